What follows belongs to an exercise in optimizing a design on an open flow for small area, a short achievable clock period and few clock cycles per item; a production flow would make more cautious choices.
RTL that was checked went through simulation tests only; none was proved equivalent to the original.
Order is by start time. A run may have started before the one above it ended, and the first run may already hold edits.
The series may have gaps, and a smaller design here may also do less where the tests do not look.
No functional check of the RTL was part of runs 2, 5 to 8 and 12.
Power figures rest on the tool's default switching activity, not on a simulated workload.

$ cat flow/run.sh
#!/bin/bash
# synth_recipe.tcl (not shown) runs the flow's synth.tcl, then flattens the netlist and writes it again
# the make line also repeats each setting of config.mk as NAME=value (left out here)
make -C /OpenROAD-flow-scripts/flow DESIGN_CONFIG=/design/flow/config.mk WORK_HOME=/design/flow/orfs CLKGATE_MAP_FILE= SYNTH_SCRIPT=/design/flow/synth_recipe.tcl finish
$ cat flow/config.mk
export PLATFORM = sky130hd
export DESIGN_NAME = flash_loader_top
export DESIGN_NICKNAME = flash_loader_top
export VERILOG_FILES = /design/flow/design.v
export SDC_FILE = /design/flow/constraint.sdc
export NUM_CORES = 4
export LEC_CHECK = 0
export CAP_MARGIN = 20
export CORE_MARGIN = 2
export CORE_UTILIZATION = 60
export SETUP_SLACK_MARGIN = 2.8
export SLEW_MARGIN = 20
export SYNTH_HIERARCHICAL = 1
export SYNTH_MINIMUM_KEEP_SIZE = 0
$ cat flow/constraint.sdc
create_clock -name core_clock -period 5.0 [get_ports {clk}]
set_input_delay 1.0000 -clock core_clock [delete_from_list [all_inputs] [get_ports {clk}]]
set_output_delay 1.0000 -clock core_clock [all_outputs]
set_load 0.01 [all_outputs]
$ cat flow/design.v
package flash_loader_pkg;
    localparam int BUS_WIDTH  = 8;
    localparam int WORD_WIDTH = 32;
    typedef enum logic [BUS_WIDTH-1:0] {
        REG_DATA0 = 8'h00,
        REG_DATA1 = 8'h01,
        REG_DATA2 = 8'h02,
        REG_DATA3 = 8'h03,
        REG_CTRL  = 8'h04
    } reg_addr_e;
    localparam int CTL_FILL_BIT       = 0;
    localparam int CTL_SAVE_BEGIN_BIT = 1;
    localparam int CTL_SAVE_END_BIT   = 2;
    localparam int STAT_DONE_BIT      = 0;
    localparam int STAT_PING_BUSY_BIT = 1;
    localparam int STAT_PONG_BUSY_BIT = 2;
    typedef enum logic [1:0] {
        BUF_IDLE,
        BUF_BUSY,
        BUF_DONE
    } buf_state_e;
    typedef enum logic [2:0] {
        S_IDLE,
        S_WAIT_SEGMENT,
        S_READ_WORD,
        S_WAIT_DATA,
        S_WRITE_WORD,
        S_NEXT,
        S_DONE
    } loader_state_e;
endpackage
`timescale 1ns/1ps
`timescale 1ns/1ps
`timescale 1ns/1ps
`timescale 1ns/1ps
module loader_nor3 (
    input  logic [2:0] a_i,
    output logic       y_o
);
    assign y_o = ~|a_i;
endmodule
module loader_nor2 (
    input  logic [1:0] a_i,
    output logic       y_o
);
    assign y_o = ~|a_i;
endmodule
`timescale 1ns/1ps
import flash_loader_pkg::*;
module flash_loader_top #(
    parameter int SEGMENT_WORDS   = 16,
    parameter int FLASH_ADDR_BITS = 12
) (
    input  logic                                    clk,
    input  logic                                    reset_n,
    input  logic                                    stb_i,
    input  logic                                    we_i,
    input  logic [flash_loader_pkg::BUS_WIDTH-1:0]  adr_wr_i,
    input  logic [flash_loader_pkg::BUS_WIDTH-1:0]  adr_rd_i,
    input  logic [flash_loader_pkg::BUS_WIDTH-1:0]  dat_i,
    output logic [flash_loader_pkg::BUS_WIDTH-1:0]  dat_o,
    output logic                                    ack_o,
    input  logic                                    fill_we_i,
    input  logic [$clog2(SEGMENT_WORDS):0]          fill_addr_i,
    input  logic [flash_loader_pkg::WORD_WIDTH-1:0] fill_data_i,
    output logic                                    ping_busy_o,
    output logic                                    pong_busy_o,
    output logic                                    done_o,
    output logic                                    flash_valid_o,
    output logic [FLASH_ADDR_BITS-1:0]              flash_addr_o,
    output logic [flash_loader_pkg::WORD_WIDTH-1:0] flash_data_o,
    input  logic                                    flash_ready_i
);
    localparam int IDX_BITS = $clog2(SEGMENT_WORDS);
    localparam int PTR_BITS = IDX_BITS + 1;
    localparam int CNT_BITS = IDX_BITS + 2;
    localparam int WORDS    = 2 * SEGMENT_WORDS;
    logic                       wr;
    logic                       ctrl_wr;
    logic                       fill_start;
    logic [3:0]                 data_sel_q;
    logic [BUS_WIDTH-1:0]       wr_data_q;
    logic [BUS_WIDTH-1:0]       data_q [4];
    logic                       save_begin;
    logic                       save_end;
    logic [2*BUS_WIDTH-1:0]     staged;
    logic [FLASH_ADDR_BITS-1:0] begin_addr_q;
    logic [FLASH_ADDR_BITS-1:0] end_addr_q;
    assign ack_o      = stb_i;
    assign wr         = stb_i & we_i;
    logic wr_hi_zero;
    logic wr_lo_ctrl;
    loader_nor3 wr_hi_zero_inst (.a_i(adr_wr_i[7:5]), .y_o(wr_hi_zero));
    loader_nor3 wr_lo_ctrl_inst (.a_i({adr_wr_i[4:3], ~adr_wr_i[2]}), .y_o(wr_lo_ctrl));
    assign ctrl_wr    = wr & wr_hi_zero & wr_lo_ctrl & ~adr_wr_i[1] & ~adr_wr_i[0];
    assign fill_start = ctrl_wr & dat_i[CTL_FILL_BIT];
    always_ff @(posedge clk or negedge reset_n) begin
        if (!reset_n) begin
            data_sel_q <= '0;
        end else begin
            for (int i = 0; i < 4; i++) begin
                data_sel_q[i] <= wr & (adr_wr_i == BUS_WIDTH'(i));
            end
        end
    end
    always_ff @(posedge clk) begin
        wr_data_q <= dat_i;
    end
    always_ff @(posedge clk or negedge reset_n) begin
        if (!reset_n) begin
            for (int i = 0; i < 4; i++) begin
                data_q[i] <= '0;
            end
        end else begin
            for (int i = 0; i < 4; i++) begin
                if (data_sel_q[i]) begin
                    data_q[i] <= wr_data_q;
                end
            end
        end
    end
    assign save_begin = ctrl_wr & dat_i[CTL_SAVE_BEGIN_BIT];
    assign save_end   = ctrl_wr & dat_i[CTL_SAVE_END_BIT];
    assign staged     = {data_sel_q[1] ? wr_data_q : data_q[1],
                         data_sel_q[0] ? wr_data_q : data_q[0]};
    always_ff @(posedge clk or negedge reset_n) begin
        if (!reset_n) begin
            begin_addr_q <= '0;
            end_addr_q   <= '0;
        end else begin
            if (save_begin) begin
                begin_addr_q <= staged[FLASH_ADDR_BITS-1:0];
            end
            if (save_end) begin
                end_addr_q <= staged[FLASH_ADDR_BITS-1:0];
            end
        end
    end
    logic       hi_zero_a;
    logic       hi_zero_b;
    logic [7:0] lo_mux;
    loader_nor3 hi_zero_a_inst (.a_i(adr_rd_i[7:5]), .y_o(hi_zero_a));
    loader_nor2 hi_zero_b_inst (.a_i(adr_rd_i[4:3]), .y_o(hi_zero_b));
    always_comb begin
        case (adr_rd_i[2:0])
            3'd0:    lo_mux = data_q[0];
            3'd1:    lo_mux = data_q[1];
            3'd2:    lo_mux = data_q[2];
            3'd3:    lo_mux = data_q[3];
            3'd4:    lo_mux = {5'b0, pong_busy_o, ping_busy_o, done_o};
            default: lo_mux = '0;
        endcase
    end
    assign dat_o = {BUS_WIDTH{hi_zero_a & hi_zero_b}} & lo_mux;
    logic [WORD_WIDTH-1:0] mem [WORDS];
    logic [WORD_WIDTH-1:0] rd_data;
    logic [WORDS-1:0]      rd_sel;
    logic [CNT_BITS-1:0]   wr_cnt_q;    
    logic [CNT_BITS-1:0]   rd_cnt_q;    
    always_ff @(posedge clk) begin
        if (fill_we_i) begin
            mem[fill_addr_i] <= fill_data_i;
        end
    end
    always_comb begin
        for (int i = 0; i < WORDS; i++) begin
            rd_sel[i] = (rd_cnt_q[PTR_BITS-1:0] == PTR_BITS'(i));
        end
        rd_data = '0;
        for (int i = 0; i < WORDS; i++) begin
            rd_data = rd_data | ({WORD_WIDTH{rd_sel[i]}} & mem[i]);
        end
    end
    logic                       running_q;
    logic                       first_q;      
    logic                       occ_q;        
    logic [1:0]                 full_q;
    logic                       half_q;       
    logic                       half_last_q;  
    logic [FLASH_ADDR_BITS-1:0] addr_q;
    logic [WORD_WIDTH-1:0]      out_q;
    logic                       xfer;
    logic                       at_end;
    logic                       more;
    logic                       load;
    logic                       finish;
    assign flash_valid_o = occ_q & (running_q | fill_start);
    assign flash_addr_o  = addr_q;
    assign flash_data_o  = out_q;
    assign xfer   = flash_valid_o & flash_ready_i;
    assign at_end = (addr_q == end_addr_q);
    assign more   = first_q | ~at_end;
    assign load   = (~occ_q | xfer) & (wr_cnt_q != rd_cnt_q) & more;
    assign finish = running_q & ~first_q & at_end & (~occ_q | xfer)
                  & (wr_cnt_q[IDX_BITS-1:0] == '0);
    always_ff @(posedge clk or negedge reset_n) begin
        if (!reset_n) begin
            running_q <= 1'b0;
            done_o    <= 1'b0;
            first_q   <= 1'b1;
            occ_q     <= 1'b0;
            wr_cnt_q  <= '0;
            rd_cnt_q  <= '0;
            full_q    <= '0;
        end else begin
            if (finish) begin
                running_q <= 1'b0;
                done_o    <= 1'b1;
                first_q   <= 1'b1;
                occ_q     <= 1'b0;
                wr_cnt_q  <= '0;
                rd_cnt_q  <= '0;
                full_q    <= '0;
            end else begin
                if (fill_start) begin
                    running_q <= 1'b1;
                    done_o    <= 1'b0;
                end
                if (load) begin
                    first_q  <= 1'b0;
                    occ_q    <= 1'b1;
                    rd_cnt_q <= rd_cnt_q + 1'b1;
                end else if (xfer) begin
                    occ_q    <= 1'b0;
                end
                if (fill_we_i) begin
                    wr_cnt_q <= wr_cnt_q + 1'b1;
                end
                for (int h = 0; h < 2; h++) begin
                    if (fill_we_i && fill_addr_i == {1'(h), IDX_BITS'(SEGMENT_WORDS - 1)}) begin
                        full_q[h] <= 1'b1;
                    end else if (xfer && half_last_q && half_q == 1'(h)) begin
                        full_q[h] <= 1'b0;
                    end
                end
            end
        end
    end
    assign ping_busy_o = full_q[0] & running_q;
    assign pong_busy_o = full_q[1] & running_q;
    always_ff @(posedge clk or negedge reset_n) begin
        if (!reset_n) begin
            addr_q      <= '0;
            half_q      <= 1'b0;
            half_last_q <= 1'b0;
        end else begin
            if (save_begin) begin
                addr_q <= staged[FLASH_ADDR_BITS-1:0];
            end else if (finish) begin
                addr_q <= begin_addr_q;
            end else if (load && !first_q) begin
                addr_q <= addr_q + 1'b1;
            end
            if (load) begin
                half_q      <= rd_cnt_q[IDX_BITS];
                half_last_q <= (rd_cnt_q[IDX_BITS-1:0] == IDX_BITS'(SEGMENT_WORDS - 1));
            end
        end
    end
    always_ff @(posedge clk) begin
        if (load) begin
            out_q <= rd_data;
        end
    end
endmodule
==> results of run 1 <==
[per-stage QoR]
stage / hold WS (ns) / setup slack (ns) / util, %
after floorplan: 0.4344 / 1.985 / -
after global placement: 0.4469 / 0.8396 / 65.36
after detailed placement: 0.4525 / 0.8164 / 65.37
after CTS: 0.2879 / 1.819 / 74.36
after global routing: 0.3064 / 1.838 / 75.51
final: 0.2889 / 1.846 / 75.53
[worst min-delay path by stage]
stage | to | from
5_1_grt | wr_cnt_q[0]$_DFFE_PN0P_ | reset_n
2_1_floorplan | begin_addr_q[9]$_DFFE_PN0P_ | begin_addr_q[9]$_DFFE_PN0P_
6_report | wr_cnt_q[4]$_DFFE_PN0P_ | reset_n
4_1_cts | wr_cnt_q[0]$_DFFE_PN0P_ | reset_n
3_3_place_gp | begin_addr_q[9]$_DFFE_PN0P_ | begin_addr_q[9]$_DFFE_PN0P_
3_5_place_dp | begin_addr_q[6]$_DFFE_PN0P_ | begin_addr_q[6]$_DFFE_PN0P_
[Yosys stat by module, one instance, submodules excluded]
module            copies in the design  flops+latches  area (sq um)
flash_loader_top                     1           1156         43400
loader_nor2                          1              0         3.754
loader_nor3                          3              0         10.01
[sequential cells by signal, indices dropped and copies added (netlist names)]
| register | flops |
|---|---|
| end_addr_q | 12 |
| wr_cnt_q | 6 |
| half_q | 1 |
| rd_cnt_q | 6 |
| begin_addr_q | 12 |
| data_sel_q | 4 |
| data_q | 32 |
| occ_q | 1 |
| done_o | 1 |
| mem | 1024 |
| first_q | 1 |
| out_q | 32 |
| wr_data_q | 8 |
| running_q | 1 |
| half_last_q | 1 |
| full_q | 2 |
| addr_q | 12 |
[area by class of cell]
type,instances,area share [%]
diodes,6,0.02776
clock buffers,146,5.629
clock inverters,72,1.550
inverters,20,0.1550
multi-input cells,1179,18.42
flip-flops and latches,1156,63.24
well taps,950,2.198
repair buffers,446,8.784
[power groups by stage]
stage                     registers (mW)  logic (mW)  clock network, mW
after floorplan                     11.5        2.91                  0
after global placement              11.7        5.35                  0
after detailed placement            11.7        5.41                  0
after CTS                           11.3        6.99               8.81
after global routing                11.3        7.73               9.22
final                               11.3        7.68               8.83
[metal layers]
layer | vias to the layer above | GRT usage (%) | part of all wire (%)
li1 | 11170 | - | -
met1 | 14700 | 57.99 | 34
met2 | 2690 | 62.46 | 44
met3 | 549 | 11.69 | 16
met4 | 4 | 20.89 | 6.4
met5 | - | 0 | 0.018
[worst register-to-register path: stages (launching register included)]
cell and delay [ns]:
dfrtp_4 0.56, buf_4 0.17, buf_12 0.16, and4_4 0.26
buf_8 0.16, a22o_1 0.25, a221oi_2 0.37, nand4_1 0.15
or4_4 0.54
[cell usage in the layout, fill, tap and decap left out, types with 27 or more instances in the layout]
master,instances
edfxtp_1,1056
a22oi_1,194
buf_4,186
clkbuf_16,122
nand2_1,98
a22o_1,75
dfrtp_1,75
nand4_1,67
buf_6,67
mux2i_1,59
buf_12,58
buf_2,56
mux2_2,54
nor2_1,49
a221oi_1,48
a222oi_1,45
nor2_4,41
clkdlybuf4s50_1,32
nand3_1,30
a21oi_1,28
o21ai_0,27
[cells by family after synthesis]
| kind of cell | Yosys count | synth area share [%] |
|---|---|---|
| simple gates | 438 | 5.317 |
| flops | 1156 | 78.68 |
| xor+xnor | 28 | 0.5646 |
| mux | 119 | 2.935 |
| buf+inv | 158 | 1.674 |
| fa+ha+maj | 9 | 0.2593 |
| compound gates | 582 | 10.57 |
[what timing repair did]
action,CTS,global route
setup buffers,153,39
pin swaps,95,61
resized for setup,557,87
cloned,12,6
setup endpoints to repair,1187,289
==> flow_metrics.tcl, run 1 <==
set metrics [dict create \
    cpPeakStageDelay_ns 0.31 \
    tns_ns 0 \
    worstHoldPathType "in -> async" \
    p_leak_nw 18.60 \
    grt_antenna_before_repair 6 \
    ctsHtreeMaxLevel 3 \
    p_per_area_nw_per_um2 513.7 \
    grt_remaining_overflow 0 \
    cts_buffers 115 \
    path_max_fanout 2 \
    crit_type "in -> out" \
    critical_path_buf_inv_count 2 \
    synthFlopType "edfxtp_1" \
    drv_slew 0 \
    synth-async-reset-ratio_pct 7.958 \
    slew_headroom_pct 21.12 \
    grt_pass1_vias 27480 \
    cts.clk_slew.worst_paths_ns 0.06 \
    grt_pass1_wl_mm 213.8 \
    synth_common_cells "1056 x edfxtp_1, 200 x a22oi_1, 109 x nand2_1, 96 x nor2_1, 91 x dfrtp_1" \
    drtIter0Drc 5467 \
    fin_cells 3975 \
    num_vias 29110 \
    grt_usage_pct 42.07 \
    drtPass1Iterations 10 \
    die-area_sq_um 74560 \
    p_clk_share_pct 31.8 \
    yosys.area.top_type "edfxtp_1" \
    setup_viol 0 \
    power_frac_comb_pct 27.6 \
    via_per_inst 7.324 \
    crit_path_cell_trace "buf_6 > nor3_4 > nand4bb_4 > o31a_1 > nor2b_2 > buf_2" \
    power.internal_mw 19.14 \
    synth_cell_types 81 \
    syn_inst 2490 \
    root_buffer "clkbuf_16" \
    multiInputGateArea_sq_um 9962 \
    ir_worst_vdd_uv 418.6 \
    crit_required_ns 4.00 \
    outcome "finished clean" \
    layout.nets 2994 \
    start_util_pct 60.66 \
    grt_max_degree 56 \
    rr_endpoint "out_q[11]$_DFFE_PP_" \
    cts.path.max_buffers 3 \
    regArea_sq_um 34200 \
    worstPathArrival_ns 2.15 \
    swShare_pct 31.11 \
    syn_avg_cell_area_sq_um 17.44 \
    yosys_register_bits 1156 \
    period_needed_ns 3.154 \
    postRouteAntennaNets 0 \
    cts.sinks 1156 \
    synth.most_common_cell "edfxtp_1" \
    die_width_um 273.1 \
    seqPwrFrac_pct 40.6 \
    startpoint_type "input pin" \
    io-pin-count 124 \
    p_sw_mw 8.644 \
    rsz0062_at_grt "yes" \
    finalPower_mw 27.78 \
    hpwl_mm 81.52 \
    stdcell_area_sq_um 54080 \
    cpLargestDelayFamily "simple AND/OR/NAND/NOR gates" \
    cp_num_cells 6 \
    maxCapViolCount 0 \
    fmax_mhz 317.0 \
    r2r_setup_slack_ns 2.10 \
    place.gp.congestion 0.8612 \
    die_h_um 273.1 \
    reg2reg_depth 8 \
    place_area_sq_um 46810 \
    yosys_warnings 8 \
    end_kind "primary output" \
    fillers 4176 \
    worstReg2RegStart "rd_cnt_q[3]$_DFFE_PN0P_" \
    syn2layout_area_growth_pct 24.51 \
    synth_top_area_share_pct 73.00 \
    netlist_top_cells_area "edfxtp_1 73%, dfrtp_1 5.2%, a22oi_1 3.5%" \
    clk_latency_ns 0.70 \
    dp_cells 3540 \
    synth_edf_count 1056 \
    skew_ns 0.03475 \
    tightestPinTransition_ns 1.180 \
    core_area_sq_um 71610 \
    crit_start "adr_wr_i[7]" \
    cts_tree "done" \
    wl_per_cell_um 39.85 \
    remaining_drc_errors 0 \
    cts_hold_buf 0 \
    totalWireLength_mm 158.4 \
    cpMaxStageDelayCell "o31a_1" \
    hold_violations 0 \
    final_layout_size_suffix_gt1_share_pct 28.65 \
    crit_end "flash_valid_o" \
    port_buffers 123 \
    seq_area_frac_synth_pct 78.68 \
    fin_crit_sh_pct 63.09 \
    num_rows 98 \
    synthesis.area_sq_um 43440 \
]
Testbench counts, summed over its fixed seeds: cycles 27,394, words 21,815.
==> run 2, diff against run 1 <==
--- a/flow/design.v
+++ b/flow/design.v
@@ -46,4 +46,41 @@
     assign y_o = ~|a_i;
 endmodule
+module loader_nand2 (
+    input  logic [1:0] a_i,
+    output logic       y_o
+);
+    assign y_o = ~&a_i;
+endmodule
+module loader_nand4 (
+    input  logic [3:0] a_i,
+    output logic       y_o
+);
+    assign y_o = ~&a_i;
+endmodule
+module loader_and3 (
+    input  logic [2:0] a_i,
+    output logic       y_o
+);
+    assign y_o = &a_i;
+endmodule
+module loader_aoi22 (
+    input  logic [1:0] a_i,
+    input  logic [1:0] b_i,
+    output logic       y_o
+);
+    assign y_o = ~((&a_i) | (&b_i));
+endmodule
+module loader_dec3 (
+    input  logic [2:0] a_i,
+    output logic [3:0] dsel_o,
+    output logic       ssel_o
+);
+    always_comb begin
+        for (int i = 0; i < 4; i++) begin
+            dsel_o[i] = (a_i == 3'(i));
+        end
+        ssel_o = (a_i == 3'd4);
+    end
+endmodule
 `timescale 1ns/1ps
 import flash_loader_pkg::*;
@@ -82,6 +119,6 @@
     logic [BUS_WIDTH-1:0]       wr_data_q;
     logic [BUS_WIDTH-1:0]       data_q [4];
-    logic                       save_begin;
-    logic                       save_end;
+    logic                       save_begin_q;
+    logic                       save_end_q;
     logic [2*BUS_WIDTH-1:0]     staged;
     logic [FLASH_ADDR_BITS-1:0] begin_addr_q;
@@ -89,17 +126,17 @@
     assign ack_o      = stb_i;
     assign wr         = stb_i & we_i;
-    logic wr_hi_zero;
-    logic wr_lo_ctrl;
-    loader_nor3 wr_hi_zero_inst (.a_i(adr_wr_i[7:5]), .y_o(wr_hi_zero));
-    loader_nor3 wr_lo_ctrl_inst (.a_i({adr_wr_i[4:3], ~adr_wr_i[2]}), .y_o(wr_lo_ctrl));
-    assign ctrl_wr    = wr & wr_hi_zero & wr_lo_ctrl & ~adr_wr_i[1] & ~adr_wr_i[0];
+    assign ctrl_wr    = wr & (adr_wr_i == BUS_WIDTH'(REG_CTRL));
     assign fill_start = ctrl_wr & dat_i[CTL_FILL_BIT];
     always_ff @(posedge clk or negedge reset_n) begin
         if (!reset_n) begin
-            data_sel_q <= '0;
+            data_sel_q   <= '0;
+            save_begin_q <= 1'b0;
+            save_end_q   <= 1'b0;
         end else begin
             for (int i = 0; i < 4; i++) begin
                 data_sel_q[i] <= wr & (adr_wr_i == BUS_WIDTH'(i));
             end
+            save_begin_q <= ctrl_wr & dat_i[CTL_SAVE_BEGIN_BIT];
+            save_end_q   <= ctrl_wr & dat_i[CTL_SAVE_END_BIT];
         end
     end
@@ -120,8 +157,5 @@
         end
     end
-    assign save_begin = ctrl_wr & dat_i[CTL_SAVE_BEGIN_BIT];
-    assign save_end   = ctrl_wr & dat_i[CTL_SAVE_END_BIT];
-    assign staged     = {data_sel_q[1] ? wr_data_q : data_q[1],
-                         data_sel_q[0] ? wr_data_q : data_q[0]};
+    assign staged = {data_q[1], data_q[0]};
     always_ff @(posedge clk or negedge reset_n) begin
         if (!reset_n) begin
@@ -129,8 +163,8 @@
             end_addr_q   <= '0;
         end else begin
-            if (save_begin) begin
+            if (save_begin_q) begin
                 begin_addr_q <= staged[FLASH_ADDR_BITS-1:0];
             end
-            if (save_end) begin
+            if (save_end_q) begin
                 end_addr_q <= staged[FLASH_ADDR_BITS-1:0];
             end
@@ -139,18 +173,18 @@
     logic       hi_zero_a;
     logic       hi_zero_b;
+    logic [3:0] dsel;       
+    logic       ssel;       
     logic [7:0] lo_mux;
+    logic [7:0] status;
     loader_nor3 hi_zero_a_inst (.a_i(adr_rd_i[7:5]), .y_o(hi_zero_a));
     loader_nor2 hi_zero_b_inst (.a_i(adr_rd_i[4:3]), .y_o(hi_zero_b));
-    always_comb begin
-        case (adr_rd_i[2:0])
-            3'd0:    lo_mux = data_q[0];
-            3'd1:    lo_mux = data_q[1];
-            3'd2:    lo_mux = data_q[2];
-            3'd3:    lo_mux = data_q[3];
-            3'd4:    lo_mux = {5'b0, pong_busy_o, ping_busy_o, done_o};
-            default: lo_mux = '0;
-        endcase
-    end
-    assign dat_o = {BUS_WIDTH{hi_zero_a & hi_zero_b}} & lo_mux;
+    loader_dec3 rd_dec_inst    (.a_i(adr_rd_i[2:0]), .dsel_o(dsel), .ssel_o(ssel));
+    assign status = {5'b0, pong_busy_o, ping_busy_o, done_o};
+    for (genvar b = 0; b < BUS_WIDTH; b++) begin : g_dat
+        assign lo_mux[b] = (dsel[0] & data_q[0][b]) | (dsel[1] & data_q[1][b])
+                         | (dsel[2] & data_q[2][b]) | (dsel[3] & data_q[3][b])
+                         | (ssel & status[b]);
+        loader_and3 dat_and_inst (.a_i({hi_zero_a, hi_zero_b, lo_mux[b]}), .y_o(dat_o[b]));
+    end
     logic [WORD_WIDTH-1:0] mem [WORDS];
     logic [WORD_WIDTH-1:0] rd_data;
@@ -167,30 +201,37 @@
             rd_sel[i] = (rd_cnt_q[PTR_BITS-1:0] == PTR_BITS'(i));
         end
-        rd_data = '0;
-        for (int i = 0; i < WORDS; i++) begin
-            rd_data = rd_data | ({WORD_WIDTH{rd_sel[i]}} & mem[i]);
-        end
-    end
-    logic                       running_q;
-    logic                       first_q;      
-    logic                       occ_q;        
-    logic [1:0]                 full_q;
-    logic                       half_q;       
-    logic                       half_last_q;  
-    logic [FLASH_ADDR_BITS-1:0] addr_q;
-    logic [WORD_WIDTH-1:0]      out_q;
-    logic                       xfer;
-    logic                       at_end;
-    logic                       more;
-    logic                       load;
-    logic                       finish;
-    assign flash_valid_o = occ_q & (running_q | fill_start);
-    assign flash_addr_o  = addr_q;
-    assign flash_data_o  = out_q;
+    end
+    for (genvar b = 0; b < WORD_WIDTH; b++) begin : g_rd
+        logic [WORDS/2-1:0] t1;    
+        logic [WORDS/8-1:0] t2;    
+        logic [WORDS/16-1:0] t3;   
+        for (genvar i = 0; i < WORDS/2; i++) begin : g_t1
+            loader_aoi22 aoi_inst (.a_i({rd_sel[2*i], mem[2*i][b]}), .b_i({rd_sel[2*i+1], mem[2*i+1][b]}),
+                                   .y_o(t1[i]));
+        end
+        for (genvar i = 0; i < WORDS/8; i++) begin : g_t2
+            loader_nand4 nand_inst (.a_i(t1[4*i+3:4*i]), .y_o(t2[i]));
+        end
+        for (genvar i = 0; i < WORDS/16; i++) begin : g_t3
+            loader_nor2 nor_inst (.a_i(t2[2*i+1:2*i]), .y_o(t3[i]));
+        end
+        loader_nand2 out_inst (.a_i(t3), .y_o(rd_data[b]));
+    end
+    logic       running_q;
+    logic       first_q;
+    logic [1:0] full_q;
+    logic       half_q;         
+    logic       half_last_q;    
+    logic       xfer;
+    logic       at_end;
+    logic       more;
+    logic       load;
+    logic       finish;
     assign xfer   = flash_valid_o & flash_ready_i;
-    assign at_end = (addr_q == end_addr_q);
+    assign at_end = (flash_addr_o == end_addr_q);
     assign more   = first_q | ~at_end;
-    assign load   = (~occ_q | xfer) & (wr_cnt_q != rd_cnt_q) & more;
-    assign finish = running_q & ~first_q & at_end & (~occ_q | xfer)
+    assign load   = (running_q | fill_start) & (~flash_valid_o | flash_ready_i)
+                  & (wr_cnt_q != rd_cnt_q) & more;
+    assign finish = running_q & ~first_q & at_end & (~flash_valid_o | flash_ready_i)
                   & (wr_cnt_q[IDX_BITS-1:0] == '0);
     always_ff @(posedge clk or negedge reset_n) begin
@@ -199,5 +240,4 @@
             done_o    <= 1'b0;
             first_q   <= 1'b1;
-            occ_q     <= 1'b0;
             wr_cnt_q  <= '0;
             rd_cnt_q  <= '0;
@@ -208,5 +248,4 @@
                 done_o    <= 1'b1;
                 first_q   <= 1'b1;
-                occ_q     <= 1'b0;
                 wr_cnt_q  <= '0;
                 rd_cnt_q  <= '0;
@@ -219,8 +258,5 @@
                 if (load) begin
                     first_q  <= 1'b0;
-                    occ_q    <= 1'b1;
                     rd_cnt_q <= rd_cnt_q + 1'b1;
-                end else if (xfer) begin
-                    occ_q    <= 1'b0;
                 end
                 if (fill_we_i) begin
@@ -241,14 +277,20 @@
     always_ff @(posedge clk or negedge reset_n) begin
         if (!reset_n) begin
-            addr_q      <= '0;
-            half_q      <= 1'b0;
-            half_last_q <= 1'b0;
-        end else begin
-            if (save_begin) begin
-                addr_q <= staged[FLASH_ADDR_BITS-1:0];
+            flash_valid_o <= 1'b0;
+            flash_addr_o  <= '0;
+            half_q        <= 1'b0;
+            half_last_q   <= 1'b0;
+        end else begin
+            if (load) begin
+                flash_valid_o <= 1'b1;
+            end else if (xfer) begin
+                flash_valid_o <= 1'b0;
+            end
+            if (save_begin_q) begin
+                flash_addr_o <= staged[FLASH_ADDR_BITS-1:0];
             end else if (finish) begin
-                addr_q <= begin_addr_q;
+                flash_addr_o <= begin_addr_q;
             end else if (load && !first_q) begin
-                addr_q <= addr_q + 1'b1;
+                flash_addr_o <= flash_addr_o + 1'b1;
             end
             if (load) begin
@@ -260,6 +302,6 @@
     always_ff @(posedge clk) begin
         if (load) begin
-            out_q <= rd_data;
-        end
-    end
-endmodule
+            flash_data_o <= rd_data;
+        end
+    end
+endmodule
--- a/flow/config.mk
+++ b/flow/config.mk
@@ -8,5 +8,5 @@
 export CAP_MARGIN = 20
 export CORE_MARGIN = 2
-export CORE_UTILIZATION = 60
+export CORE_UTILIZATION = 40
 export SETUP_SLACK_MARGIN = 2.8
 export SLEW_MARGIN = 20
==> run 2 against run 1 <==
Compared with the run above: clock power is 6.1% lower; synthesized cell count down 7.1%; register-to-register slack improved by 0.52 ns; highest routed layer is now met4.
==> flow_metrics.tcl, run 2 <==
set metrics [dict create \
    synth-async-reset-ratio_pct 8.117 \
    drv_slew 0 \
    fin_crit_sh_pct 61.36 \
    worstHoldPathType "in -> async" \
    grt_max_degree 64 \
    syn2layout_area_growth_pct 28.38 \
    final_common_cell "edfxtp_1" \
    num_vias 25460 \
    synth_edf_count 1056 \
    yosys_warnings 9 \
    syn_inst 2312 \
    tns_ns 0 \
    root_buffer "clkbuf_16" \
    grt_pass1_vias 25600 \
    outcome "finished clean" \
    worstPathArrival_ns 2.07 \
    slew_headroom_pct 46.73 \
    drtPass1Iterations 5 \
    yosys.area.top_type "edfxtp_1" \
    cts_tree "done" \
    via_per_inst 5.643 \
    power.internal_mw 16.85 \
    cts.sinks 1158 \
    crit_type "in -> out" \
    synth_top_area_share_pct 71.21 \
    start_util_pct 40.29 \
    seqPwrFrac_pct 48.1 \
    rsz0062_at_grt "yes" \
    grt_usage_pct 21.17 \
    p_leak_nw 18.40 \
    synth.most_common_cell "edfxtp_1" \
    path_max_fanout 5 \
    skew_ns 0.02769 \
    swShare_pct 26.21 \
    die-area_sq_um 114000 \
    p_clk_share_pct 36.3 \
    hold_violations 0 \
    fmax_mhz 326.0 \
    ctsHtreeMaxLevel 3 \
    synth_cell_types 59 \
    wl_per_cell_um 27.24 \
    drtIter0Drc 2521 \
    postRouteAntennaNets 0 \
    end_kind "primary output" \
    num_rows 122 \
    final_layout_size_suffix_gt1_share_pct 47.83 \
    cts.clk_slew.worst_paths_ns 0.06 \
    hpwl_mm 66.97 \
    die_width_um 337.7 \
    tightestPinTransition_ns 0.7990 \
    yosys_register_bits 1158 \
    io-pin-count 124 \
    layout_common_cells "1056 x edfxtp_1, 518 x a22oi_2, 193 x buf_4" \
    holdWs_ns 0.4051 \
    grt_antenna_before_repair 2 \
    clk_latency_ns 0.70 \
    netlist_top_cells_area "edfxtp_1 71%, a22oi_2 14%, dfrtp_1 5.2%" \
    top_register "mem" \
    grt_pass1_wl_mm 175.9 \
    layout.nets 2998 \
    synth_common_cells "1056 x edfxtp_1, 512 x a22oi_2, 144 x nor2_1, 139 x nand4_1, 93 x dfrtp_1" \
    place.gp.congestion 0.8296 \
    synthesis.area_sq_um 44530 \
    maxCapViolCount 0 \
    core_area_sq_um 110500 \
    die_h_um 337.7 \
    syn_avg_cell_area_sq_um 19.26 \
    port_buffers 123 \
    largest_register_ffs 1024 \
    p_sw_mw 5.984 \
    grt_remaining_overflow 0 \
    p_per_area_nw_per_um2 399.4 \
    fillers 8777 \
    synthFlopType "edfxtp_1" \
    period_needed_ns 3.068 \
    reg_top3 "mem: 1024 flops, data_q: 32 flops, flash_data_o: 32 flops" \
    setup_viol 0 \
    remaining_drc_errors 0 \
    totalWireLength_mm 122.9 \
    power_frac_comb_pct 15.6 \
    ir_worst_vdd_uv 296.9 \
    crit_required_ns 4.00 \
    cts_buffers 116 \
    startpoint_type "input pin" \
    cts.path.max_buffers 3 \
    seq_area_frac_synth_pct 76.85 \
]
[run 2: cell count changes in the layout (fill, tap and decap cells not counted), sizes merged, moves of 31 or more]
cell / delta
a22oi: +328
nand2: -32
nand4: +72
nor2: +61
mux2i: -57
a222oi: -44
a22o: -75
buf: +65
a221oi: -67
o21ai: -31
[run 2: kinds of logic (layout without fill, tap and decap cells)]
group / after synthesis / after routing / synth area share [%]
AND/OR/NAND/NOR: 446 / 462 / 5.139
adder cells (fa/ha/maj): 9 / 9 / 0.2529
XOR/XNOR: 30 / 30 / 0.5900
other: 0 / 1 / 0
AO/OA/AOI/OAI: 571 / 571 / 15.36
flip-flops: 1158 / 1158 / 76.85
multiplexers: 57 / 57 / 1.430
buffers and inverters: 41 / 736 / 0.3737
[run 2: routing by layer]
layer	global-route usage, %	up-vias	part of all wire (%)
li1	-	10930	-
met1	28.80	13410	42
met2	35.11	914	49
met3	3.573	200	6.0
met4	5.976	0	2.8
met5	0	-	0
[run 2: timing repair]
item | CTS | global route
setup buffers | 229 | 56
resized for setup | 615 | 133
pin swaps | 149 | 123
setup endpoints to repair | 1177 | 841
hold endpoints to repair | 0 | 0
cloned | 26 | 5
hold buffers | 0 | 0
[run 2: per-module statistics from Yosys, one instance, submodules excluded]
module	times used	cell area (sq um)
flash_loader_top	1	36860
loader_dec3	1	37.54
loader_aoi22	512	12.51
loader_nor3	1	10.01
loader_and3	8	6.256
loader_nand4	128	6.256
loader_nand2	32	3.754
loader_nor2	65	3.754
[run 2: final cells by class]
type / count / area (sq um) / area share, %
diodes: 1 / 2.502 / 0.004377
clock inverters: 69 / 555.5 / 0.9717
repair inverters: 2 / 36.28 / 0.06347
multi-input cells: 1129 / 11710 / 20.48
well taps: 1488 / 1862 / 3.257
clock buffers: 150 / 3064 / 5.360
repair buffers: 503 / 5620 / 9.831
inverters: 12 / 71.32 / 0.1247
flip-flops and latches: 1158 / 34250 / 59.91
[run 2: worst paths after layout]
| path | startpoint | endpoint | slack [ns] | depth (start not counted) |
|---|---|---|---|---|
| setup / recovery | adr_rd_i[1] | dat_o[7] | 1.93 | 8 |
| hold / removal | reset_n | end_addr_q[4]$_DFFE_PN0P_ | 0.41 | 1 |
| setup reg to reg | flash_addr_o[7]$_DFFE_PN0P_ | rd_cnt_q[0]$_DFFE_PN0P_ | 2.62 | 14 |
| hold reg to reg | begin_addr_q[5]$_DFFE_PN0P_ | begin_addr_q[5]$_DFFE_PN0P_ | 0.49 | 1 |
| max in group asynchronous | reset_n | data_q[3][7]$_DFFE_PN0P_ | 3.64 | 2 |
| min in group core_clock | begin_addr_q[5]$_DFFE_PN0P_ | begin_addr_q[5]$_DFFE_PN0P_ | 0.49 | 1 |
[run 2: power by group through the flow]
stage	clock network, mW	registers (mW)	logic [mW]
floorplan	0	11.1	1.29
global placement	0	11.2	2.38
detailed placement	0	11.2	2.42
CTS	8.43	11.0	3.16
global route	8.82	11.0	3.74
finish	8.29	11.0	3.57
[run 2: worst max-delay path: stages]
cell	delay, ns
buf_12	0.11
and3b_2	0.23
buf_6	0.13
buf_6	0.11
a22oi_2	0.14
nand2_1	0.08
and3_4	0.15
buf_6	0.11
[run 2: stage by stage]
step / power [mW] / instances / setup slack [ns] / instance area (sq um) / util, %
global route: 23.54 / 4511 / 1.890 / 57170 / 51.73
detailed placement: 13.61 / 3976 / 0.8103 / 48750 / 44.12
CTS: 22.57 / 4450 / 1.946 / 55990 / 50.66
finish: 22.84 / 4512 / 1.932 / 57170 / 51.73
global placement: 13.57 / 3974 / 0.8984 / 48700 / 44.07
floorplan: 12.43 / 2312 / 1.816 / 45230 / -
==> run 3, diff against run 2 <==
==> flow/design.v: back to that of run 1 <==
--- a/flow/config.mk
+++ b/flow/config.mk
@@ -9,4 +9,7 @@
 export CORE_MARGIN = 2
 export CORE_UTILIZATION = 40
+export CTS_BUF_LIST = sky130_fd_sc_hd__clkbuf_8
+export CTS_CLUSTER_DIAMETER = 70
+export CTS_CLUSTER_SIZE = 14
 export SETUP_SLACK_MARGIN = 2.8
 export SLEW_MARGIN = 20
==> run 3 against run 2 <==
Compared with the run above: clock skew rose by 0.069 ns; critical path depth fell by 2; cell area fell by 6.5%; cell count fell by 2.6%; register-to-register slack got worse by 0.55 ns; first-iteration DRC count rose by 100%; area after synthesis fell by 2.5%; highest routed layer is now met5; global-route usage rose by 7.5 points; worst hold slack got worse by 0.16 ns; utilization fell by 1.9 points; synthesized cell count rose by 7.7%.
==> flow_metrics.tcl, run 3 <==
set metrics [dict create \
    grt_remaining_overflow 0 \
    layout_common_cells "1056 x edfxtp_1, 199 x buf_4, 189 x a22oi_1" \
    start_util_pct 40.46 \
    synth.most_common_cell "edfxtp_1" \
    grt_pass1_wl_mm 221.5 \
    p_clk_share_pct 20.2 \
    regArea_sq_um 34200 \
    reg_top3 "mem: 1024 flops, data_q: 32 flops, out_q: 32 flops" \
    yosys_register_bits 1156 \
    maxCapViolCount 0 \
    slew_headroom_pct 21.55 \
    remaining_drc_errors 0 \
    syn2layout_area_growth_pct 23.04 \
    synth_edf_count 1056 \
    grt_pass1_vias 27710 \
    num_rows 120 \
    crit_required_ns 4.00 \
    tightestPinTransition_ns 1.173 \
    final_common_cell "edfxtp_1" \
    netlist_top_cells_area "edfxtp_1 73%, dfrtp_1 5.2%, a22oi_1 3.5%" \
    fmax_mhz 326.0 \
    rsz0062_at_grt "yes" \
    yosys.area.top_type "edfxtp_1" \
    crit_type "in -> out" \
    yosys_warnings 8 \
    grt_usage_pct 28.69 \
    setup_viol 0 \
    crit_path_cell_trace "buf_6 > nor3_4 > nand4bb_4 > o31a_1 > nor2b_4 > buf_6" \
    skew_ns 0.09687 \
    final_layout_size_suffix_gt1_share_pct 30.05 \
    power.internal_mw 16.22 \
    top_register "mem" \
    power_frac_comb_pct 34.1 \
    synth_common_cells "1056 x edfxtp_1, 200 x a22oi_1, 109 x nand2_1, 96 x nor2_1, 91 x dfrtp_1" \
    io-pin-count 124 \
    synth_cell_types 81 \
    clk_latency_ns 0.82 \
    finish.utilization_pct 49.78 \
    largest_register_ffs 1024 \
    period_needed_ns 3.067 \
    layout.nets 3033 \
    place_area_sq_um 47420 \
    end_kind "primary output" \
    synthFlopType "edfxtp_1" \
    worstHoldPathType "in -> async" \
    via_per_inst 6.540 \
    path_common_cell "buf_6" \
    cts_tree "done" \
    port_buffers 123 \
    outcome "finished clean" \
    drv_slew 0 \
    wl_per_cell_um 37.27 \
    place.gp.congestion 0.8358 \
    cts.sinks 1156 \
    fin_crit_sh_pct 61.34 \
    path_max_fanout 2 \
    cpLargestDelayFamily "simple AND/OR/NAND/NOR gates" \
    syn_inst 2490 \
    drtIter0Drc 5099 \
    drtPass1Iterations 6 \
    swShare_pct 34.05 \
    die_h_um 333.5 \
    tns_ns 0 \
    totalWireLength_mm 163.7 \
    worstReg2RegStart "rd_cnt_q[2]$_DFFE_PN0P_" \
    cpMaxStageDelayCell "o31a_1" \
    synth-async-reset-ratio_pct 7.958 \
    seqPwrFrac_pct 45.7 \
    postRouteAntennaNets 0 \
    p_sw_mw 8.374 \
    die-area_sq_um 111200 \
    die_width_um 333.5 \
    root_buffer "clkbuf_8" \
    worstPathArrival_ns 2.07 \
    synth_top_area_share_pct 73.00 \
    p_leak_nw 18.08 \
    seq_area_frac_synth_pct 78.68 \
    cts_buffers 96 \
    cpPeakStageDelay_ns 0.31 \
    p_per_area_nw_per_um2 460.2 \
    multiInputGateArea_sq_um 10200 \
    grt_antenna_before_repair 11 \
    fin_ws_ns 1.933 \
    hold_violations 0 \
    pre_cts_ws_ns 0.7083 \
    crit_start "adr_wr_i[5]" \
    cts_hold_buf 0 \
    synthesis.area_sq_um 43440 \
    fillers 8676 \
    stdcell_area_sq_um 53440 \
    ir_worst_vdd_uv 281.6 \
    syn_avg_cell_area_sq_um 17.44 \
    hpwl_mm 84.84 \
    num_vias 28730 \
    ctsHtreeMaxLevel 3 \
    cts.clk_slew.worst_paths_ns 0.10 \
    critical_path_buf_inv_count 2 \
    cts.path.max_buffers 3 \
    grt_max_degree 51 \
    startpoint_type "input pin" \
    core_area_sq_um 107400 \
]
## run 3: power groups by stage
stage	Combinational, mW	Sequential, mW	Clock, mW
3_5_place_dp	5.54	11.7	0
2_1_floorplan	2.91	11.5	0
6_report	8.38	11.2	4.98
5_1_grt	8.45	11.3	5.35
4_1_cts	7.52	11.2	5.01
3_3_place_gp	5.51	11.7	0
## run 3: worst paths after layout
kind	end	depth (start not counted)	slack (ns)
worst min register to register	begin_addr_q[8]$_DFFE_PN0P_	1	0.49
min in group core_clock	data_sel_q[2]$_DFF_PN0_	2	0.48
max in group asynchronous	rd_cnt_q[3]$_DFFE_PN0P_	2	3.68
worst min-delay path	end_addr_q[10]$_DFFE_PN0P_	1	0.25
worst max-delay path	flash_valid_o	6	1.93
worst max register to register	out_q[20]$_DFFE_PP_	8	2.07
## run 3: final cells by class
type	instances	share of cell area, %
clock inverter	27	0.3676
timing repair buffer	505	10.53
clock buffer	99	2.550
sequential	1156	63.99
antenna	5	0.02341
inverter	20	0.1709
tap	1403	3.285
multi-input combinational	1178	19.08
## run 3: cell families after synthesis
group | after synthesis | share of synthesized area [%]
and+or+nand+nor | 438 | 5.317
xor gates and xnor gates | 28 | 0.5646
AOI/OAI and AO/OA | 582 | 10.57
adders and majority gates | 9 | 0.2593
muxes | 119 | 2.935
buffers and inverters | 158 | 1.674
DFF | 1156 | 78.68
## run 3: Yosys stat by module, one instance, submodules excluded
| module | cells inside | flops+latches | copies in the design | area (sq um) |
|---|---|---|---|---|
| loader_nor2 | 1 | 0 | 1 | 3.754 |
| loader_nor3 | 1 | 0 | 3 | 10.01 |
| flash_loader_top | 2486 | 1156 | 1 | 43400 |
## run 3: routing by layer
| layer | GRT usage [%] | up-vias | routed length [um] | share of wire [%] |
|---|---|---|---|---|
| met5 | 0 | - | 94 | 0.057 |
| met4 | 15.03 | 14 | 10580 | 6.5 |
| met3 | 8.134 | 554 | 23060 | 14 |
| met2 | 43.88 | 2463 | 72580 | 44 |
| met1 | 37.28 | 14550 | 57420 | 35 |
| li1 | - | 11150 | - | - |
## run 3: timing repair
| action | in CTS | in global routing |
|---|---|---|
| resized for setup | 628 | 131 |
| pin swaps | 98 | 106 |
| endpoints found under the setup margin | 1131 | 573 |
| cloned | 13 | 3 |
| setup buffers | 178 | 63 |
## run 3: per-stage QoR
step | cells | hold slack, ns | power (mW)
3_5_place_dp | 4002 | 0.4541 | 17.26
3_3_place_gp | 4001 | 0.4507 | 17.23
4_1_cts | 4319 | 0.2321 | 23.76
6_report | 4393 | 0.2496 | 24.59
2_1_floorplan | 2490 | 0.4344 | 14.38
5_1_grt | 4391 | 0.2729 | 25.08
## run 3: worst register-to-register path: cells and delay by family, from the launching register on
family | cells | cell delay (ns)
AOI/OAI and AO/OA | 1 | 0.26
buffers and inverters | 2 | 0.42
DFF | 1 | 0.45
and+or+nand+nor | 5 | 1.44
Testbench counts for the RTL of run 3, summed over its fixed seeds: cycles 27,394, words 21,815.
==> run 4, diff against run 3 <==
--- a/flow/config.mk
+++ b/flow/config.mk
@@ -12,5 +12,5 @@
 export CTS_CLUSTER_DIAMETER = 70
 export CTS_CLUSTER_SIZE = 14
-export SETUP_SLACK_MARGIN = 2.8
+export SETUP_SLACK_MARGIN = 2.0
 export SLEW_MARGIN = 20
 export SYNTH_HIERARCHICAL = 1
==> run 4 against run 3 <==
Compared with the run above: still clean; non-clock buffer count is 186 lower; clock skew shrank 0.013 ns; count of clock-buffer cells in the layout is 3 lower; register-to-register slack worse by 0.17 ns; utilization shrank 3.4 points; maximum frequency is 0.96% lower; area after synthesis is the same; via count fell by 4.4%; clock power fell by 2%; worst hold slack better by 0.050 ns; critical path depth increased by 3.
==> flow_metrics.tcl, run 4 <==
set metrics [dict create \
    synth.most_common_cell "edfxtp_1" \
    path_max_fanout 14 \
    reg2reg_depth 9 \
    port_buffers 123 \
    cts.sinks 1156 \
    tns_ns 0 \
    remaining_drc_errors 0 \
    yosys_warnings 8 \
    period_needed_ns 3.097 \
    layout_common_cells "1056 x edfxtp_1, 199 x a22oi_1, 153 x buf_4" \
    final_common_cell "edfxtp_1" \
    yosys.area.top_type "edfxtp_1" \
    worstPathArrival_ns 3.59 \
    top_register "mem" \
    cts_hold_buf 0 \
    pre_cts_ws_ns 0.8410 \
    core_area_sq_um 107400 \
    clk_latency_ns 0.80 \
    via_per_inst 6.546 \
    place.gp.congestion 0.8669 \
    crit_type "reg -> reg" \
    layout.nets 2843 \
    wl_per_cell_um 36.59 \
    rr_endpoint "out_q[3]$_DFFE_PP_" \
    skew_ns 0.08431 \
    synth_compound_area_share_pct 10.57 \
    yosys.area_share.simple_pct 5.317 \
    cts_buffers 94 \
    maxCapViolCount 0 \
    synthXorXnorAreaFrac_pct 0.5646 \
    start_util_pct 40.46 \
    syn_avg_cell_area_sq_um 17.44 \
    netlist_top_cells_area "edfxtp_1 73%, dfrtp_1 5.2%, a22oi_1 3.5%" \
    fillers 9067 \
    crit_path_cell_trace "inv_1 > ha_2 > buf_4 > nor4b_4 > buf_6 > a22oi_1 > nand3_1 > a211oi_1 > o2111ai_1" \
    cts.clk_slew.worst_paths_ns 0.10 \
    largest_register_ffs 1024 \
    syn2layout_area_growth_pct 14.69 \
    grt_remaining_overflow 0 \
    p_clk_share_pct 21.4 \
    synth_cell_types 81 \
    io-pin-count 124 \
    syn_inst 2490 \
    final_layout_size_suffix_gt1_share_pct 19.63 \
    fmax_mhz 322.9 \
    tightestPinTransition_ns 1.174 \
    synth_top_area_share_pct 73.00 \
    seq_area_frac_synth_pct 78.68 \
    p_leak_nw 16.40 \
    worstHoldPathType "in -> async" \
    synth-async-reset-ratio_pct 7.958 \
    slew_headroom_pct 21.32 \
    wl_met3_mm 18.87 \
    end_kind "register" \
    die-area_sq_um 111200 \
    hold_violations 0 \
    hpwl_mm 89.45 \
    p_sw_mw 7.592 \
    cpPeakStageDelay_ns 0.56 \
    grt_usage_pct 27.07 \
    synth_edf_count 1056 \
    synthMuxAreaShare_pct 2.935 \
    die_h_um 333.5 \
    drv_slew 0 \
    outcome "finished clean" \
    num_vias 27470 \
    drt-met1-wl_mm 57.50 \
    grt_pass1_vias 26490 \
    reg_top3 "mem: 1024 flops, data_q: 32 flops, out_q: 32 flops" \
    cpMaxStageDelayCell "nor4b_4" \
    cts_tree "done" \
    setup_viol 0 \
    drtPass1Iterations 7 \
    root_buffer "clkbuf_8" \
    r2r_setup_slack_ns 1.90 \
    swShare_pct 33.46 \
    crit_required_ns 5.49 \
    drtIter0Drc 4816 \
    ir_worst_vdd_uv 256.6 \
    grt_pass1_wl_mm 210.8 \
    die_width_um 333.5 \
    cts.path.max_buffers 3 \
    synthFlopType "edfxtp_1" \
    synth_fa_ha_area_share_pct 0.2592 \
    synth_common_cells "1056 x edfxtp_1, 200 x a22oi_1, 109 x nand2_1, 96 x nor2_1, 91 x dfrtp_1" \
    yosys_register_bits 1156 \
    wl_met2_mm 69.00 \
    rsz0062_at_grt "yes" \
    num_rows 120 \
    cpLargestDelayFamily "buffers and inverters" \
    totalWireLength_mm 153.5 \
    power.internal_mw 15.10 \
    power_frac_comb_pct 28.6 \
    grt_antenna_before_repair 5 \
    postRouteAntennaNets 0 \
    topRoutingLayerUsed "met5" \
    synth_comb_area_leader "compound AO/OA/AOI/OAI gates" \
    startpoint_type "register" \
    p_per_area_nw_per_um2 455.5 \
    fin_ws_ns 1.903 \
    fin_crit_sh_pct 61.94 \
    worstReg2RegStart "rd_cnt_q[0]$_DFFE_PN0P_" \
    critical_path_buf_inv_count 3 \
    synthesis.area_sq_um 43440 \
    seqPwrFrac_pct 50.0 \
    ctsHtreeMaxLevel 3 \
    grt_max_degree 50 \
]
-- run 4: cell counts after synthesis --
No cell type changed its count.
-- run 4: what timing repair did --
action                                 in CTS  in global routing
setup buffers                              40                 23
setup endpoints to repair                  86                 73
cloned                                      1                  1
pin swaps                                  21                 15
gates resized for setup                   161                 61
endpoints found under the hold margin       0                  0
-- run 4: modules after synthesis, one instance, submodules excluded --
module	cell area [sq um]	cells inside
loader_nor3	10.01	1
loader_nor2	3.754	1
flash_loader_top	43400	2486
-- run 4: how the worst max path moves through the flow --
| stage | startpoint | endpoint | slack, ns | depth (start not counted) |
|---|---|---|---|---|
| floorplan | fill_we_i | mem[15][0]$_DFFE_PP_ | 1.62 | 3 |
| global placement | adr_wr_i[2] | flash_valid_o | 0.90 | 7 |
| detailed placement | adr_wr_i[2] | flash_valid_o | 0.84 | 7 |
| CTS | adr_wr_i[2] | flash_valid_o | 1.91 | 7 |
| global route | adr_wr_i[4] | flash_valid_o | 1.89 | 6 |
| finish | rd_cnt_q[0]$_DFFE_PN0P_ | out_q[3]$_DFFE_PP_ | 1.90 | 9 |
-- run 4: routing by layer --
| layer | up-vias | global-route usage [%] |
|---|---|---|
| met1 | 14180 | 36.47 |
| met5 | - | 0 |
| met3 | 414 | 6.454 |
| li1 | 10750 | - |
| met4 | 2 | 12.78 |
| met2 | 2129 | 41.51 |
-- run 4: final cells by class --
class / count / area (sq um) / area share, %
sequential: 1156 / 34190 / 68.63
multi-input combinational: 1176 / 9331 / 18.73
timing repair buffer: 319 / 2977 / 5.975
tap: 1403 / 1755 / 3.524
clock buffer: 96 / 1321 / 2.652
clock inverter: 20 / 147.6 / 0.2964
inverter: 20 / 81.33 / 0.1633
antenna: 6 / 15.01 / 0.03014
-- run 4: per-stage QoR --
step,utilization (%),cell area [sq um],hold WS (ns),power (mW),instances
finish,46.41,49820,0.2999,22.69,4196
CTS,46.10,49490,0.2686,22.31,4166
global route,46.40,49810,0.3146,23.19,4192
detailed placement,44.14,47390,0.4571,17.18,4009
floorplan,-,43530,0.4344,14.27,2490
global placement,44.11,47350,0.4488,17.15,4007
-- run 4: logic make-up after synthesis --
| group | after synthesis |
|---|---|
| adders and majority gates | 9 |
| DFF | 1156 |
| xor gates and xnor gates | 28 |
| and+or+nand+nor | 438 |
| muxes | 119 |
| buffers and inverters | 158 |
| AOI/OAI and AO/OA | 582 |
-- run 4: worst reg2reg max path: cells and delay by family, from the launching register on --
family / cells / cell delay, ns
buffers and inverters: 3 / 0.85
AND/OR/NAND/NOR: 2 / 0.70
AO/OA/AOI/OAI: 3 / 0.55
flip-flops: 1 / 0.48
adder cells (fa/ha/maj): 1 / 0.29
-- run 4: power by group through the flow --
stage / clock, mW / sequential, mW / combinational (mW)
floorplan: 0 / 11.5 / 2.80
global placement: 0 / 11.7 / 5.47
detailed placement: 0 / 11.7 / 5.50
CTS: 4.90 / 11.3 / 6.08
global route: 5.22 / 11.4 / 6.59
finish: 4.87 / 11.3 / 6.49
==> run 5, diff against run 4 <==
--- a/flow/design.v
+++ b/flow/design.v
@@ -82,6 +82,6 @@
     logic [BUS_WIDTH-1:0]       wr_data_q;
     logic [BUS_WIDTH-1:0]       data_q [4];
-    logic                       save_begin;
-    logic                       save_end;
+    logic                       save_begin_q;
+    logic                       save_end_q;
     logic [2*BUS_WIDTH-1:0]     staged;
     logic [FLASH_ADDR_BITS-1:0] begin_addr_q;
@@ -89,17 +89,17 @@
     assign ack_o      = stb_i;
     assign wr         = stb_i & we_i;
-    logic wr_hi_zero;
-    logic wr_lo_ctrl;
-    loader_nor3 wr_hi_zero_inst (.a_i(adr_wr_i[7:5]), .y_o(wr_hi_zero));
-    loader_nor3 wr_lo_ctrl_inst (.a_i({adr_wr_i[4:3], ~adr_wr_i[2]}), .y_o(wr_lo_ctrl));
-    assign ctrl_wr    = wr & wr_hi_zero & wr_lo_ctrl & ~adr_wr_i[1] & ~adr_wr_i[0];
+    assign ctrl_wr    = wr & (adr_wr_i == BUS_WIDTH'(REG_CTRL));
     assign fill_start = ctrl_wr & dat_i[CTL_FILL_BIT];
     always_ff @(posedge clk or negedge reset_n) begin
         if (!reset_n) begin
-            data_sel_q <= '0;
+            data_sel_q   <= '0;
+            save_begin_q <= 1'b0;
+            save_end_q   <= 1'b0;
         end else begin
             for (int i = 0; i < 4; i++) begin
                 data_sel_q[i] <= wr & (adr_wr_i == BUS_WIDTH'(i));
             end
+            save_begin_q <= ctrl_wr & dat_i[CTL_SAVE_BEGIN_BIT];
+            save_end_q   <= ctrl_wr & dat_i[CTL_SAVE_END_BIT];
         end
     end
@@ -120,8 +120,5 @@
         end
     end
-    assign save_begin = ctrl_wr & dat_i[CTL_SAVE_BEGIN_BIT];
-    assign save_end   = ctrl_wr & dat_i[CTL_SAVE_END_BIT];
-    assign staged     = {data_sel_q[1] ? wr_data_q : data_q[1],
-                         data_sel_q[0] ? wr_data_q : data_q[0]};
+    assign staged = {data_q[1], data_q[0]};
     always_ff @(posedge clk or negedge reset_n) begin
         if (!reset_n) begin
@@ -129,8 +126,8 @@
             end_addr_q   <= '0;
         end else begin
-            if (save_begin) begin
+            if (save_begin_q) begin
                 begin_addr_q <= staged[FLASH_ADDR_BITS-1:0];
             end
-            if (save_end) begin
+            if (save_end_q) begin
                 end_addr_q <= staged[FLASH_ADDR_BITS-1:0];
             end
@@ -172,25 +169,20 @@
         end
     end
-    logic                       running_q;
-    logic                       first_q;      
-    logic                       occ_q;        
-    logic [1:0]                 full_q;
-    logic                       half_q;       
-    logic                       half_last_q;  
-    logic [FLASH_ADDR_BITS-1:0] addr_q;
-    logic [WORD_WIDTH-1:0]      out_q;
-    logic                       xfer;
-    logic                       at_end;
-    logic                       more;
-    logic                       load;
-    logic                       finish;
-    assign flash_valid_o = occ_q & (running_q | fill_start);
-    assign flash_addr_o  = addr_q;
-    assign flash_data_o  = out_q;
+    logic       running_q;
+    logic       first_q;
+    logic [1:0] full_q;
+    logic       half_q;         
+    logic       half_last_q;    
+    logic       xfer;
+    logic       at_end;
+    logic       more;
+    logic       load;
+    logic       finish;
     assign xfer   = flash_valid_o & flash_ready_i;
-    assign at_end = (addr_q == end_addr_q);
+    assign at_end = (flash_addr_o == end_addr_q);
     assign more   = first_q | ~at_end;
-    assign load   = (~occ_q | xfer) & (wr_cnt_q != rd_cnt_q) & more;
-    assign finish = running_q & ~first_q & at_end & (~occ_q | xfer)
+    assign load   = (running_q | fill_start) & (~flash_valid_o | flash_ready_i)
+                  & (wr_cnt_q != rd_cnt_q) & more;
+    assign finish = running_q & ~first_q & at_end & (~flash_valid_o | flash_ready_i)
                   & (wr_cnt_q[IDX_BITS-1:0] == '0);
     always_ff @(posedge clk or negedge reset_n) begin
@@ -199,5 +191,4 @@
             done_o    <= 1'b0;
             first_q   <= 1'b1;
-            occ_q     <= 1'b0;
             wr_cnt_q  <= '0;
             rd_cnt_q  <= '0;
@@ -208,5 +199,4 @@
                 done_o    <= 1'b1;
                 first_q   <= 1'b1;
-                occ_q     <= 1'b0;
                 wr_cnt_q  <= '0;
                 rd_cnt_q  <= '0;
@@ -219,8 +209,5 @@
                 if (load) begin
                     first_q  <= 1'b0;
-                    occ_q    <= 1'b1;
                     rd_cnt_q <= rd_cnt_q + 1'b1;
-                end else if (xfer) begin
-                    occ_q    <= 1'b0;
                 end
                 if (fill_we_i) begin
@@ -241,14 +228,20 @@
     always_ff @(posedge clk or negedge reset_n) begin
         if (!reset_n) begin
-            addr_q      <= '0;
-            half_q      <= 1'b0;
-            half_last_q <= 1'b0;
-        end else begin
-            if (save_begin) begin
-                addr_q <= staged[FLASH_ADDR_BITS-1:0];
+            flash_valid_o <= 1'b0;
+            flash_addr_o  <= '0;
+            half_q        <= 1'b0;
+            half_last_q   <= 1'b0;
+        end else begin
+            if (load) begin
+                flash_valid_o <= 1'b1;
+            end else if (xfer) begin
+                flash_valid_o <= 1'b0;
+            end
+            if (save_begin_q) begin
+                flash_addr_o <= staged[FLASH_ADDR_BITS-1:0];
             end else if (finish) begin
-                addr_q <= begin_addr_q;
+                flash_addr_o <= begin_addr_q;
             end else if (load && !first_q) begin
-                addr_q <= addr_q + 1'b1;
+                flash_addr_o <= flash_addr_o + 1'b1;
             end
             if (load) begin
@@ -260,5 +253,5 @@
     always_ff @(posedge clk) begin
         if (load) begin
-            out_q <= rd_data;
+            flash_data_o <= rd_data;
         end
     end
==> run 5 against run 4 <==
Compared with the run above: combinational power down 52%; cell count fell by 0.95%; still clean; register-to-register slack improved by 0.08 ns.
==> flow_metrics.tcl, run 5 <==
set metrics [dict create \
    synth_edf_count 1056 \
    setup_viol 0 \
    seq_area_frac_synth_pct 78.60 \
    clk_latency_ns 0.80 \
    remaining_drc_errors 0 \
    die_width_um 333.9 \
    ir_worst_vdd_uv 229.3 \
    pre_cts_ws_ns 0.9461 \
    p_per_area_nw_per_um2 381.3 \
    outcome "finished clean" \
    synthesis.area_sq_um 43540 \
    finalPower_mw 18.95 \
    synth.most_common_cell "edfxtp_1" \
    cts_tree "done" \
    dp_cells 3981 \
    drv_slew 0 \
    num_vias 27060 \
    yosys_warnings 8 \
    grt_usage_pct 27.10 \
    synthFlopType "edfxtp_1" \
    grt_max_degree 55 \
    layout.nets 2793 \
    crit_type "reg -> reg" \
    grt_antenna_before_repair 6 \
    synth_common_cells "1056 x edfxtp_1, 190 x a22oi_1, 97 x nor2_1, 93 x dfrtp_1, 79 x nand2_1" \
    slew_headroom_pct 20.40 \
    crit_required_ns 5.65 \
    syn_avg_cell_area_sq_um 17.69 \
    fin_crit_sh_pct 60.25 \
    r2r_setup_slack_ns 1.99 \
    drtPass1Iterations 7 \
    cts.sinks 1158 \
    holdWs_ns 0.2629 \
    synth_cell_types 85 \
    skew_ns 0.04838 \
    largest_register_ffs 1024 \
    stdcell_area_sq_um 49690 \
    top_register "mem" \
    final_layout_size_suffix_gt1_share_pct 18.88 \
    via_per_inst 6.511 \
    cts.clk_slew.worst_paths_ns 0.09 \
    reg_top3 "mem: 1024 flops, data_q: 32 flops, flash_data_o: 32 flops" \
    rr_endpoint "flash_data_o[20]$_DFFE_PP_" \
    tightestPinTransition_ns 1.191 \
    io-pin-count 124 \
    fmax_mhz 331.9 \
    grt_pass1_wl_mm 208.9 \
    totalWireLength_mm 154.3 \
    port_buffers 123 \
    maxCapViolCount 0 \
    netlist_top_cells_area "edfxtp_1 73%, dfrtp_1 5.3%, a22oi_1 3.3%" \
    end_kind "register" \
    period_needed_ns 3.013 \
    fillers 9236 \
    postRouteAntennaNets 0 \
    tns_ns 0 \
    grt_pass1_vias 26180 \
    cts.path.max_buffers 3 \
    fin_ws_ns 1.987 \
    synth-async-reset-ratio_pct 8.117 \
    place.gp.congestion 0.8633 \
    yosys.area.top_type "edfxtp_1" \
    synth_top_area_share_pct 72.83 \
    reg2reg_depth 9 \
    place_area_sq_um 47350 \
    yosys_register_bits 1158 \
    syn2layout_area_growth_pct 14.13 \
    hold_violations 0 \
    num_rows 121 \
    ctsHtreeMaxLevel 3 \
    layout_common_cells "1056 x edfxtp_1, 187 x a22oi_1, 139 x buf_4" \
    wl_per_cell_um 37.13 \
    worstReg2RegStart "rd_cnt_q[3]$_DFFE_PN0P_" \
    die_h_um 333.9 \
    worstPathArrival_ns 3.66 \
    rsz0062_at_grt "yes" \
    core_area_sq_um 108400 \
    start_util_pct 40.17 \
    grt_remaining_overflow 0 \
    worstHoldPathType "in -> async" \
    hpwl_mm 88.06 \
    startpoint_type "register" \
    die-area_sq_um 111500 \
    p_leak_nw 15.88 \
    cts_buffers 93 \
    final_common_cell "edfxtp_1" \
    fin_cells 4156 \
    path_max_fanout 11 \
    finish.utilization_pct 45.84 \
    drtIter0Drc 4668 \
    syn_inst 2462 \
    root_buffer "clkbuf_8" \
]
==> run 5: cell count changes in the layout (fill, tap and decap cells not counted), sizes merged, moves of 12 or more <==
cell,before,now
clkdlybuf4s50,69,84
buf,239,208
nand4,67,54
xor2,21,9
nand2,110,81
o21ai,41,29
xnor2,7,21
mux2,57,71
==> run 5: how the worst max path moves through the flow <==
stage	start	to	cells past startpoint
floorplan	fill_we_i	mem[15][0]$_DFFE_PP_	3
CTS	data_q[3][2]$_DFFE_PN0P_	dat_o[2]	5
detailed placement	adr_wr_i[4]	flash_addr_o[2]$_DFFE_PN0P_	7
global route	running_q$_DFFE_PN0P_	dat_o[1]	5
global placement	adr_wr_i[4]	flash_data_o[3]$_DFFE_PP_	7
finish	rd_cnt_q[3]$_DFFE_PN0P_	flash_data_o[20]$_DFFE_PP_	9
==> run 5: modules after synthesis, one instance, submodules excluded <==
module / cells / flops+latches / times used
loader_nor3: 1 / 0 / 1
flash_loader_top: 2460 / 1158 / 1
loader_nor2: 1 / 0 / 1
==> run 5: worst max-delay path, stage by stage (launching register included) <==
cell and delay (ns):
dfrtp_4 0.53, buf_4 0.20, buf_4 0.22, nor2b_1 0.90, buf_4 0.37, a22oi_1 0.12, o22ai_1 0.24, a21oi_1 0.07
nand4_1 0.11, or3_1 0.14
==> run 5: power breakdown <==
part,internal (mW),switching [mW]
sequential,10.8,0.181
combinational,1.06,2.04
clock,1.79,3.06
total,13.7,5.28
==> run 5: cell families after synthesis <==
logic type / share of synthesized area, %
fa+ha+maj: 0.2586
compound gates: 10.30
buf+inv: 1.739
xor+xnor: 0.6035
flops: 78.60
mux: 3.400
simple gates: 5.095
==> run 5: area by class of cell <==
| class | count | area (sq um) | share of cell area [%] |
|---|---|---|---|
| Timing Repair Buffer | 298 | 2828 | 5.690 |
| Inverter | 19 | 75.07 | 0.1511 |
| Clock inverter | 21 | 148.9 | 0.2996 |
| Antenna cell | 4 | 10.01 | 0.02014 |
| Sequential cell | 1158 | 34240 | 68.90 |
| Clock buffer | 95 | 1308 | 2.631 |
| Multi-Input combinational cell | 1147 | 9314 | 18.74 |
| Tap cell | 1414 | 1769 | 3.560 |
==> run 5: repair_timing <==
action | CTS | global route
cloned | 0 | 2
setup endpoints to repair | 83 | 44
resized for setup | 114 | 42
hold buffers | 0 | 0
setup buffers | 43 | 10
pin swaps | 14 | 19
==> run 5: routing by layer <==
layer	global-route usage, %	wire length (um)
met4	13.26	8688
met3	7.613	20610
met1	35.30	55200
met2	41.86	69780
met5	0	34
==> run 6, diff against run 5 <==
--- a/flow/config.mk
+++ b/flow/config.mk
@@ -12,5 +12,5 @@
 export CTS_CLUSTER_DIAMETER = 70
 export CTS_CLUSTER_SIZE = 14
-export SETUP_SLACK_MARGIN = 2.0
+export SETUP_SLACK_MARGIN = 1.7
 export SLEW_MARGIN = 20
 export SYNTH_HIERARCHICAL = 1
==> run 6 against run 5 <==
Compared with the run above: still clean; die area stayed put; cell count is 0.58% lower; routed wire length hardly changed; sequential share of layout area is 0.76 points higher; maximum frequency is 11% lower; worst hold slack better by 0.018 ns; critical endpoint is now flash_data_o[26]$_DFFE_PP_.
==> flow_metrics.tcl, run 6 <==
set metrics [dict create \
    outcome "finished clean" \
    core_area_sq_um 108400 \
    maxCapViolCount 0 \
    slew_headroom_pct 20.99 \
    p_per_area_nw_per_um2 382.5 \
    io-pin-count 124 \
    p_leak_nw 15.69 \
    rsz0062_at_grt "yes" \
    start_util_pct 40.17 \
    place_area_sq_um 47430 \
    synth_common_cells "1056 x edfxtp_1, 190 x a22oi_1, 97 x nor2_1, 93 x dfrtp_1, 79 x nand2_1" \
    tns_ns 0 \
    grt_remaining_overflow 0 \
    final_layout_size_suffix_gt1_share_pct 16.83 \
    fillers 9249 \
    hpwl_mm 91.21 \
    tightestPinTransition_ns 1.183 \
    finish.utilization_pct 45.34 \
    via_per_inst 6.574 \
    cts_buffers 93 \
    reg2reg_depth 8 \
    synth.most_common_cell "edfxtp_1" \
    period_needed_ns 3.367 \
    postRouteAntennaNets 0 \
    path_max_fanout 22 \
    setup_viol 0 \
    netlist_top_cells_area "edfxtp_1 73%, dfrtp_1 5.3%, a22oi_1 3.3%" \
    cts.sinks 1158 \
    yosys_warnings 8 \
    synth-async-reset-ratio_pct 8.117 \
    worstHoldPathType "in -> async" \
    synthesis.area_sq_um 43540 \
    die_h_um 333.9 \
    final_common_cell "edfxtp_1" \
    die_width_um 333.9 \
    ir_worst_vdd_uv 212.9 \
    drtPass1Iterations 9 \
    synth_edf_count 1056 \
    largest_register_ffs 1024 \
    worstPathArrival_ns 3.85 \
    synth_top_area_share_pct 72.83 \
    syn_avg_cell_area_sq_um 17.69 \
    clk_latency_ns 0.80 \
    num_vias 27160 \
    grt_max_degree 56 \
    num_rows 121 \
    yosys_register_bits 1158 \
    root_buffer "clkbuf_8" \
    seq_area_frac_synth_pct 78.60 \
    cts.path.max_buffers 3 \
    startpoint_type "register" \
    place.gp.congestion 0.8909 \
    finalPower_mw 18.80 \
    reg_top3 "mem: 1024 flops, data_q: 32 flops, flash_data_o: 32 flops" \
    cts.clk_slew.worst_paths_ns 0.10 \
    use_met1_pct 35.78 \
    fmax_mhz 297.0 \
    grt_pass1_vias 26260 \
    grt_antenna_before_repair 6 \
    drv_slew 0 \
    grt_pass1_wl_mm 210.9 \
    syn_inst 2462 \
    synth_cell_types 85 \
    end_kind "register" \
    hold_violations 0 \
    top_register "mem" \
    skew_ns 0.07300 \
    grt_usage_pct 27.24 \
    syn2layout_area_growth_pct 12.87 \
    wl_per_cell_um 37.33 \
    port_buffers 123 \
    grt_util_met3_pct 6.923 \
    crit_required_ns 5.48 \
    layout_common_cells "1056 x edfxtp_1, 189 x a22oi_1, 134 x buf_4" \
    layout.nets 2770 \
    remaining_drc_errors 0 \
    r2r_setup_slack_ns 1.63 \
    stdcell_area_sq_um 49140 \
    met2_usage_pct 42.73 \
    fin_crit_sh_pct 67.34 \
    totalWireLength_mm 154.3 \
    crit_type "reg -> reg" \
    drtIter0Drc 4623 \
    grt.busiest_layer "met2" \
    die-area_sq_um 111500 \
    synthFlopType "edfxtp_1" \
    cts_tree "done" \
    yosys.area.top_type "edfxtp_1" \
    ctsHtreeMaxLevel 3 \
]
-- run 6: cell counts after synthesis --
No cell type changed its count.
-- run 6: Yosys stat by module, one instance, submodules excluded --
module | times used | flip-flops and latches | area [sq um] | cells inside
loader_nor2 | 1 | 0 | 3.754 | 1
loader_nor3 | 1 | 0 | 10.01 | 1
flash_loader_top | 1 | 1158 | 43530 | 2460
-- run 6: area by class of cell --
type,instances,area [sq um],share of cell area [%]
Sequential cell,1158,34240,69.66
Antenna cell,3,7.507,0.01528
Multi-Input combinational cell,1145,9085,18.49
Inverter,19,72.57,0.1477
Clock buffer,95,1308,2.661
Timing Repair Buffer,277,2519,5.125
Tap cell,1414,1769,3.600
Clock inverter,21,147.6,0.3004
-- run 6: stage by stage --
step                hold slack, ns  std cells  worst slack (ns)
floorplan                   0.4320       2462             1.295
global placement            0.4556       3989            0.8182
detailed placement          0.4602       3990            0.7532
CTS                         0.2556       4125             1.607
global route                0.3275       4130             1.593
finish                      0.2809       4132             1.633
-- run 6: cells by family (layout without fill, tap and decap cells) --
group,Yosys count,count (layout),synth area share [%]
AOI/OAI and AO/OA,566,566,10.30
xor gates and xnor gates,30,30,0.6035
adders and majority gates,9,9,0.2586
buffers and inverters,159,412,1.739
DFF,1158,1158,78.60
muxes,134,134,3.400
other,0,3,0
and+or+nand+nor,406,406,5.095
-- run 6: worst max-delay path, stage by stage (launching register included) --
cell and delay (ns):
dfrtp_1 0.45, inv_1 0.13, ha_1 0.39, buf_4 0.31
and4b_4 0.44, a22oi_1 0.30, nand2_1 0.08, a2111oi_1 0.81
nand4_1 0.15
-- run 6: repair_timing --
item,CTS,global route
pin swaps,4,7
hold buffers,0,0
gates resized for setup,45,26
endpoints found under the setup margin,40,59
setup buffers,19,4
-- run 6: layer usage --
metal,part of all wire [%],up-vias
li1,-,10550
met1,36,13950
met2,46,2208
met3,13,449
met4,5.3,4
met5,0.014,-
-- run 6: path summary, 6_finish.rpt --
| path | from | to |
|---|---|---|
| setup / recovery | rd_cnt_q[0]$_DFFE_PN0P_ | flash_data_o[26]$_DFFE_PP_ |
| min in group core_clock | begin_addr_q[0]$_DFFE_PN0P_ | begin_addr_q[0]$_DFFE_PN0P_ |
| hold / removal | reset_n | data_q[3][5]$_DFFE_PN0P_ |
| hold reg to reg | begin_addr_q[0]$_DFFE_PN0P_ | begin_addr_q[0]$_DFFE_PN0P_ |
| max in group asynchronous | reset_n | rd_cnt_q[2]$_DFFE_PN0P_ |
| setup reg to reg | rd_cnt_q[0]$_DFFE_PN0P_ | flash_data_o[26]$_DFFE_PP_ |
-- run 6: report_power, final --
group	total [mW]	internal, mW	switching [mW]
Clock	4.81	1.75	3.07
Combinational	2.97	1.00	1.97
Sequential	11.0	10.8	0.192
Total	18.8	13.6	5.23
==> run 7, diff against run 6 <==
--- a/flow/design.v
+++ b/flow/design.v
@@ -46,4 +46,15 @@
     assign y_o = ~|a_i;
 endmodule
+module loader_dec5 (
+    input  logic        en_i,
+    input  logic [4:0]  a_i,
+    output logic [31:0] y_o
+);
+    always_comb begin
+        for (int i = 0; i < 32; i++) begin
+            y_o[i] = en_i & (a_i == 5'(i));
+        end
+    end
+endmodule
 `timescale 1ns/1ps
 import flash_loader_pkg::*;
@@ -155,13 +166,15 @@
     logic [CNT_BITS-1:0]   wr_cnt_q;    
     logic [CNT_BITS-1:0]   rd_cnt_q;    
+    logic [WORDS-1:0]      wr_sel;
+    loader_dec5 wr_dec_inst (.en_i(fill_we_i), .a_i(fill_addr_i), .y_o(wr_sel));
+    loader_dec5 rd_dec_inst (.en_i(1'b1), .a_i(rd_cnt_q[PTR_BITS-1:0]), .y_o(rd_sel));
     always_ff @(posedge clk) begin
-        if (fill_we_i) begin
-            mem[fill_addr_i] <= fill_data_i;
+        for (int i = 0; i < WORDS; i++) begin
+            if (wr_sel[i]) begin
+                mem[i] <= fill_data_i;
+            end
         end
     end
     always_comb begin
-        for (int i = 0; i < WORDS; i++) begin
-            rd_sel[i] = (rd_cnt_q[PTR_BITS-1:0] == PTR_BITS'(i));
-        end
         rd_data = '0;
         for (int i = 0; i < WORDS; i++) begin
--- a/flow/config.mk
+++ b/flow/config.mk
@@ -12,5 +12,5 @@
 export CTS_CLUSTER_DIAMETER = 70
 export CTS_CLUSTER_SIZE = 14
-export SETUP_SLACK_MARGIN = 1.7
+export SETUP_SLACK_MARGIN = 2.0
 export SLEW_MARGIN = 20
 export SYNTH_HIERARCHICAL = 1
==> run 7 against run 6 <==
Compared with the run above: area after synthesis decreased by 2.6%; global-route usage fell by 2.4 points; sequential cell count is the same; cell count is 2.0% lower; routed wire length shrank 11%; critical path depth down 4; sequential power about the same; register-to-register slack better by 0.33 ns; critical endpoint is now dat_o[6]; power is 8.4% lower; cell area down 0.80%; combinational power down 53%; first-iteration DRC count decreased by 21%.
==> flow_metrics.tcl, run 7 <==
set metrics [dict create \
    end_kind "primary output" \
    clk_latency_ns 0.83 \
    fin_cells 4049 \
    grt_pass1_vias 24930 \
    seq_area_frac_synth_pct 80.73 \
    fin_crit_sh_pct 62.18 \
    cts.clk_slew.worst_paths_ns 0.09 \
    cpLargestDelayFamily "multiplexers" \
    port_buffers 123 \
    maxCapViolCount 0 \
    p_per_area_nw_per_um2 353.1 \
    rr_endpoint "flash_data_o[25]$_DFFE_PP_" \
    rsz0062_at_grt "yes" \
    netlist_top_cells_area "edfxtp_1 75%, a22oi_1 7.0%, dfrtp_1 5.5%" \
    slew_headroom_pct 26.22 \
    synthesis.area_sq_um 42400 \
    crit_type "in -> out" \
    dp_cells 3846 \
    fmax_mhz 321.6 \
    synth_edf_count 1056 \
    grt_usage_pct 24.88 \
    largest_register_ffs 1024 \
    startpoint_type "input pin" \
    place.gp.congestion 0.8426 \
    p_clk_share_pct 28.6 \
    skew_ns 0.07349 \
    yosys_register_bits 1158 \
    die-area_sq_um 108600 \
    synthFlopType "edfxtp_1" \
    drtIter0Drc 3652 \
    critical_path_buf_inv_count 2 \
    root_buffer "clkbuf_8" \
    drv_slew 0 \
    wl_per_cell_um 33.80 \
    reg_top3 "mem: 1024 flops, data_q: 32 flops, flash_data_o: 32 flops" \
    synth_common_cells "1056 x edfxtp_1, 393 x a22oi_1, 98 x clkbuf_1, 93 x dfrtp_1, 92 x nor2_1" \
    final_layout_size_suffix_gt1_share_pct 17.87 \
    yosys.area.top_type "edfxtp_1" \
    synth_top_area_share_pct 74.80 \
    pre_cts_ws_ns 0.7978 \
    postRouteAntennaNets 0 \
    setup_viol 0 \
    syn_inst 2348 \
    synth_cell_types 70 \
    power.internal_mw 13.11 \
    syn_avg_cell_area_sq_um 18.06 \
    cpMaxStageDelayCell "mux4_2" \
    worstPathArrival_ns 2.11 \
    cpPeakStageDelay_ns 0.52 \
    hold_violations 0 \
    die_h_um 329.6 \
    start_util_pct 40.27 \
    tightestPinTransition_ns 1.103 \
    cts.sinks 1158 \
    remaining_drc_errors 0 \
    cts.path.max_buffers 3 \
    p_leak_nw 15.75 \
    ir_worst_vdd_uv 222.5 \
    p_sw_mw 4.104 \
    die_width_um 329.6 \
    swShare_pct 23.84 \
    period_needed_ns 3.109 \
    grt_max_degree 51 \
    reg2reg_depth 8 \
    core_area_sq_um 105300 \
    num_vias 25730 \
    synth-async-reset-ratio_pct 8.117 \
    layout_common_cells "1056 x edfxtp_1, 388 x a22oi_1, 138 x buf_4" \
    layout.nets 2702 \
    tns_ns 0 \
    power_frac_comb_pct 8.2 \
    path_max_fanout 17 \
    seqPwrFrac_pct 63.3 \
    synth.most_common_cell "edfxtp_1" \
    yosys_warnings 10 \
    grt_antenna_before_repair 5 \
    syn2layout_area_growth_pct 14.99 \
    ctsHtreeMaxLevel 3 \
    io-pin-count 124 \
    via_per_inst 6.355 \
    outcome "finished clean" \
    grt_remaining_overflow 0 \
    grt_pass1_wl_mm 190.0 \
    crit_path_cell_trace "buf_6 > mux4_2 > and3b_1 > clkdlybuf4s15_2" \
    worstReg2RegStart "rd_cnt_q[4]$_DFFE_PN0P_" \
    cts_hold_buf 0 \
    r2r_setup_slack_ns 1.96 \
    worstHoldPathType "in -> async" \
    finalPower_mw 17.21 \
    fin_ws_ns 1.891 \
    hpwl_mm 74.45 \
    cts_tree "done" \
    drtPass1Iterations 6 \
    final_common_cell "edfxtp_1" \
    crit_required_ns 4.00 \
    totalWireLength_mm 136.8 \
    cts_buffers 96 \
    top_register "mem" \
    num_rows 119 \
]
==> run 7: cell types whose count changed after synthesis, sizes merged, moves of 20 or more <==
cell,change
a22oi,+203
mux2,-21
mux2i,-48
nand4,+20
nand2,-46
clkbuf,+24
a21oi,-25
a222oi,-40
nand3,+35
nor3,-23
buf,-44
or4,+25
==> run 7: final cells by class <==
| type | instances | area (sq um) |
|---|---|---|
| timing repair buffer | 298 | 2838 |
| clock inverter | 22 | 197.7 |
| sequential | 1158 | 34230 |
| multi-input combinational | 1058 | 8305 |
| clock buffer | 98 | 1349 |
| inverter | 19 | 73.82 |
| antenna | 5 | 12.51 |
| fill | 8855 | 56520 |
| tap | 1391 | 1740 |
==> run 7: per-stage QoR <==
stage	instance area, sq um	hold slack, ns	util [%]
finish	48750	0.2467	46.31
CTS	48210	0.2097	45.80
floorplan	42450	0.4436	-
global route	48740	0.2581	46.31
global placement	46290	0.4630	43.98
detailed placement	46290	0.4656	43.98
==> run 7: Yosys stat by module, one instance, submodules excluded <==
module	area (sq um)	flip-flops and latches
flash_loader_top	41910	1158
loader_nor2	3.754	0
loader_nor3	10.01	0
loader_dec5	234.0	0
==> run 7: layer usage <==
layer	wire (um)	global-route usage, %
met4	5334	9.387
met3	14370	4.041
met5	0	0
met1	51600	33.73
met2	65540	40.53
==> run 7: power groups by stage <==
stage          Combinational (mW)  Sequential, mW  Clock [mW]
6_report                     1.41            10.9        4.92
5_1_grt                      1.48            10.9        5.30
2_1_floorplan               0.547            11.1           0
3_5_place_dp                 1.23            11.1           0
4_1_cts                      1.27            10.9        4.98
3_3_place_gp                 1.21            11.1           0
==> run 7: cells by family (layout without fill, tap and decap cells) <==
family          count (synthesis)  in the layout  share of synthesized area (%)
flops                        1158           1158                          80.73
compound gates                587            587                          10.68
simple gates                  371            371                          5.014
buf+inv                       139            437                          1.278
mux                            62             62                          1.641
xor+xnor                       26             26                         0.5371
fa+ha+maj                       4              4                         0.1181
other cells                     1             13                       0.008845
==> run 7: how the worst max path moves through the flow <==
stage	startpoint	end	slack, ns	depth (start not counted)
CTS	adr_rd_i[1]	dat_o[6]	1.83	4
global route	data_q[0][6]$_DFFE_PN0P_	dat_o[6]	1.85	3
floorplan	fill_addr_i[4]	mem[3][0]$_DFFE_PP_	1.64	2
global placement	adr_rd_i[1]	dat_o[0]	0.78	6
finish	adr_rd_i[1]	dat_o[6]	1.89	4
detailed placement	adr_rd_i[1]	dat_o[6]	0.80	4
==> run 7: repair_timing <==
item / 4_1_cts / 5_1_grt
pin swaps: 13 / 15
resized for setup: 87 / 25
setup endpoints to repair: 77 / 116
setup buffers: 33 / 43
==> run 8, diff against run 7 <==
--- a/flow/config.mk
+++ b/flow/config.mk
@@ -8,9 +8,9 @@
 export CAP_MARGIN = 20
 export CORE_MARGIN = 2
-export CORE_UTILIZATION = 40
+export CORE_UTILIZATION = 55
 export CTS_BUF_LIST = sky130_fd_sc_hd__clkbuf_8
 export CTS_CLUSTER_DIAMETER = 70
 export CTS_CLUSTER_SIZE = 14
-export SETUP_SLACK_MARGIN = 2.0
+export SETUP_SLACK_MARGIN = 2.3
 export SLEW_MARGIN = 20
 export SYNTH_HIERARCHICAL = 1
==> run 8 against run 7 <==
Compared with the run above: worst hold slack improved by 0.0012 ns; first-iteration DRC count up 11%; synthesized cell count unchanged; critical path depth up 2; sequential cell count did not move; global-route usage increased by 11 points; critical path type unchanged; largest cell class unchanged.
==> flow_metrics.tcl, run 8 <==
set metrics [dict create \
    totalWireLength_mm 140.3 \
    swShare_pct 23.60 \
    grt_antenna_before_repair 3 \
    synth_cell_types 70 \
    skew_ns 0.02495 \
    seq_area_frac_synth_pct 80.73 \
    end_kind "primary output" \
    tightestPinTransition_ns 1.170 \
    dp_cells 3477 \
    port_buffers 123 \
    drtIter0Drc 4038 \
    r2r_setup_slack_ns 2.29 \
    finalPower_mw 17.14 \
    start_util_pct 55.73 \
    clk_latency_ns 0.75 \
    ctsHtreeMaxLevel 3 \
    p_per_area_nw_per_um2 344.3 \
    worstReg2RegStart "rd_cnt_q[1]$_DFFE_PN0P_" \
    syn_inst 2348 \
    yosys.area.top_type "edfxtp_1" \
    grt_pass1_vias 25040 \
    crit_type "in -> out" \
    reg_top3 "mem: 1024 flops, data_q: 32 flops, flash_data_o: 32 flops" \
    power_frac_comb_pct 9.1 \
    p_clk_share_pct 27.4 \
    num_rows 101 \
    layout.nets 2790 \
    die-area_sq_um 79320 \
    ir_worst_vdd_uv 239.4 \
    path_max_fanout 10 \
    core_area_sq_um 76080 \
    rr_endpoint "flash_data_o[2]$_DFFE_PP_" \
    cts.clk_slew.worst_paths_ns 0.10 \
    finish.utilization_pct 65.45 \
    top_register "mem" \
    final_layout_size_suffix_gt1_share_pct 23.05 \
    setup_viol 0 \
    cts.path.max_buffers 3 \
    wl_per_cell_um 37.21 \
    largest_register_ffs 1024 \
    grt_remaining_overflow 0 \
    cts_tree "done" \
    slew_headroom_pct 21.94 \
    netlist_top_cells_area "edfxtp_1 75%, a22oi_1 7.0%, dfrtp_1 5.5%" \
    synthFlopType "edfxtp_1" \
    final_common_cell "edfxtp_1" \
    synth_top_area_share_pct 74.80 \
    num_vias 26090 \
    synth-async-reset-ratio_pct 8.117 \
    fillers 5314 \
    rsz0062_at_grt "yes" \
    maxCapViolCount 0 \
    place.gp.congestion 0.8360 \
    root_buffer "clkbuf_8" \
    crit_start "adr_rd_i[0]" \
    outcome "finished clean" \
    synth_edf_count 1056 \
    drtPass1Iterations 5 \
    startpoint_type "input pin" \
    period_needed_ns 2.936 \
    synthesis.area_sq_um 42400 \
    cts.sinks 1158 \
    fin_crit_sh_pct 58.73 \
    postRouteAntennaNets 0 \
    tns_ns 0 \
    die_width_um 281.6 \
    syn_avg_cell_area_sq_um 18.06 \
    p_sw_mw 4.046 \
    grt_pass1_wl_mm 193.0 \
    reg2reg_depth 8 \
    cts_buffers 92 \
    remaining_drc_errors 0 \
    grt_max_degree 50 \
    yosys_warnings 10 \
    synth_common_cells "1056 x edfxtp_1, 393 x a22oi_1, 98 x clkbuf_1, 93 x dfrtp_1, 92 x nor2_1" \
    hold_violations 0 \
    p_leak_nw 16.39 \
    yosys_register_bits 1158 \
    drv_slew 0 \
    worstPathArrival_ns 1.94 \
    via_per_inst 6.919 \
    synth.most_common_cell "edfxtp_1" \
    layout_common_cells "1056 x edfxtp_1, 386 x a22oi_1, 175 x buf_4" \
    syn2layout_area_growth_pct 17.44 \
    crit_required_ns 4.00 \
    seqPwrFrac_pct 63.5 \
    hpwl_mm 73.24 \
    power.internal_mw 13.09 \
    worstHoldPathType "in -> async" \
    fin_cells 3770 \
    io-pin-count 124 \
    grt_usage_pct 35.56 \
    die_h_um 281.6 \
    crit_end "dat_o[2]" \
    fmax_mhz 340.5 \
]
run 8: routing by layer:
layer / track usage, % / wire length (um) / vias up
met5: 0 / 10 / -
met4: 11.73 / 5271 / 2
met3: 8.079 / 17420 / 277
met2: 55.17 / 64540 / 1884
met1: 50.52 / 53030 / 13490
li1: - / - / 10430
run 8: cells by family (layout without fill, tap and decap cells):
group | count (synthesis) | in the layout | synth area share, %
flops | 1158 | 1158 | 80.73
mux | 62 | 62 | 1.641
simple gates | 371 | 376 | 5.014
other cells | 1 | 10 | 0.008845
compound gates | 587 | 587 | 10.68
xor+xnor | 26 | 26 | 0.5371
buf+inv | 139 | 517 | 1.278
fa+ha+maj | 4 | 4 | 0.1181
run 8: power groups by stage:
stage,registers (mW),clock network [mW],logic [mW]
finish,10.9,4.70,1.57
global route,10.9,5.05,1.64
CTS,10.9,4.73,1.47
detailed placement,11.1,0,1.23
global placement,11.1,0,1.21
floorplan,11.1,0,0.552
run 8: layout make-up:
type	count	area (sq um)	share of cell area, %
antenna	2	5.005	0.01005
clock buffer	96	1321	2.654
clock inverter	17	82.58	0.1659
inverter	19	75.07	0.1508
multi-input combinational	1063	8700	17.47
sequential	1158	34250	68.79
tap	1030	1289	2.588
timing repair buffer	385	4069	8.172
run 8: worst min-delay path by stage:
stage / slack (ns) / cells past startpoint / startpoint / endpoint
3_3_place_gp: 0.46 / 2 / begin_addr_q[5]$_DFFE_PN0P_ / begin_addr_q[5]$_DFFE_PN0P_
5_1_grt: 0.29 / 1 / reset_n / end_addr_q[10]$_DFFE_PN0P_
4_1_cts: 0.23 / 1 / reset_n / end_addr_q[6]$_DFFE_PN0P_
6_report: 0.25 / 1 / reset_n / end_addr_q[11]$_DFFE_PN0P_
3_5_place_dp: 0.46 / 2 / begin_addr_q[4]$_DFFE_PN0P_ / begin_addr_q[4]$_DFFE_PN0P_
2_1_floorplan: 0.44 / 2 / begin_addr_q[0]$_DFFE_PN0P_ / begin_addr_q[0]$_DFFE_PN0P_
run 8: per-module statistics from Yosys, one instance, submodules excluded:
module / flops+latches / copies in the design
loader_nor3: 0 / 1
flash_loader_top: 1158 / 1
loader_nor2: 0 / 1
loader_dec5: 0 / 2
run 8: through the flow:
step                setup slack, ns  hold slack, ns  instance area [sq um]
floorplan                     1.801          0.4436                  42530
global placement             0.8367          0.4597                  45890
detailed placement           0.8311          0.4627                  45890
CTS                           1.990          0.2307                  49180
global route                  2.013          0.2873                  49790
finish                        2.064          0.2479                  49790
run 8: what timing repair did:
action,in CTS,in global routing
setup buffers,131,36
hold buffers,0,0
gates resized for setup,246,62
endpoints found under the setup margin,816,201
cloned,9,2
pin swaps,62,41
run 8: worst max-delay path, cell delays in order:
cell and delay, ns:
buf_12 0.13, mux2_4 0.30, a22oi_2 0.14, o22ai_1 0.11, and2_4 0.15, buf_6 0.11
==> run 9, diff against run 8 <==
--- a/flow/design.v
+++ b/flow/design.v
@@ -93,6 +93,6 @@
     logic [BUS_WIDTH-1:0]       wr_data_q;
     logic [BUS_WIDTH-1:0]       data_q [4];
-    logic                       save_begin_q;
-    logic                       save_end_q;
+    logic                       save_begin;
+    logic                       save_end;
     logic [2*BUS_WIDTH-1:0]     staged;
     logic [FLASH_ADDR_BITS-1:0] begin_addr_q;
@@ -100,17 +100,17 @@
     assign ack_o      = stb_i;
     assign wr         = stb_i & we_i;
-    assign ctrl_wr    = wr & (adr_wr_i == BUS_WIDTH'(REG_CTRL));
+    logic wr_hi_zero;
+    logic wr_lo_ctrl;
+    loader_nor3 wr_hi_zero_inst (.a_i(adr_wr_i[7:5]), .y_o(wr_hi_zero));
+    loader_nor3 wr_lo_ctrl_inst (.a_i({adr_wr_i[4:3], ~adr_wr_i[2]}), .y_o(wr_lo_ctrl));
+    assign ctrl_wr    = wr & wr_hi_zero & wr_lo_ctrl & ~adr_wr_i[1] & ~adr_wr_i[0];
     assign fill_start = ctrl_wr & dat_i[CTL_FILL_BIT];
     always_ff @(posedge clk or negedge reset_n) begin
         if (!reset_n) begin
-            data_sel_q   <= '0;
-            save_begin_q <= 1'b0;
-            save_end_q   <= 1'b0;
+            data_sel_q <= '0;
         end else begin
             for (int i = 0; i < 4; i++) begin
                 data_sel_q[i] <= wr & (adr_wr_i == BUS_WIDTH'(i));
             end
-            save_begin_q <= ctrl_wr & dat_i[CTL_SAVE_BEGIN_BIT];
-            save_end_q   <= ctrl_wr & dat_i[CTL_SAVE_END_BIT];
         end
     end
@@ -131,5 +131,8 @@
         end
     end
-    assign staged = {data_q[1], data_q[0]};
+    assign save_begin = ctrl_wr & dat_i[CTL_SAVE_BEGIN_BIT];
+    assign save_end   = ctrl_wr & dat_i[CTL_SAVE_END_BIT];
+    assign staged     = {data_sel_q[1] ? wr_data_q : data_q[1],
+                         data_sel_q[0] ? wr_data_q : data_q[0]};
     always_ff @(posedge clk or negedge reset_n) begin
         if (!reset_n) begin
@@ -137,8 +140,8 @@
             end_addr_q   <= '0;
         end else begin
-            if (save_begin_q) begin
+            if (save_begin) begin
                 begin_addr_q <= staged[FLASH_ADDR_BITS-1:0];
             end
-            if (save_end_q) begin
+            if (save_end) begin
                 end_addr_q <= staged[FLASH_ADDR_BITS-1:0];
             end
@@ -182,20 +185,25 @@
         end
     end
-    logic       running_q;
-    logic       first_q;
-    logic [1:0] full_q;
-    logic       half_q;         
-    logic       half_last_q;    
-    logic       xfer;
-    logic       at_end;
-    logic       more;
-    logic       load;
-    logic       finish;
+    logic                       running_q;
+    logic                       first_q;      
+    logic                       occ_q;        
+    logic [1:0]                 full_q;
+    logic                       half_q;       
+    logic                       half_last_q;  
+    logic [FLASH_ADDR_BITS-1:0] addr_q;
+    logic [WORD_WIDTH-1:0]      out_q;
+    logic                       xfer;
+    logic                       at_end;
+    logic                       more;
+    logic                       load;
+    logic                       finish;
+    assign flash_valid_o = occ_q & (running_q | fill_start);
+    assign flash_addr_o  = addr_q;
+    assign flash_data_o  = out_q;
     assign xfer   = flash_valid_o & flash_ready_i;
-    assign at_end = (flash_addr_o == end_addr_q);
+    assign at_end = (addr_q == end_addr_q);
     assign more   = first_q | ~at_end;
-    assign load   = (running_q | fill_start) & (~flash_valid_o | flash_ready_i)
-                  & (wr_cnt_q != rd_cnt_q) & more;
-    assign finish = running_q & ~first_q & at_end & (~flash_valid_o | flash_ready_i)
+    assign load   = (~occ_q | xfer) & (wr_cnt_q != rd_cnt_q) & more;
+    assign finish = running_q & ~first_q & at_end & (~occ_q | xfer)
                   & (wr_cnt_q[IDX_BITS-1:0] == '0);
     always_ff @(posedge clk or negedge reset_n) begin
@@ -204,4 +212,5 @@
             done_o    <= 1'b0;
             first_q   <= 1'b1;
+            occ_q     <= 1'b0;
             wr_cnt_q  <= '0;
             rd_cnt_q  <= '0;
@@ -212,4 +221,5 @@
                 done_o    <= 1'b1;
                 first_q   <= 1'b1;
+                occ_q     <= 1'b0;
                 wr_cnt_q  <= '0;
                 rd_cnt_q  <= '0;
@@ -222,5 +232,8 @@
                 if (load) begin
                     first_q  <= 1'b0;
+                    occ_q    <= 1'b1;
                     rd_cnt_q <= rd_cnt_q + 1'b1;
+                end else if (xfer) begin
+                    occ_q    <= 1'b0;
                 end
                 if (fill_we_i) begin
@@ -241,20 +254,14 @@
     always_ff @(posedge clk or negedge reset_n) begin
         if (!reset_n) begin
-            flash_valid_o <= 1'b0;
-            flash_addr_o  <= '0;
-            half_q        <= 1'b0;
-            half_last_q   <= 1'b0;
-        end else begin
-            if (load) begin
-                flash_valid_o <= 1'b1;
-            end else if (xfer) begin
-                flash_valid_o <= 1'b0;
-            end
-            if (save_begin_q) begin
-                flash_addr_o <= staged[FLASH_ADDR_BITS-1:0];
+            addr_q      <= '0;
+            half_q      <= 1'b0;
+            half_last_q <= 1'b0;
+        end else begin
+            if (save_begin) begin
+                addr_q <= staged[FLASH_ADDR_BITS-1:0];
             end else if (finish) begin
-                flash_addr_o <= begin_addr_q;
+                addr_q <= begin_addr_q;
             end else if (load && !first_q) begin
-                flash_addr_o <= flash_addr_o + 1'b1;
+                addr_q <= addr_q + 1'b1;
             end
             if (load) begin
@@ -266,6 +273,6 @@
     always_ff @(posedge clk) begin
         if (load) begin
-            flash_data_o <= rd_data;
-        end
-    end
-endmodule
+            out_q <= rd_data;
+        end
+    end
+endmodule
--- a/flow/config.mk
+++ b/flow/config.mk
@@ -8,9 +8,9 @@
 export CAP_MARGIN = 20
 export CORE_MARGIN = 2
-export CORE_UTILIZATION = 55
+export CORE_UTILIZATION = 40
 export CTS_BUF_LIST = sky130_fd_sc_hd__clkbuf_8
 export CTS_CLUSTER_DIAMETER = 70
 export CTS_CLUSTER_SIZE = 14
-export SETUP_SLACK_MARGIN = 2.3
+export SETUP_SLACK_MARGIN = 2.0
 export SLEW_MARGIN = 20
 export SYNTH_HIERARCHICAL = 1
==> run 9 against run 8 <==
Compared with the run above: power down 0.82%; sequential power hardly changed; count of clock-buffer cells in the layout down 1; sequential cell count down 2; combinational power is 28% lower; area after synthesis about the same; die area is 37% higher; synthesized cell count increased by 0.26%; clock skew is 0.026 ns higher; critical path depth rose by 1; cell area fell by 2.3%; sequential share of layout area is 1.5 points higher.
==> flow_metrics.tcl, run 9 <==
set metrics [dict create \
    cts_buffers 95 \
    fin_cells 4034 \
    holdWs_ns 0.2675 \
    skew_ns 0.05131 \
    p_per_area_nw_per_um2 349.6 \
    synth_comb_area_leader "compound AO/OA/AOI/OAI gates" \
    die-area_sq_um 108500 \
    grt_usage_pct 24.95 \
    cpMaxStageDelayCell "or4_1" \
    drtIter0Drc 3762 \
    die_h_um 329.4 \
    final_layout_size_suffix_gt1_share_pct 17.85 \
    start_util_pct 40.29 \
    drv_slew 0 \
    synth_cell_types 70 \
    worstPathArrival_ns 3.48 \
    cts.clk_slew.worst_paths_ns 0.09 \
    reg_top3 "mem: 1024 flops, data_q: 32 flops, out_q: 32 flops" \
    syn_inst 2354 \
    multiInputGateArea_sq_um 8333 \
    dp_cells 3842 \
    cts_hold_buf 0 \
    syn2layout_area_growth_pct 14.81 \
    worstHoldPathType "in -> async" \
    layout.nets 2686 \
    yosys_warnings 10 \
    synth_top_area_share_pct 74.87 \
    cpPeakStageDelay_ns 0.63 \
    path_max_fanout 13 \
    wl_per_cell_um 34.01 \
    totalWireLength_mm 137.2 \
    p_leak_nw 15.72 \
    worstReg2RegStart "rd_cnt_q[0]$_DFFE_PN0P_" \
    yosys_register_bits 1156 \
    synthesis.area_sq_um 42360 \
    outcome "finished clean" \
    ctsHtreeMaxLevel 3 \
    yosys.area.top_type "edfxtp_1" \
    startpoint_type "register" \
    die_width_um 329.4 \
    ir_worst_vdd_uv 188.9 \
    synth.most_common_cell "edfxtp_1" \
    period_needed_ns 3.003 \
    largest_register_ffs 1024 \
    hpwl_mm 76.26 \
    slew_headroom_pct 10.15 \
    postRouteAntennaNets 0 \
    remaining_drc_errors 0 \
    crit_path_cell_trace "nand2b_4 > buf_4 > nor2_4 > buf_4 > a221oi_1 > nand3_1 > or4_1" \
    fin_crit_sh_pct 60.06 \
    end_kind "register" \
    synth_compound_area_share_pct 10.61 \
    grt_pass1_wl_mm 190.4 \
    root_buffer "clkbuf_8" \
    netlist_top_cells_area "edfxtp_1 75%, a22oi_1 6.9%, dfrtp_1 5.4%" \
    cts.sinks 1156 \
    io-pin-count 124 \
    fin_ws_ns 1.997 \
    rsz0062_at_grt "yes" \
    grt_remaining_overflow 0 \
    place.gp.congestion 0.8252 \
    reg2reg_depth 7 \
    top_register "mem" \
    fillers 8900 \
    seq_area_frac_synth_pct 80.68 \
    grt_pass1_vias 24920 \
    synth_edf_count 1056 \
    crit_required_ns 5.48 \
    regArea_sq_um 34180 \
    num_vias 25530 \
    synthXorXnorAreaFrac_pct 0.6410 \
    synth_fa_ha_area_share_pct 0.1182 \
    synthMuxAreaShare_pct 1.563 \
    port_buffers 123 \
    pre_cts_ws_ns 0.8075 \
    rr_endpoint "out_q[20]$_DFFE_PP_" \
    via_per_inst 6.328 \
    finish.utilization_pct 46.26 \
    synth-async-reset-ratio_pct 7.958 \
    tightestPinTransition_ns 1.346 \
    grt_antenna_before_repair 4 \
    tns_ns 0 \
    drtPass1Iterations 5 \
    path_common_cell "buf_4" \
    maxCapViolCount 0 \
    crit_type "reg -> reg" \
    layout_common_cells "1056 x edfxtp_1, 385 x a22oi_1, 115 x buf_4" \
    core_area_sq_um 105100 \
    fmax_mhz 333.0 \
    setup_viol 0 \
    clk_latency_ns 0.78 \
    num_rows 119 \
    yosys.area_share.simple_pct 5.096 \
    cts.path.max_buffers 3 \
    final_common_cell "edfxtp_1" \
    grt_max_degree 55 \
    r2r_setup_slack_ns 2.00 \
    cts_tree "done" \
    syn_avg_cell_area_sq_um 17.99 \
    synthFlopType "edfxtp_1" \
    hold_violations 0 \
    synth_common_cells "1056 x edfxtp_1, 390 x a22oi_1, 96 x nor2_1, 95 x clkbuf_1, 91 x dfrtp_1" \
]
## run 9: changes by cell type in the layout (fill, tap and decap cells not counted), moves of 14 or more
cell      before  now
or4_1         17   33
buf_4        175  115
buf_6         31    7
or4_4         16    2
buf_12        57   38
a221oi_2      24    2
inv_1         32   16
a221oi_1      44   62
## run 9: cell families (layout without fill, tap and decap cells)
kind of cell | Yosys count | in the layout
buffers and inverters | 132 | 406
multiplexers | 59 | 59
other | 1 | 13
flip-flops | 1156 | 1156
adder cells (fa/ha/maj) | 4 | 4
XOR/XNOR | 31 | 31
AO/OA/AOI/OAI | 579 | 579
AND/OR/NAND/NOR | 392 | 395
## run 9: where the power goes
group	internal [mW]	switching, mW
registers	10.7	0.110
logic	0.395	0.733
clock network	2.00	3.03
total	13.1	3.88
## run 9: what timing repair did
action / CTS / global route
cloned: 2 / 1
setup buffers: 45 / 19
gates resized for setup: 127 / 22
endpoints found under the setup margin: 142 / 321
pin swaps: 25 / 16
## run 9: how the worst max path moves through the flow
stage,from,to,cells past startpoint
4_1_cts,rd_cnt_q[3]$_DFFE_PN0P_,out_q[9]$_DFFE_PP_,7
2_1_floorplan,fill_addr_i[4],mem[3][0]$_DFFE_PP_,2
3_3_place_gp,adr_rd_i[1],dat_o[6],5
3_5_place_dp,adr_rd_i[1],dat_o[6],5
5_1_grt,rd_cnt_q[4]$_DFFE_PN0P_,out_q[19]$_DFFE_PP_,7
6_report,rd_cnt_q[0]$_DFFE_PN0P_,out_q[20]$_DFFE_PP_,7
## run 9: routing by layer
| layer | wire, um | GRT usage, % | vias to the layer above |
|---|---|---|---|
| met5 | 0 | 0 | - |
| met4 | 4344 | 7.935 | 0 |
| met3 | 15280 | 4.830 | 236 |
| met2 | 65220 | 40.34 | 1792 |
| met1 | 52350 | 34.17 | 13280 |
| li1 | - | - | 10220 |
## run 9: critical path: cells and delay by family, from the launching register on
kind	cells	cell delay, ns
AOI/OAI and AO/OA	1	0.56
buffers and inverters	2	0.46
DFF	1	0.52
and+or+nand+nor	4	1.16
## run 9: cell type report
cell class,count,area share [%]
sequential,1156,70.29
multi-input combinational,1076,17.14
timing repair buffer,276,5.627
tap,1391,3.579
clock buffer,95,2.689
clock inverter,25,0.5712
inverter,10,0.07719
antenna,5,0.02573
## run 9: Yosys stat by module, one instance, submodules excluded
module,cells,flops+latches
flash_loader_top,2256,1156
loader_nor2,1,0
loader_nor3,1,0
loader_dec5,47,0
## run 9: metrics by stage
stage	power (mW)	area [sq um]
after CTS	17.01	48380
after detailed placement	12.05	46280
after global placement	12.03	46260
after floorplan	11.46	42410
final	17.00	48630
after global routing	17.46	48620
Testbench counts for the RTL of run 9, summed over its fixed seeds: cycles 27,394, words 21,815.
==> run 10, diff against run 9 <==
--- a/flow/config.mk
+++ b/flow/config.mk
@@ -8,9 +8,9 @@
 export CAP_MARGIN = 20
 export CORE_MARGIN = 2
-export CORE_UTILIZATION = 40
+export CORE_UTILIZATION = 55
 export CTS_BUF_LIST = sky130_fd_sc_hd__clkbuf_8
 export CTS_CLUSTER_DIAMETER = 70
 export CTS_CLUSTER_SIZE = 14
-export SETUP_SLACK_MARGIN = 2.0
+export SETUP_SLACK_MARGIN = 2.3
 export SLEW_MARGIN = 20
 export SYNTH_HIERARCHICAL = 1
==> run 10 against run 9 <==
Compared with the run above: clock power decreased by 5.6%; sequential cell count stayed put; routed wire length is 2.6% higher; critical endpoint is now flash_valid_o; largest cell class unchanged; clock skew shrank 0.025 ns; sequential share of layout area fell by 1.4 points; utilization rose by 19 points.
==> flow_metrics.tcl, run 10 <==
set metrics [dict create \
    yosys_register_bits 1156 \
    ir_worst_vdd_uv 257.4 \
    cts.path.max_buffers 3 \
    remaining_drc_errors 0 \
    synthXorXnorAreaFrac_pct 0.6410 \
    fmax_mhz 324.0 \
    num_rows 101 \
    tns_ns 0 \
    skew_ns 0.02667 \
    core_area_sq_um 76080 \
    cts_tree "done" \
    crit_required_ns 4.00 \
    grt_max_degree 93 \
    end_kind "primary output" \
    largest_register_ffs 1024 \
    crit_type "in -> out" \
    drtIter0Drc 4126 \
    grt_remaining_overflow 0 \
    grt_pass1_wl_mm 191.7 \
    tightestPinTransition_ns 1.105 \
    fin_crit_sh_pct 61.74 \
    postRouteAntennaNets 0 \
    synthMuxAreaShare_pct 1.563 \
    period_needed_ns 3.087 \
    outcome "finished clean" \
    root_buffer "clkbuf_8" \
    slew_headroom_pct 26.12 \
    totalWireLength_mm 140.7 \
    die-area_sq_um 79250 \
    clk_latency_ns 0.76 \
    yosys.area.top_type "edfxtp_1" \
    hpwl_mm 73.88 \
    top_register "mem" \
    pre_cts_ws_ns 0.7122 \
    drtPass1Iterations 6 \
    p_leak_nw 16.58 \
    syn_avg_cell_area_sq_um 17.99 \
    synth_compound_area_share_pct 10.61 \
    synthFlopType "edfxtp_1" \
    cts.clk_slew.worst_paths_ns 0.10 \
    start_util_pct 55.68 \
    cts_buffers 93 \
    drv_slew 0 \
    final_layout_size_suffix_gt1_share_pct 23.37 \
    path_max_fanout 2 \
    grt_usage_pct 35.02 \
    final_common_cell "edfxtp_1" \
    hold_violations 0 \
    num_vias 26420 \
    rsz0062_at_grt "yes" \
    synthesis.area_sq_um 42360 \
    worstHoldPathType "in -> async" \
    p_per_area_nw_per_um2 339.4 \
    layout_common_cells "1056 x edfxtp_1, 381 x a22oi_1, 174 x buf_4" \
    io-pin-count 124 \
    grt_pass1_vias 25180 \
    via_per_inst 6.981 \
    worstPathArrival_ns 2.09 \
    startpoint_type "input pin" \
    layout.nets 2792 \
    cts_hold_buf 0 \
    maxCapViolCount 0 \
    synth_edf_count 1056 \
    synth-async-reset-ratio_pct 7.958 \
    die_h_um 281.5 \
    synth_comb_area_leader "compound AO/OA/AOI/OAI gates" \
    seq_area_frac_synth_pct 80.68 \
    syn_inst 2354 \
    ctsHtreeMaxLevel 3 \
    place.gp.congestion 0.8579 \
    die_width_um 281.5 \
    grt_antenna_before_repair 7 \
    wl_per_cell_um 37.19 \
    cts.sinks 1156 \
    synth_top_area_share_pct 74.87 \
    port_buffers 123 \
    synth_cell_types 70 \
    netlist_top_cells_area "edfxtp_1 75%, a22oi_1 6.9%, dfrtp_1 5.4%" \
    setup_viol 0 \
    synth_common_cells "1056 x edfxtp_1, 390 x a22oi_1, 96 x nor2_1, 95 x clkbuf_1, 91 x dfrtp_1" \
    syn2layout_area_growth_pct 17.20 \
    yosys_warnings 10 \
    synth.most_common_cell "edfxtp_1" \
    synth_fa_ha_area_share_pct 0.1182 \
    reg_top3 "mem: 1024 flops, data_q: 32 flops, out_q: 32 flops" \
    fin_ws_ns 1.913 \
    yosys.area_share.simple_pct 5.096 \
]
-- run 10: layout make-up --
cell class	instances	area [sq um]
repair buffers	384	4008
multi-input cells	1076	8640
fillers	5280	26430
flip-flops and latches	1156	34200
inverters	10	41.29
clock buffers	94	1294
clock inverters	31	166.4
well taps	1030	1289
diodes	3	7.507
-- run 10: what timing repair did --
| item | CTS | global route |
|---|---|---|
| endpoints found under the setup margin | 801 | 188 |
| resized for setup | 263 | 55 |
| pin swaps | 66 | 37 |
| setup buffers | 115 | 59 |
| endpoints found under the hold margin | 0 | 0 |
| gates cloned | 4 | 6 |
-- run 10: critical path, cell delays in order --
cell,delay (ns)
buf_8,0.10
nor3_4,0.16
and4bb_2,0.31
a41oi_2,0.15
nor2_2,0.19
buf_2,0.16
-- run 10: cell families after synthesis --
group	after synthesis
adders and majority gates	4
DFF	1156
other	1
AOI/OAI and AO/OA	579
and+or+nand+nor	392
buffers and inverters	132
xor gates and xnor gates	31
muxes	59
-- run 10: modules after synthesis, one instance, submodules excluded --
module	times used	cells	cell area, sq um
loader_dec5	2	47	234.0
flash_loader_top	1	2256	41850
loader_nor2	1	1	3.754
loader_nor3	3	1	10.01
-- run 10: per-layer routing --
metal  GRT usage (%)  share of wire [%]
met1           50.75                 38
met2           55.07                 47
met3           5.983                 11
met4           10.79                3.6
met5               0              0.021
-- run 10: path summary, 6_finish.rpt --
| check | to | cells past startpoint | slack, ns | start |
|---|---|---|---|---|
| min in group core_clock | begin_addr_q[8]$_DFFE_PN0P_ | 2 | 0.49 | begin_addr_q[8]$_DFFE_PN0P_ |
| max in group asynchronous | addr_q[8]$_DFFE_PN0P_ | 1 | 4.07 | reset_n |
| worst min-delay path | data_q[1][1]$_DFF_PN0_ | 1 | 0.33 | reset_n |
| worst max register to register | out_q[25]$_DFFE_PP_ | 8 | 2.27 | rd_cnt_q[1]$_DFFE_PN0P_ |
| worst min register to register | begin_addr_q[8]$_DFFE_PN0P_ | 2 | 0.49 | begin_addr_q[8]$_DFFE_PN0P_ |
| worst max-delay path | flash_valid_o | 6 | 1.91 | adr_wr_i[4] |
-- run 10: power by group --
group | switching [mW] | internal [mW] | leakage, nW
logic | 0.785 | 0.488 | 4.94
clock network | 3.02 | 1.74 | 0.825
registers | 0.0951 | 10.7 | 10.8
total | 3.90 | 12.9 | 16.6
-- run 10: metrics by stage --
stage               cells  total power, mW  utilization, %  hold slack [ns]  cell area [sq um]
finish               3784            16.85           65.25           0.3278              49640
detailed placement   3472            12.02           60.21           0.4652              45800
floorplan            2361            11.46               -           0.4394              42510
global route         3784            17.28           65.25           0.3835              49640
global placement     3471            12.00           60.18           0.4544              45780
CTS                  3716            16.76           64.12           0.3400              48780
==> run 11, diff against run 10 <==
--- a/flow/config.mk
+++ b/flow/config.mk
@@ -8,5 +8,5 @@
 export CAP_MARGIN = 20
 export CORE_MARGIN = 2
-export CORE_UTILIZATION = 55
+export CORE_UTILIZATION = 65
 export CTS_BUF_LIST = sky130_fd_sc_hd__clkbuf_8
 export CTS_CLUSTER_DIAMETER = 70
==> run 11 against run 10 <==
Compared with the run above: via count up 2.5%; clock power down 1%; sequential power about the same; largest power group unchanged; highest routed layer unchanged.
==> flow_metrics.tcl, run 11 <==
set metrics [dict create \
    outcome "finished clean" \
    drtPass1Iterations 6 \
    fillers 3625 \
    hpwl_mm 72.79 \
    fmax_mhz 330.1 \
    port_buffers 123 \
    drv_slew 0 \
    seq_area_frac_synth_pct 80.68 \
    end_kind "primary output" \
    grt_antenna_before_repair 6 \
    startpoint_type "input pin" \
    syn_avg_cell_area_sq_um 17.99 \
    crit_end "flash_valid_o" \
    hold_violations 0 \
    grt_pass1_vias 25380 \
    cts_tree "done" \
    syn2layout_area_growth_pct 17.68 \
    grt_usage_pct 40.64 \
    syn_inst 2354 \
    worstReg2RegStart "rd_cnt_q[2]$_DFFE_PN0P_" \
    cts_buffers 92 \
    finish.utilization_pct 77.32 \
    synthesis.area_sq_um 42360 \
    yosys_warnings 10 \
    die-area_sq_um 67220 \
    slew_headroom_pct 24.90 \
    ir_worst_vdd_uv 297.8 \
    final_common_cell "edfxtp_1" \
    yosys.area.top_type "edfxtp_1" \
    num_rows 93 \
    clk_latency_ns 0.76 \
    final_layout_size_suffix_gt1_share_pct 25.03 \
    io-pin-count 124 \
    synth_cell_types 70 \
    fin_cells 3628 \
    p_per_area_nw_per_um2 336.9 \
    setup_viol 0 \
    path_max_fanout 2 \
    cts.path.max_buffers 3 \
    place_area_sq_um 45490 \
    place.gp.congestion 0.9139 \
    rsz0062_at_grt "yes" \
    die_h_um 259.3 \
    layout_common_cells "1056 x edfxtp_1, 379 x a22oi_1, 194 x buf_4" \
    ctsHtreeMaxLevel 3 \
    wl_per_cell_um 38.29 \
    synth.most_common_cell "edfxtp_1" \
    root_buffer "clkbuf_8" \
    via_per_inst 7.463 \
    cts.sinks 1156 \
    core_area_sq_um 64460 \
    regArea_sq_um 34200 \
    yosys_register_bits 1156 \
    worstPathArrival_ns 2.03 \
    tightestPinTransition_ns 1.123 \
    synth_common_cells "1056 x edfxtp_1, 390 x a22oi_1, 96 x nor2_1, 95 x clkbuf_1, 91 x dfrtp_1" \
    synth_edf_count 1056 \
    p_leak_nw 16.74 \
    tns_ns 0 \
    postRouteAntennaNets 0 \
    reg_top3 "mem: 1024 flops, data_q: 32 flops, out_q: 32 flops" \
    dp_cells 3304 \
    reg2reg_depth 10 \
    period_needed_ns 3.029 \
    largest_register_ffs 1024 \
    crit_type "in -> out" \
    totalWireLength_mm 138.9 \
    synth_top_area_share_pct 74.87 \
    start_util_pct 65.70 \
    synth-async-reset-ratio_pct 7.958 \
    r2r_setup_slack_ns 2.19 \
    grt_max_degree 50 \
    holdWs_ns 0.2356 \
    num_vias 27080 \
    stdcell_area_sq_um 49840 \
    synthFlopType "edfxtp_1" \
    top_register "mem" \
    die_width_um 259.3 \
    fin_crit_sh_pct 60.59 \
    crit_start "adr_wr_i[4]" \
    remaining_drc_errors 0 \
    drtIter0Drc 4887 \
    worstHoldPathType "in -> async" \
    cts.clk_slew.worst_paths_ns 0.11 \
    maxCapViolCount 0 \
    netlist_top_cells_area "edfxtp_1 75%, a22oi_1 6.9%, dfrtp_1 5.4%" \
    skew_ns 0.05311 \
    grt_remaining_overflow 0 \
    layout.nets 2822 \
    crit_required_ns 4.00 \
    grt_pass1_wl_mm 188.6 \
    rr_endpoint "out_q[0]$_DFFE_PP_" \
    multiInputGateArea_sq_um 8808 \
]
run 11: worst min path at each step:
| stage | cells past startpoint | slack (ns) | endpoint |
|---|---|---|---|
| 3_3_place_gp | 2 | 0.46 | begin_addr_q[8]$_DFFE_PN0P_ |
| 5_1_grt | 1 | 0.23 | begin_addr_q[1]$_DFFE_PN0P_ |
| 3_5_place_dp | 2 | 0.47 | begin_addr_q[2]$_DFFE_PN0P_ |
| 4_1_cts | 1 | 0.22 | begin_addr_q[3]$_DFFE_PN0P_ |
| 2_1_floorplan | 2 | 0.44 | begin_addr_q[8]$_DFFE_PN0P_ |
| 6_report | 1 | 0.24 | begin_addr_q[3]$_DFFE_PN0P_ |
run 11: power breakdown:
| group | total, mW | leakage (nW) | internal (mW) | switching (mW) |
|---|---|---|---|---|
| clock network | 4.69 | 0.778 | 1.74 | 2.94 |
| registers | 10.8 | 10.8 | 10.7 | 0.105 |
| logic | 1.27 | 5.16 | 0.465 | 0.807 |
| total | 16.8 | 16.7 | 12.9 | 3.86 |
run 11: per-module statistics from Yosys, one instance, submodules excluded:
| module | area, sq um | flops+latches | cells inside |
|---|---|---|---|
| loader_dec5 | 234.0 | 0 | 47 |
| loader_nor3 | 10.01 | 0 | 1 |
| loader_nor2 | 3.754 | 0 | 1 |
| flash_loader_top | 41850 | 1156 | 2256 |
run 11: per-stage QoR:
step	total power [mW]	setup slack [ns]
floorplan	11.46	1.801
global placement	12.00	0.9244
detailed placement	12.03	0.8722
CTS	16.66	1.917
global route	17.15	1.933
finish	16.79	1.971
run 11: routing by layer:
layer  track usage (%)  vias to the layer above  wire, um  share of wire [%]
li1                  -                    10490         -                  -
met1             56.99                    13640     47690                 34
met2             62.08                     2493     62850                 45
met3             11.36                      441     21340                 15
met4             15.13                        6      7002                5.0
met5                 0                        -        39              0.028
run 11: what timing repair did:
item / CTS / global route
setup buffers: 127 / 68
setup endpoints to repair: 841 / 290
gates resized for setup: 251 / 130
pin swaps: 48 / 56
cloned: 3 / 9
hold buffers: 0 / 0
run 11: logic make-up after synthesis:
| kind of cell | Yosys count | synth area share, % |
|---|---|---|
| XOR/XNOR | 31 | 0.6410 |
| other | 1 | 0.008854 |
| buffers and inverters | 132 | 1.282 |
| multiplexers | 59 | 1.563 |
| AO/OA/AOI/OAI | 579 | 10.61 |
| adder cells (fa/ha/maj) | 4 | 0.1182 |
| flip-flops | 1156 | 80.68 |
| AND/OR/NAND/NOR | 392 | 5.096 |
run 11: cell type report:
type                       instances  share of cell area, %
antenna                            4                0.02008
sequential                      1156                  68.61
timing repair inverter             1                0.01506
multi-input combinational       1076                  17.67
timing repair buffer             414                  8.605
clock inverter                    16                 0.1983
tap                              855                  2.146
inverter                          10                0.08284
clock buffer                      96                  2.651
run 11: critical path, stage by stage:
cell      delay (ns)
buf_6           0.10
nor3_2          0.16
and4bb_2        0.30
a41oi_4         0.16
nor2_2          0.16
buf_2           0.15
==> run 12, diff against run 11 <==
--- a/flow/design.v
+++ b/flow/design.v
@@ -57,4 +57,17 @@
     end
 endmodule
+module loader_a41o (
+    input  logic [3:0] a_i,
+    input  logic       b_i,
+    output logic       y_o
+);
+    assign y_o = (&a_i) | b_i;
+endmodule
+module loader_nand4 (
+    input  logic [3:0] a_i,
+    output logic       y_o
+);
+    assign y_o = ~&a_i;
+endmodule
 `timescale 1ns/1ps
 import flash_loader_pkg::*;
@@ -100,10 +113,14 @@
     assign ack_o      = stb_i;
     assign wr         = stb_i & we_i;
-    logic wr_hi_zero;
-    logic wr_lo_ctrl;
-    loader_nor3 wr_hi_zero_inst (.a_i(adr_wr_i[7:5]), .y_o(wr_hi_zero));
-    loader_nor3 wr_lo_ctrl_inst (.a_i({adr_wr_i[4:3], ~adr_wr_i[2]}), .y_o(wr_lo_ctrl));
-    assign ctrl_wr    = wr & wr_hi_zero & wr_lo_ctrl & ~adr_wr_i[1] & ~adr_wr_i[0];
-    assign fill_start = ctrl_wr & dat_i[CTL_FILL_BIT];
+    logic wr_hi_zero;      
+    logic wr_mid_zero;     
+    logic fill_wr_n;       
+    logic fill_lo;         
+    loader_nor3  wr_hi_zero_inst  (.a_i(adr_wr_i[7:5]), .y_o(wr_hi_zero));
+    loader_nor3  wr_mid_zero_inst (.a_i({adr_wr_i[4:3], adr_wr_i[1]}), .y_o(wr_mid_zero));
+    loader_nand4 fill_wr_inst     (.a_i({stb_i, we_i, adr_wr_i[2], dat_i[CTL_FILL_BIT]}), .y_o(fill_wr_n));
+    loader_nor2  fill_lo_inst     (.a_i({fill_wr_n, adr_wr_i[0]}), .y_o(fill_lo));
+    assign ctrl_wr    = wr & wr_hi_zero & wr_mid_zero & adr_wr_i[2] & ~adr_wr_i[0];
+    assign fill_start = wr_hi_zero & wr_mid_zero & fill_lo;
     always_ff @(posedge clk or negedge reset_n) begin
         if (!reset_n) begin
@@ -198,5 +215,6 @@
     logic                       load;
     logic                       finish;
-    assign flash_valid_o = occ_q & (running_q | fill_start);
+    loader_a41o valid_inst (.a_i({wr_hi_zero, wr_mid_zero, fill_lo, occ_q & ~running_q}),
+                            .b_i(occ_q & running_q), .y_o(flash_valid_o));
     assign flash_addr_o  = addr_q;
     assign flash_data_o  = out_q;
--- a/flow/config.mk
+++ b/flow/config.mk
@@ -8,9 +8,9 @@
 export CAP_MARGIN = 20
 export CORE_MARGIN = 2
-export CORE_UTILIZATION = 65
+export CORE_UTILIZATION = 40
 export CTS_BUF_LIST = sky130_fd_sc_hd__clkbuf_8
 export CTS_CLUSTER_DIAMETER = 70
 export CTS_CLUSTER_SIZE = 14
-export SETUP_SLACK_MARGIN = 2.3
+export SETUP_SLACK_MARGIN = 2.0
 export SLEW_MARGIN = 20
 export SYNTH_HIERARCHICAL = 1
==> run 12 against run 11 <==
Compared with the run above: die area is 61% higher; largest cell class unchanged; synthesized cell count increased by 0.42%; sequential share of layout area increased by 2.3 points; area after synthesis about the same; clock skew increased by 0.0033 ns; maximum frequency down 0.75%; sequential power rose by 5%; routed wire length is 0.25% lower; worst setup slack worse by 0.023 ns; still clean; count of clock-buffer cells in the layout unchanged; first-iteration DRC count decreased by 30%.
==> flow_metrics.tcl, run 12 <==
set metrics [dict create \
    num_vias 25650 \
    p_sw_mw 5.209 \
    start_util_pct 40.31 \
    synth_cell_types 75 \
    cts.clk_slew.worst_paths_ns 0.10 \
    final_layout_size_suffix_gt1_share_pct 15.96 \
    drv_slew 0 \
    seq_area_frac_synth_pct 80.65 \
    p_clk_share_pct 25.5 \
    synth_top_area_share_pct 74.84 \
    skew_ns 0.05638 \
    finish.utilization_pct 45.86 \
    reg_top3 "mem: 1024 flops, data_q: 32 flops, out_q: 32 flops" \
    top_register "mem" \
    tns_ns 0 \
    fin_crit_sh_pct 61.05 \
    grt_usage_pct 25.30 \
    remaining_drc_errors 0 \
    grt_pass1_wl_mm 192.9 \
    yosys_register_bits 1156 \
    startpoint_type "input pin" \
    grt_pass1_vias 25010 \
    holdWs_ns 0.2498 \
    die_width_um 329.5 \
    fin_ws_ns 1.948 \
    synthFlopType "edfxtp_1" \
    hold_violations 0 \
    grt_remaining_overflow 0 \
    syn2layout_area_growth_pct 13.76 \
    synth_edf_count 1056 \
    synth_common_cells "1056 x edfxtp_1, 386 x a22oi_1, 100 x clkbuf_1, 96 x nor2_1, 91 x dfrtp_1" \
    largest_register_ffs 1024 \
    fmax_mhz 327.6 \
    outcome "finished clean" \
    postRouteAntennaNets 0 \
    setup_viol 0 \
    final_common_cell "edfxtp_1" \
    period_needed_ns 3.052 \
    rsz0062_at_grt "yes" \
    die-area_sq_um 108600 \
    seqPwrFrac_pct 58.7 \
    grt_max_degree 50 \
    grt_antenna_before_repair 4 \
    ctsHtreeMaxLevel 3 \
    worstHoldPathType "in -> async" \
    layout.nets 2676 \
    power_frac_comb_pct 15.9 \
    wl_per_cell_um 34.48 \
    worstPathArrival_ns 3.51 \
    root_buffer "clkbuf_8" \
    cts.sinks 1156 \
    p_leak_nw 15.55 \
    dp_cells 3840 \
    place.gp.congestion 0.8556 \
    finalPower_mw 19.22 \
    end_kind "register" \
    die_h_um 329.5 \
    slew_headroom_pct 25.67 \
    stdcell_area_sq_um 48200 \
    tightestPinTransition_ns 1.112 \
    via_per_inst 6.383 \
    drtPass1Iterations 6 \
    synthesis.area_sq_um 42370 \
    cts.path.max_buffers 3 \
    yosys.area.top_type "edfxtp_1" \
    pre_cts_ws_ns 0.9672 \
    fin_cells 4019 \
    swShare_pct 27.10 \
    num_rows 119 \
    power.internal_mw 14.01 \
    drtIter0Drc 3445 \
    hpwl_mm 73.39 \
    path_max_fanout 22 \
    clk_latency_ns 0.80 \
    port_buffers 123 \
    ir_worst_vdd_uv 251.4 \
    p_per_area_nw_per_um2 398.7 \
    synth.most_common_cell "edfxtp_1" \
    io-pin-count 124 \
    yosys_warnings 10 \
    crit_type "in -> reg" \
    synth-async-reset-ratio_pct 7.958 \
    maxCapViolCount 0 \
    syn_inst 2364 \
    place_area_sq_um 46080 \
    r2r_setup_slack_ns 2.08 \
    cts_tree "done" \
    layout_common_cells "1056 x edfxtp_1, 385 x a22oi_1, 110 x buf_4" \
    totalWireLength_mm 138.6 \
    cts_buffers 95 \
    crit_required_ns 5.46 \
    netlist_top_cells_area "edfxtp_1 75%, a22oi_1 6.8%, dfrtp_1 5.4%" \
    core_area_sq_um 105100 \
    syn_avg_cell_area_sq_um 17.92 \
]
run 12: cell count changes in the layout (fill, tap and decap cells not counted), sizes merged, moves of 8 or more:
| cell | previous run | this run |
|---|---|---|
| a21oi | 4 | 13 |
| o22ai | 9 | 0 |
| clkbuf | 106 | 96 |
| mux2 | 47 | 36 |
| dlygate4sd2 | 23 | 10 |
| mux2i | 11 | 19 |
| clkdlybuf4s50 | 51 | 86 |
| buf | 324 | 157 |
run 12: critical path: stages:
cell	delay (ns)
clkdlybuf4s50_1	0.86
nand4bb_1	0.50
nor2_4	0.76
buf_12	0.36
run 12: layout make-up:
class                      count  area, sq um
clock buffer                  96         1321
tap                         1391         1740
timing repair buffer         259         2414
fill                        8886        56910
clock inverter                22        193.9
multi-input combinational   1081         8298
antenna                        2        5.005
sequential                  1156        34190
inverter                      12        45.04
run 12: worst paths after layout:
path | from | end | cells past startpoint
max in group asynchronous | reset_n | data_q[3][6]$_DFFE_PN0P_ | 2
setup reg to reg | rd_cnt_q[2]$_DFFE_PN0P_ | out_q[4]$_DFFE_PP_ | 7
hold reg to reg | begin_addr_q[4]$_DFFE_PN0P_ | begin_addr_q[4]$_DFFE_PN0P_ | 2
hold / removal | reset_n | addr_q[3]$_DFFE_PN0P_ | 1
setup / recovery | fill_we_i | mem[5][18]$_DFFE_PP_ | 4
min in group core_clock | begin_addr_q[4]$_DFFE_PN0P_ | begin_addr_q[4]$_DFFE_PN0P_ | 2
run 12: cell families after synthesis:
family          count (synthesis)  share of synthesized area (%)
compound gates                592                          10.84
xor+xnor                       26                         0.5374
fa+ha+maj                       4                         0.1181
buf+inv                       135                          1.255
flops                        1156                          80.65
mux                            56                          1.459
other cells                     1                       0.008850
simple gates                  394                          5.132
run 12: what timing repair did:
action | in CTS | in global routing
cloned | 1 | 0
setup buffers | 39 | 19
gates resized for setup | 89 | 34
pin swaps | 24 | 11
setup endpoints to repair | 76 | 58
hold buffers | 0 | 0
hold endpoints to repair | 0 | 0
run 12: per-module statistics from Yosys (local to each module, per instance):
module | copies in the design | flops+latches | cells inside | cell area [sq um]
loader_nor2 | 2 | 0 | 1 | 3.754
flash_loader_top | 1 | 1156 | 2263 | 41850
loader_nand4 | 1 | 0 | 1 | 6.256
loader_dec5 | 2 | 0 | 47 | 234.0
loader_a41o | 1 | 0 | 1 | 10.01
loader_nor3 | 3 | 0 | 1 | 10.01
run 12: per-layer routing:
metal | global-route usage [%] | part of all wire, %
met1 | 33.56 | 38
met2 | 41.03 | 47
met3 | 5.251 | 10
met4 | 9.792 | 4.3
met5 | 0 | 0.017
run 12: power groups by stage:
stage	sequential, mW	combinational, mW	clock [mW]
6_report	11.3	3.05	4.90
3_3_place_gp	11.5	2.75	0
5_1_grt	11.3	3.20	5.29
2_1_floorplan	11.4	1.20	0
4_1_cts	11.3	2.93	4.96
3_5_place_dp	11.5	2.77	0
==> run 13, diff against run 12 <==
--- a/flow/design.v
+++ b/flow/design.v
@@ -47,5 +47,4 @@
 endmodule
 module loader_dec5 (
-    input  logic        en_i,
     input  logic [4:0]  a_i,
     output logic [31:0] y_o
@@ -53,5 +52,5 @@
     always_comb begin
         for (int i = 0; i < 32; i++) begin
-            y_o[i] = en_i & (a_i == 5'(i));
+            y_o[i] = (a_i == 5'(i));
         end
     end
@@ -181,14 +180,19 @@
     end
     assign dat_o = {BUS_WIDTH{hi_zero_a & hi_zero_b}} & lo_mux;
-    logic [WORD_WIDTH-1:0] mem [WORDS];
+    localparam int SLOTS = WORDS - 1;
+    logic [WORD_WIDTH-1:0] mem [SLOTS];
     logic [WORD_WIDTH-1:0] rd_data;
     logic [WORDS-1:0]      rd_sel;
+    logic [WORDS-1:0]      wr_slot;
+    logic [WORDS-1:0]      wr_sel;
     logic [CNT_BITS-1:0]   wr_cnt_q;    
     logic [CNT_BITS-1:0]   rd_cnt_q;    
-    logic [WORDS-1:0]      wr_sel;
-    loader_dec5 wr_dec_inst (.en_i(fill_we_i), .a_i(fill_addr_i), .y_o(wr_sel));
-    loader_dec5 rd_dec_inst (.en_i(1'b1), .a_i(rd_cnt_q[PTR_BITS-1:0]), .y_o(rd_sel));
+    logic [PTR_BITS-1:0]   wr_ptr_q;    
+    logic [PTR_BITS-1:0]   rd_ptr_q;    
+    loader_dec5 wr_dec_inst (.a_i(wr_ptr_q), .y_o(wr_slot));
+    loader_dec5 rd_dec_inst (.a_i(rd_ptr_q), .y_o(rd_sel));
+    assign wr_sel = wr_slot & {WORDS{fill_we_i}};
     always_ff @(posedge clk) begin
-        for (int i = 0; i < WORDS; i++) begin
+        for (int i = 0; i < SLOTS; i++) begin
             if (wr_sel[i]) begin
                 mem[i] <= fill_data_i;
@@ -198,5 +202,5 @@
     always_comb begin
         rd_data = '0;
-        for (int i = 0; i < WORDS; i++) begin
+        for (int i = 0; i < SLOTS; i++) begin
             rd_data = rd_data | ({WORD_WIDTH{rd_sel[i]}} & mem[i]);
         end
@@ -233,4 +237,6 @@
             wr_cnt_q  <= '0;
             rd_cnt_q  <= '0;
+            wr_ptr_q  <= '0;
+            rd_ptr_q  <= '0;
             full_q    <= '0;
         end else begin
@@ -242,4 +248,6 @@
                 wr_cnt_q  <= '0;
                 rd_cnt_q  <= '0;
+                wr_ptr_q  <= '0;
+                rd_ptr_q  <= '0;
                 full_q    <= '0;
             end else begin
@@ -252,4 +260,5 @@
                     occ_q    <= 1'b1;
                     rd_cnt_q <= rd_cnt_q + 1'b1;
+                    rd_ptr_q <= (rd_ptr_q == PTR_BITS'(SLOTS - 1)) ? '0 : rd_ptr_q + 1'b1;
                 end else if (xfer) begin
                     occ_q    <= 1'b0;
@@ -257,4 +266,5 @@
                 if (fill_we_i) begin
                     wr_cnt_q <= wr_cnt_q + 1'b1;
+                    wr_ptr_q <= (wr_ptr_q == PTR_BITS'(SLOTS - 1)) ? '0 : wr_ptr_q + 1'b1;
                 end
                 for (int h = 0; h < 2; h++) begin
==> run 13 against run 12 <==
Compared with the run above: still clean; sequential cell count down 22; worst setup slack better by 0.051 ns; critical path depth up 4; count of clock-buffer cells in the layout unchanged; clock power down 1%; area after synthesis down 1.1%; combinational power up 52%; global-route usage down 0.88 points; register-to-register slack worse by 0.03 ns; maximum frequency up 1.7%; cell area down 1.9%.
==> flow_metrics.tcl, run 13 <==
set metrics [dict create \
    grt_remaining_overflow 0 \
    core_area_sq_um 103600 \
    place.gp.congestion 0.8814 \
    rsz0062_at_grt "yes" \
    syn2layout_area_growth_pct 12.86 \
    tightestPinTransition_ns 1.455 \
    path_max_fanout 17 \
    yosys_warnings 10 \
    grt_antenna_before_repair 6 \
    final_layout_size_suffix_gt1_share_pct 15.46 \
    grt_usage_pct 24.42 \
    port_buffers 123 \
    cts_hold_buf 0 \
    largest_register_ffs 992 \
    ir_worst_vdd_uv 341.4 \
    cts.path.max_buffers 3 \
    worstHoldPathType "in -> async" \
    syn_inst 2397 \
    synthesis.area_sq_um 41900 \
    die_h_um 327.7 \
    ctsHtreeMaxLevel 3 \
    startpoint_type "input pin" \
    drv_slew 0 \
    finish.utilization_pct 45.63 \
    fmax_mhz 333.2 \
    die_width_um 327.7 \
    wl_per_cell_um 33.38 \
    grt_pass1_wl_mm 184.9 \
    crit_required_ns 4.00 \
    totalWireLength_mm 134.2 \
    root_buffer "clkbuf_8" \
    tns_ns 0 \
    postRouteAntennaNets 0 \
    syn_avg_cell_area_sq_um 17.48 \
    cts.clk_slew.worst_paths_ns 0.10 \
    p_per_area_nw_per_um2 445.2 \
    num_rows 118 \
    num_vias 25310 \
    clk_latency_ns 0.77 \
    die-area_sq_um 107400 \
    reg_top3 "mem: 992 flops, data_q: 32 flops, out_q: 32 flops" \
    hpwl_mm 74.21 \
    final_common_cell "edfxtp_1" \
    start_util_pct 40.43 \
    grt_pass1_vias 24850 \
    outcome "finished clean" \
    slew_headroom_pct 2.893 \
    cts_buffers 94 \
    crit_type "in -> out" \
    cts.sinks 1134 \
    layout_common_cells "1024 x edfxtp_1, 318 x a22oi_1, 110 x nand3_1" \
    via_per_inst 6.293 \
    io-pin-count 124 \
    drtIter0Drc 3737 \
    worstPathArrival_ns 2.00 \
    top_register "mem" \
    p_leak_nw 15.54 \
    period_needed_ns 3.002 \
    skew_ns 0.03916 \
    fin_crit_sh_pct 60.03 \
    setup_viol 0 \
    layout.nets 2689 \
    grt_max_degree 59 \
    hold_violations 0 \
    remaining_drc_errors 0 \
    drtPass1Iterations 8 \
    cts_tree "done" \
    maxCapViolCount 0 \
    end_kind "primary output" \
]
-- run 13: final cells by class --
class                   count  area [sq um]
diodes                      3         7.507
clock buffers              96          1321
clock inverters            25         190.2
fillers                  8947         56350
inverters                  19         73.82
multi-input cells        1120          8255
flip-flops and latches   1134         33480
well taps                1380          1727
repair buffers            245          2241
-- run 13: worst max-delay path, stage by stage --
cell and delay, ns:
buf_8 0.14, o21ai_4 0.16, nand3_2 0.12, buf_6 0.13
buf_6 0.11, buf_6 0.11, a21oi_2 0.09, buf_2 0.14
-- run 13: repair_timing --
action	4_1_cts	5_1_grt
pin swaps	11	6
endpoints found under the setup margin	92	41
gates resized for setup	94	37
setup buffers	22	12
gates cloned	0	1
-- run 13: path summary, 6_finish.rpt --
kind                       cells past startpoint  slack [ns]                      endpoint                          from
max                                            8        2.00                      dat_o[1]                   adr_rd_i[1]
min reg2reg                                    2        0.48  begin_addr_q[11]$_DFFE_PN0P_  begin_addr_q[11]$_DFFE_PN0P_
max reg2reg                                    7        2.05            out_q[5]$_DFFE_PP_       rd_ptr_q[3]$_DFFE_PN0P_
min in group core_clock                        1        0.48          wr_data_q[0]$_DFF_P_                      dat_i[0]
max in group asynchronous                      2        3.59         running_q$_DFFE_PN0P_                       reset_n
min                                            1        0.23       data_sel_q[0]$_DFF_PN0_                       reset_n
-- run 13: stage by stage --
step / setup slack [ns] / cells / cell area [sq um] / hold slack, ns / power, mW
floorplan: 2.089 / 2397 / 41910 / 0.4344 / 13.78
global placement: 0.8651 / 3863 / 45440 / 0.4577 / 16.14
detailed placement: 0.7568 / 3863 / 45440 / 0.4645 / 16.18
CTS: 1.797 / 4006 / 47200 / 0.1964 / 20.99
global route: 1.935 / 4020 / 47290 / 0.2409 / 21.69
finish: 1.998 / 4022 / 47290 / 0.2344 / 21.05
-- run 13: report_power, final --
part	switching, mW	internal, mW	total [mW]
combinational	3.06	1.58	4.64
sequential	0.388	11.2	11.6
clock	3.01	1.83	4.83
-- run 13: per-layer routing --
layer	routed length (um)	global-route usage, %	vias to the layer above
met3	15580	6.123	325
li1	-	-	10230
met5	23	0	-
met1	50380	32.19	13010
met4	5338	8.546	4
met2	62930	39.47	1745
Testbench counts for the RTL of run 13, summed over its fixed seeds: cycles 27,394, words 21,815.
==> run 14, diff against run 13 <==
--- a/flow/design.v
+++ b/flow/design.v
@@ -47,4 +47,5 @@
 endmodule
 module loader_dec5 (
+    input  logic        en_i,
     input  logic [4:0]  a_i,
     output logic [31:0] y_o
@@ -52,5 +53,5 @@
     always_comb begin
         for (int i = 0; i < 32; i++) begin
-            y_o[i] = (a_i == 5'(i));
+            y_o[i] = en_i & (a_i == 5'(i));
         end
     end
@@ -184,5 +185,4 @@
     logic [WORD_WIDTH-1:0] rd_data;
     logic [WORDS-1:0]      rd_sel;
-    logic [WORDS-1:0]      wr_slot;
     logic [WORDS-1:0]      wr_sel;
     logic [CNT_BITS-1:0]   wr_cnt_q;    
@@ -190,7 +190,6 @@
     logic [PTR_BITS-1:0]   wr_ptr_q;    
     logic [PTR_BITS-1:0]   rd_ptr_q;    
-    loader_dec5 wr_dec_inst (.a_i(wr_ptr_q), .y_o(wr_slot));
-    loader_dec5 rd_dec_inst (.a_i(rd_ptr_q), .y_o(rd_sel));
-    assign wr_sel = wr_slot & {WORDS{fill_we_i}};
+    loader_dec5 wr_dec_inst (.en_i(fill_we_i), .a_i(wr_ptr_q), .y_o(wr_sel));
+    loader_dec5 rd_dec_inst (.en_i(1'b1), .a_i(rd_ptr_q), .y_o(rd_sel));
     always_ff @(posedge clk) begin
         for (int i = 0; i < SLOTS; i++) begin
==> run 14 against run 13 <==
Compared with the run above: still clean; non-clock buffer count up 2; global-route usage barely moved; count of clock-buffer cells in the layout unchanged; via count about the same; die area down 0.32%; critical endpoint is now out_q[23]$_DFFE_PP_; largest power group unchanged; highest routed layer unchanged.
==> flow_metrics.tcl, run 14 <==
set metrics [dict create \
    wl_per_cell_um 33.14 \
    port_buffers 123 \
    finish.utilization_pct 46.09 \
    crit_type "reg -> reg" \
    tns_ns 0 \
    die_width_um 327.1 \
    drtPass1Iterations 8 \
    syn_inst 2358 \
    postRouteAntennaNets 0 \
    fillers 8689 \
    grt_pass1_wl_mm 186.0 \
    root_buffer "clkbuf_8" \
    p_per_area_nw_per_um2 418.9 \
    top_register "mem" \
    grt_usage_pct 24.42 \
    crit_required_ns 5.49 \
    hold_violations 0 \
    cts.sinks 1134 \
    grt_antenna_before_repair 4 \
    drtIter0Drc 3228 \
    p_leak_nw 15.59 \
    seqPwrFrac_pct 57.9 \
    rsz0062_at_grt "yes" \
    layout_common_cells "1024 x edfxtp_1, 320 x a22oi_1, 107 x nand3_1" \
    r2r_setup_slack_ns 1.95 \
    tightestPinTransition_ns 1.138 \
    final_common_cell "edfxtp_1" \
    p_clk_share_pct 24.0 \
    startpoint_type "register" \
    cts_tree "done" \
    period_needed_ns 3.045 \
    syn2layout_area_growth_pct 14.21 \
    cpLargestDelayFamily "simple AND/OR/NAND/NOR gates" \
    largest_register_ffs 992 \
    fin_crit_sh_pct 60.91 \
    rr_endpoint "out_q[23]$_DFFE_PP_" \
    totalWireLength_mm 132.5 \
    crit_path_cell_trace "nand4b_1 > buf_4 > nor2_4 > buf_6 > a22o_1 > a221oi_1 > nand3_1 > or4_1" \
    skew_ns 0.02992 \
    fmax_mhz 328.4 \
    worstReg2RegStart "rd_ptr_q[4]$_DFFE_PN0P_" \
    p_sw_mw 5.777 \
    via_per_inst 6.336 \
    holdWs_ns 0.3184 \
    cpMaxStageDelayCell "or4_1" \
    place.gp.congestion 0.8482 \
    die-area_sq_um 107000 \
    worstPathArrival_ns 3.53 \
    grt_max_degree 63 \
    maxCapViolCount 0 \
    power.internal_mw 14.21 \
    hpwl_mm 70.81 \
    start_util_pct 40.36 \
    end_kind "register" \
    synthesis.area_sq_um 41770 \
    path_max_fanout 22 \
    cts.path.max_buffers 3 \
    stdcell_area_sq_um 47700 \
    io-pin-count 124 \
    power_frac_comb_pct 18.0 \
    reg_top3 "mem: 992 flops, data_q: 32 flops, out_q: 32 flops" \
    dp_cells 3827 \
    place_area_sq_um 45640 \
    grt_remaining_overflow 0 \
    drv_slew 0 \
    core_area_sq_um 103500 \
    swShare_pct 28.91 \
    final_layout_size_suffix_gt1_share_pct 15.76 \
    cts_hold_buf 0 \
    fin_cells 3998 \
    critical_path_buf_inv_count 2 \
    ctsHtreeMaxLevel 3 \
    worstHoldPathType "in -> async" \
    die_h_um 327.1 \
    cpPeakStageDelay_ns 0.60 \
    ir_worst_vdd_uv 240.5 \
    cts.clk_slew.worst_paths_ns 0.10 \
    setup_viol 0 \
    clk_latency_ns 0.77 \
    yosys_warnings 10 \
    num_vias 25330 \
    layout.nets 2664 \
    outcome "finished clean" \
    cts_buffers 95 \
    remaining_drc_errors 0 \
    syn_avg_cell_area_sq_um 17.71 \
    slew_headroom_pct 23.88 \
    reg2reg_depth 8 \
    num_rows 118 \
    grt_pass1_vias 24700 \
]
## run 14: area by class of cell
cell class | count | area [sq um] | share of cell area [%]
inverters | 15 | 58.81 | 0.1233
repair buffers | 247 | 2480 | 5.199
multi-input cells | 1096 | 8456 | 17.73
clock buffers | 96 | 1321 | 2.770
flip-flops and latches | 1134 | 33470 | 70.17
clock inverters | 27 | 181.4 | 0.3803
diodes | 3 | 7.507 | 0.01574
well taps | 1380 | 1727 | 3.620
## run 14: worst max-delay path by stage
| stage | from | to | slack, ns | depth (start not counted) |
|---|---|---|---|---|
| after detailed placement | adr_rd_i[0] | dat_o[6] | 0.89 | 5 |
| after global routing | adr_rd_i[1] | dat_o[1] | 2.00 | 7 |
| final | rd_ptr_q[4]$_DFFE_PN0P_ | out_q[23]$_DFFE_PP_ | 1.95 | 8 |
| after CTS | adr_rd_i[4] | dat_o[6] | 1.93 | 5 |
| after global placement | adr_rd_i[0] | dat_o[6] | 0.92 | 5 |
| after floorplan | fill_we_i | mem[3][0]$_DFFE_PP_ | 1.72 | 2 |
## run 14: worst register-to-register path, cell delays in order (launching register included)
cell and delay [ns]:
dfrtp_2 0.52, nand4b_1 0.28, buf_4 0.18, nor2_4 0.08
buf_6 0.28, a22o_1 0.27, a221oi_1 0.46, nand3_1 0.11
or4_1 0.60
## run 14: timing repair
action	CTS	global route
endpoints found under the setup margin	141	43
setup buffers	33	12
resized for setup	99	35
pin swaps	21	11
endpoints found under the hold margin	0	0
## run 14: metrics by stage
step | setup slack (ns) | total power, mW
after global placement | 0.9189 | 15.10
after detailed placement | 0.8903 | 15.16
after CTS | 1.927 | 20.01
after global routing | 1.995 | 20.61
final | 1.955 | 19.98
after floorplan | 1.723 | 13.18
## run 14: power by group through the flow
stage	Combinational (mW)	Sequential (mW)	Clock (mW)
after floorplan	1.47	11.7	0
after global placement	3.36	11.7	0
after detailed placement	3.40	11.8	0
after CTS	3.56	11.6	4.88
after global routing	3.78	11.6	5.18
final	3.60	11.6	4.80
## run 14: per-layer routing
metal | track usage [%] | share of wire, % | vias up
li1 | - | - | 10160
met1 | 33.71 | 39 | 13100
met2 | 39.19 | 47 | 1784
met3 | 4.269 | 11 | 289
met4 | 8.566 | 3.4 | 4
met5 | 0 | 0.020 | -
Testbench counts for the RTL of run 14, summed over its fixed seeds: cycles 27,394, words 21,815.
==> run 15, diff against run 14 <==
--- a/flow/design.v
+++ b/flow/design.v
@@ -47,5 +47,4 @@
 endmodule
 module loader_dec5 (
-    input  logic        en_i,
     input  logic [4:0]  a_i,
     output logic [31:0] y_o
@@ -53,5 +52,5 @@
     always_comb begin
         for (int i = 0; i < 32; i++) begin
-            y_o[i] = en_i & (a_i == 5'(i));
+            y_o[i] = (a_i == 5'(i));
         end
     end
@@ -185,4 +184,5 @@
     logic [WORD_WIDTH-1:0] rd_data;
     logic [WORDS-1:0]      rd_sel;
+    logic [WORDS-1:0]      wr_slot;
     logic [WORDS-1:0]      wr_sel;
     logic [CNT_BITS-1:0]   wr_cnt_q;    
@@ -190,6 +190,7 @@
     logic [PTR_BITS-1:0]   wr_ptr_q;    
     logic [PTR_BITS-1:0]   rd_ptr_q;    
-    loader_dec5 wr_dec_inst (.en_i(fill_we_i), .a_i(wr_ptr_q), .y_o(wr_sel));
-    loader_dec5 rd_dec_inst (.en_i(1'b1), .a_i(rd_ptr_q), .y_o(rd_sel));
+    loader_dec5 wr_dec_inst (.a_i(wr_ptr_q), .y_o(wr_slot));
+    loader_dec5 rd_dec_inst (.a_i(rd_ptr_q), .y_o(rd_sel));
+    assign wr_sel = wr_slot & {WORDS{fill_we_i}};
     always_ff @(posedge clk) begin
         for (int i = 0; i < SLOTS; i++) begin
==> flow/flow/run.sh (new file) <==
#!/bin/bash
# The standard layout, unchanged except that the input and output port
# buffers are a plain buffer cell instead of the delay cell buffer_ports
# picks by default (timing repair still resizes them where needed).
# make's full output goes to standard.log; ORFS keeps each step's log
# under orfs/logs/.
set -euo pipefail
export BUFFER_PORTS_ARGS="-buffer_cell sky130_fd_sc_hd__buf_1"
bash standard.sh > standard.log 2>&1
==> flow/standard.sh (new file) <==
#!/bin/bash
# synth_recipe.tcl (not shown) runs the flow's synth.tcl, then flattens the netlist and writes it again
# the make line also repeats each setting of config.mk as NAME=value (left out here)
make -C /OpenROAD-flow-scripts/flow DESIGN_CONFIG=/design/flow/config.mk WORK_HOME=/design/flow/orfs CLKGATE_MAP_FILE= SYNTH_SCRIPT=/design/flow/synth_recipe.tcl "${@:-finish}"
removed: flow/run.sh
==> run 15 against run 14 <==
Compared with the run above: utilization fell by 1.2 points; critical path type is now in -> out; count of clock-buffer cells in the layout did not move; cell area fell by 2.4%; still clean on timing, DRC and antenna; sequential cell count did not move; non-clock buffer count fell by 4; clock skew rose by 0.012 ns; global-route usage rose by 0.59 points.
==> flow_metrics.tcl, run 15 <==
set metrics [dict create \
    pre_cts_ws_ns 1.313 \
    crit_required_ns 4.00 \
    cts_buffers 94 \
    grt_antenna_before_repair 5 \
    wl_per_cell_um 33.83 \
    worstReg2RegStart "rd_ptr_q[1]$_DFFE_PN0P_" \
    crit_end "dat_o[6]" \
    final_layout_size_suffix_gt1_share_pct 15.07 \
    hold_violations 0 \
    die_width_um 327.7 \
    fin_crit_sh_pct 60.84 \
    r2r_setup_slack_ns 2.04 \
    grt_max_degree 59 \
    io-pin-count 124 \
    yosys_warnings 10 \
    fin_cells 4020 \
    slew_headroom_pct 18.04 \
    startpoint_type "input pin" \
    hpwl_mm 76.81 \
    die-area_sq_um 107400 \
    syn2layout_area_growth_pct 11.08 \
    dp_cells 3874 \
    layout.nets 2686 \
    cts.clk_slew.worst_paths_ns 0.09 \
    place.gp.congestion 0.8260 \
    rsz0062_at_grt "yes" \
    num_rows 118 \
    crit_type "in -> out" \
    drtIter0Drc 4047 \
    layout_common_cells "1024 x edfxtp_1, 319 x a22oi_1, 112 x buf_4" \
    syn_inst 2397 \
    tns_ns 0 \
    end_kind "primary output" \
    reg_top3 "mem: 992 flops, data_q: 32 flops, out_q: 32 flops" \
    p_leak_nw 15.22 \
    reg2reg_depth 7 \
    syn_avg_cell_area_sq_um 17.48 \
    period_needed_ns 3.042 \
    finish.utilization_pct 44.91 \
    core_area_sq_um 103600 \
    port_buffers 123 \
    skew_ns 0.04210 \
    synthesis.area_sq_um 41900 \
    start_util_pct 40.43 \
    die_h_um 327.7 \
    cts.path.max_buffers 3 \
    largest_register_ffs 992 \
    final_common_cell "edfxtp_1" \
    grt_pass1_wl_mm 189.8 \
    finalPower_mw 20.84 \
    outcome "finished clean" \
    worstHoldPathType "in -> reg" \
    regArea_sq_um 33470 \
    ctsHtreeMaxLevel 3 \
    root_buffer "clkbuf_8" \
    remaining_drc_errors 0 \
    num_vias 25650 \
    worstPathArrival_ns 2.04 \
    cts_hold_buf 0 \
    place_area_sq_um 44680 \
    clk_latency_ns 0.77 \
    via_per_inst 6.381 \
    stdcell_area_sq_um 46550 \
    crit_start "adr_rd_i[1]" \
    cts_tree "done" \
    top_register "mem" \
    fmax_mhz 328.7 \
    path_max_fanout 19 \
    grt_remaining_overflow 0 \
    holdWs_ns 0.3298 \
    grt_usage_pct 25.01 \
    fillers 8995 \
    fin_ws_ns 1.958 \
    setup_viol 0 \
    drtPass1Iterations 5 \
    cts.sinks 1134 \
    grt_pass1_vias 24680 \
    postRouteAntennaNets 0 \
    multiInputGateArea_sq_um 8199 \
    drv_slew 0 \
    totalWireLength_mm 136.0 \
    ir_worst_vdd_uv 298.7 \
    p_per_area_nw_per_um2 447.8 \
    tightestPinTransition_ns 1.229 \
    maxCapViolCount 0 \
    rr_endpoint "out_q[18]$_DFFE_PP_" \
]
run 15: cell types whose count changed in the layout (fill, tap and decap cells not counted), moves of 10 or more:
cell             before  now
nor2_4               62   31
buf_12               28    7
clkdlybuf4s50_1      86    0
nand2_1              57   44
clkbuf_2              2   21
nor2_1               41   78
a21oi_1              11   24
and2_2                0   31
buf_2                17    5
dlygate4sd2_1        10    0
buf_4                89  112
buf_1                 0   94
run 15: layout make-up:
type / count / area share [%]
tap: 1380 / 3.709
multi-input combinational: 1119 / 17.61
timing repair buffer: 243 / 3.234
sequential: 1134 / 71.91
clock inverter: 24 / 0.5161
antenna: 5 / 0.02688
clock buffer: 96 / 2.838
inverter: 19 / 0.1532
run 15: how the worst min path moves through the flow:
| stage | startpoint | depth (start not counted) | slack, ns | end |
|---|---|---|---|---|
| 4_1_cts | dat_i[6] | 1 | 0.27 | wr_data_q[6]$_DFF_P_ |
| 2_1_floorplan | begin_addr_q[10]$_DFFE_PN0P_ | 2 | 0.43 | begin_addr_q[10]$_DFFE_PN0P_ |
| 6_report | dat_i[6] | 1 | 0.33 | wr_data_q[6]$_DFF_P_ |
| 3_3_place_gp | begin_addr_q[10]$_DFFE_PN0P_ | 2 | 0.45 | begin_addr_q[10]$_DFFE_PN0P_ |
| 5_1_grt | dat_i[5] | 1 | 0.28 | wr_data_q[5]$_DFF_P_ |
| 3_5_place_dp | begin_addr_q[10]$_DFFE_PN0P_ | 2 | 0.46 | begin_addr_q[10]$_DFFE_PN0P_ |
run 15: timing repair:
action | 4_1_cts | 5_1_grt
gates resized for setup | 23 | 12
endpoints found under the setup margin | 67 | 36
setup buffers | 11 | 10
pin swaps | 2 | 5
run 15: report_power, final:
group | leakage, nW | switching (mW) | internal, mW
clock network | 0.833 | 3.00 | 1.92
registers | 10.7 | 0.468 | 11.2
logic | 3.72 | 2.94 | 1.31
total | 15.2 | 6.42 | 14.4
run 15: worst max-delay path, stage by stage:
cell and delay, ns:
buf_4 0.24, mux4_2 0.52, nor3b_1 0.15, buf_1 0.13
run 15: per-layer routing:
layer | GRT usage, % | up-vias | routed length [um]
li1 | - | 10220 | -
met1 | 35.36 | 13400 | 52830
met2 | 39.46 | 1760 | 62950
met3 | 4.722 | 263 | 15790
met4 | 7.559 | 2 | 4407
met5 | 0 | - | 12
Testbench counts for the RTL of run 15, summed over its fixed seeds: cycles 27,394, words 21,815.
==> run 16, diff against run 15 <==
==> flow/run.sh (new file) <==
#!/bin/bash
# synth_recipe.tcl (not shown) runs the flow's synth.tcl, then flattens the netlist and writes it again
# the make line also repeats each setting of config.mk as NAME=value (left out here)
make -C /OpenROAD-flow-scripts/flow DESIGN_CONFIG=/design/flow/config.mk WORK_HOME=/design/flow/orfs CLKGATE_MAP_FILE= SYNTH_SCRIPT=/design/flow/synth_recipe.tcl finish
--- a/flow/config.mk
+++ b/flow/config.mk
@@ -12,5 +12,5 @@
 export CTS_CLUSTER_DIAMETER = 70
 export CTS_CLUSTER_SIZE = 14
-export SETUP_SLACK_MARGIN = 2.0
+export SETUP_SLACK_MARGIN = 2.2
 export SLEW_MARGIN = 20
 export SYNTH_HIERARCHICAL = 1
removed: flow/flow/run.sh
removed: flow/standard.sh
==> run 16 against run 15 <==
Compared with the run above: sequential cell count unchanged; sequential share of layout area fell by 2.3 points; register-to-register slack better by 0.09 ns; critical endpoint unchanged.
==> flow_metrics.tcl, run 16 <==
set metrics [dict create \
    outcome "finished clean" \
    worstHoldPathType "in -> async" \
    hpwl_mm 73.19 \
    cts_hold_buf 0 \
    crit_type "reg -> out" \
    startpoint_type "register" \
    grt_max_degree 60 \
    totalWireLength_mm 139.2 \
    root_buffer "clkbuf_8" \
    layout.nets 2729 \
    fmax_mhz 344.3 \
    grt_pass1_vias 25270 \
    fin_crit_sh_pct 58.08 \
    p_leak_nw 15.86 \
    largest_register_ffs 992 \
    postRouteAntennaNets 0 \
    cts_tree "done" \
    p_sw_mw 6.735 \
    p_clk_share_pct 22.9 \
    wl_per_cell_um 34.27 \
    skew_ns 0.06924 \
    die_h_um 327.7 \
    num_rows 118 \
    clk_latency_ns 0.79 \
    finish.utilization_pct 46.43 \
    tns_ns 0 \
    grt_pass1_wl_mm 193.2 \
    grt_antenna_before_repair 8 \
    cts_buffers 94 \
    syn_avg_cell_area_sq_um 17.48 \
    start_util_pct 40.43 \
    p_per_area_nw_per_um2 450.1 \
    ir_worst_vdd_uv 289.6 \
    pre_cts_ws_ns 0.6483 \
    seqPwrFrac_pct 53.4 \
    path_max_fanout 2 \
    grt_usage_pct 25.39 \
    drv_slew 0 \
    synthesis.area_sq_um 41900 \
    power.internal_mw 14.92 \
    tightestPinTransition_ns 1.218 \
    syn2layout_area_growth_pct 14.83 \
    setup_viol 0 \
    slew_headroom_pct 18.64 \
    holdWs_ns 0.3115 \
    cts.clk_slew.worst_paths_ns 0.10 \
    syn_inst 2397 \
    reg_top3 "mem: 992 flops, data_q: 32 flops, out_q: 32 flops" \
    reg2reg_depth 8 \
    worstPathArrival_ns 1.90 \
    fin_ws_ns 2.096 \
    final_layout_size_suffix_gt1_share_pct 18.27 \
    ctsHtreeMaxLevel 3 \
    via_per_inst 6.369 \
    layout_common_cells "1024 x edfxtp_1, 318 x a22oi_1, 110 x nand3_1" \
    end_kind "primary output" \
    swShare_pct 31.10 \
    hold_violations 0 \
    io-pin-count 124 \
    cts.sinks 1134 \
    grt_remaining_overflow 0 \
    core_area_sq_um 103600 \
    remaining_drc_errors 0 \
    place.gp.congestion 0.8510 \
    power_frac_comb_pct 23.7 \
    final_common_cell "edfxtp_1" \
    die-area_sq_um 107400 \
    cts.path.max_buffers 3 \
    period_needed_ns 2.904 \
    die_width_um 327.7 \
    rsz0062_at_grt "yes" \
    top_register "mem" \
    drtIter0Drc 4119 \
    port_buffers 123 \
    yosys_warnings 10 \
    drtPass1Iterations 6 \
    crit_required_ns 4.00 \
    num_vias 25870 \
    maxCapViolCount 0 \
]
run 16: changes by cell type in the layout (fill, tap and decap cells not counted), moves of 8 or more:
cell / before / now
dfrtp_1: 94 / 84
buf_2: 5 / 23
a221oi_2: 3 / 12
clkdlybuf4s50_1: 0 / 79
dfrtp_2: 7 / 17
a221oi_1: 64 / 55
clkbuf_2: 21 / 1
buf_1: 94 / 0
buf_8: 0 / 8
buf_4: 112 / 100
buf_12: 7 / 26
buf_6: 3 / 32
run 16: critical path, stage by stage, from the launching register on:
cell and delay [ns]:
dfrtp_1 0.42, mux4_2 0.45, nor3b_2 0.16, buf_2 0.13
run 16: final cells by class:
class / instances / area [sq um]
antenna: 5 / 12.51
fill: 8807 / 55530
clock buffer: 94 / 1294
tap: 1380 / 1727
clock inverter: 24 / 262.8
sequential: 1134 / 33480
multi-input combinational: 1123 / 8463
inverter: 19 / 71.32
timing repair buffer: 282 / 2804
run 16: power by group through the flow:
stage | registers [mW] | logic, mW | clock network, mW
floorplan | 11.7 | 2.06 | 0
global placement | 11.8 | 4.41 | 0
detailed placement | 11.8 | 4.45 | 0
CTS | 11.6 | 4.85 | 5.02
global route | 11.6 | 5.32 | 5.32
finish | 11.6 | 5.12 | 4.96
run 16: routing by layer:
| layer | track usage [%] | vias up | part of all wire [%] |
|---|---|---|---|
| li1 | - | 10330 | - |
| met1 | 34.91 | 13440 | 38 |
| met2 | 40.33 | 1793 | 46 |
| met3 | 5.471 | 296 | 12 |
| met4 | 8.327 | 10 | 3.5 |
| met5 | 0 | - | 0.046 |
run 16: per-stage QoR:
step | cell area, sq um | total power, mW | std cells
after floorplan | 41940 | 13.79 | 2397
after global placement | 45490 | 16.18 | 3860
after detailed placement | 45490 | 16.24 | 3860
after CTS | 47770 | 21.45 | 4042
after global routing | 48110 | 22.27 | 4057
final | 48120 | 21.66 | 4061
run 16: final timing paths:
path	start	endpoint	slack, ns
hold / removal	reset_n	end_addr_q[11]$_DFFE_PN0P_	0.31
setup / recovery	data_q[0][6]$_DFF_PN0_	dat_o[6]	2.10
min in group core_clock	begin_addr_q[7]$_DFFE_PN0P_	begin_addr_q[7]$_DFFE_PN0P_	0.47
setup reg to reg	rd_ptr_q[4]$_DFFE_PN0P_	out_q[20]$_DFFE_PP_	2.13
hold reg to reg	begin_addr_q[7]$_DFFE_PN0P_	begin_addr_q[7]$_DFFE_PN0P_	0.47
max in group asynchronous	reset_n	addr_q[7]$_DFFE_PN0P_	3.56
run 16: what timing repair did:
action,4_1_cts,5_1_grt
gates resized for setup,191,61
setup buffers,60,11
setup endpoints to repair,277,47
gates cloned,4,1
pin swaps,27,20
==> run 17, diff against run 16 <==
==> flow/flow/run.sh (new file) <==
#!/bin/bash
# The standard layout, unchanged except that the input and output port
# buffers are a plain buffer cell instead of the delay cell buffer_ports
# picks by default (timing repair still resizes them where needed).
# make's full output goes to standard.log; ORFS keeps each step's log
# under orfs/logs/.
set -euo pipefail
export BUFFER_PORTS_ARGS="-buffer_cell sky130_fd_sc_hd__buf_1"
bash standard.sh > standard.log 2>&1
==> flow/standard.sh (new file) <==
#!/bin/bash
# synth_recipe.tcl (not shown) runs the flow's synth.tcl, then flattens the netlist and writes it again
# the make line also repeats each setting of config.mk as NAME=value (left out here)
make -C /OpenROAD-flow-scripts/flow DESIGN_CONFIG=/design/flow/config.mk WORK_HOME=/design/flow/orfs CLKGATE_MAP_FILE= SYNTH_SCRIPT=/design/flow/synth_recipe.tcl "${@:-finish}"
removed: flow/run.sh
==> run 17 against run 16 <==
Compared with the run above: register-to-register slack improved by 0.03 ns; combinational power decreased by 11%; die area unchanged; first-iteration DRC count increased by 4.1%; area after synthesis unchanged; via count decreased by 0.43%; worst hold slack improved by 0.025 ns; cell count decreased by 0.22%; power decreased by 2.6%; clock power decreased by 1%; largest power group unchanged; highest routed layer unchanged.
==> flow_metrics.tcl, run 17 <==
set metrics [dict create \
    dp_cells 3883 \
    slew_headroom_pct 22.53 \
    p_per_area_nw_per_um2 448.7 \
    period_needed_ns 2.986 \
    hold_violations 0 \
    end_kind "primary output" \
    ctsHtreeMaxLevel 3 \
    crit_path_cell_trace "buf_6 > buf_6 > mux4_2 > nor3b_2 > buf_2" \
    crit_type "in -> out" \
    fin_cells 4052 \
    reg_top3 "mem: 992 flops, data_q: 32 flops, out_q: 32 flops" \
    setup_viol 0 \
    drtPass1Iterations 6 \
    synthesis.area_sq_um 41900 \
    startpoint_type "input pin" \
    min_from "dat_i[7]" \
    finalPower_mw 21.10 \
    num_rows 118 \
    worstHoldPathType "in -> reg" \
    cts_hold_buf 0 \
    totalWireLength_mm 137.2 \
    root_buffer "clkbuf_8" \
    outcome "finished clean" \
    cts.clk_slew.worst_paths_ns 0.09 \
    layout_common_cells "1024 x edfxtp_1, 318 x a22oi_1, 117 x buf_4" \
    drtIter0Drc 4287 \
    rsz0062_at_grt "yes" \
    cpMaxStageDelayCell "mux4_2" \
    use_met1_pct 34.96 \
    port_buffers 123 \
    fin_ws_ns 2.014 \
    place.gp.congestion 0.8356 \
    final_common_cell "edfxtp_1" \
    grt_usage_pct 25.11 \
    tns_ns 0 \
    skew_ns 0.06006 \
    r2r_setup_slack_ns 2.16 \
    layout.nets 2718 \
    crit_required_ns 4.00 \
    clk_latency_ns 0.79 \
    worstPathArrival_ns 1.99 \
    cts_tree "done" \
    syn_avg_cell_area_sq_um 17.48 \
    largest_register_ffs 992 \
    p_leak_nw 15.43 \
    path_common_cell "buf_6" \
    final_layout_size_suffix_gt1_share_pct 16.60 \
    grt_remaining_overflow 0 \
    syn_inst 2397 \
    maxCapViolCount 0 \
    wl_per_cell_um 33.86 \
    cts.sinks 1134 \
    start_util_pct 40.43 \
    worstReg2RegStart "rd_ptr_q[3]$_DFFE_PN0P_" \
    grt_util_met3_pct 5.429 \
    holdPathEnd "wr_data_q[7]$_DFF_P_" \
    core_area_sq_um 103600 \
    yosys_warnings 10 \
    remaining_drc_errors 0 \
    rr_endpoint "out_q[9]$_DFFE_PP_" \
    num_vias 25750 \
    via_per_inst 6.356 \
    grt.busiest_layer "met2" \
    place_area_sq_um 44720 \
    tightestPinTransition_ns 1.162 \
    stdcell_area_sq_um 47030 \
    die_width_um 327.7 \
    io-pin-count 124 \
    finish.utilization_pct 45.38 \
    reg2reg_depth 6 \
    hpwl_mm 74.59 \
    fmax_mhz 334.9 \
    path_max_fanout 5 \
    postRouteAntennaNets 0 \
    worstHoldPathCells 1 \
    syn2layout_area_growth_pct 12.24 \
    top_register "mem" \
    grt_antenna_before_repair 8 \
    fin_crit_sh_pct 59.72 \
    grt_pass1_wl_mm 191.5 \
    grt_max_degree 62 \
    drv_slew 0 \
    cts_buffers 93 \
    cpPeakStageDelay_ns 0.49 \
    die_h_um 327.7 \
    holdWs_ns 0.3367 \
    met2_usage_pct 39.48 \
    pre_cts_ws_ns 1.210 \
    ir_worst_vdd_uv 266.4 \
    cts.path.max_buffers 3 \
    grt_pass1_vias 25100 \
    die-area_sq_um 107400 \
]
-- run 17: how the worst max path moves through the flow --
stage	from	end	slack, ns	cells after the start
finish	adr_rd_i[1]	dat_o[6]	2.01	5
global route	adr_rd_i[1]	dat_o[5]	1.97	7
CTS	adr_rd_i[1]	dat_o[6]	2.02	5
detailed placement	stb_i	out_q[19]$_DFFE_PP_	1.21	9
global placement	adr_wr_i[2]	out_q[8]$_DFFE_PP_	1.23	9
floorplan	adr_wr_i[3]	addr_q[5]$_DFFE_PN0P_	2.18	9
-- run 17: repair_timing --
| action | in CTS | in global routing |
|---|---|---|
| cloned | 3 | 0 |
| pin swaps | 14 | 19 |
| setup buffers | 19 | 23 |
| gates resized for setup | 58 | 55 |
| setup endpoints to repair | 92 | 47 |
-- run 17: final cells by class --
class                      instances  area, sq um
clock buffer                      94         1294
clock inverter                    26        227.7
sequential                      1134        33470
antenna                            4        10.01
fill                            8916        56610
inverter                          19        73.82
tap                             1380         1727
multi-input combinational       1121         8352
timing repair buffer             274         1878
-- run 17: where the power goes --
part	leakage [nW]	internal (mW)	total (mW)	switching, mW
registers	10.7	11.2	11.6	0.443
clock network	0.824	1.85	4.90	3.05
logic	3.93	1.47	4.57	3.10
-- run 17: layer usage --
metal  wire length (um)  part of all wire [%]
met5                 44                 0.032
met4               5065                   3.7
met3              16550                    12
met2              63020                    46
met1              52510                    38
-- run 17: critical path, delay by kind of cell --
kind / cells / cell delay [ns]
muxes: 1 / 0.49
and+or+nand+nor: 1 / 0.17
buffers and inverters: 3 / 0.34
==> run 18, diff against run 17 <==
--- a/flow/config.mk
+++ b/flow/config.mk
@@ -12,5 +12,5 @@
 export CTS_CLUSTER_DIAMETER = 70
 export CTS_CLUSTER_SIZE = 14
-export SETUP_SLACK_MARGIN = 2.2
+export SETUP_SLACK_MARGIN = 2.4
 export SLEW_MARGIN = 20
 export SYNTH_HIERARCHICAL = 1
==> run 18 against run 17 <==
Compared with the run above: largest power group unchanged; still clean; die area stayed put; synthesized cell count stayed put; critical path type unchanged; first-iteration DRC count is 9.8% higher; cell area is 4.5% higher; power is 4.8% higher; clock skew is 0.0056 ns higher; sequential share of layout area is 3.0 points lower; worst setup slack better by 0.00068 ns.
==> flow_metrics.tcl, run 18 <==
set metrics [dict create \
    grt_antenna_before_repair 4 \
    grt_pass1_vias 25210 \
    holdPathEnd "wr_data_q[6]$_DFF_P_" \
    cts_tree "done" \
    rr_endpoint "out_q[2]$_DFFE_PP_" \
    worstHoldPathType "in -> reg" \
    remaining_drc_errors 0 \
    grt_remaining_overflow 0 \
    start_util_pct 40.43 \
    cpPeakStageDelay_ns 0.49 \
    die_width_um 327.7 \
    num_rows 118 \
    hpwl_mm 74.09 \
    maxCapViolCount 0 \
    rsz0062_at_grt "yes" \
    postRouteAntennaNets 0 \
    root_buffer "clkbuf_8" \
    worstReg2RegStart "rd_ptr_q[2]$_DFFE_PN0P_" \
    reg_top3 "mem: 992 flops, data_q: 32 flops, out_q: 32 flops" \
    via_per_inst 6.387 \
    synthesis.area_sq_um 41900 \
    drtPass1Iterations 8 \
    crit_start "adr_rd_i[1]" \
    layout_common_cells "1024 x edfxtp_1, 317 x a22oi_1, 172 x buf_4" \
    crit_path_cell_trace "buf_6 > buf_12 > mux4_2 > nor3b_4 > buf_2" \
    worstHoldPathCells 1 \
    hold_violations 0 \
    fmax_mhz 335.0 \
    skew_ns 0.06563 \
    die_h_um 327.7 \
    cpMaxStageDelayCell "mux4_2" \
    top_register "mem" \
    grt_pass1_wl_mm 193.4 \
    layout.nets 2833 \
    final_common_cell "edfxtp_1" \
    syn_inst 2397 \
    wl_per_cell_um 34.86 \
    r2r_setup_slack_ns 2.34 \
    drtIter0Drc 4707 \
    setup_viol 0 \
    min_from "dat_i[6]" \
    crit_type "in -> out" \
    die-area_sq_um 107400 \
    totalWireLength_mm 145.2 \
    final_layout_size_suffix_gt1_share_pct 22.59 \
    clk_latency_ns 0.78 \
    largest_register_ffs 992 \
    fin_crit_sh_pct 59.71 \
    end_kind "primary output" \
    slew_headroom_pct 31.87 \
    period_needed_ns 2.985 \
    cts_buffers 93 \
    p_per_area_nw_per_um2 450.3 \
    dp_cells 3871 \
    syn2layout_area_growth_pct 17.23 \
    place.gp.congestion 0.8504 \
    outcome "finished clean" \
    p_leak_nw 16.45 \
    num_vias 26600 \
    cts.path.max_buffers 3 \
    cts.clk_slew.worst_paths_ns 0.09 \
    fin_cells 4165 \
    crit_required_ns 4.00 \
    cts.sinks 1134 \
    tns_ns 0 \
    io-pin-count 124 \
    drv_slew 0 \
    path_max_fanout 6 \
    grt_max_degree 58 \
    ctsHtreeMaxLevel 3 \
    reg2reg_depth 8 \
    yosys_warnings 10 \
    grt_usage_pct 25.54 \
    syn_avg_cell_area_sq_um 17.48 \
    ir_worst_vdd_uv 273.4 \
    core_area_sq_um 103600 \
    worstPathArrival_ns 1.99 \
    port_buffers 123 \
    tightestPinTransition_ns 1.018 \
    startpoint_type "input pin" \
]
run 18: what timing repair did:
item	in CTS	in global routing
setup endpoints to repair	141	280
pin swaps	46	81
gates cloned	7	13
hold buffers	0	0
resized for setup	127	121
setup buffers	74	78
run 18: worst max path at each step:
stage	to	slack [ns]
after floorplan	dat_o[6]	2.23
after global placement	rd_ptr_q[4]$_DFFE_PN0P_	1.17
after detailed placement	rd_ptr_q[4]$_DFFE_PN0P_	1.09
after CTS	dat_o[6]	2.01
after global routing	dat_o[0]	1.98
final	dat_o[6]	2.01
run 18: final cells by class:
| type | instances | area [sq um] |
|---|---|---|
| fillers | 8785 | 54520 |
| flip-flops and latches | 1134 | 33470 |
| multi-input cells | 1122 | 8663 |
| repair buffers | 388 | 3655 |
| well taps | 1380 | 1727 |
| clock buffers | 96 | 1321 |
| clock inverters | 21 | 175.2 |
| inverters | 19 | 97.59 |
| diodes | 5 | 12.51 |
run 18: metrics by stage:
step	util [%]	hold slack [ns]	worst slack (ns)	power [mW]	area, sq um
after floorplan	-	0.4344	2.229	13.81	42120
after global placement	43.15	0.4573	1.166	15.86	44720
after detailed placement	43.16	0.4662	1.094	15.92	44740
after CTS	45.90	0.2679	2.008	21.30	47570
after global routing	47.39	0.3145	1.976	22.68	49120
final	47.40	0.3190	2.015	22.12	49130
run 18: critical path: cells and delay by family:
kind,cells,cell delay (ns)
simple gates,1,0.16
mux,1,0.49
buf+inv,3,0.33
run 18: power by group:
part           internal, mW  switching (mW)
sequential             11.2           0.432
combinational          2.21            3.46
clock                  1.82            3.01
total                  15.2            6.91
run 18: metal layers:
layer / track usage, % / up-vias / share of wire, %
met5: 0 / - / 0
met4: 8.387 / 0 / 4.5
met3: 4.771 / 379 / 13
met2: 41.35 / 2055 / 46
met1: 34.91 / 13640 / 37
li1: - / 10530 / -
==> run 19, diff against run 18 <==
==> flow/run.sh (new file) <==
#!/bin/bash
# synth_recipe.tcl (not shown) runs the flow's synth.tcl, then flattens the netlist and writes it again
# the make line also repeats each setting of config.mk as NAME=value (left out here)
make -C /OpenROAD-flow-scripts/flow DESIGN_CONFIG=/design/flow/config.mk WORK_HOME=/design/flow/orfs CLKGATE_MAP_FILE= SYNTH_SCRIPT=/design/flow/synth_recipe.tcl finish
--- a/flow/config.mk
+++ b/flow/config.mk
@@ -12,5 +12,6 @@
 export CTS_CLUSTER_DIAMETER = 70
 export CTS_CLUSTER_SIZE = 14
-export SETUP_SLACK_MARGIN = 2.4
+export PLACE_DENSITY = 0.8
+export SETUP_SLACK_MARGIN = 2.2
 export SLEW_MARGIN = 20
 export SYNTH_HIERARCHICAL = 1
removed: flow/flow/run.sh
removed: flow/standard.sh
==> run 19 against run 18 <==
Compared with the run above: count of clock-buffer cells in the layout is 4 lower; routed wire length is 13% lower; critical path depth stayed put; sequential share of layout area is 1.9 points higher; global-route usage is 2.6 points lower; sequential power hardly changed; still clean; critical endpoint unchanged.
==> flow_metrics.tcl, run 19 <==
set metrics [dict create \
    pre_cts_ws_ns 0.7796 \
    root_buffer "clkbuf_8" \
    via_per_inst 6.369 \
    cts.path.max_buffers 3 \
    setup_viol 0 \
    cpPeakStageDelay_ns 0.46 \
    worstPathArrival_ns 1.94 \
    reg_top3 "mem: 992 flops, data_q: 32 flops, out_q: 32 flops" \
    grt_usage_pct 22.92 \
    slew_headroom_pct 17.14 \
    clk_latency_ns 0.80 \
    top_register "mem" \
    hpwl_mm 67.23 \
    wl_per_cell_um 31.10 \
    power.internal_mw 14.70 \
    grt_pass1_wl_mm 177.9 \
    port_buffers 123 \
    die_h_um 327.7 \
    skew_ns 0.06099 \
    cts.sinks 1134 \
    drtIter0Drc 5144 \
    layout.nets 2736 \
    totalWireLength_mm 126.7 \
    hold_violations 0 \
    remaining_drc_errors 0 \
    grt_antenna_before_repair 10 \
    layout_common_cells "1024 x edfxtp_1, 318 x a22oi_1, 127 x buf_4" \
    die-area_sq_um 107400 \
    finish.utilization_pct 46.14 \
    drv_slew 0 \
    startpoint_type "input pin" \
    synthesis.area_sq_um 41900 \
    holdWs_ns 0.2638 \
    p_leak_nw 15.86 \
    end_kind "primary output" \
    grt_pass1_vias 25280 \
    grt_max_degree 54 \
    fin_crit_sh_pct 58.76 \
    syn_inst 2397 \
    tns_ns 0 \
    power_frac_comb_pct 23.5 \
    yosys_warnings 10 \
    io-pin-count 124 \
    ctsHtreeMaxLevel 3 \
    start_util_pct 40.43 \
    maxCapViolCount 0 \
    swShare_pct 30.71 \
    num_rows 118 \
    worstHoldPathType "in -> async" \
    ir_worst_vdd_uv 250.7 \
    p_per_area_nw_per_um2 443.6 \
    cts_tree "done" \
    fin_ws_ns 2.062 \
    syn_avg_cell_area_sq_um 17.48 \
    num_vias 25950 \
    period_needed_ns 2.938 \
    cpLargestDelayFamily "multiplexers" \
    cpMaxStageDelayCell "mux4_2" \
    core_area_sq_um 103600 \
    crit_type "in -> out" \
    rsz0062_at_grt "yes" \
    cts_buffers 91 \
    p_clk_share_pct 22.0 \
    p_sw_mw 6.515 \
    crit_required_ns 4.00 \
    outcome "finished clean" \
    final_common_cell "edfxtp_1" \
    drtPass1Iterations 10 \
    crit_path_cell_trace "buf_12 > buf_8 > mux4_2 > nor3b_2 > buf_2" \
    fmax_mhz 340.3 \
    place.gp.congestion 0.8635 \
    die_width_um 327.7 \
    final_layout_size_suffix_gt1_share_pct 17.29 \
    seqPwrFrac_pct 54.5 \
    syn2layout_area_growth_pct 14.13 \
    tightestPinTransition_ns 1.242 \
    critical_path_buf_inv_count 3 \
    postRouteAntennaNets 0 \
    path_max_fanout 4 \
    finalPower_mw 21.22 \
    largest_register_ffs 992 \
    cts.clk_slew.worst_paths_ns 0.10 \
    grt_remaining_overflow 0 \
]
[run 19: path summary, 6_finish.rpt]
kind,slack [ns],cells past startpoint,from,to
max reg2reg,2.21,7,rd_ptr_q[0]$_DFFE_PN0P_,out_q[30]$_DFFE_PP_
max,2.06,5,adr_rd_i[1],dat_o[6]
max in group asynchronous,3.60,2,reset_n,data_q[3][5]$_DFFE_PN0P_
min,0.26,1,reset_n,end_addr_q[8]$_DFFE_PN0P_
min in group core_clock,0.48,2,begin_addr_q[4]$_DFFE_PN0P_,begin_addr_q[4]$_DFFE_PN0P_
min reg2reg,0.48,2,begin_addr_q[4]$_DFFE_PN0P_,begin_addr_q[4]$_DFFE_PN0P_
[run 19: final cells by class]
class                      count  area (sq um)
inverter                      19         76.32
fill                        8460         55820
antenna                        5         12.51
multi-input combinational   1124          8379
tap                         1380          1727
timing repair buffer         291          2680
sequential                  1134         33480
clock buffer                  92          1266
clock inverter                30         198.9
[run 19: worst reg2reg max path, delay by kind of cell, from the launching register on]
kind                   cells  cell delay, ns
and+or+nand+nor            4            1.33
buffers and inverters      2            0.65
DFF                        1            0.46
AOI/OAI and AO/OA          1            0.21
[run 19: routing by layer]
layer  track usage, %  routed length [um]
met1            29.03               41590
met2            36.65               57840
met3            5.755               19740
met4            11.75                7483
met5                0                  63
[run 19: stage by stage]
stage | instances | area, sq um
global placement | 3854 | 45310
CTS | 4044 | 47460
detailed placement | 3854 | 45310
floorplan | 2397 | 41940
finish | 4075 | 47820
global route | 4075 | 47820
[run 19: timing repair]
action                     4_1_cts  5_1_grt
gates cloned                     3        2
gates resized for setup        146       49
pin swaps                       19       17
setup buffers                   65       24
setup endpoints to repair      245       87
hold buffers                     0        0
[run 19: power groups by stage]
stage | Sequential [mW] | Clock, mW | Combinational (mW)
3_3_place_gp | 11.8 | 0 | 4.11
4_1_cts | 11.6 | 4.68 | 4.55
5_1_grt | 11.6 | 5.00 | 5.13
2_1_floorplan | 11.7 | 0 | 2.06
3_5_place_dp | 11.8 | 0 | 4.21
6_report | 11.6 | 4.67 | 4.98
==> run 20, diff against run 19 <==
==> flow/flow/run.sh (new file) <==
#!/bin/bash
# The standard layout, unchanged except that the input and output port
# buffers are a plain buffer cell instead of the delay cell buffer_ports
# picks by default (timing repair still resizes them where needed).
# make's full output goes to standard.log; ORFS keeps each step's log
# under orfs/logs/.
set -euo pipefail
export BUFFER_PORTS_ARGS="-buffer_cell sky130_fd_sc_hd__buf_1"
bash standard.sh > standard.log 2>&1
==> flow/standard.sh (new file) <==
#!/bin/bash
# synth_recipe.tcl (not shown) runs the flow's synth.tcl, then flattens the netlist and writes it again
# the make line also repeats each setting of config.mk as NAME=value (left out here)
make -C /OpenROAD-flow-scripts/flow DESIGN_CONFIG=/design/flow/config.mk WORK_HOME=/design/flow/orfs CLKGATE_MAP_FILE= SYNTH_SCRIPT=/design/flow/synth_recipe.tcl "${@:-finish}"
--- a/flow/config.mk
+++ b/flow/config.mk
@@ -8,9 +8,9 @@
 export CAP_MARGIN = 20
 export CORE_MARGIN = 2
-export CORE_UTILIZATION = 40
+export CORE_UTILIZATION = 50
 export CTS_BUF_LIST = sky130_fd_sc_hd__clkbuf_8
 export CTS_CLUSTER_DIAMETER = 70
 export CTS_CLUSTER_SIZE = 14
-export PLACE_DENSITY = 0.8
+export PLACE_DENSITY = 0.7
 export SETUP_SLACK_MARGIN = 2.2
 export SLEW_MARGIN = 20
removed: flow/run.sh
==> run 20 against run 19 <==
Compared with the run above: first-iteration DRC count is 13% lower; worst setup slack better by 0.032 ns; sequential share of layout area up 1.9 points; maximum frequency rose by 1.1%; sequential power about the same; critical path depth is 2 higher; via count down 0.50%; count of clock-buffer cells in the layout increased by 2; combinational power fell by 9.6%; cell area is 2.6% lower; area after synthesis is the same; critical path type is now reg -> reg; critical endpoint is now out_q[1]$_DFFE_PP_.
==> flow_metrics.tcl, run 20 <==
set metrics [dict create \
    outcome "finished clean" \
    root_buffer "clkbuf_8" \
    hpwl_mm 70.71 \
    num_rows 106 \
    place_area_sq_um 44210 \
    cts.path.max_buffers 3 \
    use_met1_pct 40.59 \
    grt_max_degree 71 \
    grt.busiest_layer "met2" \
    path_max_fanout 17 \
    die-area_sq_um 86140 \
    die_h_um 293.5 \
    layout_common_cells "1024 x edfxtp_1, 318 x a22oi_1, 111 x buf_4" \
    totalWireLength_mm 130.2 \
    maxCapViolCount 0 \
    syn_avg_cell_area_sq_um 17.48 \
    layout.nets 2706 \
    place.gp.congestion 0.8786 \
    cts_tree "done" \
    met2_usage_pct 47.10 \
    stdcell_area_sq_um 46560 \
    period_needed_ns 2.906 \
    p_leak_nw 15.41 \
    cpLargestDelayFamily "simple AND/OR/NAND/NOR gates" \
    fmax_mhz 344.1 \
    p_per_area_nw_per_um2 447.6 \
    synthesis.area_sq_um 41900 \
    tns_ns 0 \
    multiInputGateArea_sq_um 8347 \
    ir_worst_vdd_uv 313.6 \
    ctsHtreeMaxLevel 3 \
    grt_remaining_overflow 0 \
    crit_required_ns 5.48 \
    regArea_sq_um 33470 \
    end_kind "register" \
    grt_util_met3_pct 6.225 \
    slew_headroom_pct 9.970 \
    cpMaxStageDelayCell "or4_1" \
    grt_usage_pct 29.67 \
    cts.sinks 1134 \
    drtPass1Iterations 6 \
    fin_cells 3737 \
    remaining_drc_errors 0 \
    crit_path_cell_trace "nand3_2 > nor2_4 > buf_4 > a22o_1 > a221oi_2 > nand3_1 > or4_1" \
    via_per_inst 6.911 \
    fin_crit_sh_pct 58.12 \
    startpoint_type "register" \
    worstHoldPathType "in -> async" \
    worstPathArrival_ns 3.38 \
    setup_viol 0 \
    drtIter0Drc 4500 \
    tightestPinTransition_ns 1.349 \
    cts_buffers 92 \
    holdWs_ns 0.1548 \
    yosys_warnings 10 \
    critical_path_buf_inv_count 1 \
    rsz0062_at_grt "yes" \
    wl_per_cell_um 34.84 \
    grt_antenna_before_repair 5 \
    fillers 6258 \
    num_vias 25830 \
    cts.clk_slew.worst_paths_ns 0.10 \
    grt_pass1_vias 25160 \
    reg_top3 "mem: 992 flops, data_q: 32 flops, out_q: 32 flops" \
    core_area_sq_um 83290 \
    dp_cells 3565 \
    hold_violations 0 \
    top_register "mem" \
    io-pin-count 124 \
    grt_pass1_wl_mm 181.6 \
    syn_inst 2397 \
    port_buffers 123 \
    clk_latency_ns 0.77 \
    final_common_cell "edfxtp_1" \
    pre_cts_ws_ns 1.239 \
    final_layout_size_suffix_gt1_share_pct 16.31 \
    crit_type "reg -> reg" \
    die_width_um 293.5 \
    syn2layout_area_growth_pct 11.12 \
    postRouteAntennaNets 0 \
    fin_ws_ns 2.094 \
    cpPeakStageDelay_ns 0.56 \
    skew_ns 0.05933 \
    drv_slew 0 \
    largest_register_ffs 992 \
    start_util_pct 50.31 \
]
-- run 20: worst register-to-register path, delay by kind of cell, from the launching register on --
kind,cells,cell delay (ns)
AOI/OAI and AO/OA,2,0.61
and+or+nand+nor,4,1.21
buffers and inverters,1,0.32
DFF,1,0.51
-- run 20: layer usage --
metal,part of all wire (%),vias to the layer above
met3,14,376
met1,35,13050
met4,4.6,6
met2,46,2130
li1,-,10270
met5,0.060,-
-- run 20: final timing paths --
kind                                         startpoint                            to  slack [ns]  cells past startpoint
min reg2reg                begin_addr_q[10]$_DFFE_PN0P_  begin_addr_q[10]$_DFFE_PN0P_        0.48                      2
min                                             reset_n            done_o$_DFFE_PN0P_        0.15                      1
max in group asynchronous                       reset_n           first_q$_DFFE_PN1P_        4.08                      2
max reg2reg                     rd_ptr_q[1]$_DFFE_PN0P_            out_q[1]$_DFFE_PP_        2.09                      7
max                             rd_ptr_q[1]$_DFFE_PN0P_            out_q[1]$_DFFE_PP_        2.09                      7
min in group core_clock                        dat_i[7]          wr_data_q[7]$_DFF_P_        0.34                      1
-- run 20: power breakdown --
part           internal (mW)  leakage, nW  switching [mW]  total (mW)
sequential              11.2         10.7           0.412        11.6
combinational           1.43         3.93            3.07        4.50
clock                   1.79        0.811            2.96        4.75
total                   14.4         15.4            6.44        20.8
-- run 20: per-stage QoR --
step	power, mW	util, %
2_1_floorplan	13.79	-
3_3_place_gp	15.77	53.05
3_5_place_dp	15.86	53.08
4_1_cts	20.59	55.41
5_1_grt	21.43	55.91
6_report	20.84	55.91
-- run 20: layout make-up --
| type | count | area share [%] |
|---|---|---|
| clock inverters | 23 | 0.3977 |
| well taps | 1080 | 2.902 |
| clock buffers | 94 | 2.778 |
| inverters | 19 | 0.1693 |
| diodes | 3 | 0.01612 |
| multi-input cells | 1122 | 17.93 |
| flip-flops and latches | 1134 | 71.88 |
| repair buffers | 262 | 3.929 |
-- run 20: what timing repair did --
action	CTS	global route
setup buffers	24	21
pin swaps	14	12
setup endpoints to repair	80	67
hold buffers	0	0
gates resized for setup	62	44
cloned	2	4
==> run 21, diff against run 20 <==
==> flow/run.sh (new file) <==
#!/bin/bash
# synth_recipe.tcl (not shown) runs the flow's synth.tcl, then flattens the netlist and writes it again
# the make line also repeats each setting of config.mk as NAME=value (left out here)
make -C /OpenROAD-flow-scripts/flow DESIGN_CONFIG=/design/flow/config.mk WORK_HOME=/design/flow/orfs CLKGATE_MAP_FILE= SYNTH_SCRIPT=/design/flow/synth_recipe.tcl finish
--- a/flow/config.mk
+++ b/flow/config.mk
@@ -6,5 +6,5 @@
 export NUM_CORES = 4
 export LEC_CHECK = 0
-export CAP_MARGIN = 20
+export CAP_MARGIN = 10
 export CORE_MARGIN = 2
 export CORE_UTILIZATION = 50
@@ -14,5 +14,5 @@
 export PLACE_DENSITY = 0.7
 export SETUP_SLACK_MARGIN = 2.2
-export SLEW_MARGIN = 20
+export SLEW_MARGIN = 10
 export SYNTH_HIERARCHICAL = 1
 export SYNTH_MINIMUM_KEEP_SIZE = 0
removed: flow/flow/run.sh
removed: flow/standard.sh
==> run 21 against run 20 <==
Compared with the run above: synthesized cell count stayed put; clock skew decreased by 0.012 ns; worst setup slack got worse by 0.0092 ns; routed wire length hardly changed; count of clock-buffer cells in the layout stayed put; clock power shrank 3%; combinational power rose by about 10%; die area is the same; register-to-register slack improved by 0.02 ns; cell area rose by 1.6%; maximum frequency down 0.32%; critical path type is now in -> out; critical endpoint is now dat_o[6]; largest power group unchanged.
==> flow_metrics.tcl, run 21 <==
set metrics [dict create \
    outcome "finished clean" \
    die_width_um 293.5 \
    grt_remaining_overflow 0 \
    rsz0062_at_grt "yes" \
    tns_ns 0 \
    cts_buffers 92 \
    final_common_cell "edfxtp_1" \
    yosys_warnings 10 \
    layout_common_cells "1024 x edfxtp_1, 318 x a22oi_1, 118 x buf_4" \
    slew_headroom_pct 5.870 \
    syn2layout_area_growth_pct 12.95 \
    syn_avg_cell_area_sq_um 17.48 \
    wl_per_cell_um 34.79 \
    die_h_um 293.5 \
    hold_violations 0 \
    grt_pass1_wl_mm 181.5 \
    power_frac_comb_pct 23.5 \
    fmax_mhz 343.0 \
    path_max_fanout 5 \
    core_area_sq_um 83290 \
    layout.nets 2716 \
    cts.path.max_buffers 3 \
    remaining_drc_errors 0 \
    grt_antenna_before_repair 4 \
    top_register "mem" \
    clk_latency_ns 0.77 \
    cts.sinks 1134 \
    fin_ws_ns 2.085 \
    postRouteAntennaNets 0 \
    largest_register_ffs 992 \
    period_needed_ns 2.915 \
    drtIter0Drc 4247 \
    tightestPinTransition_ns 1.412 \
    holdWs_ns 0.3016 \
    syn_inst 2397 \
    place.gp.congestion 0.8490 \
    setup_viol 0 \
    reg_top3 "mem: 992 flops, data_q: 32 flops, out_q: 32 flops" \
    ir_worst_vdd_uv 283.1 \
    die-area_sq_um 86140 \
    p_per_area_nw_per_um2 446.9 \
    cts.clk_slew.worst_paths_ns 0.10 \
    finalPower_mw 21.15 \
    seqPwrFrac_pct 54.7 \
    crit_type "in -> out" \
    fin_crit_sh_pct 58.31 \
    drv_slew 0 \
    maxCapViolCount 0 \
    worstPathArrival_ns 1.92 \
    io-pin-count 124 \
    swShare_pct 30.73 \
    end_kind "primary output" \
    drtPass1Iterations 7 \
    ctsHtreeMaxLevel 3 \
    startpoint_type "input pin" \
    p_clk_share_pct 21.9 \
    port_buffers 123 \
    hpwl_mm 69.12 \
    start_util_pct 50.31 \
    num_vias 25990 \
    grt_usage_pct 29.80 \
    pre_cts_ws_ns 0.8609 \
    power.internal_mw 14.65 \
    totalWireLength_mm 130.3 \
    cts_tree "done" \
    p_leak_nw 15.68 \
    synthesis.area_sq_um 41900 \
    grt_pass1_vias 25300 \
    p_sw_mw 6.500 \
    root_buffer "clkbuf_8" \
    worstHoldPathType "in -> async" \
    crit_required_ns 4.00 \
    via_per_inst 6.940 \
    skew_ns 0.04734 \
    num_rows 106 \
    final_layout_size_suffix_gt1_share_pct 17.11 \
    finish.utilization_pct 56.83 \
    grt_max_degree 62 \
    cts_hold_buf 0 \
]
-- run 21: cell types whose count changed in the layout (fill, tap and decap cells not counted), moves of 7 or more --
cell	before	now
buf_1	92	0
buf_12	7	16
buf_4	111	118
clkbuf_2	20	6
clkdlybuf4s50_1	0	87
dfrtp_1	95	82
dfrtp_2	6	19
dlygate4sd2_1	0	8
-- run 21: metrics by stage --
| step | cell area (sq um) | instances |
|---|---|---|
| CTS | 47060 | 3721 |
| global placement | 44990 | 3559 |
| finish | 47330 | 3745 |
| global route | 47330 | 3743 |
| detailed placement | 44990 | 3559 |
| floorplan | 41940 | 2397 |
-- run 21: final cells by class --
class / count / area [sq um]
Antenna cell: 5 / 12.51
Inverter: 19 / 78.83
Clock buffer: 94 / 1294
Multi-Input combinational cell: 1123 / 8413
Tap cell: 1080 / 1351
Timing Repair Buffer: 271 / 2567
Fill cell: 6178 / 35960
Sequential cell: 1134 / 33490
Clock inverter: 19 / 127.6
-- run 21: metal layers --
layer / GRT usage (%) / vias up / share of wire [%]
li1: - / 10280 / -
met1: 39.85 / 13080 / 35
met2: 46.52 / 2181 / 46
met3: 7.753 / 442 / 14
met4: 12.90 / 4 / 5.4
met5: 0 / - / 0.020
-- run 21: power by group through the flow --
stage | combinational (mW) | clock, mW | sequential [mW]
2_1_floorplan | 2.06 | 0 | 11.7
3_3_place_gp | 4.25 | 0 | 11.7
3_5_place_dp | 4.33 | 0 | 11.8
4_1_cts | 4.70 | 4.66 | 11.6
5_1_grt | 5.11 | 4.96 | 11.6
6_report | 4.96 | 4.63 | 11.6
-- run 21: final timing paths --
kind	cells past startpoint	to	slack (ns)	start
worst max-delay path	6	dat_o[6]	2.08	adr_rd_i[7]
worst min-delay path	1	occ_q$_DFFE_PN0P_	0.30	reset_n
worst max register to register	6	out_q[10]$_DFFE_PP_	2.11	rd_ptr_q[3]$_DFFE_PN0P_
worst min register to register	2	begin_addr_q[10]$_DFFE_PN0P_	0.47	begin_addr_q[10]$_DFFE_PN0P_
max in group asynchronous	2	addr_q[7]$_DFFE_PN0P_	3.56	reset_n
min in group core_clock	1	wr_data_q[0]$_DFF_P_	0.37	dat_i[0]
-- run 21: timing repair --
| action | 4_1_cts | 5_1_grt |
|---|---|---|
| setup buffers | 44 | 19 |
| setup endpoints to repair | 258 | 57 |
| cloned | 5 | 0 |
| resized for setup | 178 | 51 |
| pin swaps | 29 | 23 |
-- run 21: worst max-delay path, cell delays in order --
cell and delay, ns:
buf_6 0.09, nor3_4 0.21, nand3_4 0.14, buf_6 0.14, nor3b_2 0.16, buf_2 0.16
==> run 22, diff against run 21 <==
--- a/flow/config.mk
+++ b/flow/config.mk
@@ -6,5 +6,5 @@
 export NUM_CORES = 4
 export LEC_CHECK = 0
-export CAP_MARGIN = 10
+export CAP_MARGIN = 20
 export CORE_MARGIN = 2
 export CORE_UTILIZATION = 50
@@ -14,5 +14,5 @@
 export PLACE_DENSITY = 0.7
 export SETUP_SLACK_MARGIN = 2.2
-export SLEW_MARGIN = 10
+export SLEW_MARGIN = 20
 export SYNTH_HIERARCHICAL = 1
 export SYNTH_MINIMUM_KEEP_SIZE = 0
==> run 22 against run 21 <==
Compared with the run above: routed wire length down 0.75%; worst setup slack worse by 0.014 ns; critical endpoint is now dat_o[1]; utilization about the same; area after synthesis unchanged; combinational power about the same; via count down 0.29%; synthesized cell count unchanged; power up 0.14%; still clean; sequential share of layout area about the same; critical path type unchanged.
==> flow_metrics.tcl, run 22 <==
set metrics [dict create \
    outcome "finished clean" \
    skew_ns 0.03588 \
    num_vias 25910 \
    wl_per_cell_um 34.56 \
    fin_cells 3742 \
    stdcell_area_sq_um 47330 \
    postRouteAntennaNets 0 \
    die_width_um 293.5 \
    port_buffers 123 \
    syn_avg_cell_area_sq_um 17.48 \
    core_area_sq_um 83290 \
    die_h_um 293.5 \
    p_leak_nw 15.69 \
    grt_max_degree 62 \
    worstReg2RegStart "rd_ptr_q[3]$_DFFE_PN0P_" \
    start_util_pct 50.31 \
    synthesis.area_sq_um 41900 \
    tns_ns 0 \
    grt_util_met3_pct 6.846 \
    holdWs_ns 0.3118 \
    slew_headroom_pct 25.18 \
    final_common_cell "edfxtp_1" \
    num_rows 106 \
    end_kind "primary output" \
    startpoint_type "input pin" \
    use_met1_pct 40.17 \
    grt.busiest_layer "met2" \
    ir_worst_vdd_uv 320.0 \
    dp_cells 3561 \
    path_max_fanout 7 \
    rsz0062_at_grt "yes" \
    grt_pass1_vias 24980 \
    top_register "mem" \
    crit_start "adr_rd_i[1]" \
    cts_hold_buf 0 \
    syn_inst 2397 \
    grt_usage_pct 29.46 \
    finalPower_mw 21.18 \
    layout_common_cells "1024 x edfxtp_1, 318 x a22oi_1, 114 x buf_4" \
    pre_cts_ws_ns 0.8501 \
    cts.clk_slew.worst_paths_ns 0.09 \
    tightestPinTransition_ns 1.119 \
    cts_tree "done" \
    drtPass1Iterations 8 \
    remaining_drc_errors 0 \
    fin_crit_sh_pct 58.59 \
    fin_ws_ns 2.070 \
    cts_buffers 92 \
    final_layout_size_suffix_gt1_share_pct 17.11 \
    p_per_area_nw_per_um2 447.5 \
    worstHoldPathType "in -> async" \
    maxCapViolCount 0 \
    clk_latency_ns 0.78 \
    period_needed_ns 2.930 \
    root_buffer "clkbuf_8" \
    grt_remaining_overflow 0 \
    met2_usage_pct 46.43 \
    place_area_sq_um 45040 \
    fmax_mhz 341.3 \
    cts.sinks 1134 \
    reg_top3 "mem: 992 flops, data_q: 32 flops, out_q: 32 flops" \
    die-area_sq_um 86140 \
    largest_register_ffs 992 \
    setup_viol 0 \
    worstPathArrival_ns 1.93 \
    layout.nets 2717 \
    place.gp.congestion 0.8490 \
    crit_required_ns 4.00 \
    via_per_inst 6.925 \
    cts.path.max_buffers 3 \
    drv_slew 0 \
    grt_pass1_wl_mm 179.9 \
    hpwl_mm 69.43 \
    drtIter0Drc 4598 \
    finish.utilization_pct 56.82 \
    hold_violations 0 \
    io-pin-count 124 \
    syn2layout_area_growth_pct 12.94 \
    ctsHtreeMaxLevel 3 \
    yosys_warnings 10 \
    crit_type "in -> out" \
    grt_antenna_before_repair 4 \
    totalWireLength_mm 129.3 \
]
-- run 22: cell count changes in the layout (fill, tap and decap cells not counted), moves of 3 or more --
cell	previous run	this run
diode_2	5	2
clkbuf_2	6	3
buf_4	118	114
dlygate4sd2_1	8	11
nor2_2	7	4
buf_2	7	12
-- run 22: worst max-delay path, stage by stage --
cell     delay (ns)
buf_12         0.11
buf_12         0.13
nor2_4         0.10
and3_4         0.21
a32oi_1        0.07
a21oi_2        0.15
buf_2          0.15
-- run 22: final cells by class --
cell class              count  area (sq um)
flip-flops and latches   1134         33490
multi-input cells        1121          8398
fillers                  6254         35960
clock inverters            20         152.6
diodes                      2         5.005
well taps                1080          1351
clock buffers              92          1266
repair buffers            274          2590
inverters                  19         78.83
-- run 22: worst paths after layout --
path / end / slack (ns) / depth (start not counted)
min in group core_clock: begin_addr_q[11]$_DFFE_PN0P_ / 0.48 / 2
setup / recovery: dat_o[1] / 2.07 / 7
hold / removal: occ_q$_DFFE_PN0P_ / 0.31 / 1
max in group asynchronous: addr_q[2]$_DFFE_PN0P_ / 3.57 / 2
hold reg to reg: begin_addr_q[11]$_DFFE_PN0P_ / 0.48 / 2
setup reg to reg: out_q[13]$_DFFE_PP_ / 2.20 / 7
-- run 22: power breakdown --
part / total, mW / internal (mW) / switching (mW)
logic: 4.96 / 1.76 / 3.20
registers: 11.6 / 11.2 / 0.368
clock network: 4.66 / 1.74 / 2.92
-- run 22: what timing repair did --
action / 4_1_cts / 5_1_grt
gates resized for setup: 168 / 52
cloned: 1 / 1
pin swaps: 25 / 15
setup endpoints to repair: 234 / 54
endpoints found under the hold margin: 0 / 0
setup buffers: 44 / 21
-- run 22: routing by layer --
| metal | vias up | wire (um) |
|---|---|---|
| li1 | 10280 | - |
| met1 | 13040 | 45300 |
| met2 | 2184 | 59650 |
| met3 | 403 | 18140 |
| met4 | 4 | 6196 |
| met5 | - | 24 |

==> static timing again, ports no longer ideal <==
In the flow no input, the clock included, has a driving cell. The finished layouts below were timed again as built, in two steps.
Step 1 (the two cells are an assumption about what drives the block):
set clk [get_ports {clk}]
set_driving_cell -lib_cell sky130_fd_sc_hd__clkbuf_16 $clk
set_driving_cell -lib_cell sky130_fd_sc_hd__buf_2 [delete_from_list [all_inputs] $clk]
Step 2, shift: input delay + t, output delay - t, t = (earliest + latest rising clock arrival at the registers) / 2. This alone moves slack from input paths to output paths.
a / b / c = ideal ports / drivers / drivers and shift; a / b = the first two.
run	shift t [ns]	setup WS [ns]	hold slack, ns
run 1	0.758	1.846 / 1.806 / 1.702	0.289 / 0.242 / 0.476
run 2	0.756	1.932 / 1.879 / 1.602	0.405 / 0.358 / 0.489
run 3	0.842	1.933 / 1.881 / 1.664	0.250 / 0.213 / 0.490
run 4	0.827	1.903 / 1.889 / 1.221	0.300 / 0.261 / 0.484
run 5	0.840	1.987 / 1.967 / 1.205	0.263 / 0.226 / 0.482
run 6	0.833	1.633 / 1.633 / 0.936	0.281 / 0.243 / 0.479
run 7	0.861	1.891 / 1.844 / 1.210	0.247 / 0.197 / 0.487
run 8	0.800	2.064 / 1.995 / 1.466	0.248 / 0.206 / 0.493
run 9	0.825	1.997 / 1.997 / 1.244	0.267 / 0.226 / 0.490
run 10	0.806	1.913 / 1.873 / 1.463	0.328 / 0.307 / 0.486
run 11	0.793	1.971 / 1.917 / 1.493	0.236 / 0.207 / 0.498
run 12	0.832	1.948 / 1.976 / 1.149	0.250 / 0.215 / 0.477
run 13	0.821	1.998 / 1.957 / 1.484	0.234 / 0.196 / 0.484
run 14	0.816	1.955 / 1.955 / 1.273	0.318 / 0.282 / 0.486
run 15	0.813	1.958 / 1.933 / 1.333	0.330 / 0.292 / 0.479
run 16	0.824	2.096 / 1.996 / 1.416	0.311 / 0.276 / 0.474
run 17	0.822	2.014 / 1.974 / 1.478	0.337 / 0.301 / 0.477
run 18	0.805	2.015 / 1.975 / 1.801	0.319 / 0.293 / 0.487
run 19	0.830	2.062 / 2.001 / 1.482	0.264 / 0.224 / 0.478
run 20	0.803	2.094 / 1.956 / 1.588	0.155 / 0.115 / 0.475
run 21	0.814	2.085 / 2.029 / 1.509	0.302 / 0.262 / 0.474
run 22	0.822	2.070 / 2.009 / 1.502	0.312 / 0.271 / 0.482
After both steps setup and hold are still met in every run listed. For run 12, which loses most, drivers alone change the setup slack by +0.028 ns; drivers and shift together by -0.799 ns.
